This is an optimization exercise on Yosys and OpenROAD, whose aim is small area, not a production implementation. At most, simulation tests tie the RTL to the original design; equivalence was not proved. The runs stand in the order in which they began. Some may have run side by side, so a run need not build on the results above it, and the first need not be the original design. Not every run is shown, and edits may drop behaviour that the tests do not exercise. The RTL of run 7 was laid out without a check of its function. The flow treats the clock pin as an ideal source, which a real chip does not have. No activity file was given, so power comes from the tool's default toggle rates.

## flow/design.v

```verilog
package space_pkg;
  typedef logic [9:0] coord_t;   
  typedef logic [9:0] score_t;   
  localparam coord_t H_ACTIVE     = 10'd640;
  localparam coord_t H_TOTAL      = 10'd800;
  localparam coord_t H_SYNC_START = 10'd656;
  localparam coord_t H_SYNC_END   = 10'd752;
  localparam coord_t V_ACTIVE     = 10'd480;
  localparam coord_t V_TOTAL      = 10'd525;
  localparam coord_t V_SYNC_START = 10'd490;
  localparam coord_t V_SYNC_END   = 10'd492;
  localparam int     NUM_ROWS      = 5;
  localparam int     NUM_COLS      = 11;
  localparam coord_t ALIEN_SIZE    = 10'd24;    
  localparam coord_t ALIEN_PITCH_X = 10'd30;
  localparam coord_t ALIEN_PITCH_Y = 10'd32;
  localparam coord_t GRID_X0       = 10'd70;
  localparam coord_t GRID_Y0       = 10'd150;
  localparam coord_t MARCH_MAX     = 10'd100;
  localparam coord_t SHOOTER_Y       = 10'd460;
  localparam coord_t SHOOTER_START_X = 10'd253;
  localparam coord_t SHOOTER_MIN_X   = 10'd10;
  localparam coord_t SHOOTER_MAX_X   = 10'd528;
  localparam coord_t SHOOTER_STEP    = 10'd10;
  localparam coord_t BULLET_W        = 10'd4;
  localparam coord_t BULLET_H        = 10'd8;
  localparam coord_t BULLET_START_Y  = 10'd460;
  localparam coord_t DIGIT_Y    = 10'd20;
  localparam logic [29:0] DIGIT_X = {   
    10'd90,
    10'd60,
    10'd30
  };
  localparam logic [63:0] SPRITE_SMALL = {   
    8'b10000001,
    8'b01000010,
    8'b00100100,
    8'b11111111,
    8'b11011011,
    8'b01111110,
    8'b00111100,
    8'b00011000
  };
  localparam logic [143:0] SPRITE_MEDIUM = {   
    12'b000000000000,
    12'b100000000100,
    12'b010000001000,
    12'b001100110000,
    12'b101000000010,
    12'b101001100010,
    12'b101111111010,
    12'b111111111110,
    12'b011011101100,
    12'b001111111000,
    12'b000111110000,
    12'b000011100000
  };
  localparam logic [99:0] SPRITE_LARGE = {   
    10'b0111111110,
    10'b1100000110,
    10'b1000000010,
    10'b0100000100,
    10'b0010010010,
    10'b0111111110,
    10'b1111111111,
    10'b1101101101,
    10'b0111111110,
    10'b0011111100
  };
  localparam logic [69:0] SEG_FONT = {   
    7'b1101111,
    7'b1111111,
    7'b0000111,
    7'b1111101,
    7'b1101101,
    7'b1100110,
    7'b1001111,
    7'b1011011,
    7'b0000110,
    7'b0111111
  };
  localparam logic [8:0] ROW_COLOR = {   
    3'b110,
    3'b101,
    3'b011
  };
  localparam logic [49:0] ROW_POINTS = {   
    10'd10,
    10'd10,
    10'd20,
    10'd20,
    10'd30
  };
endpackage
module vga_timing (
  input  logic              clk,
  input  logic              rst_n,
  output space_pkg::coord_t o_hpos,
  output space_pkg::coord_t o_vpos,
  output logic              o_active,
  output logic              o_hsync,
  output logic              o_vsync
);
  logic h_last;   
  logic v_last;   
  assign h_last = (o_hpos == space_pkg::H_TOTAL - 10'd1);
  assign v_last = (o_vpos == space_pkg::V_TOTAL - 10'd1);
  always_ff @(posedge clk or negedge rst_n) begin
    if (!rst_n) begin
      o_hpos <= '0;
      o_vpos <= '0;
    end else begin
      o_hpos <= h_last ? '0 : o_hpos + 10'd1;
      if (h_last) begin
        o_vpos <= v_last ? '0 : o_vpos + 10'd1;   
      end
    end
  end
  assign o_active = (o_hpos < space_pkg::H_ACTIVE) && (o_vpos < space_pkg::V_ACTIVE);
  assign o_hsync  = !((o_hpos >= space_pkg::H_SYNC_START) && (o_hpos < space_pkg::H_SYNC_END));   
  assign o_vsync  = !((o_vpos >= space_pkg::V_SYNC_START) && (o_vpos < space_pkg::V_SYNC_END));   
endmodule
module player_control #(
  parameter int MOVE_DIV   = 500000,
  parameter int BULLET_DIV = 3000
) (
  input  logic              clk,
  input  logic              rst_n,
  input  logic              i_right,
  input  logic              i_left,
  input  logic              i_fire,
  input  logic              i_restart,
  input  logic              i_hit,
  input  logic              i_won,
  output space_pkg::coord_t o_shooter_x,
  output space_pkg::coord_t o_bullet_x,
  output space_pkg::coord_t o_bullet_y,
  output logic              o_bullet_active
);
  localparam int MOVE_CW   = $clog2(MOVE_DIV + 1);
  localparam int BULLET_CW = $clog2(BULLET_DIV + 1);
  localparam logic [1:0] DIR_IDLE  = 2'd0;
  localparam logic [1:0] DIR_LEFT  = 2'd1;
  localparam logic [1:0] DIR_RIGHT = 2'd2;
  logic                 right_q, left_q, fire_q;   
  logic                 right_rise, left_rise, fire_rise;
  logic [1:0]           dir;
  logic [MOVE_CW-1:0]   move_cnt;
  logic [BULLET_CW-1:0] bullet_cnt;
  logic                 move_tick, bullet_tick;
  logic                 start;
  assign right_rise  = i_right & ~right_q;
  assign left_rise   = i_left & ~left_q;
  assign fire_rise   = i_fire & ~fire_q;
  assign start       = i_restart | i_won;   
  assign move_tick   = (move_cnt == MOVE_CW'(MOVE_DIV - 1));
  assign bullet_tick = (bullet_cnt == BULLET_CW'(BULLET_DIV - 1));
  always_ff @(posedge clk or negedge rst_n) begin
    if (!rst_n) begin
      right_q <= 1'b0;
      left_q  <= 1'b0;
      fire_q  <= 1'b0;
      dir     <= DIR_IDLE;
    end else begin
      right_q <= i_right;
      left_q  <= i_left;
      fire_q  <= i_fire;
      if (right_rise) begin
        dir <= DIR_RIGHT;
      end else if (left_rise) begin
        dir <= DIR_LEFT;
      end else if (!i_right && !i_left) begin
        dir <= DIR_IDLE;
      end
    end
  end
  always_ff @(posedge clk or negedge rst_n) begin
    if (!rst_n) begin
      o_shooter_x <= space_pkg::SHOOTER_START_X;
      move_cnt    <= '0;
    end else if (start) begin
      o_shooter_x <= space_pkg::SHOOTER_START_X;
      move_cnt    <= '0;
    end else begin
      move_cnt <= move_tick ? '0 : move_cnt + 1'b1;
      if (move_tick && dir == DIR_RIGHT) begin
        o_shooter_x <= (o_shooter_x + space_pkg::SHOOTER_STEP <= space_pkg::SHOOTER_MAX_X) ?
                       o_shooter_x + space_pkg::SHOOTER_STEP : space_pkg::SHOOTER_MAX_X;   
      end else if (move_tick && dir == DIR_LEFT) begin
        o_shooter_x <= (o_shooter_x >= space_pkg::SHOOTER_MIN_X + space_pkg::SHOOTER_STEP) ?
                       o_shooter_x - space_pkg::SHOOTER_STEP : space_pkg::SHOOTER_MIN_X;   
      end
    end
  end
  always_ff @(posedge clk or negedge rst_n) begin
    if (!rst_n) begin
      o_bullet_active <= 1'b0;
      o_bullet_x      <= '0;
      o_bullet_y      <= '0;
      bullet_cnt      <= '0;
    end else if (start || i_hit) begin
      o_bullet_active <= 1'b0;   
      bullet_cnt      <= '0;
    end else if (o_bullet_active) begin
      bullet_cnt <= bullet_tick ? '0 : bullet_cnt + 1'b1;
      if (bullet_tick) begin
        if (o_bullet_y == '0) begin
          o_bullet_active <= 1'b0;   
        end else begin
          o_bullet_y <= o_bullet_y - 10'd1;
        end
      end
    end else if (fire_rise) begin
      o_bullet_active <= 1'b1;
      o_bullet_x      <= o_shooter_x + 10'd4;   
      o_bullet_y      <= space_pkg::BULLET_START_Y;
      bullet_cnt      <= '0;
    end
  end
endmodule
module alien_fleet #(
  parameter int MARCH_DIV = 50000
) (
  input  logic              clk,
  input  logic              rst_n,
  input  logic              i_restart,
  input  space_pkg::coord_t i_bullet_x,
  input  space_pkg::coord_t i_bullet_y,
  input  logic              i_bullet_active,
  output logic              o_hit,
  output logic              o_won,
  output logic [space_pkg::NUM_ROWS*space_pkg::NUM_COLS-1:0] o_alive,
  output space_pkg::coord_t o_march_x,
  output space_pkg::score_t o_score
);
  localparam int NUM_ALIENS = space_pkg::NUM_ROWS * space_pkg::NUM_COLS;
  localparam int MARCH_CW   = $clog2(MARCH_DIV + 1);
  logic [MARCH_CW-1:0] march_cnt;
  logic                march_right;   
  logic [5:0]          remaining;     
  logic                hit_found;
  logic [5:0]          hit_idx;
  logic [2:0]          hit_row;
  space_pkg::coord_t   ax, ay;        
  logic [NUM_ALIENS-1:0] overlap;     
  logic                start;
  assign start = i_restart | o_won;
  always_comb begin
    ax = '0;
    ay = '0;
    for (int r = 0; r < space_pkg::NUM_ROWS; r++) begin
      for (int c = 0; c < space_pkg::NUM_COLS; c++) begin
        ax = space_pkg::GRID_X0 + space_pkg::coord_t'(c) * space_pkg::ALIEN_PITCH_X + o_march_x;
        ay = space_pkg::GRID_Y0 + space_pkg::coord_t'(r) * space_pkg::ALIEN_PITCH_Y;
        overlap[r*space_pkg::NUM_COLS+c] = o_alive[r*space_pkg::NUM_COLS+c] &&
            i_bullet_x + space_pkg::BULLET_W >= ax && i_bullet_x <= ax + space_pkg::ALIEN_SIZE &&
            i_bullet_y <= ay + space_pkg::ALIEN_SIZE && i_bullet_y + space_pkg::BULLET_H >= ay;
      end
    end
  end
  always_comb begin
    hit_found = 1'b0;
    hit_idx   = '0;
    hit_row   = '0;
    for (int i = NUM_ALIENS - 1; i >= 0; i--) begin
      if (overlap[i]) begin
        hit_found = 1'b1;
        hit_idx   = 6'(i);
        hit_row   = 3'(i / space_pkg::NUM_COLS);
      end
    end
    hit_found = hit_found & i_bullet_active & ~o_hit;
  end
  always_ff @(posedge clk or negedge rst_n) begin
    if (!rst_n) begin
      o_alive   <= '1;
      remaining <= 6'(NUM_ALIENS);
      o_score   <= '0;
      o_hit     <= 1'b0;
      o_won     <= 1'b0;
    end else if (start) begin
      o_alive   <= '1;   
      remaining <= 6'(NUM_ALIENS);
      o_score   <= '0;
      o_hit     <= 1'b0;
      o_won     <= 1'b0;
    end else begin
      o_hit <= hit_found;
      o_won <= (remaining == '0);   
      if (hit_found) begin
        o_alive[hit_idx] <= 1'b0;
        remaining        <= remaining - 6'd1;
        o_score          <= o_score + space_pkg::ROW_POINTS[hit_row*10 +: 10];
      end
    end
  end
  always_ff @(posedge clk or negedge rst_n) begin
    if (!rst_n) begin
      o_march_x   <= '0;
      march_right <= 1'b1;
      march_cnt   <= '0;
    end else if (start) begin
      o_march_x   <= '0;
      march_right <= 1'b1;
      march_cnt   <= '0;
    end else if (march_cnt == MARCH_CW'(MARCH_DIV - 1)) begin
      march_cnt <= '0;
      if (march_right) begin
        if (o_march_x < space_pkg::MARCH_MAX) o_march_x <= o_march_x + 10'd1;
        else march_right <= 1'b0;   
      end else begin
        if (o_march_x > '0) o_march_x <= o_march_x - 10'd1;
        else march_right <= 1'b1;
      end
    end else begin
      march_cnt <= march_cnt + 1'b1;
    end
  end
endmodule
module frame_renderer (
  input  logic              clk,
  input  logic              rst_n,
  input  space_pkg::coord_t i_hpos,
  input  space_pkg::coord_t i_vpos,
  input  logic              i_active,
  input  logic              i_hsync,
  input  logic              i_vsync,
  input  logic [space_pkg::NUM_ROWS*space_pkg::NUM_COLS-1:0] i_alive,
  input  space_pkg::coord_t i_march_x,
  input  space_pkg::coord_t i_shooter_x,
  input  space_pkg::coord_t i_bullet_x,
  input  space_pkg::coord_t i_bullet_y,
  input  logic              i_bullet_active,
  input  space_pkg::score_t i_score,
  output logic              o_red,
  output logic              o_green,
  output logic              o_blue,
  output logic              o_hsync,
  output logic              o_vsync
);
  localparam space_pkg::coord_t DIGIT_W = 10'd10;
  localparam space_pkg::coord_t DIGIT_H = 10'd14;
  logic [2:0] alien_rgb;    
  logic       shooter_pix, bullet_pix, score_pix;
  logic [3:0] digit [3];    
  space_pkg::coord_t ax, ay, dx, dy;
  space_pkg::coord_t sdx, sdy;   
  logic       red, green, blue;
  function automatic logic sprite_bit(input int cls, input logic [3:0] sx, input logic [3:0] sy);
    case (cls)
      0:       sprite_bit = (sx < 4'd8 && sy < 4'd8) ? space_pkg::SPRITE_SMALL[{sy[2:0], sx[2:0]}] : 1'b0;
      1:       sprite_bit = (sx < 4'd12 && sy < 4'd12) ? space_pkg::SPRITE_MEDIUM[8'(sy) * 8'd12 + 8'(sx)] : 1'b0;
      default: sprite_bit = (sx < 4'd10 && sy < 4'd10) ? space_pkg::SPRITE_LARGE[7'(sy) * 7'd10 + 7'(sx)] : 1'b0;
    endcase
  endfunction
  function automatic logic seg_bit(input logic [6:0] s, input space_pkg::coord_t x, input space_pkg::coord_t y);
    logic mid_x;
    mid_x = (x >= 10'd2 && x < 10'd8);
    seg_bit = (s[0] && y < 10'd2 && mid_x) ||
           (s[1] && x >= 10'd8 && y >= 10'd2 && y < 10'd7) ||
           (s[2] && x >= 10'd8 && y >= 10'd7 && y < 10'd12) ||
           (s[3] && y >= 10'd12 && mid_x) ||
           (s[4] && x < 10'd2 && y >= 10'd7 && y < 10'd12) ||
           (s[5] && x < 10'd2 && y >= 10'd2 && y < 10'd7) ||
           (s[6] && y >= 10'd7 && y < 10'd9 && mid_x);
  endfunction
  always_comb begin
    alien_rgb = '0;
    ax        = '0;
    ay        = '0;
    dx        = '0;
    dy        = '0;
    for (int r = 0; r < space_pkg::NUM_ROWS; r++) begin
      for (int c = 0; c < space_pkg::NUM_COLS; c++) begin
        ax = space_pkg::GRID_X0 + space_pkg::coord_t'(c) * space_pkg::ALIEN_PITCH_X + i_march_x;
        ay = space_pkg::GRID_Y0 + space_pkg::coord_t'(r) * space_pkg::ALIEN_PITCH_Y;
        dx = i_hpos - ax;
        dy = i_vpos - ay;
        if (i_alive[r*space_pkg::NUM_COLS+c] && i_hpos >= ax && dx < space_pkg::ALIEN_SIZE &&
            i_vpos >= ay && dy < space_pkg::ALIEN_SIZE &&
            sprite_bit((r == 0) ? 0 : (r < 3) ? 1 : 2, dx[4:1], dy[4:1])) begin
          alien_rgb = space_pkg::ROW_COLOR[((r == 0) ? 0 : (r < 3) ? 1 : 2)*3 +: 3];
        end
      end
    end
  end
  assign shooter_pix =
    (i_vpos >= space_pkg::SHOOTER_Y && i_vpos < space_pkg::SHOOTER_Y + 10'd2 &&
     i_hpos >= i_shooter_x + 10'd6 && i_hpos < i_shooter_x + 10'd14) ||
    (i_vpos >= space_pkg::SHOOTER_Y + 10'd2 && i_vpos < space_pkg::SHOOTER_Y + 10'd8 &&
     i_hpos >= i_shooter_x + 10'd8 && i_hpos < i_shooter_x + 10'd12) ||
    (i_vpos >= space_pkg::SHOOTER_Y + 10'd8 && i_vpos < space_pkg::SHOOTER_Y + 10'd10 &&
     i_hpos >= i_shooter_x + 10'd4 && i_hpos < i_shooter_x + 10'd16);
  assign bullet_pix = i_bullet_active &&
                      i_hpos >= i_bullet_x && i_hpos < i_bullet_x + space_pkg::BULLET_W &&
                      i_vpos >= i_bullet_y && i_vpos < i_bullet_y + space_pkg::BULLET_H;
  always_comb begin
    digit[0]  = 4'(i_score / 10'd100);
    digit[1]  = 4'((i_score / 10'd10) % 10'd10);
    digit[2]  = 4'(i_score % 10'd10);
    score_pix = 1'b0;
    sdx       = '0;
    sdy       = i_vpos - space_pkg::DIGIT_Y;
    for (int d = 0; d < 3; d++) begin
      sdx = i_hpos - space_pkg::DIGIT_X[d*10 +: 10];
      if (i_hpos >= space_pkg::DIGIT_X[d*10 +: 10] && sdx < DIGIT_W && i_vpos >= space_pkg::DIGIT_Y && sdy < DIGIT_H &&
          seg_bit(space_pkg::SEG_FONT[digit[d]*7 +: 7], sdx, sdy)) begin
        score_pix = 1'b1;
      end
    end
  end
  assign red   = alien_rgb[2] | bullet_pix | score_pix;
  assign green = alien_rgb[1] | bullet_pix | shooter_pix;
  assign blue  = alien_rgb[0] | bullet_pix | shooter_pix;
  always_ff @(posedge clk or negedge rst_n) begin
    if (!rst_n) begin
      o_red   <= 1'b0;
      o_green <= 1'b0;
      o_blue  <= 1'b0;
      o_hsync <= 1'b1;
      o_vsync <= 1'b1;
    end else begin
      o_red   <= i_active & red;     
      o_green <= i_active & green;
      o_blue  <= i_active & blue;
      o_hsync <= i_hsync;
      o_vsync <= i_vsync;
    end
  end
endmodule
module invaders_top #(
  parameter int MOVE_DIV   = 64,
  parameter int BULLET_DIV = 4,
  parameter int MARCH_DIV  = 256
) (
  input  logic              clk,
  input  logic              rst_n,
  input  logic              i_right,
  input  logic              i_left,
  input  logic              i_fire,
  input  logic              i_restart,
  output logic              o_hsync,
  output logic              o_vsync,
  output logic              o_red,
  output logic              o_green,
  output logic              o_blue,
  output space_pkg::score_t o_score,
  output logic              o_won
);
  space_pkg::coord_t hpos, vpos;
  logic   active, hsync_raw, vsync_raw;   
  space_pkg::coord_t shooter_x, bullet_x, bullet_y, march_x;
  logic   bullet_active, hit;
  logic [space_pkg::NUM_ROWS*space_pkg::NUM_COLS-1:0] alive;
  vga_timing u_timing (
    .clk      (clk),
    .rst_n    (rst_n),
    .o_hpos   (hpos),
    .o_vpos   (vpos),
    .o_active (active),
    .o_hsync  (hsync_raw),
    .o_vsync  (vsync_raw)
  );
  player_control #(
    .MOVE_DIV   (MOVE_DIV),
    .BULLET_DIV (BULLET_DIV)
  ) u_player (
    .clk             (clk),
    .rst_n           (rst_n),
    .i_right         (i_right),
    .i_left          (i_left),
    .i_fire          (i_fire),
    .i_restart       (i_restart),
    .i_hit           (hit),
    .i_won           (o_won),
    .o_shooter_x     (shooter_x),
    .o_bullet_x      (bullet_x),
    .o_bullet_y      (bullet_y),
    .o_bullet_active (bullet_active)
  );
  alien_fleet #(
    .MARCH_DIV (MARCH_DIV)
  ) u_fleet (
    .clk             (clk),
    .rst_n           (rst_n),
    .i_restart       (i_restart),
    .i_bullet_x      (bullet_x),
    .i_bullet_y      (bullet_y),
    .i_bullet_active (bullet_active),
    .o_hit           (hit),
    .o_won           (o_won),
    .o_alive         (alive),
    .o_march_x       (march_x),
    .o_score         (o_score)
  );
  frame_renderer u_render (
    .clk             (clk),
    .rst_n           (rst_n),
    .i_hpos          (hpos),
    .i_vpos          (vpos),
    .i_active        (active),
    .i_hsync         (hsync_raw),
    .i_vsync         (vsync_raw),
    .i_alive         (alive),
    .i_march_x       (march_x),
    .i_shooter_x     (shooter_x),
    .i_bullet_x      (bullet_x),
    .i_bullet_y      (bullet_y),
    .i_bullet_active (bullet_active),
    .i_score         (o_score),
    .o_red           (o_red),
    .o_green         (o_green),
    .o_blue          (o_blue),
    .o_hsync         (o_hsync),
    .o_vsync         (o_vsync)
  );
endmodule
```

## flow/run.sh

```bash
#!/bin/bash
# synth_recipe.tcl (not shown) runs the flow's synth.tcl, then flattens the netlist and writes it again
# the make line also repeats each setting of config.mk as NAME=value (left out here)
make -C /OpenROAD-flow-scripts/flow DESIGN_CONFIG=/design/flow/config.mk WORK_HOME=/design/flow/orfs CLKGATE_MAP_FILE= SYNTH_SCRIPT=/design/flow/synth_recipe.tcl finish
```

## flow/config.mk

```make
export PLATFORM = sky130hd
export DESIGN_NAME = invaders_top
export DESIGN_NICKNAME = invaders_top
export VERILOG_FILES = /design/flow/design.v
export SDC_FILE = /design/flow/constraint.sdc
export NUM_CORES = 4
export LEC_CHECK = 0
export CAP_MARGIN = 20
export CORE_MARGIN = 2
export CORE_UTILIZATION = 40
export SLEW_MARGIN = 20
```

## flow/constraint.sdc

```tcl
create_clock -name core_clock -period 20.0 [get_ports {clk}]
set_input_delay 4.0000 -clock core_clock [delete_from_list [all_inputs] [get_ports {clk}]]
set_output_delay 4.0000 -clock core_clock [all_outputs]
set_load 0.01 [all_outputs]
```

==> summary.txt, run 1 <==
pre-CTS setup slack 12.50 ns; Die X 295 um; Netlist cell types 107; Syn Inst Count 4476; drt wl/cell 21.6 um; syn avg cell area 7.56 um^2; CP startpoint u_fleet.o_march_x[3]; hold buffers post-CTS 0; Crit. End Element flop; Clock Power Share 0.287; Pre-Repair DR Iteration Count 6; Num CTS Buffers 17; area of the multi-input gates 28200 um^2; Seq pwr share 0.303; PortBufs 21; RSZ-0062 raised after global routing false; Placeable Area 83700 um^2; Leak 16.1 nW; max frequency 130 MHz; Clock Path Buffers 2; CTS Sinks 164; largest net degree at the start of global routing 100; Final Non-Filler Cells 5564; Worst Tran Pin Value 1.20 ns; final setup vio count 0; number of global-route vias before repair 31100; Via density 6.01; layout filler cell count 8529; CTS tree built; CP max stage delay 0.92 ns; GRT overflow 0; worst r2r src u_fleet.o_march_x[3]; sequential area share after synthesis 0.124; CTS root buffer clkbuf_16; Remaining DRCs 0; delay-heaviest family, CP simple AND/OR/NAND/NOR gates; Die Height 295 um; Comb pwr share 0.410; register area 4190 um^2; post-CTS sizing 0; Crit. path cell count 30; Net Switching 0.514 mW; final hold vios 0; Post-synth ARST share 1.00; Tmin final 7.72 ns; worst skew pair latency 0.51 ns; Top cell by count, worst path ha_1; Synth Flop Type dfrtp_1; synth warn 5; Iteration-0 DRC Markers 2897; Routed Antenna Nets 0; Mapped Area 33800 um^2; Arr. time, crit path 8.08 ns; Hold Path Depth 1; first-pass GRT wire length 184 mm; outcome finished clean; placed cell count 5532; worst reg2reg endpoint u_fleet.o_score[9]; row count 106; ratio of cells with drive above 1 in the final layout 0.0650; synth-to-layout area growth 6.56%; VDD IR-drop max 82.4 uV; CP max stage cell dfrtp_1; Setup CP Type reg -> reg; crit path buf inv count 1; n_diodes 0; Fin Setup TNS 0 ns; Via Count 33400; crit path launch type flop; R2R depth 30; Post-synth EDFFs 0; Post-CTS Setup Bufs 0; Max-Cap Viols 0; All-Layer GR Usage 0.271; Max FO, Critical Path 20; Starting Density 0.404; # IOs 22; Worst EP required 20.37 ns; Clk pin slew, worst setup/hold paths 0.08 ns; Final Util 0.431; nets 4985; skew final 0.0183 ns; #FFs+latches synth 164; Worst slew margin 0.190; R2R setup slack 12.28 ns; CP Capture Point u_fleet.o_score[9]; Final HPWL DP 93.0 mm; area of the die 86900 um^2; Int Power 0.690 mW; Pwr per Cell Area 33.4 nW/um^2; Switching Fraction 0.427; Slew Limit Fails 0; crit share post-route 0.386; RePlAce Congestion 1.02; routed wire length 120 mm; post-route worst setup slack 12.28 ns; CTS H-tree lvls 4; Hold Path Class reg -> reg; initial antenna violation count 2
-- Yosys cell counts (13+ instances only) --
library cell    n  area [um^2]
a21o_1        131          983
o21a_1         32          240
a211oi_1       41          308
inv_1         206          773
nor3b_1        17          128
and3_1         25          156
a2111oi_0      29          254
dfrtp_1        94         2350
nand4_1        58          363
a31oi_1        43          269
nand2b_1       75          469
fa_1           25          500
a21boi_0       14          105
o31ai_1        24          180
mux2_2         17          191
o21bai_1       29          218
xor2_1        143         1250
nand3_1       145          726
mux4_2         22          495
mux2i_1        61          611
a22oi_1        32          240
o22ai_1        24          150
clkbuf_1      156          586
nor2_1        395         1480
a221oi_1       17          149
or3_1          27          169
o211ai_1       39          293
nor2b_1       102          638
nand3b_1       13         97.6
nor4_1         31          194
and2_1         34          213
nand2_1       379         1420
ha_1          537         6720
dfstp_2        70         1840
buf_1          16         60.1
o21ai_0       311         1560
a311oi_1       18          158
o2111ai_1      15          131
nor3_1         89          445
xnor2_1       260         2280
a21oi_1       429         2150
-- cell usage in the layout (no fill, tap or decap), types with 25 or more instances in the layout --
cell type / instances
a21oi_1: 429
nor3_1: 89
xnor2_1: 257
xor2_1: 142
nand3_1: 145
a31oi_1: 43
a211oi_1: 41
inv_1: 206
nor4_1: 30
a2111oi_0: 25
nor2b_1: 102
nand2_1: 379
ha_1: 537
o211ai_1: 39
nand4_1: 58
nand2b_1: 75
o21a_1: 32
and3_1: 25
and2_1: 34
dfstp_2: 70
o21bai_1: 29
a21o_1: 131
nor2_1: 395
buf_4: 88
a22oi_1: 32
o21ai_0: 309
mux2i_1: 61
or3_1: 27
dfrtp_1: 94
-- cell families (layout without fill, tap and decap cells) --
kind of cell             Yosys count  count (layout)  share of synthesized area
multiplexers                     102             102                     0.0390
flip-flops                       164             164                      0.124
XOR/XNOR                         403             403                      0.104
buffers and inverters            404             358                     0.0457
AO/OA/AOI/OAI                   1385            1385                      0.265
AND/OR/NAND/NOR                 1453            1453                      0.208
adder cells (fa/ha/maj)          565             565                      0.214
-- flip-flops by register name, indices dropped and copies added, names as in the netlist, 2 cells and up --
signal / count
u_player.o_shooter_x: 10
u_timing.o_vpos: 10
u_player.o_bullet_y: 10
u_fleet.o_march_x: 10
u_player.bullet_cnt: 3
u_player.move_cnt: 7
u_fleet.remaining: 6
u_fleet.o_alive: 55
u_timing.o_hpos: 10
u_fleet.march_cnt: 9
u_fleet.o_score: 10
u_player.o_bullet_x: 10
u_player.dir: 2
-- through the flow --
stage | area (um^2) | hold slack (ns) | power, mW
2_1_floorplan | 33800 | 0.431 | 0.688
3_3_place_gp | 35400 | 0.452 | 0.851
3_5_place_dp | 35500 | 0.452 | 0.851
4_1_cts | 36100 | 0.462 | 1.20
5_1_grt | 36100 | 0.496 | 1.27
6_report | 36100 | 0.461 | 1.20
-- metal layers --
metal / GRT usage / vias up / share of wire
li1: - / 16300 / -
met1: 0.359 / 15900 / 0.45
met2: 0.443 / 1029 / 0.45
met3: 0.0380 / 219 / 0.055
met4: 0.104 / 2 / 0.040
met5: 0 / - / 0.00011
-- cell type report --
class | count | share of cell area
clock buffer | 18 | 0.0122
clock inverter | 14 | 0.00451
inverter | 217 | 0.0226
multi-input combinational | 3908 | 0.781
sequential | 164 | 0.116
tap | 1134 | 0.0394
timing repair buffer | 109 | 0.0242
-- worst min path at each step --
stage,startpoint,endpoint
after global placement,u_player.move_cnt[0],u_player.move_cnt[0]
after CTS,u_player.move_cnt[0],u_player.move_cnt[0]
final,u_player.move_cnt[0],u_player.move_cnt[0]
after floorplan,u_player.move_cnt[0],u_player.move_cnt[0]
after detailed placement,u_player.move_cnt[0],u_player.move_cnt[0]
after global routing,u_player.move_cnt[0],u_player.move_cnt[0]
-- power by group through the flow --
stage	logic, mW	registers (mW)	clock network, mW
after floorplan	0.322	0.367	0
after global placement	0.481	0.370	0
after detailed placement	0.481	0.370	0
after CTS	0.484	0.364	0.353
after global routing	0.544	0.367	0.362
final	0.494	0.365	0.345
==> run 2, diff against run 1 <==
==> flow/design.v (replaced) <==
package space_pkg;
  typedef logic [9:0] coord_t;   
  typedef logic [9:0] score_t;   
  localparam coord_t H_ACTIVE     = 10'd640;
  localparam coord_t H_TOTAL      = 10'd800;
  localparam coord_t H_SYNC_START = 10'd656;
  localparam coord_t H_SYNC_END   = 10'd752;
  localparam coord_t V_ACTIVE     = 10'd480;
  localparam coord_t V_TOTAL      = 10'd525;
  localparam coord_t V_SYNC_START = 10'd490;
  localparam coord_t V_SYNC_END   = 10'd492;
  localparam int     NUM_ROWS      = 5;
  localparam int     NUM_COLS      = 11;
  localparam coord_t ALIEN_SIZE    = 10'd24;    
  localparam coord_t ALIEN_PITCH_X = 10'd30;
  localparam coord_t ALIEN_PITCH_Y = 10'd32;
  localparam coord_t GRID_X0       = 10'd70;
  localparam coord_t GRID_Y0       = 10'd150;
  localparam coord_t MARCH_MAX     = 10'd100;
  localparam coord_t SHOOTER_Y       = 10'd460;
  localparam coord_t SHOOTER_START_X = 10'd253;
  localparam coord_t SHOOTER_MIN_X   = 10'd10;
  localparam coord_t SHOOTER_MAX_X   = 10'd528;
  localparam coord_t SHOOTER_STEP    = 10'd10;
  localparam coord_t BULLET_W        = 10'd4;
  localparam coord_t BULLET_H        = 10'd8;
  localparam coord_t BULLET_START_Y  = 10'd460;
  localparam coord_t DIGIT_Y    = 10'd20;
  localparam logic [29:0] DIGIT_X = {   
    10'd90,
    10'd60,
    10'd30
  };
  localparam logic [63:0] SPRITE_SMALL = {   
    8'b10000001,
    8'b01000010,
    8'b00100100,
    8'b11111111,
    8'b11011011,
    8'b01111110,
    8'b00111100,
    8'b00011000
  };
  localparam logic [143:0] SPRITE_MEDIUM = {   
    12'b000000000000,
    12'b100000000100,
    12'b010000001000,
    12'b001100110000,
    12'b101000000010,
    12'b101001100010,
    12'b101111111010,
    12'b111111111110,
    12'b011011101100,
    12'b001111111000,
    12'b000111110000,
    12'b000011100000
  };
  localparam logic [99:0] SPRITE_LARGE = {   
    10'b0111111110,
    10'b1100000110,
    10'b1000000010,
    10'b0100000100,
    10'b0010010010,
    10'b0111111110,
    10'b1111111111,
    10'b1101101101,
    10'b0111111110,
    10'b0011111100
  };
  localparam logic [69:0] SEG_FONT = {   
    7'b1101111,
    7'b1111111,
    7'b0000111,
    7'b1111101,
    7'b1101101,
    7'b1100110,
    7'b1001111,
    7'b1011011,
    7'b0000110,
    7'b0111111
  };
  localparam logic [8:0] ROW_COLOR = {   
    3'b110,
    3'b101,
    3'b011
  };
  localparam logic [49:0] ROW_POINTS = {   
    10'd10,
    10'd10,
    10'd20,
    10'd20,
    10'd30
  };
endpackage
module vga_timing (
  input  logic       clk,
  input  logic       rst_n,
  output logic [4:0] o_hc,       
  output logic [4:0] o_hp,       
  output logic [9:0] o_vy,       
  output logic       o_active,
  output logic       o_hsync,
  output logic       o_vsync
);
  localparam logic [9:0] VY0 = 10'd106;
  logic h_last, v_last, hp_last;
  assign hp_last = (o_hp == 5'd29);
  assign h_last  = (o_hc == 5'd26) && (o_hp == 5'd19);    
  assign v_last  = (o_vy == VY0 + 10'd524);
  always_ff @(posedge clk or negedge rst_n) begin
    if (!rst_n) begin
      o_hc <= '0;
      o_hp <= '0;
      o_vy <= VY0;
    end else begin
      if (h_last) begin
        o_hc <= '0;
        o_hp <= '0;
        o_vy <= v_last ? VY0 : o_vy + 10'd1;
      end else if (hp_last) begin
        o_hc <= o_hc + 5'd1;
        o_hp <= '0;
      end else begin
        o_hp <= o_hp + 5'd1;
      end
    end
  end
  assign o_active = ((o_hc < 5'd21) || (o_hc == 5'd21 && o_hp < 5'd10)) && (o_vy < VY0 + 10'd480);
  assign o_hsync  = !(((o_hc > 5'd21) || (o_hc == 5'd21 && o_hp >= 5'd26)) &&
                      ((o_hc < 5'd25) || (o_hc == 5'd25 && o_hp < 5'd2)));
  assign o_vsync  = !((o_vy >= VY0 + 10'd490) && (o_vy < VY0 + 10'd492));
endmodule
module player_control #(
  parameter int BULLET_DIV = 3000
) (
  input  logic       clk,
  input  logic       rst_n,
  input  logic       i_right,
  input  logic       i_left,
  input  logic       i_fire,
  input  logic       i_start,
  input  logic       i_hit,
  input  logic       i_move_tick,
  output logic [4:0] o_sc,
  output logic [4:0] o_sp,
  output logic [4:0] o_bc,
  output logic [4:0] o_bp,
  output logic [9:0] o_by,
  output logic       o_bullet_active
);
  localparam int BULLET_CW = (BULLET_DIV > 1) ? $clog2(BULLET_DIV) : 1;
  localparam logic [9:0] BY_OFS = 10'd114;
  logic                 right_q, left_q, fire_q;
  logic                 right_rise, left_rise, fire_rise;
  logic                 dir_r, dir_l;        
  logic [BULLET_CW-1:0] bullet_cnt;
  logic                 bullet_tick;
  logic [4:0]           rc, rp, lc, lp;     
  assign right_rise  = i_right & ~right_q;
  assign left_rise   = i_left & ~left_q;
  assign fire_rise   = i_fire & ~fire_q;
  assign bullet_tick = (bullet_cnt == BULLET_CW'(BULLET_DIV - 1));
  always_ff @(posedge clk or negedge rst_n) begin
    if (!rst_n) begin
      right_q <= 1'b0;
      left_q  <= 1'b0;
      fire_q  <= 1'b0;
    end else begin
      right_q <= i_right;
      left_q  <= i_left;
      fire_q  <= i_fire;
    end
  end
  always_ff @(posedge clk) begin
    if (right_rise) begin
      dir_r <= 1'b1;
      dir_l <= 1'b0;
    end else if (left_rise) begin
      dir_r <= 1'b0;
      dir_l <= 1'b1;
    end else if (!i_right && !i_left) begin
      dir_r <= 1'b0;
      dir_l <= 1'b0;
    end
  end
  always_comb begin
    if (o_sp >= 5'd20) begin
      rc = o_sc + 5'd1;
      rp = o_sp - 5'd20;
    end else begin
      rc = o_sc;
      rp = o_sp + 5'd10;
    end
    if (rc > 5'd17 || (rc == 5'd17 && rp > 5'd22)) begin
      rc = 5'd17;
      rp = 5'd22;
    end
    if (o_sp < 5'd10) begin
      lc = o_sc - 5'd1;
      lp = o_sp + 5'd20;
    end else begin
      lc = o_sc;
      lp = o_sp - 5'd10;
    end
    if (o_sc == 5'd0 && o_sp < 5'd24) begin
      lc = 5'd0;
      lp = 5'd14;
    end
  end
  always_ff @(posedge clk or negedge rst_n) begin
    if (!rst_n) begin
      o_sc <= 5'd8;
      o_sp <= 5'd17;
    end else if (i_start) begin
      o_sc <= 5'd8;
      o_sp <= 5'd17;
    end else if (i_move_tick && dir_r) begin
      o_sc <= rc;
      o_sp <= rp;
    end else if (i_move_tick && dir_l) begin
      o_sc <= lc;
      o_sp <= lp;
    end
  end
  always_ff @(posedge clk or negedge rst_n) begin
    if (!rst_n) begin
      o_bullet_active <= 1'b0;
    end else if (i_start || i_hit) begin
      o_bullet_active <= 1'b0;
    end else if (o_bullet_active) begin
      if (bullet_tick && o_by == BY_OFS) o_bullet_active <= 1'b0;   
    end else if (fire_rise) begin
      o_bullet_active <= 1'b1;
    end
  end
  always_ff @(posedge clk) begin
    if (!o_bullet_active) begin
      bullet_cnt <= '0;
      if (fire_rise) begin
        o_bc <= o_sc;
        o_bp <= o_sp;
        o_by <= BY_OFS + 10'd460;
      end
    end else begin
      bullet_cnt <= bullet_tick ? '0 : bullet_cnt + 1'b1;
      if (bullet_tick && o_by != BY_OFS) o_by <= o_by - 10'd1;
    end
  end
endmodule
module alien_fleet #(
  parameter int MARCH_DIV = 50000,
  parameter int MOVE_DIV  = 500000
) (
  input  logic        clk,
  input  logic        rst_n,
  input  logic        i_restart,
  input  logic [4:0]  i_bc,
  input  logic [4:0]  i_bp,
  input  logic [9:0]  i_by,             
  input  logic        i_bullet_active,
  output logic        o_hit,
  output logic        o_won,
  output logic        o_start,
  output logic        o_move_tick,
  output logic [54:0] o_dead,
  output logic [2:0]  o_mc,
  output logic [4:0]  o_mp,
  output logic [3:0]  o_hund,
  output logic [3:0]  o_tens
);
  localparam int MARCH_CW = (MARCH_DIV > 1) ? $clog2(MARCH_DIV) : 1;
  logic [MARCH_CW-1:0] march_cnt;
  logic                march_right;
  logic                fresh;
  logic                clr;
  assign o_start = i_restart | o_won;
  assign clr     = o_start | fresh;
  generate
    if (MARCH_DIV % MOVE_DIV == 0) begin : g_shared
      assign o_move_tick = ((march_cnt % MARCH_CW'(MOVE_DIV)) == MARCH_CW'(MOVE_DIV - 1));
    end else begin : g_own
      localparam int MOVE_CW = (MOVE_DIV > 1) ? $clog2(MOVE_DIV) : 1;
      logic [MOVE_CW-1:0] move_cnt;
      assign o_move_tick = (move_cnt == MOVE_CW'(MOVE_DIV - 1));
      always_ff @(posedge clk or negedge rst_n) begin
        if (!rst_n) move_cnt <= '0;
        else if (o_start) move_cnt <= '0;
        else move_cnt <= o_move_tick ? '0 : move_cnt + 1'b1;
      end
    end
  endgenerate
  logic [5:0] bsub6;
  logic       bborrow;
  logic [4:0] bsub;
  logic [5:0] colb;       
  logic [5:0] hcol;       
  logic       xhit;
  logic [3:0] hc4;
  logic [4:0] yrow;       
  logic [2:0] prow;       
  logic       prow_ok, srow_ok;
  logic [4:0] colbits;    
  logic       p_live, s_live, hit_found;
  logic [2:0] hit_row;
  assign bsub6   = {1'b0, i_bp} - {1'b0, o_mp};
  assign bborrow = bsub6[5];
  assign bsub    = bborrow ? bsub6[4:0] + 5'd30 : bsub6[4:0];
  assign colb    = {1'b0, i_bc} - {3'b0, o_mc} - {5'b0, bborrow};
  assign hcol    = colb + {5'b0, (bsub >= 5'd26)};
  assign xhit    = (bsub != 5'd25) && !hcol[5] && (hcol[4:0] <= 5'd10);
  assign hc4     = hcol[3:0];
  assign yrow    = i_by[9:5];
  assign prow    = 3'(yrow - 5'd8);
  assign prow_ok = (yrow >= 5'd8) && (yrow <= 5'd12);
  assign srow_ok = (yrow >= 5'd9) && (yrow <= 5'd13) && (i_by[4:0] == 5'd0);
  always_comb begin
    for (int r = 0; r < 5; r++) begin
      colbits[r] = 1'b1;
      for (int c = 0; c < 11; c++) begin
        if (hc4 == 4'(c)) colbits[r] = o_dead[r*11 + c];
      end
    end
  end
  assign s_live    = srow_ok && !colbits[3'(prow - 3'd1)];
  assign p_live    = prow_ok && !colbits[prow];
  assign hit_found = i_bullet_active && !o_hit && xhit && (s_live || p_live);
  assign hit_row   = s_live ? 3'(prow - 3'd1) : prow;
  logic all_dead;
  logic [3:0] pts;
  logic [4:0] tsum;
  assign all_dead = &o_dead;
  assign pts      = (hit_row == 3'd0) ? 4'd3 : (hit_row <= 3'd2) ? 4'd2 : 4'd1;
  assign tsum     = {1'b0, o_tens} + {1'b0, pts};
  always_ff @(posedge clk or negedge rst_n) begin
    if (!rst_n) begin
      fresh <= 1'b1;
    end else begin
      fresh <= 1'b0;
    end
  end
  always_ff @(posedge clk) begin
    for (int r = 0; r < 5; r++) begin
      for (int c = 0; c < 11; c++) begin
        o_dead[r*11 + c] <= !clr && (o_dead[r*11 + c] || (hit_found && hit_row == 3'(r) && hc4 == 4'(c)));
      end
    end
  end
  always_ff @(posedge clk or negedge rst_n) begin
    if (!rst_n) begin
      o_hund <= '0;
      o_tens <= '0;
      o_hit  <= 1'b0;
      o_won  <= 1'b0;
    end else if (o_start) begin
      o_hund <= '0;
      o_tens <= '0;
      o_hit  <= 1'b0;
      o_won  <= 1'b0;
    end else begin
      o_hit <= hit_found;
      o_won <= all_dead && !fresh;
      if (hit_found) begin
        if (tsum >= 5'd10) begin
          o_tens <= 4'(tsum - 5'd10);
          o_hund <= o_hund + 4'd1;
        end else begin
          o_tens <= tsum[3:0];
        end
      end
    end
  end
  always_ff @(posedge clk or negedge rst_n) begin
    if (!rst_n) begin
      o_mc        <= 3'd2;
      o_mp        <= 5'd10;
      march_right <= 1'b1;
      march_cnt   <= '0;
    end else if (o_start) begin
      o_mc        <= 3'd2;
      o_mp        <= 5'd10;
      march_right <= 1'b1;
      march_cnt   <= '0;
    end else if (march_cnt == MARCH_CW'(MARCH_DIV - 1)) begin
      march_cnt <= '0;
      if (march_right) begin
        if (o_mc < 3'd5 || o_mp < 5'd20) begin
          if (o_mp == 5'd29) begin
            o_mc <= o_mc + 3'd1;
            o_mp <= 5'd0;
          end else begin
            o_mp <= o_mp + 5'd1;
          end
        end else begin
          march_right <= 1'b0;
        end
      end else begin
        if (o_mc != 3'd2 || o_mp != 5'd10) begin
          if (o_mp == 5'd0) begin
            o_mc <= o_mc - 3'd1;
            o_mp <= 5'd29;
          end else begin
            o_mp <= o_mp - 5'd1;
          end
        end else begin
          march_right <= 1'b1;
        end
      end
    end else begin
      march_cnt <= march_cnt + 1'b1;
    end
  end
endmodule
module frame_renderer (
  input  logic        clk,
  input  logic        rst_n,
  input  logic [4:0]  i_hc,
  input  logic [4:0]  i_hp,
  input  logic [9:0]  i_vy,             
  input  logic        i_active,
  input  logic        i_hsync,
  input  logic        i_vsync,
  input  logic [54:0] i_dead,
  input  logic [2:0]  i_mc,
  input  logic [4:0]  i_mp,
  input  logic [4:0]  i_sc,             
  input  logic [4:0]  i_sp,
  input  logic [4:0]  i_bc,
  input  logic [4:0]  i_bp,
  input  logic [9:0]  i_by,             
  input  logic        i_bullet_active,
  input  logic [3:0]  i_hund,
  input  logic [3:0]  i_tens,
  output logic        o_red,
  output logic        o_green,
  output logic        o_blue,
  output logic        o_hsync,
  output logic        o_vsync
);
  localparam logic [9:0] VY0 = 10'd106;
  function automatic logic sprite_bit(input logic [1:0] cls, input logic [3:0] sx, input logic [3:0] sy);
    case (cls)
      2'd0:    sprite_bit = (sx < 4'd8 && sy < 4'd8) ? space_pkg::SPRITE_SMALL[{sy[2:0], sx[2:0]}] : 1'b0;
      2'd1:    sprite_bit = (sx < 4'd12 && sy < 4'd12) ? space_pkg::SPRITE_MEDIUM[8'(sy) * 8'd12 + 8'(sx)] : 1'b0;
      default: sprite_bit = (sx < 4'd10 && sy < 4'd10) ? space_pkg::SPRITE_LARGE[7'(sy) * 7'd10 + 7'(sx)] : 1'b0;
    endcase
  endfunction
  function automatic logic seg_bit(input logic [6:0] s, input logic [3:0] x, input logic [3:0] y);
    logic mid_x;
    mid_x = (x >= 4'd2 && x < 4'd8);
    seg_bit = (s[0] && y < 4'd2 && mid_x) ||
              (s[1] && x >= 4'd8 && y >= 4'd2 && y < 4'd7) ||
              (s[2] && x >= 4'd8 && y >= 4'd7 && y < 4'd12) ||
              (s[3] && y >= 4'd12 && mid_x) ||
              (s[4] && x < 4'd2 && y >= 4'd7 && y < 4'd12) ||
              (s[5] && x < 4'd2 && y >= 4'd2 && y < 4'd7) ||
              (s[6] && y >= 4'd7 && y < 4'd9 && mid_x);
  endfunction
  logic [4:0]  vrow;
  logic [2:0]  row;
  logic        row_ok;
  logic [1:0]  cls;
  logic [5:0]  sub6;
  logic        borrow;
  logic [4:0]  sub;
  logic [5:0]  col;         
  logic        col_ok;
  logic [10:0] row_dead;
  logic        alien_pix;
  logic [2:0]  alien_rgb;
  assign vrow   = i_vy[9:5];
  assign row    = 3'(vrow - 5'd8);
  assign row_ok = (vrow >= 5'd8) && (vrow <= 5'd12) && (i_vy[4:3] != 2'b11);
  assign cls    = (row == 3'd0) ? 2'd0 : (row <= 3'd2) ? 2'd1 : 2'd2;
  assign sub6   = {1'b0, i_hp} - {1'b0, i_mp};
  assign borrow = sub6[5];
  assign sub    = borrow ? sub6[4:0] + 5'd30 : sub6[4:0];
  assign col    = {1'b0, i_hc} - {3'b0, i_mc} - {5'b0, borrow};
  assign col_ok = !col[5] && (col[4:0] <= 5'd10) && (sub < 5'd24);
  always_comb begin
    case (row)
      3'd0:    row_dead = i_dead[10:0];
      3'd1:    row_dead = i_dead[21:11];
      3'd2:    row_dead = i_dead[32:22];
      3'd3:    row_dead = i_dead[43:33];
      default: row_dead = i_dead[54:44];
    endcase
  end
  assign alien_pix = row_ok && col_ok && !row_dead[col[3:0]] && sprite_bit(cls, sub[4:1], i_vy[4:1]);
  assign alien_rgb = !alien_pix ? 3'b000 :
                     space_pkg::ROW_COLOR[cls*3 +: 3];
  logic [5:0] sd6;
  logic [4:0] sdc;
  logic       sd_near;
  logic [3:0] sd;
  logic [4:0] sd5;
  logic       shooter_pix;
  assign sd6 = {1'b0, i_hp} - {1'b0, i_sp};
  assign sdc = i_hc - i_sc - {4'b0, sd6[5]};
  assign sd5 = sd6[5] ? sd6[4:0] + 5'd30 : sd6[4:0];
  assign sd  = sd5[3:0];
  assign sd_near = (sdc == 5'd0) && (sd5 < 5'd12);
  always_comb begin
    shooter_pix = 1'b0;
    if (sd_near) begin
      if (i_vy >= VY0 + 10'd460 && i_vy < VY0 + 10'd462) shooter_pix = (sd >= 4'd2 && sd < 4'd10);
      if (i_vy >= VY0 + 10'd462 && i_vy < VY0 + 10'd468) shooter_pix = (sd >= 4'd4 && sd < 4'd8);
      if (i_vy >= VY0 + 10'd468 && i_vy < VY0 + 10'd470) shooter_pix = 1'b1;
    end
  end
  logic [5:0] bd6;
  logic [4:0] bdc;
  logic [9:0] bdy;
  logic [4:0] bd5;
  logic       bullet_pix;
  assign bd6 = {1'b0, i_hp} - {1'b0, i_bp};
  assign bdc = i_hc - i_bc - {4'b0, bd6[5]};
  assign bd5 = bd6[5] ? bd6[4:0] + 5'd30 : bd6[4:0];
  assign bdy = i_by + ~i_vy;      
  assign bullet_pix = i_bullet_active && (bdc == 5'd0) && (bd5 < 5'd4) &&
                      (bdy < 10'd8);
  logic [3:0] digit;
  logic [6:0] font;
  logic [3:0] sdy;
  logic       score_pix;
  assign sdy = 4'(i_vy - (VY0 + 10'd20));
  always_comb begin
    case (i_hc)
      5'd1:    digit = i_hund;
      5'd2:    digit = i_tens;
      default: digit = 4'd0;
    endcase
    font = space_pkg::SEG_FONT[digit*7 +: 7];
  end
  assign score_pix = (i_hc >= 5'd1) && (i_hc <= 5'd3) && (i_hp < 5'd10) &&
                     (i_vy >= VY0 + 10'd20) && (i_vy < VY0 + 10'd34) &&
                     seg_bit(font, i_hp[3:0], sdy);
  logic red, green, blue;
  assign red   = alien_rgb[2] | bullet_pix | score_pix;
  assign green = alien_rgb[1] | bullet_pix | shooter_pix;
  assign blue  = alien_rgb[0] | bullet_pix | shooter_pix;
  always_ff @(posedge clk or negedge rst_n) begin
    if (!rst_n) begin
      o_red   <= 1'b0;
      o_green <= 1'b0;
      o_blue  <= 1'b0;
      o_hsync <= 1'b1;
      o_vsync <= 1'b1;
    end else begin
      o_red   <= i_active & red;
      o_green <= i_active & green;
      o_blue  <= i_active & blue;
      o_hsync <= i_hsync;
      o_vsync <= i_vsync;
    end
  end
endmodule
module invaders_top #(
  parameter int MOVE_DIV   = 64,
  parameter int BULLET_DIV = 4,
  parameter int MARCH_DIV  = 256
) (
  input  logic              clk,
  input  logic              rst_n,
  input  logic              i_right,
  input  logic              i_left,
  input  logic              i_fire,
  input  logic              i_restart,
  output logic              o_hsync,
  output logic              o_vsync,
  output logic              o_red,
  output logic              o_green,
  output logic              o_blue,
  output space_pkg::score_t o_score,
  output logic              o_won
);
  logic [4:0]  hc, hp;
  logic [9:0]  vy;
  logic        active, hsync_raw, vsync_raw;
  logic [4:0]  sc, sp, bc, bp;
  logic [9:0]  by;
  logic        bullet_active, hit, start, move_tick;
  logic [54:0] dead;
  logic [2:0]  mc;
  logic [4:0]  mp;
  logic [3:0]  hund, tens;
  vga_timing u_timing (
    .clk      (clk),
    .rst_n    (rst_n),
    .o_hc     (hc),
    .o_hp     (hp),
    .o_vy     (vy),
    .o_active (active),
    .o_hsync  (hsync_raw),
    .o_vsync  (vsync_raw)
  );
  player_control #(
    .BULLET_DIV (BULLET_DIV)
  ) u_player (
    .clk             (clk),
    .rst_n           (rst_n),
    .i_right         (i_right),
    .i_left          (i_left),
    .i_fire          (i_fire),
    .i_start         (start),
    .i_hit           (hit),
    .i_move_tick     (move_tick),
    .o_sc            (sc),
    .o_sp            (sp),
    .o_bc            (bc),
    .o_bp            (bp),
    .o_by            (by),
    .o_bullet_active (bullet_active)
  );
  alien_fleet #(
    .MARCH_DIV (MARCH_DIV),
    .MOVE_DIV  (MOVE_DIV)
  ) u_fleet (
    .clk             (clk),
    .rst_n           (rst_n),
    .i_restart       (i_restart),
    .i_bc            (bc),
    .i_bp            (bp),
    .i_by            (by),
    .i_bullet_active (bullet_active),
    .o_hit           (hit),
    .o_won           (o_won),
    .o_start         (start),
    .o_move_tick     (move_tick),
    .o_dead          (dead),
    .o_mc            (mc),
    .o_mp            (mp),
    .o_hund          (hund),
    .o_tens          (tens)
  );
  assign o_score = 10'(hund) * 10'd100 + 10'(tens) * 10'd10;
  frame_renderer u_render (
    .clk             (clk),
    .rst_n           (rst_n),
    .i_hc            (hc),
    .i_hp            (hp),
    .i_vy            (vy),
    .i_active        (active),
    .i_hsync         (hsync_raw),
    .i_vsync         (vsync_raw),
    .i_dead          (dead),
    .i_mc            (mc),
    .i_mp            (mp),
    .i_sc            (sc),
    .i_sp            (sp),
    .i_bc            (bc),
    .i_bp            (bp),
    .i_by            (by),
    .i_bullet_active (bullet_active),
    .i_hund          (hund),
    .i_tens          (tens),
    .o_red           (o_red),
    .o_green         (o_green),
    .o_blue          (o_blue),
    .o_hsync         (o_hsync),
    .o_vsync         (o_vsync)
  );
endmodule
--- a/flow/config.mk
+++ b/flow/config.mk
@@ -6,4 +6,5 @@
 export NUM_CORES = 4
 export LEC_CHECK = 0
+export ABC_AREA = 1
 export CAP_MARGIN = 20
 export CORE_MARGIN = 2
==> run 2 against run 1 <==
- still clean
- critical path depth rose by 18
- clock-buffer cell count increased by 5
- sequential power shrank 11%
- cell area down 62%
- synthesized area shrank 62%
- routed wire length shrank 70%
- critical path type unchanged
==> summary.txt, run 2 <==
crit share post-route 0.430 (was 0.386); RePlAce Congestion 0.926 (was 1.02); Post-CTS Setup Bufs 0 (unchanged); GRT overflow 0 (unchanged); count leader, synth inv_1 (was ha_1); Clk pin slew, worst setup/hold paths 0.07 ns (was 0.08 ns); synth-to-layout area growth 8.94% (was 6.56%); VDD IR-drop max 51.8 uV (was 82.4 uV); Routed Antenna Nets 0 (unchanged); post-CTS sizing 0 (unchanged); Remaining DRCs 0 (unchanged); Post-synth ARST share 0.459 (was 1.00); Final Non-Filler Cells 2172 (was 5564); Crit. End Element flop (unchanged); number of global-route vias before repair 11300 (was 31100); crit path launch type flop (unchanged); share of the synthesized area in the top cell type 0.133 (was 0.199); Iteration-0 DRC Markers 949 (was 2897); Top reg by flops u_fleet.o_dead (was u_fleet.o_alive); routed wire length 36.4 mm (was 120 mm); skew final 0.0150 ns (was 0.0183 ns); Post-synth EDFFs 20 (was 0); placed cell count 2140 (was 5532); Starting Density 0.404 (about the same); Netlist cell types 59 (was 107); Arr. time, crit path 8.96 ns (was 8.08 ns); area leader, netlist ha_1 (unchanged); area of the die 33300 um^2 (was 86900 um^2); drt wl/cell 16.8 um (was 21.6 um); Hold Path Class reg -> reg (unchanged); Die Height 182 um (was 295 um); Mapped Area 12700 um^2 (was 33800 um^2); max frequency 116 MHz (was 130 MHz); Pre-Repair DR Iteration Count 6 (unchanged); largest net degree at the start of global routing 68 (was 100); CP max stage cell nor2_1 (was dfrtp_1); Clock Path Buffers 2 (unchanged); nets 1920 (was 4985); Top cell by count, worst path inv_1 (was ha_1); Pwr per Cell Area 59.3 nW/um^2 (was 33.4 nW/um^2); Final HPWL DP 27.9 mm (was 93.0 mm); Slew Limit Fails 0 (unchanged); final hold vios 0 (unchanged); Worst EP required 20.36 ns (was 20.37 ns); worst skew pair latency 0.45 ns (was 0.51 ns); outcome finished clean (unchanged); ratio of cells with drive above 1 in the final layout 0.0514 (was 0.0650); Final Total Pwr 0.823 mW (was 1.20 mW); Synth Flop Type dfxtp_1 (was dfrtp_1); commonest non-fill, non-tap cell in the layout inv_1 (was ha_1); CP max stage delay 0.54 ns (was 0.92 ns); #FFs+latches synth 146 (was 164); Tmin final 8.60 ns (was 7.72 ns); # IOs 22 (unchanged); All-Layer GR Usage 0.223 (was 0.271); first-pass GRT wire length 59.1 mm (was 184 mm); initial antenna violation count 0 (was 2); CTS root buffer clkbuf_16 (unchanged); Die X 182 um (was 295 um); Final Util 0.441 (was 0.431); Worst slew margin 0.249 (was 0.190); row count 65 (was 106); Via density 5.45 (was 6.01); PortBufs 20 (was 21); Via Count 11800 (was 33400); Worst Tran Pin Value 1.12 ns (was 1.20 ns); RSZ-0062 raised after global routing false (unchanged); largest registers u_fleet.o_dead (55), u_player.o_by (10), u_timing.o_vy (10); sequential area share after synthesis 0.273 (was 0.124); synth warn 4 (was 5); layout filler cell count 3148 (was 8529); Largest register FFs 55 (unchanged); Leak 6.10 nW (was 16.1 nW); Commonest cells post-synth inv_1 (291), nand2_1 (273), a21oi_1 (145) (was ha_1 (537), a21oi_1 (429), nor2_1 (395)); Fin Setup TNS 0 ns (unchanged); Max-Cap Viols 0 (unchanged); CTS H-tree lvls 4 (unchanged); most frequent cells in the layout inv_1 (291), nand2_1 (273), a21oi_1 (145), nand3_1 (139), ha_1 (135) (was ha_1 (537), a21oi_1 (429), nor2_1 (395), nand2_1 (379), o21ai_0 (309)); hold buffers post-CTS 0 (unchanged); Placeable Area 31500 um^2 (was 83700 um^2); CTS Sinks 146 (was 164); Setup CP Type reg -> reg (unchanged); Area contributors post-synth ha_1 (13%), dfrtp_1 (10%), dfxtp_1 (9.3%), inv_1 (8.6%), nand2_1 (8.1%) (was ha_1 (20%), dfrtp_1 (7.0%), xnor2_1 (6.7%), a21oi_1 (6.3%), dfstp_2 (5.4%)); CTS tree built (unchanged); Syn Inst Count 1747 (was 4476); syn avg cell area 7.29 um^2 (was 7.56 um^2); Num CTS Buffers 17 (unchanged); Max FO, Critical Path 17 (was 20); n_diodes 0 (unchanged); final setup vio count 0 (unchanged)
run 2: metrics by stage:
step	setup WS (ns)	hold slack (ns)	area [um^2]
after global placement	11.85	0.407	13300
after detailed placement	11.54	0.422	13300
after CTS	11.51	0.431	13900
after floorplan	12.90	0.398	12700
after global routing	10.50	0.445	13900
final	11.40	0.424	13900
run 2: cell families after synthesis:
family                     share of synthesized area
buffers and inverters                          0.105
DFF                                            0.273
other                                       0.000295
and+or+nand+nor                                0.245
muxes                                       0.000885
adders and majority gates                      0.167
AOI/OAI and AO/OA                              0.160
xor gates and xnor gates                      0.0494
run 2: path summary, 6_finish.rpt:
path                                        start  slack (ns)                endpoint  cells past startpoint
max in group asynchronous                   rst_n       15.69           u_fleet.o_won                      1
min reg2reg                u_player.bullet_cnt[0]        0.42  u_player.bullet_cnt[0]                      1
max reg2reg                       u_fleet.o_mp[2]       11.40       u_fleet.o_tens[2]                     48
min in group asynchronous                   rst_n        3.71        u_player.o_sp[3]                      1
min                        u_player.bullet_cnt[0]        0.42  u_player.bullet_cnt[0]                      1
max                               u_fleet.o_mp[2]       11.40       u_fleet.o_tens[2]                     48
run 2: per-layer routing:
layer  vias to the layer above  share of wire  GRT usage
li1                       5915              -          -
met1                      5548           0.47      0.301
met2                       324           0.47      0.372
met3                        60          0.041     0.0271
met4                         0          0.025     0.0703
met5                         -              0          0
run 2: area by class of cell:
cell class	instances	area [um^2]	area share
clock buffers	23	510	0.0368
clock inverters	9	90.1	0.00650
repair buffers	23	220	0.0159
flip-flops and latches	146	3480	0.251
multi-input cells	1264	7920	0.571
well taps	402	503	0.0363
inverters	305	1140	0.0826
run 2: worst max-delay path: cells and delay by family (launching register included):
family | cells | cell delay (ns)
AOI/OAI and AO/OA | 6 | 0.87
xor gates and xnor gates | 2 | 0.34
adders and majority gates | 8 | 2.42
buffers and inverters | 9 | 0.71
DFF | 1 | 0.47
muxes | 1 | 0.37
and+or+nand+nor | 22 | 3.33
run 2: where the power goes:
group | switching, mW | total, mW | internal, mW
clock network | 0.139 | 0.333 | 0.194
registers | 0.0131 | 0.324 | 0.311
logic | 0.109 | 0.166 | 0.0569
==> run 3, diff against run 2 <==
--- a/flow/design.v
+++ b/flow/design.v
@@ -104,4 +104,20 @@
 );
   localparam logic [9:0] VY0 = 10'd106;
+  function automatic logic [4:0] inc5(input logic [4:0] x);
+    logic c;
+    c = 1'b1;
+    for (int i = 0; i < 5; i++) begin
+      inc5[i] = x[i] ^ c;
+      c       = x[i] & c;
+    end
+  endfunction
+  function automatic logic [9:0] inc10(input logic [9:0] x);
+    logic c;
+    c = 1'b1;
+    for (int i = 0; i < 10; i++) begin
+      inc10[i] = x[i] ^ c;
+      c        = x[i] & c;
+    end
+  endfunction
   logic h_last, v_last, hp_last;
   assign hp_last = (o_hp == 5'd29);
@@ -117,10 +133,10 @@
         o_hc <= '0;
         o_hp <= '0;
-        o_vy <= v_last ? VY0 : o_vy + 10'd1;
+        o_vy <= v_last ? VY0 : inc10(o_vy);
       end else if (hp_last) begin
-        o_hc <= o_hc + 5'd1;
+        o_hc <= inc5(o_hc);
         o_hp <= '0;
       end else begin
-        o_hp <= o_hp + 5'd1;
+        o_hp <= inc5(o_hp);
       end
     end
@@ -146,9 +162,41 @@
   output logic [4:0] o_bc,
   output logic [4:0] o_bp,
-  output logic [9:0] o_by,
+  output logic [8:0] o_by,
   output logic       o_bullet_active
 );
   localparam int BULLET_CW = (BULLET_DIV > 1) ? $clog2(BULLET_DIV) : 1;
-  localparam logic [9:0] BY_OFS = 10'd114;
+  localparam logic [8:0] BY_OFS = 9'd18;
+  function automatic logic [4:0] inc5(input logic [4:0] x);
+    logic c;
+    c = 1'b1;
+    for (int i = 0; i < 5; i++) begin
+      inc5[i] = x[i] ^ c;
+      c       = x[i] & c;
+    end
+  endfunction
+  function automatic logic [4:0] dec5(input logic [4:0] x);
+    logic b;
+    b = 1'b1;
+    for (int i = 0; i < 5; i++) begin
+      dec5[i] = x[i] ^ b;
+      b       = ~x[i] & b;
+    end
+  endfunction
+  function automatic logic [8:0] dec9(input logic [8:0] x);
+    logic b;
+    b = 1'b1;
+    for (int i = 0; i < 9; i++) begin
+      dec9[i] = x[i] ^ b;
+      b       = ~x[i] & b;
+    end
+  endfunction
+  function automatic logic [4:0] plus10(input logic [4:0] p);
+    plus10 = '0;
+    for (int i = 0; i < 30; i++) if (p == 5'(i)) plus10 = 5'((i + 10) % 30);
+  endfunction
+  function automatic logic [4:0] minus10(input logic [4:0] p);
+    minus10 = '0;
+    for (int i = 0; i < 30; i++) if (p == 5'(i)) minus10 = 5'((i + 20) % 30);
+  endfunction
   logic                 right_q, left_q, fire_q;
   logic                 right_rise, left_rise, fire_rise;
@@ -185,22 +233,12 @@
   end
   always_comb begin
-    if (o_sp >= 5'd20) begin
-      rc = o_sc + 5'd1;
-      rp = o_sp - 5'd20;
-    end else begin
-      rc = o_sc;
-      rp = o_sp + 5'd10;
-    end
+    rc = (o_sp >= 5'd20) ? inc5(o_sc) : o_sc;
+    rp = plus10(o_sp);
     if (rc > 5'd17 || (rc == 5'd17 && rp > 5'd22)) begin
       rc = 5'd17;
       rp = 5'd22;
     end
-    if (o_sp < 5'd10) begin
-      lc = o_sc - 5'd1;
-      lp = o_sp + 5'd20;
-    end else begin
-      lc = o_sc;
-      lp = o_sp - 5'd10;
-    end
+    lc = (o_sp < 5'd10) ? dec5(o_sc) : o_sc;
+    lp = minus10(o_sp);
     if (o_sc == 5'd0 && o_sp < 5'd24) begin
       lc = 5'd0;
@@ -240,9 +278,9 @@
         o_bc <= o_sc;
         o_bp <= o_sp;
-        o_by <= BY_OFS + 10'd460;
+        o_by <= BY_OFS + 9'd460;
       end
     end else begin
       bullet_cnt <= bullet_tick ? '0 : bullet_cnt + 1'b1;
-      if (bullet_tick && o_by != BY_OFS) o_by <= o_by - 10'd1;
+      if (bullet_tick && o_by != BY_OFS) o_by <= dec9(o_by);
     end
   end
@@ -257,5 +295,5 @@
   input  logic [4:0]  i_bc,
   input  logic [4:0]  i_bp,
-  input  logic [9:0]  i_by,             
+  input  logic [8:0]  i_by,             
   input  logic        i_bullet_active,
   output logic        o_hit,
@@ -266,8 +304,42 @@
   output logic [2:0]  o_mc,
   output logic [4:0]  o_mp,
+  output logic [8:0]  o_half_score,
   output logic [3:0]  o_hund,
   output logic [3:0]  o_tens
 );
   localparam int MARCH_CW = (MARCH_DIV > 1) ? $clog2(MARCH_DIV) : 1;
+  function automatic logic [MARCH_CW-1:0] incm(input logic [MARCH_CW-1:0] x);
+    logic c;
+    c = 1'b1;
+    for (int i = 0; i < MARCH_CW; i++) begin
+      incm[i] = x[i] ^ c;
+      c       = x[i] & c;
+    end
+  endfunction
+  function automatic logic [4:0] inc5(input logic [4:0] x);
+    logic c;
+    c = 1'b1;
+    for (int i = 0; i < 5; i++) begin
+      inc5[i] = x[i] ^ c;
+      c       = x[i] & c;
+    end
+  endfunction
+  function automatic logic [4:0] dec5(input logic [4:0] x);
+    logic b;
+    b = 1'b1;
+    for (int i = 0; i < 5; i++) begin
+      dec5[i] = x[i] ^ b;
+      b       = ~x[i] & b;
+    end
+  endfunction
+  function automatic logic [5:0] sub5(input logic [4:0] x, input logic [4:0] y, input logic bin);
+    logic c;
+    c = ~bin;
+    for (int i = 0; i < 5; i++) begin
+      sub5[i] = x[i] ^ ~y[i] ^ c;
+      c       = (x[i] & ~y[i]) | (x[i] & c) | (~y[i] & c);
+    end
+    sub5[5] = ~c;
+  endfunction
   logic [MARCH_CW-1:0] march_cnt;
   logic                march_right;
@@ -290,46 +362,94 @@
     end
   endgenerate
-  logic [5:0] bsub6;
+  logic [5:0] bd;
   logic       bborrow;
-  logic [4:0] bsub;
+  logic       ge26, eq25;
   logic [5:0] colb;       
   logic [5:0] hcol;       
   logic       xhit;
   logic [3:0] hc4;
-  logic [4:0] yrow;       
-  logic [2:0] prow;       
-  logic       prow_ok, srow_ok;
-  logic [4:0] colbits;    
+  logic [3:0] yrow;
+  logic [4:0] prow, srow;    
+  logic [4:0] colbits;       
   logic       p_live, s_live, hit_found;
-  logic [2:0] hit_row;
-  assign bsub6   = {1'b0, i_bp} - {1'b0, o_mp};
-  assign bborrow = bsub6[5];
-  assign bsub    = bborrow ? bsub6[4:0] + 5'd30 : bsub6[4:0];
-  assign colb    = {1'b0, i_bc} - {3'b0, o_mc} - {5'b0, bborrow};
-  assign hcol    = colb + {5'b0, (bsub >= 5'd26)};
-  assign xhit    = (bsub != 5'd25) && !hcol[5] && (hcol[4:0] <= 5'd10);
+  logic [4:0] hrow;          
+  assign bd      = sub5(i_bp, o_mp, 1'b0);
+  assign bborrow = bd[5];
+  assign ge26    = bborrow ? (bd[4:0] >= 5'd28) : (bd[4:0] >= 5'd26);
+  assign eq25    = bborrow ? (bd[4:0] == 5'd27) : (bd[4:0] == 5'd25);
+  assign colb    = sub5(i_bc, {2'b0, o_mc}, bborrow);
+  always_comb begin
+    logic c;
+    c = ge26;
+    for (int i = 0; i < 6; i++) begin
+      hcol[i] = colb[i] ^ c;
+      c       = colb[i] & c;
+    end
+  end
+  assign xhit    = !eq25 && !hcol[5] && (hcol[4:0] <= 5'd10);
   assign hc4     = hcol[3:0];
-  assign yrow    = i_by[9:5];
-  assign prow    = 3'(yrow - 5'd8);
-  assign prow_ok = (yrow >= 5'd8) && (yrow <= 5'd12);
-  assign srow_ok = (yrow >= 5'd9) && (yrow <= 5'd13) && (i_by[4:0] == 5'd0);
+  assign yrow = i_by[8:5];
   always_comb begin
     for (int r = 0; r < 5; r++) begin
-      colbits[r] = 1'b1;
-      for (int c = 0; c < 11; c++) begin
-        if (hc4 == 4'(c)) colbits[r] = o_dead[r*11 + c];
-      end
+      prow[r] = (yrow == 4'(5 + r));
+      srow[r] = (yrow == 4'(6 + r)) && (i_by[4:0] == 5'd0);
     end
   end
-  assign s_live    = srow_ok && !colbits[3'(prow - 3'd1)];
-  assign p_live    = prow_ok && !colbits[prow];
+  always_comb begin
+    for (int r = 0; r < 5; r++) begin
+      case (hc4)
+        4'd0:    colbits[r] = o_dead[r*11 + 0];
+        4'd1:    colbits[r] = o_dead[r*11 + 1];
+        4'd2:    colbits[r] = o_dead[r*11 + 2];
+        4'd3:    colbits[r] = o_dead[r*11 + 3];
+        4'd4:    colbits[r] = o_dead[r*11 + 4];
+        4'd5:    colbits[r] = o_dead[r*11 + 5];
+        4'd6:    colbits[r] = o_dead[r*11 + 6];
+        4'd7:    colbits[r] = o_dead[r*11 + 7];
+        4'd8:    colbits[r] = o_dead[r*11 + 8];
+        4'd9:    colbits[r] = o_dead[r*11 + 9];
+        default: colbits[r] = o_dead[r*11 + 10];
+      endcase
+    end
+  end
+  assign s_live    = |(srow & ~colbits);
+  assign p_live    = |(prow & ~colbits);
   assign hit_found = i_bullet_active && !o_hit && xhit && (s_live || p_live);
-  assign hit_row   = s_live ? 3'(prow - 3'd1) : prow;
-  logic all_dead;
-  logic [3:0] pts;
-  logic [4:0] tsum;
+  assign hrow      = s_live ? srow : prow;
+  logic       all_dead;
+  logic [1:0] pts;        
+  logic [3:0] tens_n;
+  logic       tens_c;
+  logic [8:0] half_n;
+  logic [4:0] hund_inc, mc_inc, mc_dec;
+  assign hund_inc = inc5({1'b0, o_hund});
+  assign mc_inc   = inc5({2'b0, o_mc});
+  assign mc_dec   = dec5({2'b0, o_mc});
   assign all_dead = &o_dead;
-  assign pts      = (hit_row == 3'd0) ? 4'd3 : (hit_row <= 3'd2) ? 4'd2 : 4'd1;
-  assign tsum     = {1'b0, o_tens} + {1'b0, pts};
+  assign pts      = hrow[0] ? 2'd3 : (hrow[1] | hrow[2]) ? 2'd2 : 2'd1;
+  always_comb begin
+    tens_n = '0;
+    tens_c = 1'b0;
+    for (int t = 0; t < 10; t++) begin
+      for (int p = 1; p < 4; p++) begin
+        if (o_tens == 4'(t) && pts == 2'(p)) begin
+          tens_n = 4'((t + p) % 10);
+          tens_c = (t + p) >= 10;
+        end
+      end
+    end
+  end
+  always_comb begin
+    logic [3:0] a;
+    logic       c;
+    a = {pts, pts};    
+    c = 1'b0;
+    for (int i = 0; i < 9; i++) begin
+      logic b;
+      b = (i < 4) ? a[i] : 1'b0;
+      half_n[i] = o_half_score[i] ^ b ^ c;
+      c         = (o_half_score[i] & b) | (o_half_score[i] & c) | (b & c);
+    end
+  end
   always_ff @(posedge clk or negedge rst_n) begin
     if (!rst_n) begin
@@ -342,5 +462,5 @@
     for (int r = 0; r < 5; r++) begin
       for (int c = 0; c < 11; c++) begin
-        o_dead[r*11 + c] <= !clr && (o_dead[r*11 + c] || (hit_found && hit_row == 3'(r) && hc4 == 4'(c)));
+        o_dead[r*11 + c] <= !clr && (o_dead[r*11 + c] || (hit_found && hrow[r] && hc4 == 4'(c)));
       end
     end
@@ -348,23 +468,22 @@
   always_ff @(posedge clk or negedge rst_n) begin
     if (!rst_n) begin
-      o_hund <= '0;
-      o_tens <= '0;
-      o_hit  <= 1'b0;
-      o_won  <= 1'b0;
+      o_half_score <= '0;
+      o_hund       <= '0;
+      o_tens       <= '0;
+      o_hit        <= 1'b0;
+      o_won        <= 1'b0;
     end else if (o_start) begin
-      o_hund <= '0;
-      o_tens <= '0;
-      o_hit  <= 1'b0;
-      o_won  <= 1'b0;
+      o_half_score <= '0;
+      o_hund       <= '0;
+      o_tens       <= '0;
+      o_hit        <= 1'b0;
+      o_won        <= 1'b0;
     end else begin
       o_hit <= hit_found;
       o_won <= all_dead && !fresh;
       if (hit_found) begin
-        if (tsum >= 5'd10) begin
-          o_tens <= 4'(tsum - 5'd10);
-          o_hund <= o_hund + 4'd1;
-        end else begin
-          o_tens <= tsum[3:0];
-        end
+        o_half_score <= half_n;
+        o_tens       <= tens_n;
+        if (tens_c) o_hund <= hund_inc[3:0];
       end
     end
@@ -386,8 +505,8 @@
         if (o_mc < 3'd5 || o_mp < 5'd20) begin
           if (o_mp == 5'd29) begin
-            o_mc <= o_mc + 3'd1;
+            o_mc <= mc_inc[2:0];
             o_mp <= 5'd0;
           end else begin
-            o_mp <= o_mp + 5'd1;
+            o_mp <= inc5(o_mp);
           end
         end else begin
@@ -397,8 +516,8 @@
         if (o_mc != 3'd2 || o_mp != 5'd10) begin
           if (o_mp == 5'd0) begin
-            o_mc <= o_mc - 3'd1;
+            o_mc <= mc_dec[2:0];
             o_mp <= 5'd29;
           end else begin
-            o_mp <= o_mp - 5'd1;
+            o_mp <= dec5(o_mp);
           end
         end else begin
@@ -407,5 +526,5 @@
       end
     end else begin
-      march_cnt <= march_cnt + 1'b1;
+      march_cnt <= incm(march_cnt);
     end
   end
@@ -427,5 +546,5 @@
   input  logic [4:0]  i_bc,
   input  logic [4:0]  i_bp,
-  input  logic [9:0]  i_by,             
+  input  logic [8:0]  i_by,             
   input  logic        i_bullet_active,
   input  logic [3:0]  i_hund,
@@ -438,9 +557,62 @@
 );
   localparam logic [9:0] VY0 = 10'd106;
-  function automatic logic sprite_bit(input logic [1:0] cls, input logic [3:0] sx, input logic [3:0] sy);
-    case (cls)
-      2'd0:    sprite_bit = (sx < 4'd8 && sy < 4'd8) ? space_pkg::SPRITE_SMALL[{sy[2:0], sx[2:0]}] : 1'b0;
-      2'd1:    sprite_bit = (sx < 4'd12 && sy < 4'd12) ? space_pkg::SPRITE_MEDIUM[8'(sy) * 8'd12 + 8'(sx)] : 1'b0;
-      default: sprite_bit = (sx < 4'd10 && sy < 4'd10) ? space_pkg::SPRITE_LARGE[7'(sy) * 7'd10 + 7'(sx)] : 1'b0;
+  function automatic logic [5:0] sub5(input logic [4:0] x, input logic [4:0] y, input logic bin);
+    logic c;
+    c = ~bin;
+    for (int i = 0; i < 5; i++) begin
+      sub5[i] = x[i] ^ ~y[i] ^ c;
+      c       = (x[i] & ~y[i]) | (x[i] & c) | (~y[i] & c);
+    end
+    sub5[5] = ~c;
+  endfunction
+  function automatic logic [9:0] sub10(input logic [9:0] x, input logic [9:0] y);
+    logic c;
+    c = 1'b1;
+    for (int i = 0; i < 10; i++) begin
+      sub10[i] = x[i] ^ ~y[i] ^ c;
+      c        = (x[i] & ~y[i]) | (x[i] & c) | (~y[i] & c);
+    end
+  endfunction
+  function automatic logic [3:0] dec4(input logic [3:0] x);
+    logic b;
+    b = 1'b1;
+    for (int i = 0; i < 4; i++) begin
+      dec4[i] = x[i] ^ b;
+      b       = ~x[i] & b;
+    end
+  endfunction
+  function automatic logic [11:0] sprite_row(input logic [1:0] cls, input logic [3:0] sy);
+    case ({cls, sy})
+      {2'd0, 4'd0}: sprite_row = 12'b000000011000;
+      {2'd0, 4'd1}: sprite_row = 12'b000000111100;
+      {2'd0, 4'd2}: sprite_row = 12'b000001111110;
+      {2'd0, 4'd3}: sprite_row = 12'b000011011011;
+      {2'd0, 4'd4}: sprite_row = 12'b000011111111;
+      {2'd0, 4'd5}: sprite_row = 12'b000000100100;
+      {2'd0, 4'd6}: sprite_row = 12'b000001000010;
+      {2'd0, 4'd7}: sprite_row = 12'b000010000001;
+      {2'd1, 4'd0}: sprite_row = 12'b000011100000;
+      {2'd1, 4'd1}: sprite_row = 12'b000111110000;
+      {2'd1, 4'd2}: sprite_row = 12'b001111111000;
+      {2'd1, 4'd3}: sprite_row = 12'b011011101100;
+      {2'd1, 4'd4}: sprite_row = 12'b111111111110;
+      {2'd1, 4'd5}: sprite_row = 12'b101111111010;
+      {2'd1, 4'd6}: sprite_row = 12'b101001100010;
+      {2'd1, 4'd7}: sprite_row = 12'b101000000010;
+      {2'd1, 4'd8}: sprite_row = 12'b001100110000;
+      {2'd1, 4'd9}: sprite_row = 12'b010000001000;
+      {2'd1, 4'd10}: sprite_row = 12'b100000000100;
+      {2'd1, 4'd11}: sprite_row = 12'b000000000000;
+      {2'd2, 4'd0}: sprite_row = 12'b000011111100;
+      {2'd2, 4'd1}: sprite_row = 12'b000111111110;
+      {2'd2, 4'd2}: sprite_row = 12'b001101101101;
+      {2'd2, 4'd3}: sprite_row = 12'b001111111111;
+      {2'd2, 4'd4}: sprite_row = 12'b000111111110;
+      {2'd2, 4'd5}: sprite_row = 12'b000010010010;
+      {2'd2, 4'd6}: sprite_row = 12'b000100000100;
+      {2'd2, 4'd7}: sprite_row = 12'b001000000010;
+      {2'd2, 4'd8}: sprite_row = 12'b001100000110;
+      {2'd2, 4'd9}: sprite_row = 12'b000111111110;
+      default: sprite_row = 12'b0;
     endcase
   endfunction
@@ -460,21 +632,27 @@
   logic        row_ok;
   logic [1:0]  cls;
-  logic [5:0]  sub6;
-  logic        borrow;
-  logic [4:0]  sub;
-  logic [5:0]  col;         
+  logic [5:0]  ad, col;
   logic        col_ok;
+  logic [3:0]  sx;
   logic [10:0] row_dead;
+  logic [11:0] sprite_word;
   logic        alien_pix;
   logic [2:0]  alien_rgb;
   assign vrow   = i_vy[9:5];
-  assign row    = 3'(vrow - 5'd8);
   assign row_ok = (vrow >= 5'd8) && (vrow <= 5'd12) && (i_vy[4:3] != 2'b11);
+  always_comb begin
+    case (vrow[2:0])
+      3'd0:    row = 3'd0;
+      3'd1:    row = 3'd1;
+      3'd2:    row = 3'd2;
+      3'd3:    row = 3'd3;
+      default: row = 3'd4;
+    endcase
+  end
   assign cls    = (row == 3'd0) ? 2'd0 : (row <= 3'd2) ? 2'd1 : 2'd2;
-  assign sub6   = {1'b0, i_hp} - {1'b0, i_mp};
-  assign borrow = sub6[5];
-  assign sub    = borrow ? sub6[4:0] + 5'd30 : sub6[4:0];
-  assign col    = {1'b0, i_hc} - {3'b0, i_mc} - {5'b0, borrow};
-  assign col_ok = !col[5] && (col[4:0] <= 5'd10) && (sub < 5'd24);
+  assign ad     = sub5(i_hp, i_mp, 1'b0);
+  assign col    = sub5(i_hc, {2'b0, i_mc}, ad[5]);
+  assign col_ok = !col[5] && (col[4:0] <= 5'd10) && (ad[5] ? (ad[4:0] < 5'd26) : (ad[4:0] < 5'd24));
+  assign sx     = ad[5] ? dec4(ad[4:1]) : ad[4:1];
   always_comb begin
     case (row)
@@ -486,49 +664,63 @@
     endcase
   end
-  assign alien_pix = row_ok && col_ok && !row_dead[col[3:0]] && sprite_bit(cls, sub[4:1], i_vy[4:1]);
-  assign alien_rgb = !alien_pix ? 3'b000 :
-                     space_pkg::ROW_COLOR[cls*3 +: 3];
-  logic [5:0] sd6;
-  logic [4:0] sdc;
-  logic       sd_near;
-  logic [3:0] sd;
-  logic [4:0] sd5;
+  assign sprite_word = sprite_row(cls, i_vy[4:1]);
+  assign alien_pix   = row_ok && col_ok && !row_dead[col[3:0]] && sprite_word[sx];
+  always_comb begin
+    case (cls)
+      2'd0:    alien_rgb = {3{alien_pix}} & space_pkg::ROW_COLOR[2:0];
+      2'd1:    alien_rgb = {3{alien_pix}} & space_pkg::ROW_COLOR[5:3];
+      default: alien_rgb = {3{alien_pix}} & space_pkg::ROW_COLOR[8:6];
+    endcase
+  end
+  logic [5:0] sd, sdc;
+  logic       s_on;
+  logic       bar1, bar2, bar3;
   logic       shooter_pix;
-  assign sd6 = {1'b0, i_hp} - {1'b0, i_sp};
-  assign sdc = i_hc - i_sc - {4'b0, sd6[5]};
-  assign sd5 = sd6[5] ? sd6[4:0] + 5'd30 : sd6[4:0];
-  assign sd  = sd5[3:0];
-  assign sd_near = (sdc == 5'd0) && (sd5 < 5'd12);
+  assign sd   = sub5(i_hp, i_sp, 1'b0);
+  assign sdc  = sub5(i_hc, i_sc, sd[5]);
+  assign s_on = (sdc == 6'd0);
+  assign bar1 = sd[5] ? (sd[4:0] >= 5'd4 && sd[4:0] < 5'd12) : (sd[4:0] >= 5'd2 && sd[4:0] < 5'd10);
+  assign bar2 = sd[5] ? (sd[4:0] >= 5'd6 && sd[4:0] < 5'd10) : (sd[4:0] >= 5'd4 && sd[4:0] < 5'd8);
+  assign bar3 = sd[5] ? (sd[4:0] >= 5'd2 && sd[4:0] < 5'd14) : (sd[4:0] < 5'd12);
   always_comb begin
     shooter_pix = 1'b0;
-    if (sd_near) begin
-      if (i_vy >= VY0 + 10'd460 && i_vy < VY0 + 10'd462) shooter_pix = (sd >= 4'd2 && sd < 4'd10);
-      if (i_vy >= VY0 + 10'd462 && i_vy < VY0 + 10'd468) shooter_pix = (sd >= 4'd4 && sd < 4'd8);
-      if (i_vy >= VY0 + 10'd468 && i_vy < VY0 + 10'd470) shooter_pix = 1'b1;
+    if (s_on) begin
+      if (i_vy >= VY0 + 10'd460 && i_vy < VY0 + 10'd462) shooter_pix = bar1;
+      if (i_vy >= VY0 + 10'd462 && i_vy < VY0 + 10'd468) shooter_pix = bar2;
+      if (i_vy >= VY0 + 10'd468 && i_vy < VY0 + 10'd470) shooter_pix = bar3;
     end
   end
-  logic [5:0] bd6;
-  logic [4:0] bdc;
+  logic [5:0] bd, bdc;
   logic [9:0] bdy;
-  logic [4:0] bd5;
   logic       bullet_pix;
-  assign bd6 = {1'b0, i_hp} - {1'b0, i_bp};
-  assign bdc = i_hc - i_bc - {4'b0, bd6[5]};
-  assign bd5 = bd6[5] ? bd6[4:0] + 5'd30 : bd6[4:0];
-  assign bdy = i_by + ~i_vy;      
-  assign bullet_pix = i_bullet_active && (bdc == 5'd0) && (bd5 < 5'd4) &&
-                      (bdy < 10'd8);
+  assign bd  = sub5(i_hp, i_bp, 1'b0);
+  assign bdc = sub5(i_hc, i_bc, bd[5]);
+  assign bdy = sub10(i_vy, {1'b0, i_by});
+  assign bullet_pix = i_bullet_active && (bdc == 6'd0) &&
+                      (bd[5] ? (bd[4:0] >= 5'd2 && bd[4:0] < 5'd6) : (bd[4:0] < 5'd4)) &&
+                      (bdy[9:3] == 7'd11);
   logic [3:0] digit;
   logic [6:0] font;
   logic [3:0] sdy;
   logic       score_pix;
-  assign sdy = 4'(i_vy - (VY0 + 10'd20));
+  assign sdy = 4'(i_vy[3:0] - 4'd14);     
   always_comb begin
-    case (i_hc)
-      5'd1:    digit = i_hund;
-      5'd2:    digit = i_tens;
+    case (i_hc[1:0])
+      2'd1:    digit = i_hund;
+      2'd2:    digit = i_tens;
       default: digit = 4'd0;
     endcase
-    font = space_pkg::SEG_FONT[digit*7 +: 7];
+    case (digit)
+      4'd0:    font = space_pkg::SEG_FONT[0*7 +: 7];
+      4'd1:    font = space_pkg::SEG_FONT[1*7 +: 7];
+      4'd2:    font = space_pkg::SEG_FONT[2*7 +: 7];
+      4'd3:    font = space_pkg::SEG_FONT[3*7 +: 7];
+      4'd4:    font = space_pkg::SEG_FONT[4*7 +: 7];
+      4'd5:    font = space_pkg::SEG_FONT[5*7 +: 7];
+      4'd6:    font = space_pkg::SEG_FONT[6*7 +: 7];
+      4'd7:    font = space_pkg::SEG_FONT[7*7 +: 7];
+      4'd8:    font = space_pkg::SEG_FONT[8*7 +: 7];
+      default: font = space_pkg::SEG_FONT[9*7 +: 7];
+    endcase
   end
   assign score_pix = (i_hc >= 5'd1) && (i_hc <= 5'd3) && (i_hp < 5'd10) &&
@@ -578,5 +770,6 @@
   logic        active, hsync_raw, vsync_raw;
   logic [4:0]  sc, sp, bc, bp;
-  logic [9:0]  by;
+  logic [8:0]  by;
+  logic [8:0]  half_score;
   logic        bullet_active, hit, start, move_tick;
   logic [54:0] dead;
@@ -630,8 +823,9 @@
     .o_mc            (mc),
     .o_mp            (mp),
+    .o_half_score    (half_score),
     .o_hund          (hund),
     .o_tens          (tens)
   );
-  assign o_score = 10'(hund) * 10'd100 + 10'(tens) * 10'd10;
+  assign o_score = {half_score, 1'b0};
   frame_renderer u_render (
     .clk             (clk),
==> run 3 against run 2 <==
- clock-buffer cell count decreased by 3
- routed wire length decreased by 8.9%
- highest routed layer unchanged
- synthesized area decreased by 12%
- clock skew decreased by 0.0056 ns
- via count decreased by 14%
- register-to-register slack improved by 0.30 ns
- global-route usage increased by 0.90 points
- flip-flop and latch count increased by 8
- synthesized cell count decreased by 15%
- critical path depth decreased by 12
- clock power about the same
- maximum frequency increased by 3.6%
- critical endpoint is now u_fleet.o_half_score[8]
==> summary.txt, run 3 <==
Worst Tran Pin Value 1.16 ns (was 1.12 ns); Int Power 0.548 mW (was 0.562 mW); Switching Fraction 0.288 (was 0.318); commonest non-fill, non-tap cell in the layout nand2_1 (was inv_1); Setup CP Type reg -> reg (unchanged); Num CTS Buffers 17 (unchanged); Pwr per Cell Area 62.3 nW/um^2 (was 59.3 nW/um^2); crit share post-route 0.415 (was 0.430); Final HPWL DP 25.1 mm (was 27.9 mm); synth-to-layout area growth 10.6% (was 8.94%); CP max stage delay 0.54 ns (about the same); Post-synth EDFFs 19 (was 20); post-CTS sizing 0 (unchanged); Clock Power Share 0.434 (was 0.405); first-pass GRT wire length 52.4 mm (was 59.1 mm); count leader, synth nand2_1 (was inv_1); RePlAce Congestion 0.951 (was 0.926); Via Count 10200 (was 11800); Crit. End Element flop (unchanged); hold buffers post-CTS 0 (unchanged); number of global-route vias before repair 9696 (was 11300); worst skew pair latency 0.43 ns (was 0.45 ns); CTS Sinks 154 (was 146); routed wire length 33.2 mm (was 36.4 mm); placed cell count 1852 (was 2140); share of the synthesized area in the top cell type 0.139 (was 0.133); Die X 171 um (was 182 um); CTS H-tree lvls 4 (unchanged); Commonest cells post-synth nand2_1 (310), inv_1 (223), nor2_1 (129) (was inv_1 (291), nand2_1 (273), a21oi_1 (145)); Final Non-Filler Cells 1884 (was 2172); Pre-Repair DR Iteration Count 5 (was 6); row count 61 (was 65); Iteration-0 DRC Markers 889 (was 949); area leader, netlist dfrtp_1 (was ha_1); sequential area share after synthesis 0.329 (was 0.273); Top reg by flops u_fleet.o_dead (unchanged); Syn Inst Count 1481 (was 1747); routed length on met2 15.2 mm (was 17.0 mm); #FFs+latches synth 154 (was 146); Placeable Area 27600 um^2 (was 31500 um^2); outcome finished clean (unchanged); Area contributors post-synth dfrtp_1 (14%), dfxtp_1 (11%), nand2_1 (10%), ha_1 (10%), inv_1 (7.5%) (was ha_1 (13%), dfrtp_1 (10%), dfxtp_1 (9.3%), inv_1 (8.6%), nand2_1 (8.1%)); Hold Path Class reg -> reg (unchanged); PortBufs 20 (unchanged); M1 WL 15.4 mm (was 17.0 mm); largest net degree at the start of global routing 57 (was 68); top sig layer met4 (unchanged); Seq pwr share 0.431 (was 0.393); Fin Setup TNS 0 ns (unchanged); Worst slew margin 0.225 (was 0.249); # IOs 22 (unchanged); nets 1628 (was 1920); Starting Density 0.404 (about the same); Tmin final 8.30 ns (was 8.60 ns); Slew Limit Fails 0 (unchanged); Synth Flop Type dfrtp_1 (was dfxtp_1); Hold Path Depth 1 (unchanged); Routed Antenna Nets 0 (unchanged); max frequency 120 MHz (was 116 MHz); Die Height 171 um (was 182 um); RSZ-0062 raised after global routing false (unchanged); drt wl/cell 17.6 um (was 16.8 um); final hold vios 0 (unchanged); skew final 0.00948 ns (was 0.0150 ns); CP max stage cell dfstp_2 (was nor2_1); Top cell by count, worst path fa_1 (was inv_1); CTS tree built (unchanged); Netlist cell types 58 (was 59); Leak 5.31 nW (was 6.10 nW); Arr. time, crit path 8.61 ns (was 8.96 ns); n_diodes 0 (unchanged); final setup vio count 0 (unchanged); initial antenna violation count 0 (unchanged); Worst EP required 20.31 ns (was 20.36 ns); Post-CTS Setup Bufs 0 (unchanged); R2R depth 36 (was 48); Net Switching 0.222 mW (was 0.261 mW); most frequent cells in the layout nand2_1 (310), inv_1 (223), nor2_1 (129), a21oi_1 (108), ha_1 (89) (was inv_1 (291), nand2_1 (273), a21oi_1 (145), nand3_1 (139), ha_1 (135)); Post-synth ARST share 0.494 (was 0.459); area of the die 29300 um^2 (was 33300 um^2); Largest register FFs 55 (unchanged); Clk pin slew, worst setup/hold paths 0.07 ns (about the same); GRT overflow 0 (unchanged); synth warn 4 (unchanged); Max-Cap Viols 0 (unchanged); Mapped Area 11200 um^2 (was 12700 um^2); All-Layer GR Usage 0.232 (was 0.223); Max FO, Critical Path 9 (was 17); wire length on met3 1.75 mm (was 1.49 mm); syn avg cell area 7.54 um^2 (was 7.29 um^2); largest registers u_fleet.o_dead (55), u_timing.o_vy (10) (was u_fleet.o_dead (55), u_player.o_by (10), u_timing.o_vy (10)); VDD IR-drop max 45.0 uV (was 51.8 uV); crit path launch type flop (unchanged); CTS root buffer clkbuf_16 (unchanged); ratio of cells with drive above 1 in the final layout 0.0558 (was 0.0514); Comb pwr share 0.135 (was 0.201); Clock Path Buffers 2 (unchanged); Via density 5.43 (was 5.45); Remaining DRCs 0 (unchanged)
run 3: cell types whose count changed after synthesis, moves of 18 or more:
cell / change
nand4_1: -36
fa_1: +18
xnor2_1: -20
nand3_1: -65
xor2_1: -34
ha_1: -46
a21oi_1: -36
nand2_1: +37
inv_1: -68
run 3: path summary, 6_finish.rpt:
path                                      start                       to  slack [ns]
max                             u_fleet.o_mp[1]  u_fleet.o_half_score[8]       11.70
min                        u_fleet.march_cnt[0]     u_fleet.march_cnt[0]        0.44
max reg2reg                     u_fleet.o_mp[1]  u_fleet.o_half_score[8]       11.70
min reg2reg                u_fleet.march_cnt[0]     u_fleet.march_cnt[0]        0.44
max in group asynchronous                 rst_n          u_fleet.o_mp[4]       15.52
min in group asynchronous                 rst_n        u_fleet.o_tens[3]        3.51
run 3: power groups by stage:
stage | clock network (mW) | registers (mW) | logic (mW)
3_5_place_dp | 0 | 0.338 | 0.102
4_1_cts | 0.340 | 0.332 | 0.103
2_1_floorplan | 0 | 0.335 | 0.0736
5_1_grt | 0.354 | 0.333 | 0.118
6_report | 0.334 | 0.332 | 0.104
3_3_place_gp | 0 | 0.338 | 0.102
run 3: per-layer routing:
metal | track usage | up-vias
met5 | 0 | -
met4 | 0.0840 | 0
met3 | 0.0333 | 53
met2 | 0.368 | 371
met1 | 0.322 | 4851
li1 | - | 4957
run 3: metrics by stage:
step / power [mW] / util / cell area [um^2] / worst slack, ns / hold WS [ns]
after floorplan: 0.409 / - / 11200 / 12.46 / 0.398
after global placement: 0.439 / 0.425 / 11700 / 11.89 / 0.408
after detailed placement: 0.441 / 0.425 / 11800 / 11.73 / 0.436
after CTS: 0.775 / 0.447 / 12300 / 11.73 / 0.444
after global routing: 0.804 / 0.447 / 12400 / 11.22 / 0.456
final: 0.770 / 0.447 / 12400 / 11.70 / 0.442
run 3: final cells by class:
| cell class | count | area, um^2 |
|---|---|---|
| Fill cell | 2824 | 15300 |
| Multi-Input combinational cell | 1066 | 6520 |
| Sequential cell | 154 | 3670 |
| Inverter | 228 | 856 |
| Tap cell | 378 | 473 |
| Clock buffer | 20 | 457 |
| Timing Repair Buffer | 26 | 243 |
| Clock inverter | 12 | 136 |
run 3: cells by family after synthesis:
family,synth area share
xor+xnor,0.0125
buf+inv,0.0901
compound gates,0.157
other cells,0.000336
flops,0.329
fa+ha+maj,0.171
simple gates,0.240
run 3: critical path, delay by kind of cell (launching register included):
| family | cells | cell delay [ns] |
|---|---|---|
| AOI/OAI and AO/OA | 4 | 0.41 |
| adders and majority gates | 16 | 5.30 |
| and+or+nand+nor | 13 | 1.65 |
| buffers and inverters | 3 | 0.27 |
| DFF | 1 | 0.54 |
==> run 4, diff against run 3 <==
--- a/flow/design.v
+++ b/flow/design.v
@@ -304,5 +304,4 @@
   output logic [2:0]  o_mc,
   output logic [4:0]  o_mp,
-  output logic [8:0]  o_half_score,
   output logic [3:0]  o_hund,
   output logic [3:0]  o_tens
@@ -421,5 +420,4 @@
   logic [3:0] tens_n;
   logic       tens_c;
-  logic [8:0] half_n;
   logic [4:0] hund_inc, mc_inc, mc_dec;
   assign hund_inc = inc5({1'b0, o_hund});
@@ -440,16 +438,4 @@
     end
   end
-  always_comb begin
-    logic [3:0] a;
-    logic       c;
-    a = {pts, pts};    
-    c = 1'b0;
-    for (int i = 0; i < 9; i++) begin
-      logic b;
-      b = (i < 4) ? a[i] : 1'b0;
-      half_n[i] = o_half_score[i] ^ b ^ c;
-      c         = (o_half_score[i] & b) | (o_half_score[i] & c) | (b & c);
-    end
-  end
   always_ff @(posedge clk or negedge rst_n) begin
     if (!rst_n) begin
@@ -459,8 +445,14 @@
     end
   end
+  logic        nclr;
+  logic [4:0]  krow;
+  logic [10:0] kcol;
+  assign nclr = !clr;
+  assign krow = hrow & {5{hit_found & nclr}};
+  always_comb for (int c = 0; c < 11; c++) kcol[c] = (hc4 == 4'(c));
   always_ff @(posedge clk) begin
     for (int r = 0; r < 5; r++) begin
       for (int c = 0; c < 11; c++) begin
-        o_dead[r*11 + c] <= !clr && (o_dead[r*11 + c] || (hit_found && hrow[r] && hc4 == 4'(c)));
+        o_dead[r*11 + c] <= (o_dead[r*11 + c] & nclr) | (krow[r] & kcol[c]);
       end
     end
@@ -468,5 +460,4 @@
   always_ff @(posedge clk or negedge rst_n) begin
     if (!rst_n) begin
-      o_half_score <= '0;
       o_hund       <= '0;
       o_tens       <= '0;
@@ -474,5 +465,4 @@
       o_won        <= 1'b0;
     end else if (o_start) begin
-      o_half_score <= '0;
       o_hund       <= '0;
       o_tens       <= '0;
@@ -483,5 +473,4 @@
       o_won <= all_dead && !fresh;
       if (hit_found) begin
-        o_half_score <= half_n;
         o_tens       <= tens_n;
         if (tens_c) o_hund <= hund_inc[3:0];
@@ -823,8 +812,19 @@
     .o_mc            (mc),
     .o_mp            (mp),
-    .o_half_score    (half_score),
     .o_hund          (hund),
     .o_tens          (tens)
   );
+  function automatic logic [8:0] add9(input logic [8:0] x, input logic [8:0] y);
+    logic c;
+    c = 1'b0;
+    for (int i = 0; i < 9; i++) begin
+      add9[i] = x[i] ^ y[i] ^ c;
+      c       = (x[i] & y[i]) | (x[i] & c) | (y[i] & c);
+    end
+  endfunction
+  logic [8:0] t5, h50;
+  assign t5  = add9({5'b0, tens}, {3'b0, tens, 2'b0});
+  assign h50 = add9({4'b0, hund, 1'b0}, add9({1'b0, hund, 4'b0}, {hund, 5'b0}));
+  assign half_score = add9(t5, h50);
   assign o_score = {half_score, 1'b0};
   frame_renderer u_render (
--- a/flow/config.mk
+++ b/flow/config.mk
@@ -10,3 +10,6 @@
 export CORE_MARGIN = 2
 export CORE_UTILIZATION = 40
+export CTS_BUF_LIST = sky130_fd_sc_hd__clkbuf_8
+export CTS_CLUSTER_DIAMETER = 150
+export CTS_CLUSTER_SIZE = 40
 export SLEW_MARGIN = 20
==> run 4 against run 3 <==
- cell area shrank 3.3%
- worst hold slack lost 0.011 ns
- routed wire length shrank 5.1%
- largest cell class unchanged
- clock-buffer cell count shrank 1
- flip-flop and latch count shrank 9
- synthesized area shrank 1.7%
- highest routed layer unchanged
- utilization shrank 0.38 points
- combinational power shrank 9%
- critical path type is now reg -> out
- via count shrank 0.41%
- non-clock buffer count grew 5
==> summary.txt, run 4 <==
outcome finished clean (unchanged); crit share post-route 0.403 (was 0.415); CTS H-tree lvls 4 (unchanged); area of the die 28800 um^2 (was 29300 um^2); VDD IR-drop max 36.2 uV (was 45.0 uV); Worst EP required 16.00 ns (was 20.31 ns); n_diodes 0 (unchanged); # IOs 22 (unchanged); Adder-Cell Fraction of Synth Area 0.188 (was 0.171); Max-Cap Viols 0 (unchanged); Starting Density 0.408 (was 0.404); CTS Sinks 145 (was 154); share of the synthesized area in the top cell type 0.121 (was 0.139); Commonest cells post-synth nand2_1 (319), inv_1 (234), nor2_1 (139) (was nand2_1 (310), inv_1 (223), nor2_1 (129)); Post-synth ARST share 0.462 (was 0.494); final hold vios 0 (unchanged); Area contributors post-synth dfrtp_1 (12%), nand2_1 (11%), ha_1 (11%), dfxtp_1 (11%), fa_1 (8.0%) (was dfrtp_1 (14%), dfxtp_1 (11%), nand2_1 (10%), ha_1 (10%), inv_1 (7.5%)); Routed Antenna Nets 0 (unchanged); Final HPWL DP 23.9 mm (was 25.1 mm); Via Count 10200 (about the same); Hold Startpoint u_player.bullet_cnt[0] (was u_fleet.march_cnt[0]); Clk pin slew, worst setup/hold paths 0.08 ns (was 0.07 ns); Remaining DRCs 0 (unchanged); GRT overflow 0 (unchanged); Via density 5.48 (was 5.43); Setup CP Type reg -> out (was reg -> reg); Worst Tran Pin Value 1.11 ns (was 1.16 ns); Tmin final 8.05 ns (was 8.30 ns); Die X 170 um (was 171 um); Slew Limit Fails 0 (unchanged); ratio of cells with drive above 1 in the final layout 0.0448 (was 0.0558); Syn Inst Count 1484 (was 1481); first-pass GRT wire length 51.3 mm (was 52.4 mm); RePlAce Congestion 0.912 (was 0.951); Die Height 170 um (was 171 um); crit path launch type flop (unchanged); All-Layer GR Usage 0.226 (was 0.232); final setup vio count 0 (unchanged); Mapped Area 11000 um^2 (was 11200 um^2); Hold Path Class reg -> reg (unchanged); area leader, netlist dfrtp_1 (unchanged); Post-CTS Setup Bufs 0 (unchanged); Iteration-0 DRC Markers 835 (was 889); row count 60 (was 61); Netlist cell types 50 (was 58); #FFs+latches synth 145 (was 154); CP max stage cell clkdlybuf4s50_1 (was dfstp_2); sequential area share after synthesis 0.314 (was 0.329); skew final 0.0144 ns (was 0.00948 ns); synth warn 5 (was 4); CP max stage delay 0.52 ns (was 0.54 ns); Worst slew margin 0.263 (was 0.225); largest net degree at the start of global routing 68 (was 57); critical path cell sequence ha_1 -> fa_1 -> inv_1 -> fa_1 -> inv_1 -> fa_1 -> fa_1 -> inv_1 -> fa_1 -> inv_1 -> ha_1 -> xnor2_1 -> xor2_1 -> inv_1 -> clkdlybuf4s50_1; Simple-Gate Fraction of Synth Area 0.237 (was 0.240); commonest non-fill, non-tap cell in the layout nand2_1 (unchanged); Fin Setup TNS 0 ns (unchanged); Placeable Area 27000 um^2 (was 27600 um^2); Final Total Pwr 0.641 mW (was 0.770 mW); CTS root buffer clkbuf_8 (was clkbuf_16); xor-xnor portion of the synthesized cell area 0.0143 (was 0.0125); Max FO, Critical Path 11 (was 9); drt wl/cell 16.9 um (was 17.6 um); Top reg by flops u_fleet.o_dead (unchanged); Pwr per Cell Area 53.7 nW/um^2 (was 62.3 nW/um^2); nets 1649 (was 1628); Crit. End Element output pin (was flop); syn avg cell area 7.40 um^2 (was 7.54 um^2); main combinational cell family by area after synthesis simple AND/OR/NAND/NOR gates (unchanged); initial antenna violation count 0 (unchanged); synth-to-layout area growth 8.72% (was 10.6%); RSZ-0062 raised after global routing false (unchanged); Pre-Repair DR Iteration Count 6 (was 5); Post-synth EDFFs 19 (unchanged); max frequency 124 MHz (was 120 MHz); hold_ws 0.430 ns (was 0.442 ns); routed wire length 31.5 mm (was 33.2 mm); Arr. time, crit path 4.05 ns (was 8.61 ns); Num CTS Buffers 17 (unchanged); Leak 5.48 nW (was 5.31 nW); most frequent cells in the layout nand2_1 (319), inv_1 (237), nor2_1 (139), o21ai_0 (134), ha_1 (95) (was nand2_1 (310), inv_1 (223), nor2_1 (129), a21oi_1 (108), ha_1 (89)); worst r2r src u_fleet.o_mp[1] (unchanged); worst skew pair latency 0.47 ns (was 0.43 ns); layout filler cell count 2715 (was 2824); PortBufs 20 (unchanged); Largest register FFs 55 (unchanged); CTS tree built (unchanged); Clock Path Buffers 2 (unchanged); CP startpoint u_fleet.o_tens[0] (was u_fleet.o_mp[1]); largest registers u_fleet.o_dead (55), u_timing.o_vy (10), u_player.o_by (9) (was u_fleet.o_dead (55), u_timing.o_vy (10)); multiplexer share of the synthesized area 0 (unchanged); count leader, synth nand2_1 (unchanged); hold buffers post-CTS 0 (unchanged); post-CTS sizing 0 (unchanged); Synth Flop Type dfxtp_1 (was dfrtp_1); Compound-Gate Fraction of Synth Area 0.153 (was 0.157); number of global-route vias before repair 9682 (was 9696)
==> run 4: cell types whose count changed in the layout (fill, tap and decap cells not counted), sizes merged, moves of 9 or more <==
cell,delta
nand3,+9
dfrtp,-9
a21oi,-48
o21ai,+50
inv,+14
o211ai,-9
o22ai,+10
==> run 4: per-layer routing <==
layer | GRT usage | routed length, um | vias to the layer above
li1 | - | - | 4958
met1 | 0.316 | 14300 | 4827
met2 | 0.361 | 14400 | 349
met3 | 0.0417 | 2010 | 56
met4 | 0.0606 | 713 | 0
met5 | 0 | 0 | -
==> run 4: final cells by class <==
cell class / count / area, um^2 / share of cell area
inverters: 240 / 901 / 0.0754
flip-flops and latches: 145 / 3450 / 0.288
multi-input cells: 1069 / 6510 / 0.545
clock inverters: 13 / 119 / 0.00995
well taps: 341 / 427 / 0.0357
clock buffers: 19 / 262 / 0.0219
repair buffers: 31 / 280 / 0.0235
==> run 4: worst max-delay path, delay by kind of cell, from the launching register on <==
family                   cells  cell delay, ns
adder cells (fa/ha/maj)      7            1.98
buffers and inverters        6            0.81
XOR/XNOR                     2            0.29
flip-flops                   1            0.51
==> run 4: cells by family (layout without fill, tap and decap cells) <==
logic type,count (synthesis),in the layout
and+or+nand+nor,620,620
AOI/OAI and AO/OA,290,290
adders and majority gates,139,139
xor gates and xnor gates,18,18
DFF,145,145
other,1,2
buffers and inverters,271,303
==> run 4: report_power, final <==
group | switching (mW) | internal [mW]
registers | 0.00736 | 0.305
logic | 0.0644 | 0.0300
clock network | 0.119 | 0.115
total | 0.191 | 0.451
==> run 4: path summary, 6_finish.rpt <==
check	to	slack, ns	cells after the start
max reg2reg	u_fleet.o_tens[3]	12.76	25
min	u_player.bullet_cnt[0]	0.43	1
max in group asynchronous	u_fleet.o_mp[0]	15.75	1
max	o_score[9]	11.95	15
min in group asynchronous	u_fleet.o_tens[2]	3.65	1
min reg2reg	u_player.bullet_cnt[0]	0.43	1
==> run 4: through the flow <==
step,setup slack (ns),std cells,utilization,instance area (um^2)
2_1_floorplan,13.12,1485,-,11000
3_3_place_gp,12.42,1826,0.429,11600
3_5_place_dp,12.42,1826,0.429,11600
4_1_cts,11.89,1858,0.443,11900
5_1_grt,11.67,1858,0.443,11900
6_report,11.95,1858,0.443,11900
==> run 5, diff against run 4 <==
==> flow/flow/run.sh (new file) <==
#!/bin/bash
# Own layout flow: the standard flow, with two changes.
#  1. Synthesis runs the standard synthesis script unchanged, except that
#     the final ABC mapping uses an area-oriented script (abc_area.script in
#     this folder: two rounds of choice computation and area-recovery mapping).
#     Registers are mapped before ABC, so they are the standard synthesis's.
#  2. Ports are buffered with sky130_fd_sc_hd__buf_1 instead of the default
#     buffer cell.
# Every tool's output goes to a log file in the work folder.
set -euo pipefail
W=$PWD
rm -rf "$W/scripts_abc"
cp -r "$FLOW_HOME/scripts" "$W/scripts_abc"
cp "$W/flow/abc_area.script" "$W/scripts_abc/abc_area.script"
bash standard.sh "SCRIPTS_DIR=$W/scripts_abc" synth > "$W/flow_synth.log" 2>&1
bash standard.sh "BUFFER_PORTS_ARGS=-buffer_cell sky130_fd_sc_hd__buf_1" finish > "$W/flow_layout.log" 2>&1
test -s "$W/out/final.def"
==> flow/flow/abc_area.script (new file) <==
strash
dch -f
map -a
strash
dch -f
map -a
topo
==> flow/standard.sh (new file) <==
#!/bin/bash
# synth_recipe.tcl (not shown) runs the flow's synth.tcl, then flattens the netlist and writes it again
# the make line also repeats each setting of config.mk as NAME=value (left out here)
make -C /OpenROAD-flow-scripts/flow DESIGN_CONFIG=/design/flow/config.mk WORK_HOME=/design/flow/orfs CLKGATE_MAP_FILE= SYNTH_SCRIPT=/design/flow/synth_recipe.tcl "${@:-finish}"
removed: flow/run.sh
==> run 5 against run 4 <==
- sequential power about the same
- first-iteration DRC count decreased by 4.7%
- still clean on timing, DRC and antenna
- setup slack worse by 0.10 ns
- via count fell by 6.2%
- sequential share of layout area is 1.6 points higher
- highest routed layer unchanged
- utilization is 0.43 points higher
- synthesized area shrank 6.0%
==> summary.txt, run 5 <==
Final HPWL DP 23.3 mm (was 23.9 mm); Synth Flop Type dfxtp_1 (unchanged); CTS H-tree lvls 4 (unchanged); VDD IR-drop max 43.4 uV (was 36.2 uV); CTS root buffer clkbuf_8 (unchanged); CTS tree built (unchanged); CTS Sinks 145 (unchanged); Syn Inst Count 1286 (was 1484); Via density 5.71 (was 5.48); Commonest cells post-synth clkinv_1 (240), nor2_1 (147), nand2_1 (139) (was nand2_1 (319), inv_1 (234), nor2_1 (139)); Iteration-0 DRC Markers 796 (was 835); RSZ-0062 raised after global routing false (unchanged); Area contributors post-synth dfrtp_1 (13%), ha_1 (12%), dfxtp_1 (11%), clkinv_1 (8.7%), fa_1 (8.5%) (was dfrtp_1 (12%), nand2_1 (11%), ha_1 (11%), dfxtp_1 (11%), fa_1 (8.0%)); Top reg by flops u_fleet.o_dead (unchanged); initial antenna violation count 0 (unchanged); share of the synthesized area in the top cell type 0.128 (was 0.121); Crit. End Element flop (was output pin); PortBufs 20 (unchanged); Fin Setup TNS 0 ns (unchanged); R2R depth 27 (was 25); Largest register FFs 55 (unchanged); synth-to-layout area growth 9.40% (was 8.72%); Die X 165 um (was 170 um); largest net degree at the start of global routing 68 (unchanged); RePlAce Congestion 0.997 (was 0.912); GR peak layer met2 (unchanged); Pwr per Cell Area 56.1 nW/um^2 (was 53.7 nW/um^2); commonest non-fill, non-tap cell in the layout clkinv_1 (was nand2_1); met3 GRT Util 0.0409 (was 0.0417); Hold Path Class reg -> reg (unchanged); Final Non-Filler Cells 1676 (was 1858); Worst Tran Pin Value 0.928 ns (was 1.11 ns); Max-Cap Viols 0 (unchanged); Num CTS Buffers 17 (unchanged); All-Layer GR Usage 0.237 (was 0.226); area leader, netlist dfrtp_1 (unchanged); #FFs+latches synth 145 (unchanged); crit path launch type flop (unchanged); Final Total Pwr 0.634 mW (was 0.641 mW); worst skew pair latency 0.49 ns (was 0.47 ns); outcome finished clean (unchanged); skew final 0.0258 ns (was 0.0144 ns); number of global-route vias before repair 9259 (was 9682); Netlist cell types 41 (was 50); # IOs 22 (unchanged); Remaining DRCs 0 (unchanged); Int Power 0.453 mW (was 0.451 mW); Routed Antenna Nets 0 (unchanged); Die Height 165 um (was 170 um); final setup vio count 0 (unchanged); Mapped Area 10300 um^2 (was 11000 um^2); Worst slew margin 0.365 (was 0.263); Arr. time, crit path 8.55 ns (was 4.05 ns); largest registers u_fleet.o_dead (55), u_timing.o_vy (10), u_player.o_by (9) (unchanged); Slew Limit Fails 0 (unchanged); Post-synth ARST share 0.462 (unchanged); final hold vios 0 (unchanged); Comb pwr share 0.099 (was 0.147); Tmin final 8.15 ns (was 8.05 ns); Post-synth EDFFs 19 (unchanged); Placeable Area 25300 um^2 (was 27000 um^2); synth warn 5 (unchanged); hold buffers post-CTS 0 (unchanged); row count 58 (was 60); Leak 4.39 nW (was 5.48 nW); met1 usage 0.332 (was 0.316); Net Switching 0.181 mW (was 0.191 mW); GRT overflow 0 (unchanged); crit share post-route 0.408 (was 0.403); area of the die 27100 um^2 (was 28800 um^2); placed cell count 1643 (was 1826); routing usage on met2 0.372 (was 0.361); max frequency 123 MHz (was 124 MHz); most frequent cells in the layout clkinv_1 (240), nor2_1 (147), nand2_1 (139), ha_1 (95), o21ai_0 (84) (was nand2_1 (319), inv_1 (237), nor2_1 (139), o21ai_0 (134), ha_1 (95)); Clock Path Buffers 2 (unchanged); routed wire length 30.6 mm (was 31.5 mm); count leader, synth clkinv_1 (was nand2_1); n_diodes 0 (unchanged); Setup CP Type reg -> reg (was reg -> out); Starting Density 0.409 (was 0.408); drt wl/cell 18.3 um (was 16.9 um); Switching Fraction 0.286 (was 0.297); Max FO, Critical Path 11 (unchanged); Pre-Repair DR Iteration Count 7 (was 6); Via Count 9563 (was 10200); post-CTS sizing 0 (unchanged); sequential area share after synthesis 0.333 (was 0.314); hold_ws 0.430 ns (about the same); ratio of cells with drive above 1 in the final layout 0.0446 (was 0.0448); Post-CTS Setup Bufs 0 (unchanged); Final Util 0.448 (was 0.443); nets 1478 (was 1649); Worst EP required 20.40 ns (was 16.00 ns); Clock Power Share 0.412 (was 0.365); first-pass GRT wire length 49.9 mm (was 51.3 mm); Seq pwr share 0.489 (was 0.488); Clk pin slew, worst setup/hold paths 0.09 ns (was 0.08 ns); Hold Path Depth 1 (unchanged); syn avg cell area 8.03 um^2 (was 7.40 um^2)
==> run 5: cell type report <==
cell class,count,area (um^2)
repair buffers,29,146
well taps,330,413
clock buffers,18,248
multi-input cells,900,5970
fillers,2579,14000
clock inverters,14,175
flip-flops and latches,145,3450
inverters,240,901
==> run 5: kinds of logic after synthesis <==
kind of cell	Yosys count	synth area share
AOI/OAI and AO/OA	337	0.199
xor gates and xnor gates	13	0.0110
adders and majority gates	139	0.200
buffers and inverters	242	0.0886
DFF	145	0.333
other	1	0.000363
and+or+nand+nor	409	0.168
==> run 5: final timing paths <==
| check | startpoint | to | slack [ns] |
|---|---|---|---|
| max | u_fleet.o_mp[1] | u_fleet.o_dead[14] | 11.85 |
| min | u_player.bullet_cnt[0] | u_player.bullet_cnt[0] | 0.43 |
| max reg2reg | u_fleet.o_mp[1] | u_fleet.o_dead[14] | 11.85 |
| min reg2reg | u_player.bullet_cnt[0] | u_player.bullet_cnt[0] | 0.43 |
| max in group asynchronous | rst_n | u_fleet.o_mp[0] | 15.62 |
| min in group asynchronous | rst_n | u_timing.o_hp[3] | 3.76 |
==> run 5: worst max-delay path, stage by stage (launching register included) <==
cell	delay, ns
dfstp_2	0.55
clkinv_1	0.18
fa_1	0.46
fa_1	0.41
fa_1	0.40
fa_1	0.43
fa_1	0.41
fa_1	0.40
fa_1	0.44
ha_1	0.21
ha_1	0.33
nor2_1	0.09
nand2_1	0.28
clkinv_1	0.15
a22oi_1	0.21
o221ai_1	0.13
or4_2	0.61
nor3_1	0.28
clkinv_1	0.11
nand4_1	0.13
a21oi_1	0.12
nand3_1	0.13
nand2_1	0.12
nor2_1	0.39
clkinv_1	0.27
nor2_1	0.20
nand2_1	0.36
o21ai_0	0.27
==> run 5: metal layers <==
layer  wire [um]  up-vias
li1            -     4577
met4         890        0
met3        2130       66
met1       13900     4537
met2       13700      383
met5           0        -
==> run 5: stage by stage <==
step,area [um^2],setup WS (ns)
floorplan,10300,12.94
global placement,10900,12.05
detailed placement,10900,11.90
CTS,11300,11.83
global route,11300,11.31
finish,11300,11.85
==> run 5: power by group through the flow <==
stage                     registers [mW]  logic, mW  clock network [mW]
final                              0.310     0.0630               0.261
after global placement             0.316     0.0617                   0
after CTS                          0.310     0.0625               0.265
after detailed placement           0.316     0.0620                   0
after floorplan                    0.314     0.0439                   0
after global routing               0.311     0.0721               0.278
==> run 6, diff against run 5 <==
==> flow/flow/run.sh (replaced) <==
#!/bin/bash
# Own layout flow: the standard flow, with two changes.
#  1. Synthesis runs the standard synthesis script unchanged, except that
#     the final ABC mapping uses an area-oriented script (abc_area.script in
#     this folder: three rounds of choice computation and area-recovery
#     mapping), and adders are left to ABC instead of being extracted into
#     full/half-adder cells first (ADDER_MAP_FILE empty).
#     Registers are mapped before ABC, so they are the standard synthesis's.
#  2. Ports are buffered with sky130_fd_sc_hd__buf_1 instead of the default
#     buffer cell.
# Every tool's output goes to a log file in the work folder.
set -euo pipefail
W=$PWD
rm -rf "$W/scripts_abc"
cp -r "$FLOW_HOME/scripts" "$W/scripts_abc"
cp "$W/flow/abc_area.script" "$W/scripts_abc/abc_area.script"
bash standard.sh "SCRIPTS_DIR=$W/scripts_abc" "ADDER_MAP_FILE=" synth > "$W/flow_synth.log" 2>&1
bash standard.sh "BUFFER_PORTS_ARGS=-buffer_cell sky130_fd_sc_hd__buf_1" finish > "$W/flow_layout.log" 2>&1
test -s "$W/out/final.def"
==> flow/flow/abc_area.script (replaced) <==
strash
dch -f
map -a
strash
dch -f
map -a
strash
dch -f
map -a
topo
==> run 6 against run 5 <==
- synthesized area fell by 6.7%
- sequential power decreased by 3%
- global-route usage up 0.26 points
==> summary.txt, run 6 <==
outcome finished clean (unchanged); CTS tree built (unchanged); R2R depth 40 (was 27); row count 56 (was 58); Commonest cells post-synth clkinv_1 (262), nor2_1 (249), nand2_1 (179) (was clkinv_1 (240), nor2_1 (147), nand2_1 (139)); Arr. time, crit path 3.03 ns (was 8.55 ns); multiplexer share of the synthesized area 0 (unchanged); syn avg cell area 6.77 um^2 (was 8.03 um^2); Post-synth EDFFs 19 (unchanged); CTS H-tree lvls 4 (unchanged); main combinational cell family by area after synthesis compound AO/OA/AOI/OAI gates (was adder cells); area of the die 25400 um^2 (was 27100 um^2); pre-CTS setup slack 12.55 ns (was 11.90 ns); count leader, synth clkinv_1 (unchanged); Max FO, Critical Path 8 (was 11); VDD IR-drop max 34.5 uV (was 43.4 uV); Synth Flop Type dfxtp_1 (unchanged); Syn Inst Count 1423 (was 1286); RePlAce Congestion 0.929 (was 0.997); Hold Path Depth 1 (unchanged); routed wire length 30.5 mm (was 30.6 mm); synth warn 5 (unchanged); Hold Path Class reg -> reg (unchanged); Fin Setup TNS 0 ns (unchanged); n_diodes 0 (unchanged); share of the synthesized area in the top cell type 0.138 (was 0.128); Final HPWL DP 23.1 mm (was 23.3 mm); xor-xnor portion of the synthesized cell area 0.0363 (was 0.0110); Via Count 10300 (was 9563); max frequency 142 MHz (was 123 MHz); Clock Path Buffers 2 (unchanged); Netlist cell types 44 (was 41); Post-synth ARST share 0.462 (unchanged); CTS root buffer clkbuf_8 (unchanged); commonest non-fill, non-tap cell in the layout clkinv_1 (unchanged); Slew Limit Fails 0 (unchanged); Final Cell Area 10500 um^2 (was 11300 um^2); Area contributors post-synth dfrtp_1 (14%), dfxtp_1 (12%), clkinv_1 (10%), nor2_1 (9.7%), o22ai_1 (7.0%) (was dfrtp_1 (13%), ha_1 (12%), dfxtp_1 (11%), clkinv_1 (8.7%), fa_1 (8.5%)); area of the multi-input gates 5200 um^2 (was 5970 um^2); worst r2r src u_fleet.o_mp[1] (unchanged); drt wl/cell 17.0 um (was 18.3 um); Worst slew margin 0.287 (was 0.365); worst reg2reg endpoint u_fleet.o_tens[1] (was u_fleet.o_dead[14]); All-Layer GR Usage 0.240 (was 0.237); Mapped Area 9640 um^2 (was 10300 um^2); area leader, netlist dfrtp_1 (unchanged); hold buffers post-CTS 0 (unchanged); sequential area share after synthesis 0.357 (was 0.333); #FFs+latches synth 145 (unchanged); CTS Sinks 145 (unchanged); # IOs 22 (unchanged); ratio of cells with drive above 1 in the final layout 0.0447 (was 0.0446); layout filler cell count 2509 (was 2579); Worst Tran Pin Value 1.07 ns (was 0.928 ns); Compound-Gate Fraction of Synth Area 0.256 (was 0.199); Placeable Area 23500 um^2 (was 25300 um^2); Clk pin slew, worst setup/hold paths 0.10 ns (was 0.09 ns); RSZ-0062 raised after global routing false (unchanged); Remaining DRCs 0 (unchanged); Pre-Repair DR Iteration Count 5 (was 7); hold_ws 0.427 ns (was 0.430 ns); Hold Startpoint u_player.bullet_cnt[0] (unchanged); nets 1469 (was 1478); Adder-Cell Fraction of Synth Area 0.00104 (was 0.200); Hold Path Sink u_player.bullet_cnt[0] (unchanged); Via density 5.74 (was 5.71); first-pass GRT wire length 49.4 mm (was 49.9 mm); Die Height 159 um (was 165 um); Routed Antenna Nets 0 (unchanged); R2R setup slack 13.38 ns (was 11.85 ns); post-route worst setup slack 12.97 ns (was 11.85 ns); Starting Density 0.409 (about the same); Tmin final 7.04 ns (was 8.15 ns); Leak 3.64 nW (was 4.39 nW); synth-to-layout area growth 9.42% (was 9.40%); largest net degree at the start of global routing 68 (unchanged); largest registers u_fleet.o_dead (55), u_timing.o_vy (10), u_player.o_by (9) (unchanged); PortBufs 20 (unchanged); Worst EP required 16.00 ns (was 20.40 ns); Max-Cap Viols 0 (unchanged); placed instance area 10100 um^2 (was 10900 um^2); number of global-route vias before repair 9510 (was 9259); Top reg by flops u_fleet.o_dead (unchanged); Die X 159 um (was 165 um); worst skew pair latency 0.48 ns (was 0.49 ns); Simple-Gate Fraction of Synth Area 0.245 (was 0.168); final setup vio count 0 (unchanged); post-CTS sizing 0 (unchanged); final hold vios 0 (unchanged); Post-CTS Setup Bufs 0 (unchanged); crit path launch type flop (unchanged); Pwr per Cell Area 53.8 nW/um^2 (was 56.1 nW/um^2); Iteration-0 DRC Markers 1005 (was 796); register area 3450 um^2 (unchanged); crit share post-route 0.352 (was 0.408); Num CTS Buffers 17 (unchanged); initial antenna violation count 0 (unchanged); GRT overflow 0 (unchanged); Setup CP Type reg -> out (was reg -> reg); Largest register FFs 55 (unchanged); skew final 0.0203 ns (was 0.0258 ns); most frequent cells in the layout clkinv_1 (262), nor2_1 (249), nand2_1 (179), o22ai_1 (108), o21ai_0 (101) (was clkinv_1 (240), nor2_1 (147), nand2_1 (139), ha_1 (95), o21ai_0 (84)); Crit. End Element output pin (was flop)
## run 6: kinds of logic after synthesis
kind of cell,Yosys count
adders and majority gates,1
other,1
AOI/OAI and AO/OA,405
DFF,145
buffers and inverters,264
and+or+nand+nor,567
xor gates and xnor gates,40
## run 6: report_power, final
| group | internal [mW] | leakage [nW] | total (mW) | switching, mW |
|---|---|---|---|---|
| Clock | 0.0968 | 0.208 | 0.243 | 0.147 |
| Combinational | 0.00515 | 1.94 | 0.0228 | 0.0176 |
| Sequential | 0.299 | 1.49 | 0.301 | 0.00205 |
## run 6: worst max path at each step
stage	from	cells past startpoint	slack (ns)	endpoint
floorplan	u_fleet.o_tens[1]	11	13.87	o_score[9]
global placement	i_restart	7	12.73	u_fleet.o_dead[13]
detailed placement	i_restart	7	12.55	u_fleet.o_dead[50]
CTS	u_fleet.o_tens[1]	12	12.94	o_score[9]
global route	u_fleet.o_mp[1]	40	12.36	u_fleet.o_tens[1]
finish	u_fleet.o_tens[3]	12	12.97	o_score[9]
## run 6: layout make-up
class                           count  area share
Inverter                          262      0.0932
Timing Repair Buffer               22     0.00890
Sequential cell                   145       0.327
Multi-Input combinational cell   1015       0.493
Clock buffer                       17      0.0222
Tap cell                          319      0.0378
Clock inverter                     15      0.0183
## run 6: worst max-delay path: stages, from the launching register on
cell and delay (ns):
dfrtp_1 0.54, clkinv_1 0.27, nor2_1 0.23, nor2_1 0.08, or4_2 0.63, nand2_1 0.09, nand2_1 0.07, nand2_1 0.07
nand2_1 0.07, nand2_1 0.08, nand3_1 0.09, xnor2_1 0.16, buf_1 0.18
## run 6: per-stage QoR
step           cells   util  power, mW
2_1_floorplan   1424      -      0.321
3_3_place_gp    1763  0.430      0.330
3_5_place_dp    1763  0.430      0.330
4_1_cts         1795  0.448      0.573
5_1_grt         1795  0.448      0.588
6_report        1795  0.448      0.568
## run 6: per-layer routing
layer	vias to the layer above	global-route usage	part of all wire	wire length, um
li1	5043	-	-	-
met1	4832	0.332	0.46	14000
met2	374	0.388	0.46	13900
met3	52	0.0412	0.066	2030
met4	0	0.0645	0.017	527
met5	-	0	0	0
==> run 7, diff against run 6 <==
--- a/flow/design.v
+++ b/flow/design.v
@@ -480,15 +480,17 @@
   always_ff @(posedge clk or negedge rst_n) begin
     if (!rst_n) begin
+      march_cnt <= '0;
+    end else if (o_start || march_cnt == MARCH_CW'(MARCH_DIV - 1)) begin
+      march_cnt <= '0;
+    end else begin
+      march_cnt <= incm(march_cnt);
+    end
+  end
+  always_ff @(posedge clk) begin
+    if (clr) begin
       o_mc        <= 3'd2;
       o_mp        <= 5'd10;
       march_right <= 1'b1;
-      march_cnt   <= '0;
-    end else if (o_start) begin
-      o_mc        <= 3'd2;
-      o_mp        <= 5'd10;
-      march_right <= 1'b1;
-      march_cnt   <= '0;
     end else if (march_cnt == MARCH_CW'(MARCH_DIV - 1)) begin
-      march_cnt <= '0;
       if (march_right) begin
         if (o_mc < 3'd5 || o_mp < 5'd20) begin
@@ -514,6 +516,4 @@
         end
       end
-    end else begin
-      march_cnt <= incm(march_cnt);
     end
   end
--- a/flow/flow/run.sh
+++ b/flow/flow/run.sh
@@ -1,4 +1,4 @@
 #!/bin/bash
-# Own layout flow: the standard flow, with two changes.
+# Own layout flow: the standard flow, with three changes.
 #  1. Synthesis runs the standard synthesis script unchanged, except that
 #     the final ABC mapping uses an area-oriented script (abc_area.script in
@@ -9,4 +9,6 @@
 #  2. Ports are buffered with sky130_fd_sc_hd__buf_1 instead of the default
 #     buffer cell.
+#  3. The clock tree is built from sky130_fd_sc_hd__clkbuf_8 without dummy
+#     loads.
 # Every tool's output goes to a log file in the work folder.
 set -euo pipefail
@@ -16,4 +18,6 @@
 cp "$W/flow/abc_area.script" "$W/scripts_abc/abc_area.script"
 bash standard.sh "SCRIPTS_DIR=$W/scripts_abc" "ADDER_MAP_FILE=" synth > "$W/flow_synth.log" 2>&1
-bash standard.sh "BUFFER_PORTS_ARGS=-buffer_cell sky130_fd_sc_hd__buf_1" finish > "$W/flow_layout.log" 2>&1
+bash standard.sh "BUFFER_PORTS_ARGS=-buffer_cell sky130_fd_sc_hd__buf_1" \
+  "CTS_ARGS=-sink_clustering_enable -repair_clock_nets -buf_list sky130_fd_sc_hd__clkbuf_8 -dont_use_dummy_load" \
+  finish > "$W/flow_layout.log" 2>&1
 test -s "$W/out/final.def"
==> run 7 against run 6 <==
- still clean
- clock-buffer cell count is the same
- combinational power is 26% higher
- maximum frequency rose by 0.69%
- setup slack improved by 0.048 ns
- critical path depth increased by 1
- non-clock buffer count grew 4
- synthesized area decreased by 0.67%
- largest cell class unchanged
==> summary.txt, run 7 <==
outcome finished clean (unchanged); count leader, synth nor2_1 (was clkinv_1); number of global-route vias before repair 9610 (was 9510); routed length on met2 13.5 mm (was 13.9 mm); CTS tree built (unchanged); Tmin final 6.99 ns (was 7.04 ns); area of the die 25200 um^2 (was 25400 um^2); worst skew pair latency 0.47 ns (was 0.48 ns); Placeable Area 23500 um^2 (about the same); skew final 0.0382 ns (was 0.0203 ns); final setup vio count 0 (unchanged); Setup CP Type reg -> out (unchanged); ratio of cells with drive above 1 in the final layout 0.0283 (was 0.0447); Clk pin slew, worst setup/hold paths 0.09 ns (was 0.10 ns); crit share post-route 0.349 (was 0.352); Final Non-Filler Cells 1802 (was 1795); Clock Path Buffers 2 (unchanged); Worst slew margin 0.431 (was 0.287); Routed Antenna Nets 0 (unchanged); Via Count 10200 (was 10300); CTS Sinks 145 (unchanged); Slew Limit Fails 0 (unchanged); pre-CTS setup slack 13.26 ns (was 12.55 ns); area leader, netlist dfxtp_1 (was dfrtp_1); Synth Flop Type dfxtp_1 (unchanged); post-route worst setup slack 13.01 ns (was 12.97 ns); Hold Path Sink u_player.bullet_cnt[0] (unchanged); Final Cell Area 10300 um^2 (was 10500 um^2); Arr. time, crit path 2.99 ns (was 3.03 ns); syn avg cell area 6.64 um^2 (was 6.77 um^2); Top reg by flops u_fleet.o_dead (unchanged); post-CTS sizing 0 (unchanged); Max-Cap Viols 0 (unchanged); synth warn 5 (unchanged); Num CTS Buffers 17 (unchanged); #FFs+latches synth 145 (unchanged); CTS root buffer clkbuf_8 (unchanged); largest registers u_fleet.o_dead (55), u_timing.o_vy (10), u_player.o_by (9) (unchanged); Largest register FFs 55 (unchanged); VDD IR-drop max 26.7 uV (was 34.5 uV); Via density 5.68 (was 5.74); Area contributors post-synth dfxtp_1 (14%), dfrtp_1 (13%), nor2_1 (11%), clkinv_1 (10%), nand2_1 (8.2%) (was dfrtp_1 (14%), dfxtp_1 (12%), clkinv_1 (10%), nor2_1 (9.7%), o22ai_1 (7.0%)); R2R depth 37 (was 40); PortBufs 20 (unchanged); RSZ-0062 raised after global routing false (unchanged); Final HPWL DP 23.4 mm (was 23.1 mm); most frequent cells in the layout nor2_1 (274), clkinv_1 (254), nand2_1 (208), o22ai_1 (105) (was clkinv_1 (262), nor2_1 (249), nand2_1 (179), o22ai_1 (108), o21ai_0 (101)); Mapped Area 9570 um^2 (was 9640 um^2); GRT overflow 0 (unchanged); M1 WL 13.5 mm (was 14.0 mm); share of the synthesized area in the top cell type 0.142 (was 0.138); Pwr per Cell Area 49.2 nW/um^2 (was 53.8 nW/um^2); nets 1491 (was 1469); hold buffers post-CTS 0 (unchanged); crit path launch type flop (unchanged); placed instance area 10100 um^2 (about the same); final hold vios 0 (unchanged); Post-CTS Setup Bufs 0 (unchanged); Hold Startpoint u_player.bullet_cnt[0] (unchanged); synth-to-layout area growth 7.78% (was 9.42%); top sig layer met4 (unchanged); Post-synth EDFFs 19 (unchanged); R2R setup slack 13.87 ns (was 13.38 ns); Fin Setup TNS 0 ns (unchanged); Post-synth ARST share 0.400 (was 0.462); Max FO, Critical Path 8 (unchanged); Crit. End Element output pin (unchanged); Final Util 0.440 (was 0.448); Worst Tran Pin Value 0.831 ns (was 1.07 ns); max frequency 143 MHz (was 142 MHz); Pre-Repair DR Iteration Count 6 (was 5); # IOs 22 (unchanged); largest net degree at the start of global routing 59 (was 68); wire length on met3 2.21 mm (was 2.03 mm); Commonest cells post-synth nor2_1 (274), clkinv_1 (254), nand2_1 (208) (was clkinv_1 (262), nor2_1 (249), nand2_1 (179)); placed cell count 1785 (was 1763); Die X 159 um (about the same); drt wl/cell 16.8 um (was 17.0 um); first-pass GRT wire length 49.6 mm (was 49.4 mm); Iteration-0 DRC Markers 948 (was 1005); All-Layer GR Usage 0.243 (was 0.240); Netlist cell types 39 (was 44); commonest non-fill, non-tap cell in the layout nor2_1 (was clkinv_1); Starting Density 0.408 (was 0.409); initial antenna violation count 1 (was 0); row count 56 (unchanged); routed wire length 30.3 mm (was 30.5 mm); Hold Path Class reg -> reg (unchanged); Final Total Pwr 0.508 mW (was 0.568 mW); Leak 3.56 nW (was 3.64 nW); CTS H-tree lvls 4 (unchanged); n_diodes 0 (unchanged); Die Height 159 um (about the same); worst r2r src u_fleet.o_mp[0] (was u_fleet.o_mp[1]); Hold Path Depth 1 (unchanged); hold_ws 0.450 ns (was 0.427 ns); worst reg2reg endpoint u_fleet.o_tens[2] (was u_fleet.o_tens[1]); RePlAce Congestion 0.969 (was 0.929); sequential area share after synthesis 0.355 (was 0.357); Syn Inst Count 1441 (was 1423); Remaining DRCs 0 (unchanged); Worst EP required 16.00 ns (about the same); layout filler cell count 2449 (was 2509)
==> run 7: kinds of logic after synthesis <==
| kind of cell | Yosys count | synth area share |
|---|---|---|
| XOR/XNOR | 35 | 0.0320 |
| flip-flops | 145 | 0.355 |
| buffers and inverters | 256 | 0.101 |
| other | 1 | 0.000392 |
| AND/OR/NAND/NOR | 621 | 0.268 |
| AO/OA/AOI/OAI | 383 | 0.244 |
==> run 7: area by class of cell <==
| cell class | instances | area, um^2 | area share |
|---|---|---|---|
| multi-input cells | 1041 | 5220 | 0.505 |
| flip-flops and latches | 145 | 3400 | 0.329 |
| inverters | 254 | 953 | 0.0924 |
| well taps | 319 | 399 | 0.0387 |
| clock buffers | 17 | 234 | 0.0227 |
| repair buffers | 26 | 121 | 0.0118 |
==> run 7: routing by layer <==
layer  vias to the layer above  track usage
met5                         -            0
met4                         0       0.0980
met2                       408        0.385
met1                      4676        0.325
met3                        78       0.0496
li1                       5077            -
==> run 7: worst max path at each step <==
stage                                  from         endpoint  slack (ns)  cells after the start
after floorplan                   i_restart  u_fleet.o_mc[1]       13.83                      6
after global placement            i_restart  u_fleet.o_mc[1]       13.30                      8
after detailed placement          i_restart    u_fleet.o_won       13.26                      9
after CTS                 u_fleet.o_tens[0]       o_score[9]       12.98                     13
after global routing      u_fleet.o_tens[0]       o_score[9]       12.63                     13
final                     u_fleet.o_tens[0]       o_score[9]       13.01                     13
==> run 7: worst max-delay path, stage by stage, from the launching register on <==
cell and delay [ns]:
dfrtp_1 0.46, clkinv_1 0.27, nor2_1 0.30, clkinv_1 0.18, o22ai_1 0.28, a21oi_1 0.09
or2_2 0.30, nand2_1 0.10, nand2_1 0.06, nand2_1 0.08, nand2_1 0.07, nand3_1 0.08
xnor2_1 0.12, buf_1 0.17
==> run 7: report_power, final <==
part / total, mW / switching [mW] / internal [mW]
logic: 0.0287 / 0.0218 / 0.00685
registers: 0.305 / 0.00367 / 0.301
clock network: 0.174 / 0.0996 / 0.0749
total: 0.508 / 0.125 / 0.383
==> run 8, diff against run 7 <==
--- a/flow/design.v
+++ b/flow/design.v
@@ -395,20 +395,8 @@
     end
   end
+  logic [10:0] hsel;       
   always_comb begin
-    for (int r = 0; r < 5; r++) begin
-      case (hc4)
-        4'd0:    colbits[r] = o_dead[r*11 + 0];
-        4'd1:    colbits[r] = o_dead[r*11 + 1];
-        4'd2:    colbits[r] = o_dead[r*11 + 2];
-        4'd3:    colbits[r] = o_dead[r*11 + 3];
-        4'd4:    colbits[r] = o_dead[r*11 + 4];
-        4'd5:    colbits[r] = o_dead[r*11 + 5];
-        4'd6:    colbits[r] = o_dead[r*11 + 6];
-        4'd7:    colbits[r] = o_dead[r*11 + 7];
-        4'd8:    colbits[r] = o_dead[r*11 + 8];
-        4'd9:    colbits[r] = o_dead[r*11 + 9];
-        default: colbits[r] = o_dead[r*11 + 10];
-      endcase
-    end
+    for (int c = 0; c < 11; c++) hsel[c] = (hc4 == 4'(c));
+    for (int r = 0; r < 5; r++) colbits[r] = |(~o_dead[r*11 +: 11] & hsel) == 1'b0;
   end
   assign s_live    = |(srow & ~colbits);
@@ -450,5 +438,5 @@
   assign nclr = !clr;
   assign krow = hrow & {5{hit_found & nclr}};
-  always_comb for (int c = 0; c < 11; c++) kcol[c] = (hc4 == 4'(c));
+  assign kcol = hsel;
   always_ff @(posedge clk) begin
     for (int r = 0; r < 5; r++) begin
==> run 8 against run 7 <==
- synthesized cell count fell by 0.35%
- non-clock buffer count unchanged
- critical path type unchanged
- register-to-register slack got worse by 0.27 ns
==> summary.txt, run 8 <==
Crit. path cell count 16 (was 13); All-Layer GR Usage 0.246 (was 0.243); hold_ws 0.454 ns (was 0.450 ns); Int Power 0.380 mW (was 0.383 mW); Clk pin slew, worst setup/hold paths 0.08 ns (was 0.09 ns); Syn Inst Count 1436 (was 1441); pre-CTS setup slack 13.19 ns (was 13.26 ns); placed cell count 1780 (was 1785); largest net degree at the start of global routing 59 (unchanged); Pre-Repair DR Iteration Count 6 (unchanged); RePlAce Congestion 0.980 (was 0.969); Setup CP Type reg -> out (unchanged); Area contributors post-synth dfxtp_1 (14%), dfrtp_1 (13%), nor2_1 (10%), nand2_1 (9.6%), clkinv_1 (9.2%) (was dfxtp_1 (14%), dfrtp_1 (13%), nor2_1 (11%), clkinv_1 (10%), nand2_1 (8.2%)); CTS tree built (unchanged); Via density 5.67 (was 5.68); area of the die 25100 um^2 (was 25200 um^2); Hold Path Depth 1 (unchanged); Fin Setup TNS 0 ns (unchanged); Synth Flop Type dfxtp_1 (unchanged); number of global-route vias before repair 9238 (was 9610); # IOs 22 (unchanged); syn avg cell area 6.65 um^2 (was 6.64 um^2); count leader, synth nor2_1 (unchanged); Die Height 159 um (about the same); Clock Path Buffers 2 (unchanged); Routed Antenna Nets 0 (unchanged); Leak 3.63 nW (was 3.56 nW); GRT overflow 0 (unchanged); n_diodes 0 (unchanged); Placeable Area 23500 um^2 (unchanged); max frequency 143 MHz (about the same); Final Util 0.439 (was 0.440); Crit. End Element output pin (unchanged); Hold Path Class reg -> reg (unchanged); R2R depth 35 (was 37); Post-synth EDFFs 19 (unchanged); Via Count 10200 (about the same); final hold vios 0 (unchanged); Netlist cell types 41 (was 39); Arr. time, crit path 3.01 ns (was 2.99 ns); #FFs+latches synth 145 (unchanged); largest registers u_fleet.o_dead (55), u_timing.o_vy (10), u_player.o_by (9) (unchanged); Worst Tran Pin Value 1.05 ns (was 0.831 ns); Tmin final 7.01 ns (was 6.99 ns); sequential area share after synthesis 0.355 (about the same); Iteration-0 DRC Markers 933 (was 948); Die X 159 um (about the same); Worst EP required 16.00 ns (about the same); synth warn 5 (unchanged); first-pass GRT wire length 48.5 mm (was 49.6 mm); routed wire length 29.9 mm (was 30.3 mm); Mapped Area 9560 um^2 (was 9570 um^2); post-CTS sizing 0 (unchanged); Max FO, Critical Path 9 (was 8); hold buffers post-CTS 0 (unchanged); PortBufs 20 (unchanged); Remaining DRCs 0 (unchanged); crit path launch type flop (unchanged); worst skew pair latency 0.47 ns (about the same); CTS root buffer clkbuf_8 (unchanged); area leader, netlist dfxtp_1 (unchanged); skew final 0.0396 ns (was 0.0382 ns); post-route worst setup slack 12.99 ns (was 13.01 ns); drt wl/cell 16.6 um (was 16.8 um); layout filler cell count 2464 (was 2449); crit path buf inv count 3 (unchanged); Worst slew margin 0.297 (was 0.431); Comb pwr share 0.049 (was 0.057); commonest non-fill, non-tap cell in the layout nor2_1 (unchanged); RSZ-0062 raised after global routing false (unchanged); CTS H-tree lvls 4 (unchanged); Final HPWL DP 23.1 mm (was 23.4 mm); Top reg by flops u_fleet.o_dead (unchanged); Max-Cap Viols 0 (unchanged); synth-to-layout area growth 7.80% (was 7.78%); CTS Sinks 145 (unchanged); Slew Limit Fails 0 (unchanged); outcome finished clean (unchanged); CP max stage cell dfrtp_1 (unchanged); Seq pwr share 0.603 (was 0.600); Largest register FFs 55 (unchanged); Starting Density 0.407 (was 0.408); nets 1486 (was 1491); Num CTS Buffers 17 (unchanged); Post-synth ARST share 0.400 (unchanged); critical path cell sequence clkinv_1 -> nor2_1 -> nor2_1 -> nor2_1 -> clkinv_1 -> a21oi_1 -> nand2_1 -> nand2_1 -> nand2_1 -> nand2_1 -> nand2_1 -> nand2_1 -> nand2_1 -> nand3_1 -> xnor2_1 -> buf_1 (was clkinv_1 -> nor2_1 -> clkinv_1 -> o22ai_1 -> a21oi_1 -> or2_2 -> nand2_1 -> nand2_1 -> nand2_1 -> nand2_1 -> nand3_1 -> xnor2_1 -> buf_1); Final Non-Filler Cells 1797 (was 1802); delay-heaviest family, CP simple AND/OR/NAND/NOR gates (unchanged); Top cell by count, worst path nand2_1 (unchanged); ratio of cells with drive above 1 in the final layout 0.0304 (was 0.0283); Net Switching 0.120 mW (was 0.125 mW); VDD IR-drop max 25.6 uV (was 26.7 uV); final setup vio count 0 (unchanged); row count 56 (unchanged); most frequent cells in the layout nor2_1 (255), nand2_1 (244), clkinv_1 (234), o21ai_0 (110), a21oi_1 (96) (was nor2_1 (274), clkinv_1 (254), nand2_1 (208), o22ai_1 (105)); share of the synthesized area in the top cell type 0.142 (about the same); Switching Fraction 0.239 (was 0.246); Pwr per Cell Area 48.5 nW/um^2 (was 49.2 nW/um^2); crit share post-route 0.350 (was 0.349); CP max stage delay 0.52 ns (was 0.46 ns); Post-CTS Setup Bufs 0 (unchanged); Clock Power Share 0.348 (was 0.344); Commonest cells post-synth nor2_1 (256), nand2_1 (244), clkinv_1 (234) (was nor2_1 (274), clkinv_1 (254), nand2_1 (208)); initial antenna violation count 0 (was 1)
==> run 8: cell types whose count changed after synthesis, sizes merged, moves of 12 or more <==
cell / before / now
nand2: 208 / 244
o22ai: 105 / 76
o21ai: 90 / 111
clkinv: 254 / 234
nor2: 274 / 256
nand3: 46 / 34
==> run 8: metrics by stage <==
step	cell area, um^2	total power, mW
after global placement	10100	0.332
after floorplan	9560	0.322
final	10300	0.500
after global routing	10300	0.518
after CTS	10300	0.505
after detailed placement	10100	0.332
==> run 8: cell type report <==
type	instances	area (um^2)	share of cell area
timing repair buffer	26	121	0.0118
inverter	234	878	0.0853
clock buffer	17	234	0.0227
sequential	145	3400	0.330
multi-input combinational	1056	5270	0.512
tap	319	399	0.0387
==> run 8: logic make-up after synthesis <==
kind of cell,count (synthesis),share of synthesized area
AOI/OAI and AO/OA,391,0.249
xor gates and xnor gates,37,0.0339
buffers and inverters,236,0.0935
DFF,145,0.355
other,1,0.000392
and+or+nand+nor,626,0.268
==> run 8: path summary, 6_finish.rpt <==
| path | from | endpoint | slack, ns |
|---|---|---|---|
| max | u_fleet.o_tens[0] | o_score[9] | 12.99 |
| min | u_fleet.march_cnt[0] | u_fleet.march_cnt[0] | 0.45 |
| max reg2reg | u_fleet.o_mp[1] | u_fleet.o_tens[1] | 13.60 |
| min reg2reg | u_fleet.march_cnt[0] | u_fleet.march_cnt[0] | 0.45 |
| max in group asynchronous | rst_n | u_timing.o_hp[1] | 15.71 |
| min in group asynchronous | rst_n | u_fleet.o_hund[1] | 3.72 |
==> run 8: per-layer routing <==
metal | global-route usage | vias up | part of all wire
met4 | 0.0789 | 0 | 0.021
li1 | - | 5053 | -
met1 | 0.343 | 4672 | 0.46
met3 | 0.0400 | 55 | 0.071
met2 | 0.388 | 408 | 0.44
met5 | 0 | - | 0
==> run 8: power groups by stage <==
stage	sequential, mW	combinational (mW)	clock, mW
3_5_place_dp	0.307	0.0244	0
2_1_floorplan	0.307	0.0150	0
6_report	0.301	0.0244	0.174
4_1_cts	0.301	0.0245	0.179
5_1_grt	0.302	0.0275	0.189
3_3_place_gp	0.307	0.0243	0
==> run 9, diff against run 8 <==
--- a/flow/flow/run.sh
+++ b/flow/flow/run.sh
@@ -9,6 +9,8 @@
 #  2. Ports are buffered with sky130_fd_sc_hd__buf_1 instead of the default
 #     buffer cell.
-#  3. The clock tree is built from sky130_fd_sc_hd__clkbuf_8 without dummy
-#     loads.
+#  3. The clock's registers are split into six groups by position, each
+#     driven by one sky130_fd_sc_hd__clkbuf_16 (manual_cts.tcl, run as the
+#     hook before CTS); CTS then builds the tree from the clock port to those
+#     buffers from sky130_fd_sc_hd__clkbuf_4, without dummy loads.
 # Every tool's output goes to a log file in the work folder.
 set -euo pipefail
@@ -19,5 +21,6 @@
 bash standard.sh "SCRIPTS_DIR=$W/scripts_abc" "ADDER_MAP_FILE=" synth > "$W/flow_synth.log" 2>&1
 bash standard.sh "BUFFER_PORTS_ARGS=-buffer_cell sky130_fd_sc_hd__buf_1" \
-  "CTS_ARGS=-sink_clustering_enable -repair_clock_nets -buf_list sky130_fd_sc_hd__clkbuf_8 -dont_use_dummy_load" \
+  "PRE_CTS_TCL=$W/flow/manual_cts.tcl" \
+  "CTS_ARGS=-sink_clustering_enable -repair_clock_nets -clk_nets clk -buf_list sky130_fd_sc_hd__clkbuf_4 -dont_use_dummy_load" \
   finish > "$W/flow_layout.log" 2>&1
 test -s "$W/out/final.def"
==> flow/flow/manual_cts.tcl (new file) <==
# Hook run before clock tree synthesis: split the clock's register sinks into
# 2 x 3 groups by position (halves in x, thirds in y within each half) and
# drive each group from its own sky130_fd_sc_hd__clkbuf_16, placed at the
# group's centre. Every group gets the same buffer and a similar load, so the
# clock arrives at all registers at about the same time. CTS then builds the
# tree from the clock port to these six buffers, and detailed placement
# legalizes them.
set block [ord::get_db_block]
set db [ord::get_db]
set clk_net [$block findNet clk]
set master [$db findMaster sky130_fd_sc_hd__clkbuf_16]
set pts {}
foreach it [$clk_net getITerms] {
  set inst [$it getInst]
  set bb [$inst getBBox]
  lappend pts [list [expr {([$bb xMin] + [$bb xMax]) / 2}] [expr {([$bb yMin] + [$bb yMax]) / 2}] $it]
}
set n [llength $pts]
set byx [lsort -integer -index 0 $pts]
set gx 2
set gy 3
set groups {}
for {set i 0} {$i < $gx} {incr i} {
  set part [lrange $byx [expr {$i * $n / $gx}] [expr {($i + 1) * $n / $gx - 1}]]
  set byy [lsort -integer -index 1 $part]
  set m [llength $byy]
  for {set j 0} {$j < $gy} {incr j} {
    lappend groups [lrange $byy [expr {$j * $m / $gy}] [expr {($j + 1) * $m / $gy - 1}]]
  }
}
set g 0
foreach grp $groups {
  set sx 0; set sy 0
  foreach p $grp { incr sx [lindex $p 0]; incr sy [lindex $p 1] }
  set cx [expr {$sx / [llength $grp]}]
  set cy [expr {$sy / [llength $grp]}]
  set buf [odb::dbInst_create $block $master "clkbuf_manual_$g"]
  set net [odb::dbNet_create $block "clk_manual_$g"]
  $net setSigType CLOCK
  [$buf findITerm A] connect $clk_net
  [$buf findITerm X] connect $net
  foreach p $grp {
    set it [lindex $p 2]
    $it disconnect
    $it connect $net
  }
  $buf setLocation $cx $cy
  $buf setPlacementStatus PLACED
  puts "manual clock buffer $g: [llength $grp] sinks at $cx $cy"
  incr g
}
==> run 9 against run 8 <==
- still clean
- cell area decreased by 0.57%
- clock power decreased by 9%
- first-iteration DRC count increased by 16%
- highest routed layer unchanged
==> summary.txt, run 9 <==
outcome finished clean (unchanged); Netlist cell types 41 (unchanged); main combinational cell family by area after synthesis simple AND/OR/NAND/NOR gates (unchanged); Die Height 159 um (unchanged); VDD IR-drop max 38.7 uV (was 25.6 uV); post-CTS sizing 0 (unchanged); Setup CP Type reg -> out (unchanged); Max FO, Critical Path 9 (unchanged); Via Count 10100 (was 10200); Hold Path Depth 1 (unchanged); hold buffers post-CTS 0 (unchanged); sequential area share after synthesis 0.355 (unchanged); largest registers u_fleet.o_dead (55), u_timing.o_vy (10), u_player.o_by (9) (unchanged); Slew Limit Fails 0 (unchanged); routed wire length 29.9 mm (about the same); synth-to-layout area growth 7.19% (was 7.80%); Synth Flop Type dfxtp_1 (unchanged); Final Non-Filler Cells 1790 (was 1797); layout filler cell count 2475 (was 2464); delay-heaviest family, CP simple AND/OR/NAND/NOR gates (unchanged); Top cell by count, worst path nand2_1 (unchanged); Commonest cells post-synth nor2_1 (256), nand2_1 (244), clkinv_1 (234) (unchanged); R2R depth 31 (was 35); Worst slew margin 0.265 (was 0.297); Via density 5.66 (was 5.67); Worst EP required 16.00 ns (about the same); final hold vios 0 (unchanged); skew final 0.0198 ns (was 0.0396 ns); Leak 3.59 nW (was 3.63 nW); Crit. End Element output pin (unchanged); synth warn 5 (unchanged); Max-Cap Viols 0 (unchanged); All-Layer GR Usage 0.241 (was 0.246); CP max stage delay 0.52 ns (about the same); Final Cell Area 10200 um^2 (was 10300 um^2); crit share post-route 0.356 (was 0.350); critical path cell sequence clkinv_1 -> nor2_1 -> nor2_1 -> nor2_1 -> clkinv_1 -> a21oi_1 -> nand2_1 -> nand2_1 -> nand2_1 -> nand2_1 -> nand2_1 -> nand2_1 -> nand2_1 -> nand3_1 -> xnor2_1 -> buf_1 (unchanged); number of global-route vias before repair 9160 (was 9238); Mapped Area 9560 um^2 (unchanged); count leader, synth nor2_1 (unchanged); area leader, netlist dfxtp_1 (unchanged); Num CTS Buffers 3 (was 17); nets 1478 (was 1486); Die X 159 um (unchanged); multiplexer share of the synthesized area 0 (unchanged); pre-CTS setup slack 13.19 ns (unchanged); Arr. time, crit path 3.12 ns (was 3.01 ns); Pwr per Cell Area 47.3 nW/um^2 (was 48.5 nW/um^2); largest net degree at the start of global routing 59 (unchanged); Remaining DRCs 0 (unchanged); Pre-Repair DR Iteration Count 5 (was 6); Largest register FFs 55 (unchanged); Crit. path cell count 16 (unchanged); first-pass GRT wire length 48.3 mm (was 48.5 mm); Simple-Gate Fraction of Synth Area 0.268 (unchanged); RePlAce Congestion 0.980 (unchanged); RSZ-0062 raised after global routing false (unchanged); Top reg by flops u_fleet.o_dead (unchanged); crit path buf inv count 3 (unchanged); hold_ws 0.459 ns (was 0.454 ns); Compound-Gate Fraction of Synth Area 0.249 (unchanged); Clk pin slew, worst setup/hold paths 0.10 ns (was 0.08 ns); CP max stage cell dfrtp_1 (unchanged); #FFs+latches synth 145 (unchanged); ratio of cells with drive above 1 in the final layout 0.0252 (was 0.0304); Area contributors post-synth dfxtp_1 (14%), dfrtp_1 (13%), nor2_1 (10%), nand2_1 (9.6%), clkinv_1 (9.2%) (unchanged); Iteration-0 DRC Markers 1086 (was 933); worst skew pair latency 0.57 ns (was 0.47 ns); initial antenna violation count 1 (was 0); max frequency 141 MHz (was 143 MHz); share of the synthesized area in the top cell type 0.142 (unchanged); post-route worst setup slack 12.88 ns (was 12.99 ns); drt wl/cell 16.7 um (was 16.6 um); xor-xnor portion of the synthesized cell area 0.0339 (unchanged); Post-synth ARST share 0.400 (unchanged); row count 56 (unchanged); PortBufs 20 (unchanged); Fin Setup TNS 0 ns (unchanged); Routed Antenna Nets 0 (unchanged); Post-CTS Setup Bufs 0 (unchanged); Syn Inst Count 1436 (unchanged); Hold Path Class reg -> reg (unchanged); Final Util 0.436 (was 0.439); Post-synth EDFFs 19 (unchanged); Worst Tran Pin Value 1.10 ns (was 1.05 ns); commonest non-fill, non-tap cell in the layout nor2_1 (unchanged); Placeable Area 23500 um^2 (unchanged); Final Total Pwr 0.484 mW (was 0.500 mW); area of the die 25100 um^2 (unchanged); # IOs 22 (unchanged); Final HPWL DP 23.1 mm (unchanged); Adder-Cell Fraction of Synth Area 0 (unchanged); final setup vio count 0 (unchanged); crit path launch type flop (unchanged); syn avg cell area 6.65 um^2 (unchanged); placed instance area 10100 um^2 (unchanged); Starting Density 0.407 (unchanged); most frequent cells in the layout nor2_1 (255), nand2_1 (244), clkinv_1 (234), o21ai_0 (110), a21oi_1 (96) (unchanged); Tmin final 7.12 ns (was 7.01 ns); CTS tree built (unchanged); placed cell count 1780 (unchanged); GRT overflow 0 (unchanged)
run 9: cell type report, clock buffers not listed:
cell class                      instances  area (um^2)  share of cell area
Timing Repair Buffer                   26          121              0.0118
Multi-Input combinational cell       1056         5270               0.515
Tap cell                              319          399              0.0390
Sequential cell                       145         3400               0.332
Antenna cell                            1         2.50            0.000244
Buffer                                  6          150              0.0147
Inverter                              234          878              0.0858
run 9: worst paths after layout:
path	slack, ns	end	start
max in group asynchronous	15.84	u_fleet.march_cnt[4]	rst_n
min reg2reg	0.46	u_fleet.march_cnt[0]	u_fleet.march_cnt[0]
min	0.46	u_fleet.march_cnt[0]	u_fleet.march_cnt[0]
max reg2reg	13.57	u_fleet.o_hund[1]	u_fleet.o_mp[1]
max	12.88	o_score[9]	u_fleet.o_tens[0]
min in group asynchronous	3.60	u_fleet.o_hund[1]	rst_n
run 9: where the power goes:
part | total, mW | internal (mW) | switching, mW | leakage (nW)
clock network | 0.159 | 0.0610 | 0.0975 | 0.0877
registers | 0.301 | 0.299 | 0.00222 | 1.45
logic | 0.0244 | 0.00627 | 0.0181 | 2.06
run 9: logic make-up after synthesis:
| family | after synthesis |
|---|---|
| DFF | 145 |
| xor gates and xnor gates | 37 |
| other | 1 |
| and+or+nand+nor | 626 |
| buffers and inverters | 236 |
| AOI/OAI and AO/OA | 391 |
run 9: routing by layer:
metal  routed length, um  track usage
met3                2100       0.0305
met2               13100        0.377
met1               13900        0.346
met4                 778       0.0746
met5                   0            0
==> run 10, diff against run 9 <==
--- a/flow/design.v
+++ b/flow/design.v
@@ -415,14 +415,16 @@
   assign pts      = hrow[0] ? 2'd3 : (hrow[1] | hrow[2]) ? 2'd2 : 2'd1;
   always_comb begin
-    tens_n = '0;
-    tens_c = 1'b0;
-    for (int t = 0; t < 10; t++) begin
-      for (int p = 1; p < 4; p++) begin
-        if (o_tens == 4'(t) && pts == 2'(p)) begin
-          tens_n = 4'((t + p) % 10);
-          tens_c = (t + p) >= 10;
-        end
-      end
+    logic [4:0] sum;
+    logic       c;
+    c = 1'b0;
+    for (int i = 0; i < 4; i++) begin
+      logic b;
+      b = (i < 2) ? pts[i] : 1'b0;
+      sum[i] = o_tens[i] ^ b ^ c;
+      c      = (o_tens[i] & b) | (o_tens[i] & c) | (b & c);
     end
+    sum[4] = c;
+    tens_c = (sum >= 5'd10);
+    tens_n = tens_c ? 4'(sum - 5'd10) : sum[3:0];
   end
   always_ff @(posedge clk or negedge rst_n) begin
==> run 10 against run 9 <==
- combinational power rose by 6%
- synthesized cell count fell by 2.7%
- still clean
- cell area fell by 1.3%
- first-iteration DRC count barely moved
==> summary.txt, run 10 <==
#FFs+latches synth 145 (unchanged); worst skew pair latency 0.59 ns (was 0.57 ns); Largest register FFs 55 (unchanged); Seq pwr share 0.619 (was 0.622); Placeable Area 23300 um^2 (was 23500 um^2); Remaining DRCs 0 (unchanged); Compound-Gate Fraction of Synth Area 0.247 (was 0.249); Iteration-0 DRC Markers 1087 (was 1086); area leader, netlist dfxtp_1 (unchanged); CP max stage delay 0.43 ns (was 0.52 ns); Via Count 10000 (was 10100); sequential area share after synthesis 0.360 (was 0.355); Clk pin slew, worst setup/hold paths 0.10 ns (about the same); post-CTS sizing 0 (unchanged); Die X 158 um (was 159 um); Setup CP Type reg -> out (unchanged); Netlist cell types 42 (was 41); Hold Path Depth 1 (unchanged); nets 1437 (was 1478); hold buffers post-CTS 0 (unchanged); Switching Fraction 0.245 (was 0.243); GRT overflow 0 (unchanged); Routed Antenna Nets 0 (unchanged); Post-CTS Setup Bufs 0 (unchanged); routed wire length 30.4 mm (was 29.9 mm); commonest non-fill, non-tap cell in the layout nor2_1 (unchanged); initial antenna violation count 1 (unchanged); Hold Path Class reg -> reg (unchanged); xor-xnor portion of the synthesized cell area 0.0399 (was 0.0339); Max-Cap Viols 0 (unchanged); Final HPWL DP 23.5 mm (was 23.1 mm); CP max stage cell dfrtp_1 (unchanged); RSZ-0062 raised after global routing false (unchanged); R2R depth 44 (was 31); Mapped Area 9440 um^2 (was 9560 um^2); Hold Path Sink u_player.dir_r (was u_fleet.march_cnt[0]); first-pass GRT wire length 48.8 mm (was 48.3 mm); Via density 5.73 (was 5.66); All-Layer GR Usage 0.247 (was 0.241); final hold vios 0 (unchanged); multiplexer share of the synthesized area 0 (unchanged); Tmin final 6.88 ns (was 7.12 ns); ratio of cells with drive above 1 in the final layout 0.0238 (was 0.0252); RePlAce Congestion 1.05 (was 0.980); CTS tree built (unchanged); # IOs 22 (unchanged); worst r2r src u_fleet.o_mp[0] (was u_fleet.o_mp[1]); Comb pwr share 0.053 (was 0.050); Hold Startpoint u_player.right_q (was u_fleet.march_cnt[0]); largest net degree at the start of global routing 59 (unchanged); outcome finished clean (unchanged); Post-synth ARST share 0.400 (unchanged); final setup vio count 0 (unchanged); pre-CTS setup slack 12.90 ns (was 13.19 ns); Top cell by count, worst path nand2_1 (unchanged); Starting Density 0.405 (was 0.407); Worst Tran Pin Value 1.03 ns (was 1.10 ns); Int Power 0.367 mW (was 0.366 mW); drt wl/cell 17.4 um (was 16.7 um); share of the synthesized area in the top cell type 0.144 (was 0.142); Pwr per Cell Area 48.1 nW/um^2 (was 47.3 nW/um^2); VDD IR-drop max 36.3 uV (was 38.7 uV); Num CTS Buffers 3 (unchanged); Area contributors post-synth dfxtp_1 (14%), dfrtp_1 (13%), nor2_1 (9.7%), clkinv_1 (9.1%), nand2_1 (8.7%) (was dfxtp_1 (14%), dfrtp_1 (13%), nor2_1 (10%), nand2_1 (9.6%), clkinv_1 (9.2%)); critical path cell sequence clkinv_1 -> nor2_1 -> o21ai_0 -> nor2_1 -> clkinv_1 -> o21ai_0 -> or3_2 -> nand2_1 -> nand2_1 -> nand2_1 -> nand2_1 -> nand2_1 -> nand3_1 -> xnor2_1 -> buf_1 (was clkinv_1 -> nor2_1 -> nor2_1 -> nor2_1 -> clkinv_1 -> a21oi_1 -> nand2_1 -> nand2_1 -> nand2_1 -> nand2_1 -> nand2_1 -> nand2_1 -> nand2_1 -> nand3_1 -> xnor2_1 -> buf_1); PortBufs 20 (unchanged); Simple-Gate Fraction of Synth Area 0.260 (was 0.268); Worst EP required 16.00 ns (about the same); number of global-route vias before repair 9129 (was 9160); Max FO, Critical Path 6 (was 9); Synth Flop Type dfxtp_1 (unchanged); post-route worst setup slack 13.12 ns (was 12.88 ns); Clock Power Share 0.327 (about the same); Post-synth EDFFs 19 (unchanged); Leak 3.48 nW (was 3.59 nW); row count 56 (unchanged); Arr. time, crit path 2.88 ns (was 3.12 ns); Net Switching 0.119 mW (was 0.118 mW); skew final 0.0283 ns (was 0.0198 ns); largest registers u_fleet.o_dead (55), u_timing.o_vy (10), u_player.o_by (9) (unchanged); Worst slew margin 0.310 (was 0.265); Adder-Cell Fraction of Synth Area 0 (unchanged); Top reg by flops u_fleet.o_dead (unchanged); area of the die 24800 um^2 (was 25100 um^2); Pre-Repair DR Iteration Count 8 (was 5); worst reg2reg endpoint u_fleet.o_hund[2] (was u_fleet.o_hund[1]); layout filler cell count 2480 (was 2475); crit path launch type flop (unchanged); max frequency 145 MHz (was 141 MHz); R2R setup slack 13.42 ns (was 13.57 ns); Commonest cells post-synth nor2_1 (245), clkinv_1 (229), nand2_1 (220) (was nor2_1 (256), nand2_1 (244), clkinv_1 (234)); count leader, synth nor2_1 (unchanged); synth-to-layout area growth 7.09% (was 7.19%); Die Height 158 um (was 159 um); Slew Limit Fails 0 (unchanged); main combinational cell family by area after synthesis simple AND/OR/NAND/NOR gates (unchanged); Syn Inst Count 1397 (was 1436); crit share post-route 0.344 (was 0.356); synth warn 5 (unchanged); syn avg cell area 6.76 um^2 (was 6.65 um^2); Crit. End Element output pin (unchanged); most frequent cells in the layout nor2_1 (245), clkinv_1 (229), nand2_1 (220), o21ai_0 (102), o22ai_1 (85) (was nor2_1 (255), nand2_1 (244), clkinv_1 (234), o21ai_0 (110), a21oi_1 (96)); Fin Setup TNS 0 ns (unchanged)
## run 10: cell types whose count changed after synthesis, moves of 4 or more
cell       change
o22ai_1        +9
a22oi_1        +7
xnor2_1       +10
o21ai_0        -9
clkinv_1       -5
xor2_1         -4
nor2_1        -11
a21oi_1       -13
nor4_1         -4
nand2_1       -24
nand3_1        +4
a2111oi_0      -4
## run 10: worst max path at each step
| stage | startpoint | endpoint | slack [ns] | depth (start not counted) |
|---|---|---|---|---|
| final | u_fleet.o_tens[1] | o_score[9] | 13.12 | 15 |
| after global routing | u_fleet.o_mp[0] | u_fleet.o_hund[2] | 12.70 | 41 |
| after CTS | u_fleet.o_tens[1] | o_score[9] | 13.11 | 15 |
| after detailed placement | i_restart | u_fleet.o_dead[50] | 12.90 | 9 |
| after global placement | i_restart | u_fleet.o_dead[53] | 12.93 | 9 |
| after floorplan | i_restart | u_fleet.o_dead[39] | 12.94 | 7 |
## run 10: per-stage QoR
step	hold slack (ns)	cell area, um^2	cells	power (mW)	utilization
after detailed placement	0.442	9930	1739	0.333	0.426
after global routing	0.461	10100	1749	0.501	0.433
after global placement	0.429	9930	1739	0.333	0.426
final	0.440	10100	1749	0.486	0.433
after floorplan	0.418	9440	1398	0.322	-
after CTS	0.442	10100	1748	0.489	0.433
## run 10: power by group through the flow
stage	Sequential [mW]	Clock [mW]	Combinational, mW
after floorplan	0.307	0	0.0159
after detailed placement	0.307	0	0.0258
final	0.301	0.159	0.0259
after global routing	0.301	0.171	0.0287
after global placement	0.307	0	0.0257
after CTS	0.301	0.162	0.0258
## run 10: area by class of cell, clock buffers not listed
type,instances,area [um^2],share of cell area
antenna,1,2.50,0.000248
buffer,6,150,0.0149
inverter,229,860,0.0850
multi-input combinational,1022,5170,0.512
sequential,145,3400,0.336
tap,319,399,0.0395
timing repair buffer,24,106,0.0105
## run 10: cell families after synthesis
| kind of cell | count (synthesis) |
|---|---|
| compound gates | 380 |
| xor+xnor | 43 |
| buf+inv | 231 |
| flops | 145 |
| other cells | 1 |
| simple gates | 597 |
## run 10: critical path: cells and delay by family, from the launching register on
| family | cells | cell delay (ns) |
|---|---|---|
| AOI/OAI and AO/OA | 2 | 0.30 |
| xor gates and xnor gates | 1 | 0.15 |
| buffers and inverters | 3 | 0.36 |
| DFF | 1 | 0.43 |
| and+or+nand+nor | 9 | 1.05 |
## run 10: layer usage
metal	up-vias	global-route usage	share of wire	wire length (um)
met3	76	0.0381	0.080	2430
li1	4919	-	-	-
met4	0	0.0818	0.031	928
met2	456	0.376	0.43	13000
met5	-	0	0	0
met1	4573	0.356	0.46	14000
==> run 11, diff against run 10 <==
--- a/flow/design.v
+++ b/flow/design.v
@@ -202,5 +202,4 @@
   logic                 right_rise, left_rise, fire_rise;
   logic                 dir_r, dir_l;        
-  logic [BULLET_CW-1:0] bullet_cnt;
   logic                 bullet_tick;
   logic [4:0]           rc, rp, lc, lp;     
@@ -208,5 +207,4 @@
   assign left_rise   = i_left & ~left_q;
   assign fire_rise   = i_fire & ~fire_q;
-  assign bullet_tick = (bullet_cnt == BULLET_CW'(BULLET_DIV - 1));
   always_ff @(posedge clk or negedge rst_n) begin
     if (!rst_n) begin
@@ -273,16 +271,44 @@
   end
   always_ff @(posedge clk) begin
-    if (!o_bullet_active) begin
-      bullet_cnt <= '0;
-      if (fire_rise) begin
-        o_bc <= o_sc;
-        o_bp <= o_sp;
-        o_by <= BY_OFS + 9'd460;
-      end
-    end else begin
-      bullet_cnt <= bullet_tick ? '0 : bullet_cnt + 1'b1;
-      if (bullet_tick && o_by != BY_OFS) o_by <= dec9(o_by);
+    if (!o_bullet_active && fire_rise) begin
+      o_bc <= o_sc;
+      o_bp <= o_sp;
     end
   end
+  generate
+    if (BULLET_DIV >= 2 && (BULLET_DIV & (BULLET_DIV - 1)) == 0) begin : g_merged
+      localparam int YW = 9 + BULLET_CW;
+      logic [YW-1:0] yq, yq_dec;
+      always_comb begin
+        logic b;
+        b = 1'b1;
+        for (int i = 0; i < YW; i++) begin
+          yq_dec[i] = yq[i] ^ b;
+          b         = ~yq[i] & b;
+        end
+      end
+      assign bullet_tick = (yq[BULLET_CW-1:0] == '0);
+      assign o_by        = yq[YW-1:BULLET_CW];
+      always_ff @(posedge clk) begin
+        if (!o_bullet_active) begin
+          yq <= {BY_OFS + 9'd460, BULLET_CW'(BULLET_DIV - 1)};
+        end else if (!(bullet_tick && o_by == BY_OFS)) begin
+          yq <= yq_dec;
+        end
+      end
+    end else begin : g_split
+      logic [BULLET_CW-1:0] bullet_cnt;
+      assign bullet_tick = (bullet_cnt == BULLET_CW'(BULLET_DIV - 1));
+      always_ff @(posedge clk) begin
+        if (!o_bullet_active) begin
+          bullet_cnt <= '0;
+          o_by       <= BY_OFS + 9'd460;
+        end else begin
+          bullet_cnt <= bullet_tick ? '0 : bullet_cnt + 1'b1;
+          if (bullet_tick && o_by != BY_OFS) o_by <= dec9(o_by);
+        end
+      end
+    end
+  endgenerate
 endmodule
 module alien_fleet #(
@@ -408,8 +434,8 @@
   logic [3:0] tens_n;
   logic       tens_c;
-  logic [4:0] hund_inc, mc_inc, mc_dec;
+  logic [4:0] hund_inc;
+  logic [1:0] mcq;        
   assign hund_inc = inc5({1'b0, o_hund});
-  assign mc_inc   = inc5({2'b0, o_mc});
-  assign mc_dec   = dec5({2'b0, o_mc});
+  assign o_mc     = {mcq[1], ~mcq[1], mcq[0]};
   assign all_dead = &o_dead;
   assign pts      = hrow[0] ? 2'd3 : (hrow[1] | hrow[2]) ? 2'd2 : 2'd1;
@@ -479,5 +505,5 @@
   always_ff @(posedge clk) begin
     if (clr) begin
-      o_mc        <= 3'd2;
+      mcq         <= 2'd0;
       o_mp        <= 5'd10;
       march_right <= 1'b1;
@@ -486,5 +512,5 @@
         if (o_mc < 3'd5 || o_mp < 5'd20) begin
           if (o_mp == 5'd29) begin
-            o_mc <= mc_inc[2:0];
+            mcq  <= {mcq[1] ^ mcq[0], ~mcq[0]};
             o_mp <= 5'd0;
           end else begin
@@ -497,5 +523,5 @@
         if (o_mc != 3'd2 || o_mp != 5'd10) begin
           if (o_mp == 5'd0) begin
-            o_mc <= mc_dec[2:0];
+            mcq  <= {mcq[1] ^ ~mcq[0], ~mcq[0]};
             o_mp <= 5'd29;
           end else begin
==> run 11 against run 10 <==
- flip-flop and latch count decreased by 1
- worst hold slack improved by 0.014 ns
- still clean on timing, DRC and antenna
- utilization increased by 0.69 points
- cell count increased by 0.69%
- critical path type unchanged
- total power decreased by 2.6%
- synthesized area decreased by 0.77%
- register-to-register slack got worse by 0.07 ns
==> summary.txt, run 11 <==
outcome finished clean (unchanged); Max-Cap Viols 0 (unchanged); #FFs+latches synth 144 (was 145); Area contributors post-synth dfxtp_1 (16%), dfrtp_1 (13%), nor2_1 (10%), clkinv_1 (9.4%), nand2_1 (9.0%) (was dfxtp_1 (14%), dfrtp_1 (13%), nor2_1 (9.7%), clkinv_1 (9.1%), nand2_1 (8.7%)); Commonest cells post-synth nor2_1 (250), clkinv_1 (234), nand2_1 (225) (was nor2_1 (245), clkinv_1 (229), nand2_1 (220)); Syn Inst Count 1412 (was 1397); Placeable Area 22800 um^2 (was 23300 um^2); CTS tree built (unchanged); most frequent cells in the layout nor2_1 (248), clkinv_1 (234), nand2_1 (225), o21ai_0 (116), a21oi_1 (85) (was nor2_1 (245), clkinv_1 (229), nand2_1 (220), o21ai_0 (102), o22ai_1 (85)); Synth Flop Type dfxtp_1 (unchanged); Remaining DRCs 0 (unchanged); Die X 157 um (was 158 um); Starting Density 0.410 (was 0.405); All-Layer GR Usage 0.256 (was 0.247); Leak 3.53 nW (was 3.48 nW); commonest non-fill, non-tap cell in the layout nor2_1 (unchanged); Setup CP Type reg -> out (unchanged); largest registers u_fleet.o_dead (55), u_player.g_merged.yq (11), u_timing.o_vy (10) (was u_fleet.o_dead (55), u_timing.o_vy (10), u_player.o_by (9)); area of the die 24700 um^2 (was 24800 um^2); row count 55 (was 56); GRT overflow 0 (unchanged); final hold vios 0 (unchanged); worst skew pair latency 0.55 ns (was 0.59 ns); synth-to-layout area growth 7.36% (was 7.09%); Via density 5.65 (was 5.73); post-CTS sizing 0 (unchanged); Routed Antenna Nets 0 (unchanged); placed instance area 9880 um^2 (was 9930 um^2); Worst slew margin 0.380 (was 0.310); sequential area share after synthesis 0.351 (was 0.360); syn avg cell area 6.63 um^2 (was 6.76 um^2); Clk pin slew, worst setup/hold paths 0.10 ns (about the same); Num CTS Buffers 3 (unchanged); drt wl/cell 17.5 um (was 17.4 um); crit path launch type flop (unchanged); crit share post-route 0.346 (was 0.344); Post-synth ARST share 0.403 (was 0.400); ratio of cells with drive above 1 in the final layout 0.0276 (was 0.0238); synth warn 5 (unchanged); hold buffers post-CTS 0 (unchanged); first-pass GRT wire length 50.2 mm (was 48.8 mm); Pwr per Cell Area 47.1 nW/um^2 (was 48.1 nW/um^2); Mapped Area 9370 um^2 (was 9440 um^2); Largest register FFs 55 (unchanged); skew final 0.0141 ns (was 0.0283 ns); Post-synth EDFFs 10 (was 19); Arr. time, crit path 2.91 ns (was 2.88 ns); RePlAce Congestion 0.957 (was 1.05); Top reg by flops u_fleet.o_dead (unchanged); Final Cell Area 10100 um^2 (about the same); Post-CTS Setup Bufs 0 (unchanged); Worst Tran Pin Value 0.927 ns (was 1.03 ns); Pre-Repair DR Iteration Count 6 (was 8); Max FO, Critical Path 6 (unchanged); Tmin final 6.91 ns (was 6.88 ns); Crit. End Element output pin (unchanged); RSZ-0062 raised after global routing false (unchanged); number of global-route vias before repair 9410 (was 9129); Via Count 9945 (was 10000); count leader, synth nor2_1 (unchanged); largest net degree at the start of global routing 59 (unchanged); max frequency 145 MHz (about the same); final setup vio count 0 (unchanged); Fin Setup TNS 0 ns (unchanged); Slew Limit Fails 0 (unchanged); nets 1455 (was 1437); Hold Path Class reg -> reg (unchanged); layout filler cell count 2457 (was 2480); Iteration-0 DRC Markers 1137 (was 1087); Netlist cell types 42 (unchanged); register area 3290 um^2 (was 3400 um^2); share of the synthesized area in the top cell type 0.162 (was 0.144); # IOs 22 (unchanged); area of the multi-input gates 5200 um^2 (was 5170 um^2); Worst EP required 16.00 ns (about the same); routed wire length 30.8 mm (was 30.4 mm); VDD IR-drop max 31.5 uV (was 36.3 uV); PortBufs 20 (unchanged); Final HPWL DP 23.7 mm (was 23.5 mm); area leader, netlist dfxtp_1 (unchanged); initial antenna violation count 1 (unchanged); Die Height 157 um (was 158 um)
-- run 11: cell count changes after synthesis, moves of 8 or more --
| cell | delta |
|---|---|
| a221oi_1 | +9 |
| dfxtp_1 | +8 |
| o21ai_0 | +14 |
| edfxtp_1 | -9 |
| o22ai_1 | -19 |
-- run 11: kinds of logic after synthesis --
logic type | after synthesis | share of synthesized area
compound gates | 385 | 0.251
xor+xnor | 39 | 0.0365
buf+inv | 236 | 0.0954
flops | 144 | 0.351
other cells | 1 | 0.000400
simple gates | 607 | 0.266
-- run 11: report_power, final --
part	total, mW	switching (mW)	internal, mW	leakage (nW)
clock	0.155	0.0944	0.0611	0.0877
combinational	0.0224	0.0166	0.00581	2.00
sequential	0.295	0.00168	0.294	1.44
-- run 11: metrics by stage --
stage          utilization  worst slack [ns]  instances  hold slack, ns  power, mW
6_report             0.440             13.09       1761           0.455      0.473
5_1_grt              0.440             12.46       1761           0.494      0.490
4_1_cts              0.440             13.07       1760           0.460      0.478
3_5_place_dp         0.432             13.28       1751           0.446      0.324
3_3_place_gp         0.432             13.26       1751           0.439      0.324
2_1_floorplan            -             12.90       1413           0.403      0.314
-- run 11: layout make-up, clock buffers not listed --
cell class	count	area share
buffer	6	0.0149
sequential	144	0.327
inverter	234	0.0873
timing repair buffer	27	0.0128
tap	313	0.0389
antenna	1	0.000249
multi-input combinational	1033	0.517
-- run 11: final timing paths --
kind | cells past startpoint | slack [ns] | from | endpoint
setup / recovery | 15 | 13.09 | u_fleet.o_tens[1] | o_score[9]
hold / removal | 1 | 0.45 | u_fleet.march_cnt[0] | u_fleet.march_cnt[0]
setup reg to reg | 47 | 13.35 | u_fleet.o_mp[2] | u_fleet.o_tens[2]
hold reg to reg | 1 | 0.45 | u_fleet.march_cnt[0] | u_fleet.march_cnt[0]
max in group asynchronous | 2 | 15.87 | rst_n | u_fleet.o_hit
min in group asynchronous | 2 | 3.59 | rst_n | u_player.o_sc[4]
-- run 11: metal layers --
layer	up-vias	wire length [um]	track usage	part of all wire
met4	0	1050	0.0853	0.034
li1	4933	-	-	-
met2	423	13200	0.404	0.43
met5	-	0	0	0
met3	78	2230	0.0281	0.072
met1	4511	14300	0.364	0.46
-- run 11: worst max-delay path, stage by stage, from the launching register on --
cell	delay (ns)
dfrtp_1	0.45
clkinv_1	0.17
nor2_1	0.09
o21ai_0	0.21
nor2_1	0.09
clkinv_1	0.06
o21ai_0	0.08
or3_2	0.44
nand2_1	0.08
nand2_1	0.07
nand2_1	0.07
nand2_1	0.07
nand2_1	0.08
nand3_1	0.08
xor2_1	0.15
buf_1	0.16
==> run 12, diff against run 11 <==
--- a/flow/design.v
+++ b/flow/design.v
@@ -571,4 +571,12 @@
     sub5[5] = ~c;
   endfunction
+  function automatic logic [4:0] inc5(input logic [4:0] x);
+    logic c;
+    c = 1'b1;
+    for (int i = 0; i < 5; i++) begin
+      inc5[i] = x[i] ^ c;
+      c       = x[i] & c;
+    end
+  endfunction
   function automatic logic [9:0] sub10(input logic [9:0] x, input logic [9:0] y);
     logic c;
@@ -683,6 +691,5 @@
   logic       shooter_pix;
   assign sd   = sub5(i_hp, i_sp, 1'b0);
-  assign sdc  = sub5(i_hc, i_sc, sd[5]);
-  assign s_on = (sdc == 6'd0);
+  assign s_on = sd[5] ? (i_hc == inc5(i_sc)) && (i_sc != 5'd31) : (i_hc == i_sc);
   assign bar1 = sd[5] ? (sd[4:0] >= 5'd4 && sd[4:0] < 5'd12) : (sd[4:0] >= 5'd2 && sd[4:0] < 5'd10);
   assign bar2 = sd[5] ? (sd[4:0] >= 5'd6 && sd[4:0] < 5'd10) : (sd[4:0] >= 5'd4 && sd[4:0] < 5'd8);
@@ -700,7 +707,6 @@
   logic       bullet_pix;
   assign bd  = sub5(i_hp, i_bp, 1'b0);
-  assign bdc = sub5(i_hc, i_bc, bd[5]);
   assign bdy = sub10(i_vy, {1'b0, i_by});
-  assign bullet_pix = i_bullet_active && (bdc == 6'd0) &&
+  assign bullet_pix = i_bullet_active && (bd[5] ? (i_hc == inc5(i_bc)) && (i_bc != 5'd31) : (i_hc == i_bc)) &&
                       (bd[5] ? (bd[4:0] >= 5'd2 && bd[4:0] < 5'd6) : (bd[4:0] < 5'd4)) &&
                       (bdy[9:3] == 7'd11);
==> run 12 against run 11 <==
- still clean
- register-to-register slack worse by 0.22 ns
- synthesized area decreased by 0.23%
- total power grew 0.18%
- worst hold slack got worse by 0.017 ns
- sequential power is essentially flat
- clock skew decreased by 0.0034 ns
- first-iteration DRC count fell by 32%
- cell area down 0.31%
- clock power about the same
==> summary.txt, run 12 <==
Starting Density 0.410 (about the same); PortBufs 20 (unchanged); sequential area share after synthesis 0.352 (was 0.351); Via density 5.60 (was 5.65); Clk pin slew, worst setup/hold paths 0.10 ns (about the same); Syn Inst Count 1408 (was 1412); Max-Cap Viols 0 (unchanged); Area contributors post-synth dfxtp_1 (16%), dfrtp_1 (13%), nor2_1 (11%), clkinv_1 (9.5%), nand2_1 (8.1%) (was dfxtp_1 (16%), dfrtp_1 (13%), nor2_1 (10%), clkinv_1 (9.4%), nand2_1 (9.0%)); Worst Tran Pin Value 1.09 ns (was 0.927 ns); Die X 157 um (about the same); Worst EP required 20.48 ns (was 16.00 ns); Post-synth ARST share 0.403 (unchanged); Placeable Area 22800 um^2 (about the same); hold buffers post-CTS 0 (unchanged); Post-synth EDFFs 10 (unchanged); most frequent cells in the layout nor2_1 (271), clkinv_1 (237), nand2_1 (201), o21ai_0 (104), a21oi_1 (93) (was nor2_1 (248), clkinv_1 (234), nand2_1 (225), o21ai_0 (116), a21oi_1 (85)); CP max stage delay 0.48 ns (was 0.45 ns); largest registers u_fleet.o_dead (55), u_player.g_merged.yq (11), u_timing.o_vy (10) (unchanged); number of global-route vias before repair 9229 (was 9410); Largest register FFs 55 (unchanged); synth-to-layout area growth 7.27% (was 7.36%); Remaining DRCs 0 (unchanged); Final HPWL DP 23.5 mm (was 23.7 mm); nets 1450 (was 1455); Routed Antenna Nets 0 (unchanged); Worst slew margin 0.270 (was 0.380); share of the synthesized area in the top cell type 0.163 (was 0.162); CTS tree built (unchanged); final hold vios 0 (unchanged); synth warn 5 (unchanged); skew final 0.0107 ns (was 0.0141 ns); Max FO, Critical Path 10 (was 6); pre-CTS setup slack 13.25 ns (was 13.28 ns); post-route worst setup slack 13.13 ns (was 13.09 ns); Die Height 157 um (about the same); Num CTS Buffers 3 (unchanged); RSZ-0062 raised after global routing false (unchanged); max frequency 146 MHz (was 145 MHz); row count 55 (unchanged); syn avg cell area 6.64 um^2 (was 6.63 um^2); count leader, synth nor2_1 (unchanged); GRT overflow 0 (unchanged); ratio of cells with drive above 1 in the final layout 0.0284 (was 0.0276); area of the die 24600 um^2 (was 24700 um^2); outcome finished clean (unchanged); Mapped Area 9350 um^2 (was 9370 um^2); CP max stage cell dfxtp_1 (was dfrtp_1); Arr. time, crit path 7.35 ns (was 2.91 ns); final setup vio count 0 (unchanged); Fin Setup TNS 0 ns (unchanged); post-CTS sizing 0 (unchanged); Post-CTS Setup Bufs 0 (unchanged); #FFs+latches synth 144 (unchanged); Crit. End Element flop (was output pin); Pre-Repair DR Iteration Count 5 (was 6); Synth Flop Type dfxtp_1 (unchanged); Commonest cells post-synth nor2_1 (271), clkinv_1 (237), nand2_1 (201) (was nor2_1 (250), clkinv_1 (234), nand2_1 (225)); routed wire length 29.8 mm (was 30.8 mm); Slew Limit Fails 0 (unchanged); VDD IR-drop max 38.1 uV (was 31.5 uV); Setup CP Type reg -> reg (was reg -> out); worst r2r src u_fleet.o_mp[2] (unchanged); All-Layer GR Usage 0.247 (was 0.256); largest net degree at the start of global routing 59 (unchanged); Top reg by flops u_fleet.o_dead (unchanged); Netlist cell types 42 (unchanged); Hold Startpoint u_fleet.o_hit (was u_fleet.march_cnt[0]); first-pass GRT wire length 48.4 mm (was 50.2 mm); worst skew pair latency 0.56 ns (was 0.55 ns); Top cell by count, worst path nor2_1 (was nand2_1); commonest non-fill, non-tap cell in the layout nor2_1 (unchanged); # IOs 22 (unchanged); RePlAce Congestion 0.931 (was 0.957); crit path launch type flop (unchanged); Leak 3.52 nW (was 3.53 nW); drt wl/cell 17.0 um (was 17.5 um); CP startpoint u_fleet.o_mp[2] (was u_fleet.o_tens[1]); area leader, netlist dfxtp_1 (unchanged); Pwr per Cell Area 47.3 nW/um^2 (was 47.1 nW/um^2); crit share post-route 0.344 (was 0.346); Hold Path Class reg -> reg (unchanged); Iteration-0 DRC Markers 778 (was 1137); Tmin final 6.87 ns (was 6.91 ns); initial antenna violation count 1 (unchanged); Via Count 9847 (was 9945)
run 12: layout make-up, clock buffers not listed:
type / count / area (um^2)
Sequential cell: 144 / 3290
Buffer: 6 / 150
Tap cell: 313 / 392
Timing Repair Buffer: 26 / 121
Inverter: 237 / 890
Antenna cell: 2 / 5.00
Fill cell: 2341 / 12800
Multi-Input combinational cell: 1026 / 5160
run 12: worst max-delay path, delay by kind of cell, from the launching register on:
kind            cells  cell delay [ns]
simple gates       18             2.92
flops               1             0.48
buf+inv             7             0.97
compound gates     11             2.44
run 12: metal layers:
layer | global-route usage | vias up | routed length [um]
met5 | 0 | - | 0
met4 | 0.102 | 0 | 1260
met3 | 0.0274 | 65 | 1690
met2 | 0.404 | 331 | 13400
met1 | 0.332 | 4506 | 13400
li1 | - | 4945 | -
run 12: cells by family after synthesis:
| kind of cell | count (synthesis) | synth area share |
|---|---|---|
| flops | 144 | 0.352 |
| simple gates | 602 | 0.266 |
| buf+inv | 239 | 0.0968 |
| other cells | 1 | 0.000401 |
| compound gates | 379 | 0.245 |
| xor+xnor | 43 | 0.0403 |
run 12: through the flow:
step	utilization	cells	instance area, um^2	hold WS [ns]	power (mW)
after floorplan	-	1409	9350	0.403	0.314
after global placement	0.432	1745	9840	0.416	0.324
after detailed placement	0.432	1746	9850	0.430	0.324
after CTS	0.440	1755	10000	0.444	0.479
after global routing	0.440	1757	10000	0.474	0.492
final	0.440	1757	10000	0.437	0.474
run 12: power by group:
| part | total, mW | internal, mW | leakage, nW | switching [mW] |
|---|---|---|---|---|
| sequential | 0.296 | 0.294 | 1.44 | 0.00186 |
| clock | 0.156 | 0.0610 | 0.0878 | 0.0950 |
| combinational | 0.0226 | 0.00597 | 1.99 | 0.0167 |
| total | 0.474 | 0.361 | 3.52 | 0.114 |
run 12: worst paths after layout:
path | endpoint | slack (ns) | depth (start not counted)
worst max-delay path | u_fleet.o_hund[3] | 13.13 | 36
worst min-delay path | u_player.o_bullet_active | 0.44 | 1
worst max register to register | u_fleet.o_hund[3] | 13.13 | 36
worst min register to register | u_player.o_bullet_active | 0.44 | 1
max in group asynchronous | u_player.fire_q | 15.90 | 2
min in group asynchronous | u_render.o_blue | 3.59 | 2
==> run 13, diff against run 12 <==
--- a/flow/design.v
+++ b/flow/design.v
@@ -439,4 +439,5 @@
   assign o_mc     = {mcq[1], ~mcq[1], mcq[0]};
   assign all_dead = &o_dead;
+  assign o_won = all_dead && !o_hit && !fresh;
   assign pts      = hrow[0] ? 2'd3 : (hrow[1] | hrow[2]) ? 2'd2 : 2'd1;
   always_comb begin
@@ -479,13 +480,10 @@
       o_tens       <= '0;
       o_hit        <= 1'b0;
-      o_won        <= 1'b0;
     end else if (o_start) begin
       o_hund       <= '0;
       o_tens       <= '0;
       o_hit        <= 1'b0;
-      o_won        <= 1'b0;
     end else begin
       o_hit <= hit_found;
-      o_won <= all_dead && !fresh;
       if (hit_found) begin
         o_tens       <= tens_n;
==> run 13 against run 12 <==
- routed wire length down 1.1%
- global-route usage down 0.29 points
- sequential power about the same
- synthesized cell count about the same
- maximum frequency down 2.2%
- combinational power up 3%
- via count down 0.82%
- synthesized area down 0.50%
- first-iteration DRC count down 3.1%
- cell area down 0.69%
- critical endpoint unchanged
==> summary.txt, run 13 <==
outcome finished clean (unchanged); CP max stage delay 0.51 ns (was 0.48 ns); Placeable Area 22700 um^2 (was 22800 um^2); largest registers u_fleet.o_dead (55), u_player.g_merged.yq (11), u_timing.o_vy (10) (unchanged); synth-to-layout area growth 7.06% (was 7.27%); Crit. End Element flop (unchanged); Largest register FFs 55 (unchanged); Iteration-0 DRC Markers 754 (was 778); area of the die 24500 um^2 (was 24600 um^2); Worst EP required 20.46 ns (was 20.48 ns); first-pass GRT wire length 48.0 mm (was 48.4 mm); Routed Antenna Nets 0 (unchanged); Die X 156 um (was 157 um); row count 55 (unchanged); RSZ-0062 raised after global routing false (unchanged); Top reg by flops u_fleet.o_dead (unchanged); Remaining DRCs 0 (unchanged); Synth Flop Type dfxtp_1 (unchanged); Via density 5.65 (was 5.60); Num CTS Buffers 3 (unchanged); crit share post-route 0.351 (was 0.344); Final HPWL DP 22.8 mm (was 23.5 mm); Worst Tran Pin Value 0.785 ns (was 1.09 ns); placed instance area 9770 um^2 (was 9850 um^2); PortBufs 20 (unchanged); Final Cell Area 9960 um^2 (was 10000 um^2); Mapped Area 9300 um^2 (was 9350 um^2); CP startpoint u_fleet.o_mp[0] (was u_fleet.o_mp[2]); worst r2r src u_fleet.o_mp[0] (was u_fleet.o_mp[2]); Post-synth EDFFs 10 (unchanged); Worst slew margin 0.475 (was 0.270); Setup CP Type reg -> reg (unchanged); post-CTS sizing 0 (unchanged); crit path launch type flop (unchanged); Slew Limit Fails 0 (unchanged); drt wl/cell 17.0 um (about the same); Clk pin slew, worst setup/hold paths 0.10 ns (about the same); skew final 0.0174 ns (was 0.0107 ns); synth warn 5 (unchanged); share of the synthesized area in the top cell type 0.164 (was 0.163); hold buffers post-CTS 0 (unchanged); final hold vios 0 (unchanged); # IOs 22 (unchanged); largest net degree at the start of global routing 58 (was 59); max frequency 142 MHz (was 146 MHz); Die Height 156 um (was 157 um); nets 1451 (was 1450); Tmin final 7.03 ns (was 6.87 ns); most frequent cells in the layout nor2_1 (265), clkinv_1 (252), nand2_1 (205), o21ai_0 (99), a21oi_1 (90) (was nor2_1 (271), clkinv_1 (237), nand2_1 (201), o21ai_0 (104), a21oi_1 (93)); sequential area share after synthesis 0.351 (was 0.352); Netlist cell types 42 (unchanged); commonest non-fill, non-tap cell in the layout nor2_1 (unchanged); final setup vio count 0 (unchanged); Post-synth ARST share 0.399 (was 0.403); routed wire length 29.5 mm (was 29.8 mm); Fin Setup TNS 0 ns (unchanged); Post-CTS Setup Bufs 0 (unchanged); count leader, synth nor2_1 (unchanged); Max-Cap Viols 0 (unchanged); Area contributors post-synth dfxtp_1 (16%), dfrtp_1 (13%), nor2_1 (11%), clkinv_1 (10%), nand2_1 (8.3%) (was dfxtp_1 (16%), dfrtp_1 (13%), nor2_1 (11%), clkinv_1 (9.5%), nand2_1 (8.1%)); Commonest cells post-synth nor2_1 (265), clkinv_1 (252), nand2_1 (205) (was nor2_1 (271), clkinv_1 (237), nand2_1 (201)); syn avg cell area 6.61 um^2 (was 6.64 um^2); CP max stage cell a2111oi_0 (was dfxtp_1); Hold Path Class reg -> reg (unchanged); area leader, netlist dfxtp_1 (unchanged); RePlAce Congestion 0.960 (was 0.931); Arr. time, crit path 7.49 ns (was 7.35 ns); GRT overflow 0 (unchanged); Max FO, Critical Path 5 (was 10); CTS tree built (unchanged); Starting Density 0.409 (was 0.410); number of global-route vias before repair 9209 (was 9229); initial antenna violation count 1 (unchanged); VDD IR-drop max 45.9 uV (was 38.1 uV); #FFs+latches synth 143 (was 144); ratio of cells with drive above 1 in the final layout 0.0243 (was 0.0284); Leak 3.49 nW (was 3.52 nW); Pre-Repair DR Iteration Count 8 (was 5); Via Count 9766 (was 9847); worst skew pair latency 0.57 ns (was 0.56 ns); Pwr per Cell Area 47.6 nW/um^2 (was 47.3 nW/um^2); Hold Startpoint u_fleet.march_cnt[0] (was u_fleet.o_hit); All-Layer GR Usage 0.244 (was 0.247); Syn Inst Count 1407 (was 1408)
[run 13: layer usage]
layer | vias to the layer above | routed length (um) | GRT usage | share of wire
met1 | 4504 | 13300 | 0.326 | 0.45
met3 | 63 | 1540 | 0.0252 | 0.052
li1 | 4895 | - | - | -
met2 | 304 | 13600 | 0.410 | 0.46
met4 | 0 | 998 | 0.0896 | 0.034
met5 | - | 0 | 0 | 0
[run 13: through the flow]
| step | hold WS [ns] | setup WS (ns) | std cells | power, mW | util |
|---|---|---|---|---|---|
| global route | 0.476 | 12.06 | 1729 | 0.493 | 0.438 |
| finish | 0.458 | 12.97 | 1729 | 0.474 | 0.438 |
| detailed placement | 0.452 | 13.16 | 1718 | 0.322 | 0.430 |
| global placement | 0.443 | 13.27 | 1718 | 0.322 | 0.430 |
| floorplan | 0.420 | 12.93 | 1408 | 0.312 | - |
| CTS | 0.465 | 13.08 | 1727 | 0.480 | 0.438 |
[run 13: cell type report, clock buffers not listed]
cell class                      instances  area (um^2)
Antenna cell                            1         2.50
Fill cell                            2375        12800
Buffer                                  6          150
Multi-Input combinational cell       1011         5080
Timing Repair Buffer                   28          136
Sequential cell                       143         3260
Inverter                              252          946
Tap cell                              285          357
[run 13: path summary, 6_finish.rpt]
path | cells past startpoint | slack [ns] | endpoint
hold reg to reg | 1 | 0.46 | u_fleet.march_cnt[0]
max in group asynchronous | 2 | 15.93 | u_fleet.o_tens[0]
min in group asynchronous | 2 | 3.57 | u_player.o_sp[2]
hold / removal | 1 | 0.46 | u_fleet.march_cnt[0]
setup reg to reg | 44 | 12.97 | u_fleet.o_hund[3]
setup / recovery | 44 | 12.97 | u_fleet.o_hund[3]
[run 13: power by group]
| group | switching [mW] | internal [mW] | total [mW] |
|---|---|---|---|
| sequential | 0.00143 | 0.292 | 0.293 |
| clock | 0.0970 | 0.0611 | 0.158 |
| combinational | 0.0170 | 0.00626 | 0.0232 |
[run 13: worst max-delay path: cells and delay by family (launching register included)]
kind                   cells  cell delay, ns
AO/OA/AOI/OAI             11            2.65
buffers and inverters      9            0.84
flip-flops                 1            0.37
AND/OR/NAND/NOR           24            3.02
[run 13: cells by family after synthesis]
| logic type | share of synthesized area |
|---|---|
| simple gates | 0.263 |
| compound gates | 0.240 |
| buf+inv | 0.103 |
| flops | 0.351 |
| xor+xnor | 0.0424 |
| other cells | 0.000403 |
==> run 14, diff against run 13 <==
--- a/flow/flow/run.sh
+++ b/flow/flow/run.sh
@@ -10,5 +10,5 @@
 #     buffer cell.
 #  3. The clock's registers are split into six groups by position, each
-#     driven by one sky130_fd_sc_hd__clkbuf_16 (manual_cts.tcl, run as the
+#     driven by one sky130_fd_sc_hd__buf_12 (manual_cts.tcl, run as the
 #     hook before CTS); CTS then builds the tree from the clock port to those
 #     buffers from sky130_fd_sc_hd__clkbuf_4, without dummy loads.
--- a/flow/flow/manual_cts.tcl
+++ b/flow/flow/manual_cts.tcl
@@ -1,5 +1,5 @@
 # Hook run before clock tree synthesis: split the clock's register sinks into
 # 2 x 3 groups by position (halves in x, thirds in y within each half) and
-# drive each group from its own sky130_fd_sc_hd__clkbuf_16, placed at the
+# drive each group from its own sky130_fd_sc_hd__buf_12, placed at the
 # group's centre. Every group gets the same buffer and a similar load, so the
 # clock arrives at all registers at about the same time. CTS then builds the
@@ -9,5 +9,5 @@
 set db [ord::get_db]
 set clk_net [$block findNet clk]
-set master [$db findMaster sky130_fd_sc_hd__clkbuf_16]
+set master [$db findMaster sky130_fd_sc_hd__buf_12]
 set pts {}
 foreach it [$clk_net getITerms] {
==> run 14 against run 13 <==
- still clean on timing, DRC and antenna
- register-to-register slack improved by 0.02 ns
- setup slack better by 0.023 ns
- global-route usage stayed put
- cell count did not move
- critical path type unchanged
- largest cell class unchanged
- highest routed layer unchanged
==> summary.txt, run 14 <==
Largest register FFs 55 (unchanged); Syn Inst Count 1407 (unchanged); placed cell count 1718 (unchanged); Mapped Area 9300 um^2 (unchanged); Hold Startpoint u_fleet.march_cnt[0] (unchanged); ratio of cells with drive above 1 in the final layout 0.0243 (unchanged); skew final 0.0196 ns (was 0.0174 ns); final hold vios 0 (unchanged); Via density 5.63 (was 5.65); PortBufs 20 (unchanged); max frequency 143 MHz (was 142 MHz); Remaining DRCs 0 (unchanged); Final Non-Filler Cells 1729 (unchanged); Tmin final 7.00 ns (was 7.03 ns); Pwr per Cell Area 47.2 nW/um^2 (was 47.6 nW/um^2); crit share post-route 0.350 (was 0.351); Arr. time, crit path 7.44 ns (was 7.49 ns); Slew Limit Fails 0 (unchanged); drt wl/cell 17.0 um (about the same); R2R depth 44 (unchanged); RSZ-0062 raised after global routing false (unchanged); post-route worst setup slack 13.00 ns (was 12.97 ns); synth-to-layout area growth 6.74% (was 7.06%); share of the synthesized area in the top cell type 0.164 (unchanged); hold buffers post-CTS 0 (unchanged); Synth Flop Type dfxtp_1 (unchanged); pre-CTS setup slack 13.16 ns (unchanged); sequential area share after synthesis 0.351 (unchanged); crit path launch type flop (unchanged); syn avg cell area 6.61 um^2 (unchanged); VDD IR-drop max 45.9 uV (about the same); Die Height 156 um (unchanged); worst skew pair latency 0.55 ns (was 0.57 ns); outcome finished clean (unchanged); number of global-route vias before repair 9209 (unchanged); Max-Cap Viols 0 (unchanged); Area contributors post-synth dfxtp_1 (16%), dfrtp_1 (13%), nor2_1 (11%), clkinv_1 (10%), nand2_1 (8.3%) (unchanged); largest net degree at the start of global routing 58 (unchanged); R2R setup slack 13.00 ns (was 12.97 ns); Via Count 9737 (was 9766); Worst Tran Pin Value 0.821 ns (was 0.785 ns); Top cell by count, worst path nand2_1; Post-synth EDFFs 10 (unchanged); Clk pin slew, worst setup/hold paths 0.11 ns (was 0.10 ns); Worst slew margin 0.451 (was 0.475); Crit. End Element flop (unchanged); Starting Density 0.409 (unchanged); Commonest cells post-synth nor2_1 (265), clkinv_1 (252), nand2_1 (205) (unchanged); Die X 156 um (unchanged); # IOs 22 (unchanged); CP startpoint u_fleet.o_mp[0] (unchanged); Num CTS Buffers 3 (unchanged); routed wire length 29.4 mm (was 29.5 mm); Top reg by flops u_fleet.o_dead (unchanged); synth warn 5 (unchanged); Setup CP Type reg -> reg (unchanged); All-Layer GR Usage 0.244 (unchanged); Max FO, Critical Path 5 (unchanged); Iteration-0 DRC Markers 763 (was 754); count leader, synth nor2_1 (unchanged); Final HPWL DP 22.8 mm (unchanged); GRT overflow 0 (unchanged); #FFs+latches synth 143 (unchanged); Post-CTS Setup Bufs 0 (unchanged); CTS tree built (unchanged); Fin Setup TNS 0 ns (unchanged); CP max stage delay 0.50 ns (was 0.51 ns); most frequent cells in the layout nor2_1 (265), clkinv_1 (252), nand2_1 (205), o21ai_0 (99), a21oi_1 (90) (unchanged); area leader, netlist dfxtp_1 (unchanged); first-pass GRT wire length 48.0 mm (about the same); Hold Path Depth 1 (unchanged); delay-heaviest family, CP simple AND/OR/NAND/NOR gates (unchanged); commonest non-fill, non-tap cell in the layout nor2_1 (unchanged); Hold Path Sink u_fleet.march_cnt[0] (unchanged); worst reg2reg endpoint u_fleet.o_hund[2] (was u_fleet.o_hund[3]); Worst EP required 20.44 ns (was 20.46 ns); largest registers u_fleet.o_dead (55), u_player.g_merged.yq (11), u_timing.o_vy (10) (unchanged); Netlist cell types 42 (unchanged); Placeable Area 22700 um^2 (unchanged); crit path buf inv count 9 (unchanged); Routed Antenna Nets 0 (unchanged); row count 55 (unchanged); Pre-Repair DR Iteration Count 5 (was 8); initial antenna violation count 1 (unchanged); area of the die 24500 um^2 (unchanged); worst r2r src u_fleet.o_mp[0] (unchanged); post-CTS sizing 0 (unchanged); Hold Path Class reg -> reg (unchanged); RePlAce Congestion 0.960 (unchanged); Post-synth ARST share 0.399 (unchanged); nets 1451 (unchanged); final setup vio count 0 (unchanged); Leak 3.47 nW (was 3.49 nW); CP max stage cell a2111oi_0 (unchanged)
[run 14: cell counts after synthesis]
No cell type changed its count.
[run 14: per-layer routing]
metal  vias to the layer above  global-route usage  share of wire
li1                       4898                   -              -
met1                      4470               0.325           0.45
met2                       313               0.410           0.47
met3                        56              0.0252          0.051
met4                         0              0.0904          0.033
met5                         -                   0              0
[run 14: worst register-to-register path, delay by kind of cell (launching register included)]
family	cells	cell delay, ns
AND/OR/NAND/NOR	24	3.00
AO/OA/AOI/OAI	11	2.63
buffers and inverters	9	0.84
flip-flops	1	0.37
[run 14: how the worst max path moves through the flow]
stage | slack (ns) | endpoint | cells after the start
floorplan | 12.93 | u_fleet.o_dead[37] | 7
global placement | 13.27 | u_fleet.o_hund[3] | 44
detailed placement | 13.16 | u_fleet.o_hund[2] | 44
CTS | 13.07 | u_fleet.o_hund[3] | 44
global route | 12.05 | u_fleet.o_hund[3] | 44
finish | 13.00 | u_fleet.o_hund[2] | 44
[run 14: kinds of logic after synthesis]
group | count (synthesis) | synth area share
buffers and inverters | 254 | 0.103
other | 1 | 0.000403
DFF | 143 | 0.351
xor gates and xnor gates | 45 | 0.0424
AOI/OAI and AO/OA | 368 | 0.240
and+or+nand+nor | 596 | 0.263
[run 14: cell type report, clock buffers not listed]
cell class	instances	area [um^2]
Multi-Input combinational cell	1011	5080
Sequential cell	143	3260
Antenna cell	1	2.50
Buffer	6	120
Inverter	252	946
Tap cell	285	357
Timing Repair Buffer	28	136
Fill cell	2377	12800
[run 14: through the flow]
step                area, um^2  power (mW)  hold slack (ns)   util
detailed placement        9770       0.322            0.452  0.430
global placement          9770       0.322            0.443  0.430
global route              9930       0.488            0.477  0.437
CTS                       9920       0.475            0.465  0.437
finish                    9930       0.468            0.458  0.437
floorplan                 9300       0.312            0.420      -
[run 14: power breakdown]
group / leakage [nW] / internal [mW] / total [mW] / switching (mW)
sequential: 1.43 / 0.292 / 0.293 / 0.00144
clock: 0.0702 / 0.0538 / 0.152 / 0.0982
combinational: 1.97 / 0.00626 / 0.0232 / 0.0170
total: 3.47 / 0.352 / 0.468 / 0.117
==> run 15, diff against run 14 <==
--- a/flow/design.v
+++ b/flow/design.v
@@ -667,11 +667,6 @@
   assign sx     = ad[5] ? dec4(ad[4:1]) : ad[4:1];
   always_comb begin
-    case (row)
-      3'd0:    row_dead = i_dead[10:0];
-      3'd1:    row_dead = i_dead[21:11];
-      3'd2:    row_dead = i_dead[32:22];
-      3'd3:    row_dead = i_dead[43:33];
-      default: row_dead = i_dead[54:44];
-    endcase
+    row_dead = '0;
+    for (int r = 0; r < 5; r++) row_dead |= i_dead[r*11 +: 11] & {11{row == 3'(r)}};
   end
   assign sprite_word = sprite_row(cls, i_vy[4:1]);
==> run 15 against run 14 <==
- sequential power barely moved
- combinational power fell by 13%
- clock skew rose by 0.0055 ns
- routed wire length rose by 0.97%
- synthesized cell count fell by 1.2%
- critical path depth fell by 7
- register-to-register slack got worse by 0.05 ns
- setup slack got worse by 0.051 ns
- largest cell class unchanged
==> summary.txt, run 15 <==
largest registers u_fleet.o_dead (55), u_player.g_merged.yq (11), u_timing.o_vy (10) (unchanged); area of the die 24300 um^2 (was 24500 um^2); nets 1431 (was 1451); row count 55 (unchanged); VDD IR-drop max 38.3 uV (was 45.9 uV); Hold Path Class reg -> reg (unchanged); sequential area share after synthesis 0.354 (was 0.351); Post-CTS Setup Bufs 0 (unchanged); CP max stage cell dfxtp_1 (was a2111oi_0); commonest non-fill, non-tap cell in the layout nor2_1 (unchanged); CP max stage delay 0.44 ns (was 0.50 ns); share of the synthesized area in the top cell type 0.165 (was 0.164); Routed Antenna Nets 0 (unchanged); RePlAce Congestion 1.03 (was 0.960); Clock Power Share 0.329 (was 0.325); PortBufs 20 (unchanged); largest net degree at the start of global routing 58 (unchanged); Final Total Pwr 0.467 mW (was 0.468 mW); Pre-Repair DR Iteration Count 7 (was 5); # IOs 22 (unchanged); Via Count 9831 (was 9737); Max FO, Critical Path 7 (was 5); Post-synth ARST share 0.399 (unchanged); count leader, synth nor2_1 (unchanged); Starting Density 0.407 (was 0.409); Int Power 0.350 mW (was 0.352 mW); Mapped Area 9210 um^2 (was 9300 um^2); Clk pin slew, worst setup/hold paths 0.10 ns (was 0.11 ns); ratio of cells with drive above 1 in the final layout 0.0232 (was 0.0243); Slew Limit Fails 0 (unchanged); outcome finished clean (unchanged); Setup CP Type reg -> reg (unchanged); Worst EP required 20.44 ns (about the same); Synth Flop Type dfxtp_1 (unchanged); Top reg by flops u_fleet.o_dead (unchanged); number of global-route vias before repair 9122 (was 9209); Top cell by count, worst path nor2_1 (was nand2_1); area leader, netlist dfxtp_1 (unchanged); first-pass GRT wire length 48.5 mm (was 48.0 mm); routed wire length 29.7 mm (was 29.4 mm); Final HPWL DP 22.7 mm (was 22.8 mm); Max-Cap Viols 0 (unchanged); Pwr per Cell Area 47.6 nW/um^2 (was 47.2 nW/um^2); CTS tree built (unchanged); layout filler cell count 2388 (was 2377); skew final 0.0251 ns (was 0.0196 ns); Syn Inst Count 1390 (was 1407); Remaining DRCs 0 (unchanged); initial antenna violation count 1 (unchanged); Post-synth EDFFs 10 (unchanged); Placeable Area 22600 um^2 (was 22700 um^2); worst skew pair latency 0.56 ns (was 0.55 ns); max frequency 142 MHz (was 143 MHz); synth-to-layout area growth 6.56% (was 6.74%); Seq pwr share 0.628 (was 0.626); Net Switching 0.117 mW (about the same); crit path buf inv count 6 (was 9); All-Layer GR Usage 0.248 (was 0.244); Iteration-0 DRC Markers 981 (was 763); R2R setup slack 12.95 ns (was 13.00 ns); Worst Tran Pin Value 0.997 ns (was 0.821 ns); Worst slew margin 0.318 (was 0.451); synth warn 5 (unchanged); Die X 156 um (about the same); final hold vios 0 (unchanged); Switching Fraction 0.250 (was 0.249); drt wl/cell 17.4 um (was 17.0 um); Crit. End Element flop (unchanged); crit path launch type flop (unchanged); final setup vio count 0 (unchanged); Leak 3.51 nW (was 3.47 nW); most frequent cells in the layout nor2_1 (255), nand2_1 (245), clkinv_1 (221), o21ai_0 (99), a21oi_1 (93) (was nor2_1 (265), clkinv_1 (252), nand2_1 (205), o21ai_0 (99), a21oi_1 (90)); Area contributors post-synth dfxtp_1 (17%), dfrtp_1 (13%), nor2_1 (10%), nand2_1 (10%), clkinv_1 (9.0%) (was dfxtp_1 (16%), dfrtp_1 (13%), nor2_1 (11%), clkinv_1 (10%), nand2_1 (8.3%)); delay-heaviest family, CP compound AO/OA/AOI/OAI gates (was simple AND/OR/NAND/NOR gates); Tmin final 7.05 ns (was 7.00 ns); hold buffers post-CTS 0 (unchanged); Num CTS Buffers 3 (unchanged); Die Height 156 um (about the same); Netlist cell types 41 (was 42); post-CTS sizing 0 (unchanged); Via density 5.75 (was 5.63); RSZ-0062 raised after global routing false (unchanged); crit share post-route 0.353 (was 0.350); Commonest cells post-synth nor2_1 (255), nand2_1 (245), clkinv_1 (221) (was nor2_1 (265), clkinv_1 (252), nand2_1 (205)); Largest register FFs 55 (unchanged); Arr. time, crit path 7.50 ns (was 7.44 ns); GRT overflow 0 (unchanged); syn avg cell area 6.63 um^2 (was 6.61 um^2); Comb pwr share 0.043 (was 0.050); #FFs+latches synth 143 (unchanged); Fin Setup TNS 0 ns (unchanged)
## run 15: cell count changes in the layout (fill, tap and decap cells not counted), moves of 6 or more
| cell | previous run | this run |
|---|---|---|
| a22oi_1 | 13 | 7 |
| nand2_1 | 205 | 245 |
| clkinv_1 | 252 | 221 |
| nand3_1 | 38 | 23 |
| nor2_1 | 265 | 255 |
| a2111oi_0 | 1 | 8 |
| o2111ai_1 | 12 | 3 |
## run 15: power groups by stage
stage	clock [mW]	sequential (mW)	combinational [mW]
floorplan	0	0.299	0.0116
global placement	0	0.299	0.0202
detailed placement	0	0.299	0.0203
CTS	0.159	0.293	0.0203
global route	0.167	0.294	0.0228
finish	0.153	0.293	0.0203
## run 15: final cells by class, clock buffers not listed
cell class | instances | area [um^2] | share of cell area
Multi-Input combinational cell | 1025 | 5110 | 0.521
Antenna cell | 1 | 2.50 | 0.000255
Sequential cell | 143 | 3260 | 0.332
Inverter | 221 | 830 | 0.0845
Timing Repair Buffer | 25 | 114 | 0.0116
Tap cell | 285 | 357 | 0.0363
Buffer | 6 | 120 | 0.0122
## run 15: through the flow
stage / cell area (um^2) / instances / util / hold slack, ns / worst slack [ns]
after floorplan: 9210 / 1391 / - / 0.426 / 12.90
after global placement: 9670 / 1699 / 0.427 / 0.443 / 12.95
after detailed placement: 9670 / 1699 / 0.427 / 0.447 / 12.97
after CTS: 9810 / 1708 / 0.433 / 0.462 / 12.95
after global routing: 9810 / 1709 / 0.433 / 0.483 / 11.88
final: 9810 / 1709 / 0.433 / 0.460 / 12.95
## run 15: cells by family (layout without fill, tap and decap cells)
family          count (synthesis)  in the layout  share of synthesized area
simple gates                  608            608                      0.267
flops                         143            143                      0.354
buf+inv                       223            255                     0.0917
xor+xnor                       47             47                     0.0447
other cells                     1              3                   0.000407
compound gates                368            368                      0.242
## run 15: routing by layer
layer	vias up	routed length (um)	share of wire	track usage
met2	443	13300	0.45	0.409
met1	4461	13300	0.45	0.343
met4	0	1050	0.036	0.0839
li1	4845	-	-	-
met3	82	1990	0.067	0.0228
met5	-	0	0	0
## run 15: path summary, 6_finish.rpt
check,start,end,depth (start not counted)
max,u_fleet.o_mp[0],u_fleet.o_hund[3],37
min,u_fleet.march_cnt[0],u_fleet.march_cnt[0],1
max reg2reg,u_fleet.o_mp[0],u_fleet.o_hund[3],37
min reg2reg,u_fleet.march_cnt[0],u_fleet.march_cnt[0],1
max in group asynchronous,rst_n,u_fleet.o_hund[1],2
min in group asynchronous,rst_n,u_timing.o_vy[8],2
## run 15: worst register-to-register path: cells and delay by family, from the launching register on
family / cells / cell delay (ns)
AND/OR/NAND/NOR: 19 / 2.85
buffers and inverters: 6 / 0.80
AO/OA/AOI/OAI: 12 / 2.87
flip-flops: 1 / 0.44

what the ideal ports hide:
In the flow no input, the clock included, has a driving cell. The finished layouts below were timed again as built, in two steps.
Step 1, drivers: a clkbuf_16 drives clk and a buf_2 each remaining input, both assumed.
Step 2 adds t to the input delays and takes it off the output delays; t is the mean of the earliest and latest rising clock arrival at the registers after step 1. Input paths then give back, and output paths get back, about the clock's delay inside the block.
Slacks: ideal ports / drivers / drivers and shift; pairs: ideal ports / drivers.
| run | t, ns | setup slack, ns | hold slack, ns | slew at the worst register clock pin (ns) | worst data-port slew with drivers (ns) |
|---|---|---|---|---|---|
| run 1 | 0.566 | 12.283 / 12.283 / 12.283 | 0.461 / 0.461 / 0.461 | 0.08 / 0.08 | 0.04 |
| run 2 | 0.488 | 11.399 / 11.399 / 11.399 | 0.424 / 0.424 / 0.424 | 0.07 / 0.07 | 0.03 |
| run 3 | 0.474 | 11.697 / 11.697 / 11.697 | 0.442 / 0.442 / 0.442 | 0.07 / 0.07 | 0.04 |
| run 4 | 0.508 | 11.950 / 11.907 / 12.415 | 0.430 / 0.430 / 0.430 | 0.09 / 0.09 | 0.03 |
| run 5 | 0.514 | 11.846 / 11.846 / 11.846 | 0.430 / 0.430 / 0.430 | 0.11 / 0.11 | 0.03 |
| run 6 | 0.513 | 12.965 / 12.921 / 12.575 | 0.427 / 0.427 / 0.427 | 0.11 / 0.11 | 0.03 |
| run 7 | 0.488 | 13.013 / 12.972 / 13.225 | 0.450 / 0.450 / 0.450 | 0.10 / 0.10 | 0.03 |
| run 8 | 0.494 | 12.991 / 12.946 / 13.309 | 0.454 / 0.454 / 0.454 | 0.10 / 0.10 | 0.03 |
| run 9 | 0.599 | 12.884 / 12.841 / 13.287 | 0.459 / 0.459 / 0.459 | 0.11 / 0.11 | 0.03 |
| run 10 | 0.621 | 13.117 / 13.076 / 12.993 | 0.440 / 0.440 / 0.440 | 0.10 / 0.10 | 0.03 |
| run 11 | 0.590 | 13.090 / 13.048 / 13.261 | 0.455 / 0.455 / 0.455 | 0.10 / 0.10 | 0.03 |
| run 12 | 0.592 | 13.130 / 13.103 / 13.130 | 0.437 / 0.437 / 0.437 | 0.10 / 0.10 | 0.03 |
| run 13 | 0.613 | 12.973 / 12.973 / 12.973 | 0.458 / 0.458 / 0.458 | 0.11 / 0.11 | 0.03 |
| run 14 | 0.584 | 12.996 / 12.996 / 12.996 | 0.458 / 0.458 / 0.458 | 0.11 / 0.11 | 0.03 |
| run 15 | 0.585 | 12.946 / 12.946 / 12.946 | 0.460 / 0.460 / 0.460 | 0.11 / 0.11 | 0.03 |
After both steps setup and hold are still met in every run listed. For run 6, which loses most, drivers alone change the setup slack by -0.044 ns; drivers and shift together by -0.390 ns.
